Background: an optimization exercise with open tools, aiming at small area and a short achievable clock period. Do not read the settings as production practice. Function was checked by simulation only, so behaviour that the tests miss may differ from the original. Order is by start time. A run may have started before the one above it ended, and the first run may already hold edits. Some runs may be left out. An edit can pass the tests and still lose a function that they never use.

### flow/design.v
module my_iir_tran_core (
  input  logic               clk,
  input  logic               reset,
  input  logic               load,
  input  logic signed [15:0] in,
  input  logic signed [15:0] cina,
  input  logic signed [15:0] cinb,
  output logic signed [15:0] out,
  output logic signed [31:0] outa1w,
  output logic signed [31:0] outb1w,
  output logic signed [31:0] outc1w,
  output logic signed [31:0] del0w,
  output logic signed [31:0] del2w,
  output logic signed [31:0] del3w,
  output logic signed [15:0] coeff_b0w
);
  logic signed [15:0] a_q [3];
  logic signed [15:0] b_q [3];
  logic signed [31:0] s1_q, s1_d;
  logic signed [31:0] s2_q, s2_d;
  logic signed [15:0] out_q, out_d;
  logic        [1:0]  idx_q, idx_d;
  logic               wr_en_s;
  logic signed [31:0] p_b0_s, p_b1_s, p_b2_s;
  logic signed [31:0] yacc_s, fb1_s, fb2_s, mid1_s, mid2_s;
  function automatic logic signed [31:0] sat32(input logic signed [33:0] v);
    if (v > 34'sd2147483647) begin
      sat32 = 32'sh7fffffff;
    end else if (v < -34'sd2147483648) begin
      sat32 = 32'sh80000000;
    end else begin
      sat32 = v[31:0];
    end
  endfunction
  function automatic logic signed [31:0] fb_scale(input logic signed [47:0] v);
    logic signed [47:0] sh;
    sh = v >>> 5'd14;
    if (sh > 48'sd2147483647) begin
      fb_scale = 32'sh7fffffff;
    end else if (sh < -48'sd2147483648) begin
      fb_scale = 32'sh80000000;
    end else begin
      fb_scale = sh[31:0];
    end
  endfunction
  function automatic logic signed [15:0] sat_out(input logic signed [31:0] v);
    logic signed [31:0] sh;
    sh = v >>> 5'd14;
    if (sh > 32'sd32767) begin
      sat_out = 16'sh7fff;
    end else if (sh < -32'sd32768) begin
      sat_out = 16'sh8000;
    end else begin
      sat_out = sh[15:0];
    end
  endfunction
  always_comb begin
    p_b0_s = 32'(b_q[0]) * 32'(in);
    p_b1_s = 32'(b_q[1]) * 32'(in);
    p_b2_s = 32'(b_q[2]) * 32'(in);
    yacc_s = sat32(34'(p_b0_s) + 34'(s1_q));
    fb1_s  = fb_scale(48'(a_q[1]) * 48'(yacc_s));
    fb2_s  = fb_scale(48'(a_q[2]) * 48'(yacc_s));
    mid1_s = sat32(34'(p_b1_s) - 34'(fb1_s));
    mid2_s = sat32(34'(p_b2_s) - 34'(fb2_s));
  end
  always_comb begin
    s1_d    = s1_q;
    s2_d    = s2_q;
    out_d   = out_q;
    idx_d   = idx_q;
    wr_en_s = 1'b0;
    if (load) begin
      s1_d  = sat32(34'(p_b1_s) - 34'(fb1_s) + 34'(s2_q));
      s2_d  = mid2_s;
      out_d = sat_out(yacc_s);
      idx_d = 2'd0;
    end else if (idx_q != 2'd3) begin
      wr_en_s = 1'b1;
      idx_d   = idx_q + 2'd1;
    end else begin
      idx_d = idx_q;
    end
  end
  always_ff @(posedge clk or negedge reset) begin
    if (!reset) begin
      a_q[0] <= 16'sd0;
      a_q[1] <= 16'sd0;
      a_q[2] <= 16'sd0;
      b_q[0] <= 16'sd0;
      b_q[1] <= 16'sd0;
      b_q[2] <= 16'sd0;
      s1_q   <= 32'sd0;
      s2_q   <= 32'sd0;
      out_q  <= 16'sd0;
      idx_q  <= 2'd0;
    end else begin
      s1_q  <= s1_d;
      s2_q  <= s2_d;
      out_q <= out_d;
      idx_q <= idx_d;
      if (wr_en_s) begin
        case (idx_q)
          2'd0: begin a_q[0] <= cina; b_q[0] <= cinb; end
          2'd1: begin a_q[1] <= cina; b_q[1] <= cinb; end
          2'd2: begin a_q[2] <= cina; b_q[2] <= cinb; end
          default: begin end
        endcase
      end
    end
  end
  assign out       = out_q;
  assign outa1w    = p_b0_s;
  assign outb1w    = mid1_s;
  assign outc1w    = mid2_s;
  assign del0w     = yacc_s;
  assign del2w     = s1_q;
  assign del3w     = s2_q;
  assign coeff_b0w = b_q[0];
endmodule
### flow/run.sh
#!/bin/bash
# synth_recipe.tcl (not shown) runs the flow's synth.tcl, then flattens the netlist and writes it again
# the make line also repeats each setting of config.mk as NAME=value (left out here)
make -C /OpenROAD-flow-scripts/flow DESIGN_CONFIG=/design/flow/config.mk WORK_HOME=/design/flow/orfs CLKGATE_MAP_FILE= SYNTH_SCRIPT=/design/flow/synth_recipe.tcl finish
### flow/config.mk
export PLATFORM = sky130hd
export DESIGN_NAME = my_iir_tran_core
export DESIGN_NICKNAME = my_iir_tran_core
export VERILOG_FILES = /design/flow/design.v
export SDC_FILE = /design/flow/constraint.sdc
export NUM_CORES = 4
export LEC_CHECK = 0
export CAP_MARGIN = 20
export CORE_MARGIN = 2
export CORE_UTILIZATION = 40
export SLEW_MARGIN = 20
### flow/constraint.sdc
create_clock -name core_clock -period 42.0 [get_ports {clk}]
set_input_delay 8.4000 -clock core_clock [delete_from_list [all_inputs] [get_ports {clk}]]
set_output_delay 8.4000 -clock core_clock [all_outputs]
set_load 0.01 [all_outputs]
==> summary.md, run 1 <==
| Metric | Value |
|---|---|
| Hpwl dp | `209.2 mm` |
| # setup viols final | `0` |
| Vias/cell | `5.258` |
| Routed wl met2 | `121.7 mm` |
| Starting Density | `40.21%` |
| Total GRT Usage | `26.71%` |
| Ys async rst share | `100.0%` |
| Top post-synthesis cells by area | `fa_1 48%, inv_1 9.7%, ha_1 9.0%, and2_1 5.9%, nand2_1 5.4%` |
| CP Capture Type | `output pin` |
| Layout cell share with drive strength beyond 1 | `4.289%` |
| Setup slack, reg-to-reg | `15.78 ns` |
| Total negative slack | `0 ns` |
| Fin Clk Skew | `0.03961 ns` |
| Crit path DAT | `32.62 ns` |
| DP Area | `0.08179 mm²` |
| Area Overhead vs Synth | `7.999%` |
| Unique masters post-synth | `89` |
| Max Cap Violations | `0` |
| Worst-Margin Slew | `1.237 ns` |
| Die height | `441.0 µm` |
| Die area | `0.1945 mm²` |
| Vias in the first global route | `62.60k` |
| Die W | `441.0 µm` |
| Filler Cell Count | `18.68k` |
| Final ANT Viol Nets | `0` |
| Commonest non-fill, non-tap cell in the layout | `inv_1` |
| Rows | `160` |
| Pins Over Slew Limit | `0` |
| Clock Root Buffer | `clkbuf_16` |
| #FFs+latches synth | `162` |
| TritonCTS Buffers | `17` |
| Status | `no timing/DRC/antenna violations` |
| Crit share post-route | `97.66%` |
| Uppermost layer routed | `met5` |
| Ys flop type | `dfrtp_1` |
| First-pass GRT wire length | `386.3 mm` |
| Slowest cell on crit path | `clkdlybuf4s50_1` |
| Routed WL | `251.2 mm` |
| Setup crit start kind | `primary input` |
| Critical-path maximum fanout | `25` |
| Clk latency of the worst-skew pair | `0.58 ns` |
| RSZ-0062 raised after global routing | `false` |
| Wl on met1 | `95.69 mm` |
| Via count | `57.62k` |
| PortBufs | `274` |
| YS warnings | `3` |
| Syn avg cell area | `9.098 µm²` |
| Final #Nets | `10.86k` |
| Top-area cell type share of the netlist area | `47.90%` |
| Slew headroom | `17.16%` |
| WS Path Type | `in2out` |
| Post-synthesis cell count | `8397` |
| Antenna violations before repair | `3` |
| Worst setup path start | `in[7]` |
| Most frequent cells in the layout | `1968 x inv_1, 1828 x fa_1, 1092 x nand2_1` |
| Place WS | `0.3914 ns` |
| CP endpoint | `outb1w[14]` |
| Post-route cell area | `0.08251 mm²` |
| Register area | `0.004063 mm²` |
| Req. time, crit path | `33.60 ns` |
| Multi-input gate area | `0.06353 mm²` |
| TritonRoute pass-1 iters | `6` |
| Largest net degree at the start of global routing | `76` |
| Hold depth | `1` |
| Final WS setup | `0.9837 ns` |
| Drt wl/cell | `22.93 µm` |
| Register area share after synthesis | `5.306%` |
| Cell mode on critical path | `fa_1` |
| Core Area | `0.1900 mm²` |
| RR Startpoint | `b_q[0][7]` |
| Metal3 WL | `15.91 mm` |
| Mapped cell area | `0.07640 mm²` |
| Global placer's final weighted congestion | `0.9685` |
| Number of remaining DRC errors | `0` |
| CTS tree | `done` |
| Max H-tree Level | `4` |
| Final hold vios | `0` |
| GR Overflow Total | `0` |
| Fmax | `0.02438 GHz` |
| Initial DRC count | `4091` |
| Clock-pin slew on the worst setup and hold paths | `0.11 ns` |
| HP Class | `reg2reg` |
| Reg2Reg Depth | `89` |
| IO Pins | `275` |
| CTS sink count | `162` |
| Synth area leader | `fa_1` |
| Max incr delay on CP | `0.69 ns` |
| Reg2reg end | `s1_q[21]` |
| Post-synth EDFFs | `0` |
| Clock Tree Buf Depth | `2` |
| Final Critical Period | `41.02 ns` |
==> synth_stat cells (26+ instances only) <==
cell and n:
inv_1 1968, fa_1 1828, nand2_1 1093, and2_1 719, ha_1 551, clkbuf_1 353, a21oi_1 292, nor2_1 194
xnor2_1 190, dfrtp_1 162, o21ai_0 136, a21o_1 128, mux2_2 103, xor2_1 71, nand2b_1 68, o21a_1 45
nand3_1 44, buf_1 31, nor3_1 30, and3_1 29, nand4_1 27, maj3_1 26
==> metrics by stage <==
stage | hold slack, ns | instances | utilization [%]
finish | 0.5257 | 10960 | 43.43
global route | 0.5398 | 10950 | 43.42
CTS | 0.5259 | 10950 | 43.38
detailed placement | 0.5010 | 10920 | 43.05
global placement | 0.4957 | 10920 | 43.05
floorplan | 0.5420 | 8397 | -
==> cell type report <==
cell class	instances	share of cell area (%)
multi-input combinational	5866	76.99
inverter	1969	8.957
sequential	162	4.924
timing repair buffer	412	4.545
tap	2511	3.808
clock buffer	17	0.5156
clock inverter	15	0.2441
antenna	5	0.01516
==> critical path: cells and delay by family <==
kind,cells,cell delay [ns]
AOI/OAI and AO/OA,27,7.06
adders and majority gates,22,10.40
and+or+nand+nor,17,3.33
buffers and inverters,15,2.74
xor gates and xnor gates,3,0.56
==> sequential cells by signal, indices dropped and copies added, names as in the netlist <==
register	cells
b_q	48
idx_q	2
s2_q	32
s1_q	32
a_q	32
out_q	16
==> how the worst min path moves through the flow <==
stage	start	endpoint	slack [ns]
5_1_grt	a_q[1][14]	a_q[1][14]	0.54
4_1_cts	a_q[1][14]	a_q[1][14]	0.53
2_1_floorplan	idx_q[1]	idx_q[1]	0.54
6_report	a_q[1][14]	a_q[1][14]	0.53
3_5_place_dp	a_q[1][14]	a_q[1][14]	0.50
3_3_place_gp	a_q[1][14]	a_q[1][14]	0.50
==> cells by family (layout without fill, tap and decap cells) <==
logic type                 count (synthesis)  count (layout)  share of synthesized area, %
muxes                                    107             107                         1.571
other                                      0               5                             0
adders and majority gates               2405            2405                         57.26
xor gates and xnor gates                 261             261                         2.992
buffers and inverters                   2369            2413                         11.67
DFF                                      162             162                         5.306
and+or+nand+nor                         2302            2302                         14.61
AOI/OAI and AO/OA                        791             791                         6.592
==> layer usage <==
layer,track usage (%),vias to the layer above
li1,-,24920
met5,0,-
met3,4.056,513
met2,44.36,2132
met1,32.93,30050
met4,15.78,2
==> timing repair <==
action                                  in CTS  in global routing
endpoints found under the setup margin       0                 62
gates resized for setup                      0                 14
setup buffers                                0                  3
hold buffers                                 0                  0
Power of run 1 is left out: the tool's default activity adds up to more than one toggle a clock period on the data nets, which glitch-free logic cannot reach.
## Run 2: large edit since run 1, in outline
flow/design.v: 120 -> 6060 lines; modules unchanged: 0
  my_iir_tran_core: edited, 120 -> 6060 lines, shown in part
==> module my_iir_tran_core, changes in run 2, first 52 of 6131 lines <==
@@ -16,69 +16,6009 @@
 );
-  logic signed [15:0] a_q [3];
-  logic signed [15:0] b_q [3];
-  logic signed [31:0] s1_q, s1_d;
-  logic signed [31:0] s2_q, s2_d;
-  logic signed [15:0] out_q, out_d;
-  logic        [1:0]  idx_q, idx_d;
-  logic               wr_en_s;
-  logic signed [31:0] p_b0_s, p_b1_s, p_b2_s;
-  logic signed [31:0] yacc_s, fb1_s, fb2_s, mid1_s, mid2_s;
-  function automatic logic signed [31:0] sat32(input logic signed [33:0] v);
-    if (v > 34'sd2147483647) begin
-      sat32 = 32'sh7fffffff;
-    end else if (v < -34'sd2147483648) begin
-      sat32 = 32'sh80000000;
-    end else begin
-      sat32 = v[31:0];
-    end
-  endfunction
-  function automatic logic signed [31:0] fb_scale(input logic signed [47:0] v);
-    logic signed [47:0] sh;
-    sh = v >>> 5'd14;
-    if (sh > 48'sd2147483647) begin
-      fb_scale = 32'sh7fffffff;
-    end else if (sh < -48'sd2147483648) begin
-      fb_scale = 32'sh80000000;
-    end else begin
-      fb_scale = sh[31:0];
-    end
-  endfunction
-  function automatic logic signed [15:0] sat_out(input logic signed [31:0] v);
-    logic signed [31:0] sh;
-    sh = v >>> 5'd14;
-    if (sh > 32'sd32767) begin
-      sat_out = 16'sh7fff;
-    end else if (sh < -32'sd32768) begin
-      sat_out = 16'sh8000;
-    end else begin
-      sat_out = sh[15:0];
-    end
+  logic signed [15:0] a1_q, a2_q, b0_q, b1_q, b2_q;
+  logic signed [31:0] s1_q, s2_q;
+  logic signed [15:0] out_q;
+  logic        [1:0]  idx_q;
+  function automatic logic [2:0] benc(input logic b1, input logic b0, input logic bm1);
+    benc[0] = b0 ^ bm1;
+    benc[1] = (b1 & ~b0 & ~bm1) | (~b1 & b0 & bm1);
+    benc[2] = b1;
   endfunction
+  wire [2:0] q0_e0 = benc(b0_q[1], b0_q[0], 1'b0);
+  wire [16:0] q0_p0;
--- a/flow/config.mk
+++ b/flow/config.mk
@@ -7,5 +7,6 @@
 export LEC_CHECK = 0
+export ABC_AREA = 1
 export CAP_MARGIN = 20
 export CORE_MARGIN = 2
-export CORE_UTILIZATION = 40
+export CORE_UTILIZATION = 70
 export SLEW_MARGIN = 20
==> summary.md, run 2 <==
| Metric | Value |
|---|---|
| Syn avg cell area | `7.845 µm² (-14%)` |
| #FFs+latches synth | `162 (unchanged)` |
| Reg2Reg Depth | `48 (-46%)` |
| Post-route insts no fill | `7853 (-28%)` |
| Top-area cell type share of the netlist area | `29.61% (-18 points)` |
| Req. time, crit path | `33.60 ns (about the same)` |
| PortBufs | `274 (unchanged)` |
| Max Cap Violations | `0 (unchanged)` |
| Die height | `281.8 µm (-36%)` |
| CTS sink count | `162 (unchanged)` |
| Starting Density | `70.89% (+31 points)` |
| TritonCTS Buffers | `17 (unchanged)` |
| Worst-Margin Slew | `1.194 ns (-0.04281 ns)` |
| Multi-input gate area | `0.04297 mm² (-32%)` |
| Max H-tree Level | `4 (unchanged)` |
| Post-synthesis cell count | `6886 (-18%)` |
| CP Capture Type | `output pin` |
| Layout cell share with drive strength beyond 1 | `4.107% (-0.18 points)` |
| Most frequent cells in the layout | `1254 x inv_1, 955 x nand2_1, 938 x xor2_1` |
| IO Pins | `275 (unchanged)` |
| Clock Root Buffer | `clkbuf_16` |
| Clk latency of the worst-skew pair | `0.52 ns (-0.06 ns)` |
| Crit path DAT | `25.54 ns (-7.08 ns)` |
| YS warnings | `1 (-2)` |
| Crit path buf inv count | `13 (-2)` |
| Largest registers | `s1_q x32, s2_q x32` |
| Total negative slack | `0 ns (unchanged)` |
| Unique masters post-synth | `56 (-37%)` |
| Die W | `281.8 µm (-36%)` |
| GR Overflow Total | `0 (unchanged)` |
| Largest net degree at the start of global routing | `60 (-21%)` |
| Total GRT Usage | `49.17% (+22 points)` |
| Final hold vios | `0 (unchanged)` |
| RR Startpoint | `b1_q[1]` |
| Slew headroom | `20.31% (+3.2 points)` |
| Antenna violations before repair | `6 (+3)` |
| First-pass GRT wire length | `295.1 mm (-24%)` |
| HP Class | `reg2reg` |
| GR Layer Usage met2 | `72.38% (+28 points)` |
| Crit share post-route | `80.81% (-17 points)` |
| Area Overhead vs Synth | `6.638%` |
| Filler Cell Count | `5796 (-69%)` |
| Top post-synthesis cells by area | `fa_1 30%, xor2_1 15%, o22ai_1 9.7%, inv_1 8.7%, ha_1 8.3%` |
| Rows | `101 (-37%)` |
| Post-CTS Setup Bufs | `0 (unchanged)` |
| Via count | `51.51k (-11%)` |
| Routed WL | `194.9 mm (-22%)` |
| Hold Path Origin | `b0_q[1]` |
| CTS tree | `done` |
| Cell mode on critical path | `nand2_1` |
| Final #Nets | `8016 (-26%)` |
| Critical-path maximum fanout | `49 (+96%)` |
| # setup viols final | `0 (unchanged)` |
| Fin Clk Skew | `0.02258 ns (-0.01703 ns)` |
| Slowest cell on crit path | `inv_1` |
| Die area | `0.07941 mm² (-59%)` |
| Top cells by count, synth | `1254 x inv_1, 957 x nand2_1, 938 x xor2_1, 837 x o22ai_1, 799 x fa_1` |
| Status | `no timing/DRC/antenna violations` |
| Core Area | `0.07620 mm² (-60%)` |
| Vias/cell | `6.559 (+25%)` |
| Hold depth | `2 (+1)` |
| Commonest non-fill, non-tap cell in the layout | `inv_1` |
| GR Util met1 | `61.91% (+29 points)` |
| Ys async rst share | `100.0% (unchanged)` |
| Max incr delay on CP | `0.95 ns (+0.26 ns)` |
| Drt wl/cell | `24.82 µm (+8.3%)` |
| Fmax | `0.02946 GHz (+21%)` |
| Pins Over Slew Limit | `0 (unchanged)` |
| Register area | `0.004054 mm² (-0.22%)` |
| Final ANT Viol Nets | `0 (unchanged)` |
| Vias in the first global route | `50.42k (-19%)` |
| Hpwl dp | `145.7 mm (-30%)` |
| Setup slack, reg-to-reg | `23.80 ns (+8.02 ns)` |
| Met3 usage | `19.32% (+15 points)` |
| Hold buffer count at cts | `0 (unchanged)` |
| Worst Hold End | `b0_q[1]` |
| Resize count post-CTS | `0 (unchanged)` |
| Clock Tree Buf Depth | `2 (unchanged)` |
| RSZ-0062 raised after global routing | `false` |
| Cell with the most instances after synthesis | `inv_1` |
| Post-synth EDFFs | `0 (unchanged)` |
| Final Critical Period | `33.94 ns (-7.076 ns)` |
| WS Path Type | `in2out` |
| TritonRoute pass-1 iters | `13 (+7)` |
| Placed insts | `7817 (-28%)` |
| Final WS setup | `8.060 ns (+7.076 ns)` |
| Post-route cell area | `0.05760 mm² (-30%)` |
| Mapped cell area | `0.05402 mm² (-29%)` |
| Global route hottest layer | `met2` |
| Clock-pin slew on the worst setup and hold paths | `0.07 ns (-0.04 ns)` |
| Place WS | `8.587 ns (+8.196 ns)` |
| Reg2reg end | `s1_q[27]` |
| Register area share after synthesis | `7.505% (+2.2 points)` |
| Initial DRC count | `7922 (+94%)` |
| Largest delay share family, worst path | `adder cells` |
| Number of remaining DRC errors | `0 (unchanged)` |
| Ys flop type | `dfrtp_1` |
| Synth area leader | `fa_1` |
| Setup crit start kind | `primary input` |
| Global placer's final weighted congestion | `1.056 (+9.0%)` |
| DP Area | `0.05696 mm² (-30%)` |
-- run 2: cell types whose count changed in the layout (fill, tap and decap cells not counted), moves of 137 or more --
| cell | delta |
|---|---|
| xnor2_1 | -147 |
| nand2_1 | -137 |
| xor2_1 | +868 |
| and2_1 | -717 |
| ha_1 | -191 |
| o22ai_1 | +835 |
| inv_1 | -714 |
| fa_1 | -1029 |
-- run 2: how the worst max path moves through the flow --
| stage | cells past startpoint | slack, ns | start | to |
|---|---|---|---|---|
| after floorplan | 45 | 11.22 | in[1] | outb1w[27] |
| final | 70 | 8.06 | in[7] | outc1w[21] |
| after global routing | 70 | 7.39 | in[7] | outc1w[21] |
| after global placement | 70 | 9.04 | in[6] | outc1w[21] |
| after detailed placement | 70 | 8.59 | in[7] | outc1w[21] |
| after CTS | 70 | 8.57 | in[7] | outc1w[21] |
-- run 2: layout make-up --
cell class	instances	area share, %
clock buffer	17	0.7385
timing repair buffer	415	6.601
antenna	5	0.02172
inverter	1294	8.432
clock inverter	14	0.3388
tap	1030	2.237
multi-input combinational	4916	74.59
sequential	162	7.038
-- run 2: metal layers --
layer / share of wire, % / vias to the layer above / wire length [µm]
li1: - / 21630 / -
met1: 35 / 24310 / 67460
met2: 42 / 4426 / 81850
met3: 16 / 1136 / 31530
met4: 7.2 / 2 / 14040
met5: 0.0072 / - / 14
-- run 2: kinds of logic after synthesis --
kind of cell	synth area share, %
XOR/XNOR	15.89
AND/OR/NAND/NOR	10.93
AO/OA/AOI/OAI	14.73
buffers and inverters	13.00
flip-flops	7.505
adder cells (fa/ha/maj)	37.95
-- run 2: worst min-delay path: cells and delay by family, from the launching register on --
family,cells,cell delay (ns)
AOI/OAI and AO/OA,1,0.06
and+or+nand+nor,1,0.06
DFF,1,0.35
-- run 2: through the flow --
step	util (%)	hold WS, ns
after floorplan	-	0.4748
after global placement	74.75	0.4688
after detailed placement	74.75	0.4802
after CTS	75.57	0.4970
after global routing	75.58	0.5117
final	75.59	0.5016
Power of run 2 is left out for the same reason.
==> run 3: too many edits to list; what changed since run 2 <==
flow/design.v: 6060 -> 5313 lines; modules unchanged: 0
  my_iir_tran_core: edited, 6060 -> 5305 lines, shown in part
  iir_fa: new, 4 lines
  iir_ha: new, 4 lines
==> module my_iir_tran_core, changes in run 3, first 36 of 4257 lines <==
@@ -178,596 +178,291 @@
   wire t0_s0, t0_c0;
-  assign t0_s0 = q0_e5[2] ^ q0_p0[10];
-  assign t0_c0 = q0_e5[2] & q0_p0[10];
+  iir_ha u_t0_s0 (.a(s1_q[14]), .b(q0_e7[2]), .s(t0_s0), .co(t0_c0));
   wire t0_s1, t0_c1;
-  assign t0_s1 = q0_p0[11] ^ q0_p1[9];
-  assign t0_c1 = q0_p0[11] & q0_p1[9];
+  iir_ha u_t0_s1 (.a(s1_q[15]), .b(q0_p0[15]), .s(t0_s1), .co(t0_c1));
   wire t0_s2, t0_c2;
-  assign t0_s2 = q0_e6[2] ^ q0_p0[12] ^ q0_p1[10];
-  assign t0_c2 = (q0_e6[2] & q0_p0[12]) | (q0_p1[10] & (q0_e6[2] ^ q0_p0[12]));
+  iir_fa u_t0_s2 (.a(1'b1), .b(s1_q[16]), .c(q0_p1[14]), .s(t0_s2), .co(t0_c2));
   wire t0_s3, t0_c3;
-  assign t0_s3 = q0_p2[8] ^ q0_p3[6];
-  assign t0_c3 = q0_p2[8] & q0_p3[6];
+  iir_ha u_t0_s3 (.a(1'b1), .b(s1_q[17]), .s(t0_s3), .co(t0_c3));
   wire t0_s4, t0_c4;
-  assign t0_s4 = q0_p0[13] ^ q0_p1[11] ^ q0_p2[9];
-  assign t0_c4 = (q0_p0[13] & q0_p1[11]) | (q0_p2[9] & (q0_p0[13] ^ q0_p1[11]));
+  iir_ha u_t0_s4 (.a(s1_q[8]), .b(q0_e4[2]), .s(t0_s4), .co(t0_c4));
   wire t0_s5, t0_c5;
-  assign t0_s5 = q0_p3[7] ^ q0_p4[5];
-  assign t0_c5 = q0_p3[7] & q0_p4[5];
+  iir_ha u_t0_s5 (.a(s1_q[9]), .b(q0_p0[9]), .s(t0_s5), .co(t0_c5));
   wire t0_s6, t0_c6;
-  assign t0_s6 = q0_e7[2] ^ q0_p0[14] ^ q0_p1[12];
-  assign t0_c6 = (q0_e7[2] & q0_p0[14]) | (q0_p1[12] & (q0_e7[2] ^ q0_p0[14]));
+  iir_fa u_t0_s6 (.a(s1_q[10]), .b(q0_e5[2]), .c(q0_p0[10]), .s(t0_s6), .co(t0_c6));
   wire t0_s7, t0_c7;
-  assign t0_s7 = q0_p2[10] ^ q0_p3[8] ^ q0_p4[6];
-  assign t0_c7 = (q0_p2[10] & q0_p3[8]) | (q0_p4[6] & (q0_p2[10] ^ q0_p3[8]));
+  iir_ha u_t0_s7 (.a(q0_p1[8]), .b(q0_p2[6]), .s(t0_s7), .co(t0_c7));
   wire t0_s8, t0_c8;
-  assign t0_s8 = q0_p5[4] ^ q0_p6[2];
-  assign t0_c8 = q0_p5[4] & q0_p6[2];
==> module iir_fa as of run 3 <==
module iir_fa (input logic a, input logic b, input logic c, output logic s, output logic co);
  assign s  = a ^ b ^ c;
  assign co = (a & b) | (c & (a ^ b));
endmodule
==> module iir_ha as of run 3 <==
module iir_ha (input logic a, input logic b, output logic s, output logic co);
  assign s  = a ^ b;
  assign co = a & b;
endmodule
--- a/flow/config.mk
+++ b/flow/config.mk
@@ -12 +12,3 @@
 export SLEW_MARGIN = 20
+export SYNTH_HIERARCHICAL = 1
+export SYNTH_MINIMUM_KEEP_SIZE = 0
==> summary.md, run 3 <==
| Metric | Value |
|---|---|
| Clock Tree Buf Depth | `2 (unchanged)` |
| Register area share after synthesis | `7.673% (+0.17 points)` |
| Critical-path maximum fanout | `48 (-2.0%)` |
| Wl on met1 | `65.52 mm (-2.9%)` |
| RSZ-0062 raised after global routing | `false` |
| Synth area leader | `fa_1` |
| Max H-tree Level | `4 (unchanged)` |
| Final #Nets | `7537 (-6.0%)` |
| Worst-Margin Slew | `1.169 ns (-0.02474 ns)` |
| IO Pins | `275 (unchanged)` |
| Fin Clk Skew | `0.02755 ns (+0.004966 ns)` |
| Reg2reg end | `s1_q[27]` |
| TritonRoute pass-1 iters | `12 (-1)` |
| PortBufs | `274 (unchanged)` |
| Vias in the first global route | `49.62k (-1.6%)` |
| Commonest non-fill, non-tap cell in the layout | `xor2_1` |
| Post-synth EDFFs | `0 (unchanged)` |
| Area Overhead vs Synth | `7.038%` |
| Top-area cell type share of the netlist area | `29.52% (-0.095 points)` |
| Core Area | `0.07457 mm² (-2.1%)` |
| Rows | `100 (-0.99%)` |
| Final hold vios | `0 (unchanged)` |
| Via count | `49.91k (-3.1%)` |
| Reg2Reg Depth | `81 (+69%)` |
| Layout cell share with drive strength beyond 1 | `4.989% (+0.88 points)` |
| YS warnings | `7 (+6)` |
| Die height | `278.7 µm (-1.1%)` |
| Max incr delay on CP | `0.57 ns (-0.38 ns)` |
| Antenna violations before repair | `6 (unchanged)` |
| Top post-synthesis cells by area | `fa_1 30%, xor2_1 15%, ha_1 11%, o22ai_1 9.8%, dfrtp_1 7.7%` |
| Worst Hold Slack | `0.4989 ns (-0.002764 ns)` |
| Post-synthesis cell count | `6321 (-8.2%)` |
| #FFs+latches synth | `162 (unchanged)` |
| Die W | `278.7 µm (-1.1%)` |
| Worst Hold End | `out_q[15]` |
| Crit path DAT | `24.90 ns (-0.64 ns)` |
| Place WS | `9.212 ns (+0.6246 ns)` |
| HP Class | `reg2reg` |
| Metal3 WL | `28.62 mm (-9.3%)` |
| Setup slack, reg-to-reg | `24.71 ns (+0.91 ns)` |
| Final WS setup | `8.699 ns (+0.6392 ns)` |
| Vias/cell | `6.891 (+5.1%)` |
| Routed WL | `196.6 mm (+0.89%)` |
| Unique masters post-synth | `60 (+7.1%)` |
| CTS sink count | `162 (unchanged)` |
| CTS tree | `done` |
| Number of remaining DRC errors | `0 (unchanged)` |
| Crit share post-route | `79.29% (-1.5 points)` |
| Final Critical Period | `33.30 ns (-0.6392 ns)` |
| Clock-pin slew on the worst setup and hold paths | `0.08 ns (about the same)` |
| Total negative slack | `0 ns (unchanged)` |
| Largest net degree at the start of global routing | `65 (+8.3%)` |
| WS Path Type | `in2out` |
| Die area | `0.07769 mm² (-2.2%)` |
| Largest registers | `s1_q x32, s2_q x32` |
| Hold Path Origin | `out_q[15]` |
| Hold depth | `2 (unchanged)` |
| RR Startpoint | `b0_q[3]` |
| First-pass GRT wire length | `296.8 mm (+0.60%)` |
| Global placer's final weighted congestion | `1.088 (+3.1%)` |
| Mapped cell area | `0.05284 mm² (-2.2%)` |
| Slew headroom | `21.96% (+1.7 points)` |
| Top cells by count, synth | `928 x xor2_1, 829 x o22ai_1, 779 x fa_1, 778 x nand2_1, 523 x inv_1` |
| GR Overflow Total | `0 (unchanged)` |
| Most frequent cells in the layout | `928 x xor2_1, 829 x o22ai_1, 779 x fa_1` |
| Drt wl/cell | `27.15 µm (+9.4%)` |
| Inserted Diodes | `0 (-5)` |
| Clock Root Buffer | `clkbuf_16` |
| Syn avg cell area | `8.359 µm² (+6.6%)` |
| Filler Cell Count | `5656 (-2.4%)` |
| Initial DRC count | `6491 (-18%)` |
| Register area | `0.004074 mm² (+0.49%)` |
| Routed wl met2 | `82.38 mm (+0.65%)` |
| Fmax | `0.03003 GHz (+1.9%)` |
| Cell with the most instances after synthesis | `xor2_1` |
| Clk latency of the worst-skew pair | `0.54 ns (+0.02 ns)` |
| Hold buffer count at cts | `0 (unchanged)` |
| Post-CTS Setup Bufs | `0 (unchanged)` |
| Status | `no timing/DRC/antenna violations` |
| Hpwl dp | `143.8 mm (-1.3%)` |
| Slowest cell on crit path | `buf_4` |
| Ys async rst share | `100.0% (unchanged)` |
| Multi-input gate area | `0.04483 mm² (+4.3%)` |
| Max Cap Violations | `0 (unchanged)` |
| Worst setup path start | `in[13]` |
| Pins Over Slew Limit | `0 (unchanged)` |
| # setup viols final | `0 (unchanged)` |
| Uppermost layer routed | `met5` |
| Req. time, crit path | `33.60 ns (about the same)` |
| CP Capture Type | `output pin` |
| Cell mode on critical path | `nand2_1` |
| TritonCTS Buffers | `17 (unchanged)` |
| Starting Density | `70.85% (about the same)` |
| Resize count post-CTS | `0 (unchanged)` |
| Setup crit start kind | `primary input` |
| Final ANT Viol Nets | `0 (unchanged)` |
| Ys flop type | `dfrtp_1` |
| Total GRT Usage | `50.57% (+1.4 points)` |
-- run 3: cell types whose count changed after synthesis, moves of 19 or more --
cell / before / now
a21oi_1: 205 / 314
clkbuf_1: 379 / 400
fa_1: 799 / 779
ha_1: 360 / 446
inv_1: 1254 / 523
inv_2: 34 / 15
nand2_1: 957 / 778
nand3_1: 140 / 83
nor2_1: 272 / 337
o21ai_0: 159 / 245
xnor2_1: 42 / 100
-- run 3: routing by layer --
| metal | track usage (%) | up-vias |
|---|---|---|
| li1 | - | 20950 |
| met1 | 59.28 | 23600 |
| met2 | 74.32 | 4186 |
| met3 | 19.42 | 1168 |
| met4 | 40.23 | 4 |
| met5 | 0 | - |
-- run 3: worst max-delay path: cells and delay by family --
| kind | cells | cell delay (ns) |
|---|---|---|
| compound gates | 16 | 3.36 |
| simple gates | 37 | 4.41 |
| buf+inv | 10 | 2.99 |
| fa+ha+maj | 13 | 5.45 |
| xor+xnor | 1 | 0.20 |
-- run 3: per-module statistics from Yosys (local to each module, per instance) --
module,area (µm²),cells inside
my_iir_tran_core,36910,5473
iir_fa,20.02,1
iir_ha,12.51,1
-- run 3: how the worst max path moves through the flow --
stage / end / cells after the start
2_1_floorplan: outa1w[31] / 40
3_3_place_gp: outa1w[31] / 39
3_5_place_dp: outb1w[24] / 77
4_1_cts: outb1w[24] / 77
5_1_grt: outb1w[24] / 77
6_report: outb1w[24] / 77
-- run 3: kinds of logic after synthesis --
logic type                 share of synthesized area, %
AOI/OAI and AO/OA                                 17.40
and+or+nand+nor                                   9.780
adders and majority gates                         40.08
buffers and inverters                             8.021
xor gates and xnor gates                          17.04
DFF                                               7.673
other                                          0.007097
-- run 3: through the flow --
step                      utilization [%]  area, µm²  cells
after floorplan                         -      52990   6362
after global placement              75.02      55940   7211
after detailed placement            75.02      55940   7211
after CTS                           75.82      56540   7243
after global routing                75.84      56550   7243
final                               75.84      56550   7243
-- run 3: final cells by class --
class / instances / share of cell area, %
repair buffers: 418 / 6.763
well taps: 969 / 2.144
flip-flops and latches: 162 / 7.204
multi-input cells: 5124 / 79.26
clock inverters: 14 / 0.2788
inverters: 538 / 3.571
clock buffers: 18 / 0.7765
Power of run 3 is left out for the same reason.
==> run 4: changes to the inputs <==
--- a/flow/design.v
+++ b/flow/design.v
@@ -1974,218 +1974,2 @@
   wire [31:0] p2 = {ap2_y31, ap2_y30, ap2_y29, ap2_y28, ap2_y27, ap2_y26, ap2_y25, ap2_y24, ap2_y23, ap2_y22, ap2_y21, ap2_y20, ap2_y19, ap2_y18, ap2_y17, ap2_y16, ap2_y15, ap2_y14, ap2_y13, ap2_y12, ap2_y11, ap2_y10, ap2_y9, ap2_y8, ap2_y7, ap2_y6, ap2_y5, ap2_y4, ap2_y3, ap2_y2, ap2_y1, ap2_p0[0]};
-  wire [32:0] at_g0, at_p0;
-  assign at_g0[0] = p1[0] & s2_q[0];
-  assign at_p0[0] = p1[0] ^ s2_q[0];
-  assign at_g0[1] = p1[1] & s2_q[1];
-  assign at_p0[1] = p1[1] ^ s2_q[1];
-  assign at_g0[2] = p1[2] & s2_q[2];
-  assign at_p0[2] = p1[2] ^ s2_q[2];
-  assign at_g0[3] = p1[3] & s2_q[3];
-  assign at_p0[3] = p1[3] ^ s2_q[3];
-  assign at_g0[4] = p1[4] & s2_q[4];
-  assign at_p0[4] = p1[4] ^ s2_q[4];
-  assign at_g0[5] = p1[5] & s2_q[5];
-  assign at_p0[5] = p1[5] ^ s2_q[5];
-  assign at_g0[6] = p1[6] & s2_q[6];
-  assign at_p0[6] = p1[6] ^ s2_q[6];
-  assign at_g0[7] = p1[7] & s2_q[7];
-  assign at_p0[7] = p1[7] ^ s2_q[7];
-  assign at_g0[8] = p1[8] & s2_q[8];
-  assign at_p0[8] = p1[8] ^ s2_q[8];
-  assign at_g0[9] = p1[9] & s2_q[9];
-  assign at_p0[9] = p1[9] ^ s2_q[9];
-  assign at_g0[10] = p1[10] & s2_q[10];
-  assign at_p0[10] = p1[10] ^ s2_q[10];
-  assign at_g0[11] = p1[11] & s2_q[11];
-  assign at_p0[11] = p1[11] ^ s2_q[11];
-  assign at_g0[12] = p1[12] & s2_q[12];
-  assign at_p0[12] = p1[12] ^ s2_q[12];
-  assign at_g0[13] = p1[13] & s2_q[13];
-  assign at_p0[13] = p1[13] ^ s2_q[13];
-  assign at_g0[14] = p1[14] & s2_q[14];
-  assign at_p0[14] = p1[14] ^ s2_q[14];
-  assign at_g0[15] = p1[15] & s2_q[15];
-  assign at_p0[15] = p1[15] ^ s2_q[15];
-  assign at_g0[16] = p1[16] & s2_q[16];
-  assign at_p0[16] = p1[16] ^ s2_q[16];
-  assign at_g0[17] = p1[17] & s2_q[17];
-  assign at_p0[17] = p1[17] ^ s2_q[17];
-  assign at_g0[18] = p1[18] & s2_q[18];
-  assign at_p0[18] = p1[18] ^ s2_q[18];
-  assign at_g0[19] = p1[19] & s2_q[19];
-  assign at_p0[19] = p1[19] ^ s2_q[19];
-  assign at_g0[20] = p1[20] & s2_q[20];
-  assign at_p0[20] = p1[20] ^ s2_q[20];
-  assign at_g0[21] = p1[21] & s2_q[21];
-  assign at_p0[21] = p1[21] ^ s2_q[21];
-  assign at_g0[22] = p1[22] & s2_q[22];
-  assign at_p0[22] = p1[22] ^ s2_q[22];
-  assign at_g0[23] = p1[23] & s2_q[23];
-  assign at_p0[23] = p1[23] ^ s2_q[23];
-  assign at_g0[24] = p1[24] & s2_q[24];
-  assign at_p0[24] = p1[24] ^ s2_q[24];
-  assign at_g0[25] = p1[25] & s2_q[25];
-  assign at_p0[25] = p1[25] ^ s2_q[25];
-  assign at_g0[26] = p1[26] & s2_q[26];
-  assign at_p0[26] = p1[26] ^ s2_q[26];
-  assign at_g0[27] = p1[27] & s2_q[27];
-  assign at_p0[27] = p1[27] ^ s2_q[27];
-  assign at_g0[28] = p1[28] & s2_q[28];
-  assign at_p0[28] = p1[28] ^ s2_q[28];
-  assign at_g0[29] = p1[29] & s2_q[29];
-  assign at_p0[29] = p1[29] ^ s2_q[29];
-  assign at_g0[30] = p1[30] & s2_q[30];
-  assign at_p0[30] = p1[30] ^ s2_q[30];
-  assign at_g0[31] = p1[31] & s2_q[31];
-  assign at_p0[31] = p1[31] ^ s2_q[31];
-  assign at_g0[32] = p1[31] & s2_q[31];
-  assign at_p0[32] = p1[31] ^ s2_q[31];
-  wire at_G0 = at_g0[1] | (at_p0[1] & at_g0[0]);
-  wire at_P0 = at_p0[1] & at_p0[0];
-  wire at_G1 = at_g0[3] | (at_p0[3] & at_g0[2]);
-  wire at_P1 = at_p0[3] & at_p0[2];
-  wire at_G2 = at_g0[5] | (at_p0[5] & at_g0[4]);
-  wire at_P2 = at_p0[5] & at_p0[4];
-  wire at_G3 = at_g0[7] | (at_p0[7] & at_g0[6]);
-  wire at_P3 = at_p0[7] & at_p0[6];
-  wire at_G4 = at_g0[9] | (at_p0[9] & at_g0[8]);
-  wire at_P4 = at_p0[9] & at_p0[8];
-  wire at_G5 = at_g0[11] | (at_p0[11] & at_g0[10]);
-  wire at_P5 = at_p0[11] & at_p0[10];
-  wire at_G6 = at_g0[13] | (at_p0[13] & at_g0[12]);
-  wire at_P6 = at_p0[13] & at_p0[12];
-  wire at_G7 = at_g0[15] | (at_p0[15] & at_g0[14]);
-  wire at_P7 = at_p0[15] & at_p0[14];
-  wire at_G8 = at_g0[17] | (at_p0[17] & at_g0[16]);
-  wire at_P8 = at_p0[17] & at_p0[16];
-  wire at_G9 = at_g0[19] | (at_p0[19] & at_g0[18]);
-  wire at_P9 = at_p0[19] & at_p0[18];
-  wire at_G10 = at_g0[21] | (at_p0[21] & at_g0[20]);
-  wire at_P10 = at_p0[21] & at_p0[20];
-  wire at_G11 = at_g0[23] | (at_p0[23] & at_g0[22]);
-  wire at_P11 = at_p0[23] & at_p0[22];
-  wire at_G12 = at_g0[25] | (at_p0[25] & at_g0[24]);
-  wire at_P12 = at_p0[25] & at_p0[24];
-  wire at_G13 = at_g0[27] | (at_p0[27] & at_g0[26]);
-  wire at_P13 = at_p0[27] & at_p0[26];
-  wire at_G14 = at_g0[29] | (at_p0[29] & at_g0[28]);
-  wire at_P14 = at_p0[29] & at_p0[28];
-  wire at_G15 = at_g0[31] | (at_p0[31] & at_g0[30]);
-  wire at_P15 = at_p0[31] & at_p0[30];
-  wire at_G16 = at_G1 | (at_P1 & at_G0);
-  wire at_P16 = at_P1 & at_P0;
-  wire at_G17 = at_G3 | (at_P3 & at_G2);
-  wire at_P17 = at_P3 & at_P2;
-  wire at_G18 = at_G5 | (at_P5 & at_G4);
-  wire at_P18 = at_P5 & at_P4;
-  wire at_G19 = at_G7 | (at_P7 & at_G6);
-  wire at_P19 = at_P7 & at_P6;
-  wire at_G20 = at_G9 | (at_P9 & at_G8);
-  wire at_P20 = at_P9 & at_P8;
-  wire at_G21 = at_G11 | (at_P11 & at_G10);
-  wire at_P21 = at_P11 & at_P10;
-  wire at_G22 = at_G13 | (at_P13 & at_G12);
-  wire at_P22 = at_P13 & at_P12;
-  wire at_G23 = at_G15 | (at_P15 & at_G14);
-  wire at_P23 = at_P15 & at_P14;
-  wire at_G24 = at_G17 | (at_P17 & at_G16);
-  wire at_P24 = at_P17 & at_P16;
-  wire at_G25 = at_G19 | (at_P19 & at_G18);
-  wire at_P25 = at_P19 & at_P18;
-  wire at_G26 = at_G21 | (at_P21 & at_G20);
-  wire at_P26 = at_P21 & at_P20;
-  wire at_G27 = at_G23 | (at_P23 & at_G22);
-  wire at_P27 = at_P23 & at_P22;
-  wire at_G28 = at_G25 | (at_P25 & at_G24);
-  wire at_P28 = at_P25 & at_P24;
-  wire at_G29 = at_G27 | (at_P27 & at_G26);
-  wire at_P29 = at_P27 & at_P26;
-  wire at_G30 = at_G29 | (at_P29 & at_G28);
-  wire at_P30 = at_P29 & at_P28;
-  wire at_G31 = at_G26 | (at_P26 & at_G28);
-  wire at_P31 = at_P26 & at_P28;
-  wire at_G32 = at_G18 | (at_P18 & at_G24);
-  wire at_P32 = at_P18 & at_P24;
-  wire at_G33 = at_G20 | (at_P20 & at_G28);
-  wire at_P33 = at_P20 & at_P28;
-  wire at_G34 = at_G22 | (at_P22 & at_G31);
-  wire at_P34 = at_P22 & at_P31;
-  wire at_G35 = at_G2 | (at_P2 & at_G16);
-  wire at_P35 = at_P2 & at_P16;
-  wire at_G36 = at_G4 | (at_P4 & at_G24);
-  wire at_P36 = at_P4 & at_P24;
-  wire at_G37 = at_G6 | (at_P6 & at_G32);
-  wire at_P37 = at_P6 & at_P32;
-  wire at_G38 = at_G8 | (at_P8 & at_G28);
-  wire at_P38 = at_P8 & at_P28;
-  wire at_G39 = at_G10 | (at_P10 & at_G33);
-  wire at_P39 = at_P10 & at_P33;
-  wire at_G40 = at_G12 | (at_P12 & at_G31);
-  wire at_P40 = at_P12 & at_P31;
-  wire at_G41 = at_G14 | (at_P14 & at_G34);
-  wire at_P41 = at_P14 & at_P34;
-  wire at_G42 = at_g0[2] | (at_p0[2] & at_G0);
-  wire at_P42 = at_p0[2] & at_P0;
-  wire at_G43 = at_g0[4] | (at_p0[4] & at_G16);
-  wire at_P43 = at_p0[4] & at_P16;
-  wire at_G44 = at_g0[6] | (at_p0[6] & at_G35);
-  wire at_P44 = at_p0[6] & at_P35;
-  wire at_G45 = at_g0[8] | (at_p0[8] & at_G24);
-  wire at_P45 = at_p0[8] & at_P24;
-  wire at_G46 = at_g0[10] | (at_p0[10] & at_G36);
-  wire at_P46 = at_p0[10] & at_P36;
-  wire at_G47 = at_g0[12] | (at_p0[12] & at_G32);
-  wire at_P47 = at_p0[12] & at_P32;
-  wire at_G48 = at_g0[14] | (at_p0[14] & at_G37);
-  wire at_P48 = at_p0[14] & at_P37;
-  wire at_G49 = at_g0[16] | (at_p0[16] & at_G28);
-  wire at_P49 = at_p0[16] & at_P28;
-  wire at_G50 = at_g0[18] | (at_p0[18] & at_G38);
-  wire at_P50 = at_p0[18] & at_P38;
-  wire at_G51 = at_g0[20] | (at_p0[20] & at_G33);
-  wire at_P51 = at_p0[20] & at_P33;
-  wire at_G52 = at_g0[22] | (at_p0[22] & at_G39);
-  wire at_P52 = at_p0[22] & at_P39;
-  wire at_G53 = at_g0[24] | (at_p0[24] & at_G31);
-  wire at_P53 = at_p0[24] & at_P31;
-  wire at_G54 = at_g0[26] | (at_p0[26] & at_G40);
-  wire at_P54 = at_p0[26] & at_P40;
-  wire at_G55 = at_g0[28] | (at_p0[28] & at_G34);
-  wire at_P55 = at_p0[28] & at_P34;
-  wire at_G56 = at_g0[30] | (at_p0[30] & at_G41);
-  wire at_P56 = at_p0[30] & at_P41;
-  wire at_G57 = at_g0[32] | (at_p0[32] & at_G30);
-  wire at_P57 = at_p0[32] & at_P30;
-  wire at_y1 = at_p0[1] ^ at_g0[0];
-  wire at_y2 = at_p0[2] ^ at_G0;
-  wire at_y3 = at_p0[3] ^ at_G42;
-  wire at_y4 = at_p0[4] ^ at_G16;
-  wire at_y5 = at_p0[5] ^ at_G43;
-  wire at_y6 = at_p0[6] ^ at_G35;
-  wire at_y7 = at_p0[7] ^ at_G44;
-  wire at_y8 = at_p0[8] ^ at_G24;
-  wire at_y9 = at_p0[9] ^ at_G45;
-  wire at_y10 = at_p0[10] ^ at_G36;
-  wire at_y11 = at_p0[11] ^ at_G46;
-  wire at_y12 = at_p0[12] ^ at_G32;
-  wire at_y13 = at_p0[13] ^ at_G47;
-  wire at_y14 = at_p0[14] ^ at_G37;
-  wire at_y15 = at_p0[15] ^ at_G48;
-  wire at_y16 = at_p0[16] ^ at_G28;
-  wire at_y17 = at_p0[17] ^ at_G49;
-  wire at_y18 = at_p0[18] ^ at_G38;
-  wire at_y19 = at_p0[19] ^ at_G50;
-  wire at_y20 = at_p0[20] ^ at_G33;
-  wire at_y21 = at_p0[21] ^ at_G51;
-  wire at_y22 = at_p0[22] ^ at_G39;
-  wire at_y23 = at_p0[23] ^ at_G52;
-  wire at_y24 = at_p0[24] ^ at_G31;
-  wire at_y25 = at_p0[25] ^ at_G53;
-  wire at_y26 = at_p0[26] ^ at_G40;
-  wire at_y27 = at_p0[27] ^ at_G54;
-  wire at_y28 = at_p0[28] ^ at_G34;
-  wire at_y29 = at_p0[29] ^ at_G55;
-  wire at_y30 = at_p0[30] ^ at_G41;
-  wire at_y31 = at_p0[31] ^ at_G56;
-  wire at_y32 = at_p0[32] ^ at_G30;
-  wire [32:0] tsum = {at_y32, at_y31, at_y30, at_y29, at_y28, at_y27, at_y26, at_y25, at_y24, at_y23, at_y22, at_y21, at_y20, at_y19, at_y18, at_y17, at_y16, at_y15, at_y14, at_y13, at_y12, at_y11, at_y10, at_y9, at_y8, at_y7, at_y6, at_y5, at_y4, at_y3, at_y2, at_y1, at_p0[0]};
   wire [2:0] r1_e0 = benc(a1_q[1], a1_q[0], 1'b0);
@@ -4982,73 +4766,140 @@
   wire [32:0] d2 = {ad2_y32, ad2_y31, ad2_y30, ad2_y29, ad2_y28, ad2_y27, ad2_y26, ad2_y25, ad2_y24, ad2_y23, ad2_y22, ad2_y21, ad2_y20, ad2_y19, ad2_y18, ad2_y17, ad2_y16, ad2_y15, ad2_y14, ad2_y13, ad2_y12, ad2_y11, ad2_y10, ad2_y9, ad2_y8, ad2_y7, ad2_y6, ad2_y5, ad2_y4, ad2_y3, ad2_y2, ad2_y1, ad2_y0};
+  wire tt_s0, tt_c0;
+  iir_fa u_tt_s0 (.a(p1[0]), .b(s2_q[0]), .c(~fb1[0]), .s(tt_s0), .co(tt_c0));
+  wire tt_s1, tt_c1;
+  iir_fa u_tt_s1 (.a(p1[1]), .b(s2_q[1]), .c(~fb1[1]), .s(tt_s1), .co(tt_c1));
+  wire tt_s2, tt_c2;
+  iir_fa u_tt_s2 (.a(p1[2]), .b(s2_q[2]), .c(~fb1[2]), .s(tt_s2), .co(tt_c2));
+  wire tt_s3, tt_c3;
+  iir_fa u_tt_s3 (.a(p1[3]), .b(s2_q[3]), .c(~fb1[3]), .s(tt_s3), .co(tt_c3));
+  wire tt_s4, tt_c4;
+  iir_fa u_tt_s4 (.a(p1[4]), .b(s2_q[4]), .c(~fb1[4]), .s(tt_s4), .co(tt_c4));
+  wire tt_s5, tt_c5;
+  iir_fa u_tt_s5 (.a(p1[5]), .b(s2_q[5]), .c(~fb1[5]), .s(tt_s5), .co(tt_c5));
+  wire tt_s6, tt_c6;
+  iir_fa u_tt_s6 (.a(p1[6]), .b(s2_q[6]), .c(~fb1[6]), .s(tt_s6), .co(tt_c6));
+  wire tt_s7, tt_c7;
+  iir_fa u_tt_s7 (.a(p1[7]), .b(s2_q[7]), .c(~fb1[7]), .s(tt_s7), .co(tt_c7));
+  wire tt_s8, tt_c8;
+  iir_fa u_tt_s8 (.a(p1[8]), .b(s2_q[8]), .c(~fb1[8]), .s(tt_s8), .co(tt_c8));
+  wire tt_s9, tt_c9;
+  iir_fa u_tt_s9 (.a(p1[9]), .b(s2_q[9]), .c(~fb1[9]), .s(tt_s9), .co(tt_c9));
+  wire tt_s10, tt_c10;
+  iir_fa u_tt_s10 (.a(p1[10]), .b(s2_q[10]), .c(~fb1[10]), .s(tt_s10), .co(tt_c10));
+  wire tt_s11, tt_c11;
+  iir_fa u_tt_s11 (.a(p1[11]), .b(s2_q[11]), .c(~fb1[11]), .s(tt_s11), .co(tt_c11));
+  wire tt_s12, tt_c12;
+  iir_fa u_tt_s12 (.a(p1[12]), .b(s2_q[12]), .c(~fb1[12]), .s(tt_s12), .co(tt_c12));
+  wire tt_s13, tt_c13;
+  iir_fa u_tt_s13 (.a(p1[13]), .b(s2_q[13]), .c(~fb1[13]), .s(tt_s13), .co(tt_c13));
+  wire tt_s14, tt_c14;
+  iir_fa u_tt_s14 (.a(p1[14]), .b(s2_q[14]), .c(~fb1[14]), .s(tt_s14), .co(tt_c14));
+  wire tt_s15, tt_c15;
+  iir_fa u_tt_s15 (.a(p1[15]), .b(s2_q[15]), .c(~fb1[15]), .s(tt_s15), .co(tt_c15));
+  wire tt_s16, tt_c16;
+  iir_fa u_tt_s16 (.a(p1[16]), .b(s2_q[16]), .c(~fb1[16]), .s(tt_s16), .co(tt_c16));
+  wire tt_s17, tt_c17;
+  iir_fa u_tt_s17 (.a(p1[17]), .b(s2_q[17]), .c(~fb1[17]), .s(tt_s17), .co(tt_c17));
+  wire tt_s18, tt_c18;
+  iir_fa u_tt_s18 (.a(p1[18]), .b(s2_q[18]), .c(~fb1[18]), .s(tt_s18), .co(tt_c18));
+  wire tt_s19, tt_c19;
+  iir_fa u_tt_s19 (.a(p1[19]), .b(s2_q[19]), .c(~fb1[19]), .s(tt_s19), .co(tt_c19));
+  wire tt_s20, tt_c20;
+  iir_fa u_tt_s20 (.a(p1[20]), .b(s2_q[20]), .c(~fb1[20]), .s(tt_s20), .co(tt_c20));
+  wire tt_s21, tt_c21;
+  iir_fa u_tt_s21 (.a(p1[21]), .b(s2_q[21]), .c(~fb1[21]), .s(tt_s21), .co(tt_c21));
+  wire tt_s22, tt_c22;
+  iir_fa u_tt_s22 (.a(p1[22]), .b(s2_q[22]), .c(~fb1[22]), .s(tt_s22), .co(tt_c22));
+  wire tt_s23, tt_c23;
+  iir_fa u_tt_s23 (.a(p1[23]), .b(s2_q[23]), .c(~fb1[23]), .s(tt_s23), .co(tt_c23));
+  wire tt_s24, tt_c24;
+  iir_fa u_tt_s24 (.a(p1[24]), .b(s2_q[24]), .c(~fb1[24]), .s(tt_s24), .co(tt_c24));
+  wire tt_s25, tt_c25;
+  iir_fa u_tt_s25 (.a(p1[25]), .b(s2_q[25]), .c(~fb1[25]), .s(tt_s25), .co(tt_c25));
+  wire tt_s26, tt_c26;
+  iir_fa u_tt_s26 (.a(p1[26]), .b(s2_q[26]), .c(~fb1[26]), .s(tt_s26), .co(tt_c26));
+  wire tt_s27, tt_c27;
+  iir_fa u_tt_s27 (.a(p1[27]), .b(s2_q[27]), .c(~fb1[27]), .s(tt_s27), .co(tt_c27));
+  wire tt_s28, tt_c28;
+  iir_fa u_tt_s28 (.a(p1[28]), .b(s2_q[28]), .c(~fb1[28]), .s(tt_s28), .co(tt_c28));
+  wire tt_s29, tt_c29;
+  iir_fa u_tt_s29 (.a(p1[29]), .b(s2_q[29]), .c(~fb1[29]), .s(tt_s29), .co(tt_c29));
+  wire tt_s30, tt_c30;
+  iir_fa u_tt_s30 (.a(p1[30]), .b(s2_q[30]), .c(~fb1[30]), .s(tt_s30), .co(tt_c30));
+  wire tt_s31, tt_c31;
+  iir_fa u_tt_s31 (.a(p1[31]), .b(s2_q[31]), .c(~fb1[31]), .s(tt_s31), .co(tt_c31));
+  wire tt_s32, tt_c32;
+  iir_fa u_tt_s32 (.a(p1[31]), .b(s2_q[31]), .c(~fb1[31]), .s(tt_s32), .co(tt_c32));
+  wire tt_s33, tt_c33;
+  iir_fa u_tt_s33 (.a(p1[31]), .b(s2_q[31]), .c(~fb1[31]), .s(tt_s33), .co(tt_c33));
   wire [33:0] at1_g0, at1_p0;
-  assign at1_g0[0] = tsum[0] & ~fb1[0];
-  assign at1_p0[0] = tsum[0] ^ ~fb1[0];
-  assign at1_g0[1] = tsum[1] & ~fb1[1];
-  assign at1_p0[1] = tsum[1] ^ ~fb1[1];
-  assign at1_g0[2] = tsum[2] & ~fb1[2];
-  assign at1_p0[2] = tsum[2] ^ ~fb1[2];
-  assign at1_g0[3] = tsum[3] & ~fb1[3];
-  assign at1_p0[3] = tsum[3] ^ ~fb1[3];
-  assign at1_g0[4] = tsum[4] & ~fb1[4];
-  assign at1_p0[4] = tsum[4] ^ ~fb1[4];
-  assign at1_g0[5] = tsum[5] & ~fb1[5];
-  assign at1_p0[5] = tsum[5] ^ ~fb1[5];
-  assign at1_g0[6] = tsum[6] & ~fb1[6];
-  assign at1_p0[6] = tsum[6] ^ ~fb1[6];
-  assign at1_g0[7] = tsum[7] & ~fb1[7];
-  assign at1_p0[7] = tsum[7] ^ ~fb1[7];
-  assign at1_g0[8] = tsum[8] & ~fb1[8];
-  assign at1_p0[8] = tsum[8] ^ ~fb1[8];
-  assign at1_g0[9] = tsum[9] & ~fb1[9];
-  assign at1_p0[9] = tsum[9] ^ ~fb1[9];
-  assign at1_g0[10] = tsum[10] & ~fb1[10];
-  assign at1_p0[10] = tsum[10] ^ ~fb1[10];
-  assign at1_g0[11] = tsum[11] & ~fb1[11];
-  assign at1_p0[11] = tsum[11] ^ ~fb1[11];
-  assign at1_g0[12] = tsum[12] & ~fb1[12];
-  assign at1_p0[12] = tsum[12] ^ ~fb1[12];
-  assign at1_g0[13] = tsum[13] & ~fb1[13];
-  assign at1_p0[13] = tsum[13] ^ ~fb1[13];
-  assign at1_g0[14] = tsum[14] & ~fb1[14];
-  assign at1_p0[14] = tsum[14] ^ ~fb1[14];
-  assign at1_g0[15] = tsum[15] & ~fb1[15];
-  assign at1_p0[15] = tsum[15] ^ ~fb1[15];
-  assign at1_g0[16] = tsum[16] & ~fb1[16];
-  assign at1_p0[16] = tsum[16] ^ ~fb1[16];
-  assign at1_g0[17] = tsum[17] & ~fb1[17];
-  assign at1_p0[17] = tsum[17] ^ ~fb1[17];
-  assign at1_g0[18] = tsum[18] & ~fb1[18];
-  assign at1_p0[18] = tsum[18] ^ ~fb1[18];
-  assign at1_g0[19] = tsum[19] & ~fb1[19];
-  assign at1_p0[19] = tsum[19] ^ ~fb1[19];
-  assign at1_g0[20] = tsum[20] & ~fb1[20];
-  assign at1_p0[20] = tsum[20] ^ ~fb1[20];
-  assign at1_g0[21] = tsum[21] & ~fb1[21];
-  assign at1_p0[21] = tsum[21] ^ ~fb1[21];
-  assign at1_g0[22] = tsum[22] & ~fb1[22];
-  assign at1_p0[22] = tsum[22] ^ ~fb1[22];
-  assign at1_g0[23] = tsum[23] & ~fb1[23];
-  assign at1_p0[23] = tsum[23] ^ ~fb1[23];
-  assign at1_g0[24] = tsum[24] & ~fb1[24];
-  assign at1_p0[24] = tsum[24] ^ ~fb1[24];
-  assign at1_g0[25] = tsum[25] & ~fb1[25];
-  assign at1_p0[25] = tsum[25] ^ ~fb1[25];
-  assign at1_g0[26] = tsum[26] & ~fb1[26];
-  assign at1_p0[26] = tsum[26] ^ ~fb1[26];
-  assign at1_g0[27] = tsum[27] & ~fb1[27];
-  assign at1_p0[27] = tsum[27] ^ ~fb1[27];
-  assign at1_g0[28] = tsum[28] & ~fb1[28];
-  assign at1_p0[28] = tsum[28] ^ ~fb1[28];
-  assign at1_g0[29] = tsum[29] & ~fb1[29];
-  assign at1_p0[29] = tsum[29] ^ ~fb1[29];
-  assign at1_g0[30] = tsum[30] & ~fb1[30];
-  assign at1_p0[30] = tsum[30] ^ ~fb1[30];
-  assign at1_g0[31] = tsum[31] & ~fb1[31];
-  assign at1_p0[31] = tsum[31] ^ ~fb1[31];
-  assign at1_g0[32] = tsum[32] & ~fb1[31];
-  assign at1_p0[32] = tsum[32] ^ ~fb1[31];
-  assign at1_g0[33] = tsum[32] & ~fb1[31];
-  assign at1_p0[33] = tsum[32] ^ ~fb1[31];
-  wire at1_gc = at1_g0[0] | (at1_p0[0] & 1'b1);
-  wire at1_G0 = at1_g0[1] | (at1_p0[1] & at1_gc);
+  assign at1_g0[0] = tt_s0 & 1'b1;
+  assign at1_p0[0] = tt_s0 ^ 1'b1;
+  assign at1_g0[1] = tt_s1 & tt_c0;
+  assign at1_p0[1] = tt_s1 ^ tt_c0;
+  assign at1_g0[2] = tt_s2 & tt_c1;
+  assign at1_p0[2] = tt_s2 ^ tt_c1;
+  assign at1_g0[3] = tt_s3 & tt_c2;
+  assign at1_p0[3] = tt_s3 ^ tt_c2;
+  assign at1_g0[4] = tt_s4 & tt_c3;
+  assign at1_p0[4] = tt_s4 ^ tt_c3;
+  assign at1_g0[5] = tt_s5 & tt_c4;
+  assign at1_p0[5] = tt_s5 ^ tt_c4;
+  assign at1_g0[6] = tt_s6 & tt_c5;
+  assign at1_p0[6] = tt_s6 ^ tt_c5;
+  assign at1_g0[7] = tt_s7 & tt_c6;
+  assign at1_p0[7] = tt_s7 ^ tt_c6;
+  assign at1_g0[8] = tt_s8 & tt_c7;
+  assign at1_p0[8] = tt_s8 ^ tt_c7;
+  assign at1_g0[9] = tt_s9 & tt_c8;
+  assign at1_p0[9] = tt_s9 ^ tt_c8;
+  assign at1_g0[10] = tt_s10 & tt_c9;
+  assign at1_p0[10] = tt_s10 ^ tt_c9;
+  assign at1_g0[11] = tt_s11 & tt_c10;
+  assign at1_p0[11] = tt_s11 ^ tt_c10;
+  assign at1_g0[12] = tt_s12 & tt_c11;
+  assign at1_p0[12] = tt_s12 ^ tt_c11;
+  assign at1_g0[13] = tt_s13 & tt_c12;
+  assign at1_p0[13] = tt_s13 ^ tt_c12;
+  assign at1_g0[14] = tt_s14 & tt_c13;
+  assign at1_p0[14] = tt_s14 ^ tt_c13;
+  assign at1_g0[15] = tt_s15 & tt_c14;
+  assign at1_p0[15] = tt_s15 ^ tt_c14;
+  assign at1_g0[16] = tt_s16 & tt_c15;
+  assign at1_p0[16] = tt_s16 ^ tt_c15;
+  assign at1_g0[17] = tt_s17 & tt_c16;
+  assign at1_p0[17] = tt_s17 ^ tt_c16;
+  assign at1_g0[18] = tt_s18 & tt_c17;
+  assign at1_p0[18] = tt_s18 ^ tt_c17;
+  assign at1_g0[19] = tt_s19 & tt_c18;
+  assign at1_p0[19] = tt_s19 ^ tt_c18;
+  assign at1_g0[20] = tt_s20 & tt_c19;
+  assign at1_p0[20] = tt_s20 ^ tt_c19;
+  assign at1_g0[21] = tt_s21 & tt_c20;
+  assign at1_p0[21] = tt_s21 ^ tt_c20;
+  assign at1_g0[22] = tt_s22 & tt_c21;
+  assign at1_p0[22] = tt_s22 ^ tt_c21;
+  assign at1_g0[23] = tt_s23 & tt_c22;
+  assign at1_p0[23] = tt_s23 ^ tt_c22;
+  assign at1_g0[24] = tt_s24 & tt_c23;
+  assign at1_p0[24] = tt_s24 ^ tt_c23;
+  assign at1_g0[25] = tt_s25 & tt_c24;
+  assign at1_p0[25] = tt_s25 ^ tt_c24;
+  assign at1_g0[26] = tt_s26 & tt_c25;
+  assign at1_p0[26] = tt_s26 ^ tt_c25;
+  assign at1_g0[27] = tt_s27 & tt_c26;
+  assign at1_p0[27] = tt_s27 ^ tt_c26;
+  assign at1_g0[28] = tt_s28 & tt_c27;
+  assign at1_p0[28] = tt_s28 ^ tt_c27;
+  assign at1_g0[29] = tt_s29 & tt_c28;
+  assign at1_p0[29] = tt_s29 ^ tt_c28;
+  assign at1_g0[30] = tt_s30 & tt_c29;
+  assign at1_p0[30] = tt_s30 ^ tt_c29;
+  assign at1_g0[31] = tt_s31 & tt_c30;
+  assign at1_p0[31] = tt_s31 ^ tt_c30;
+  assign at1_g0[32] = tt_s32 & tt_c31;
+  assign at1_p0[32] = tt_s32 ^ tt_c31;
+  assign at1_g0[33] = tt_s33 & tt_c32;
+  assign at1_p0[33] = tt_s33 ^ tt_c32;
+  wire at1_G0 = at1_g0[1] | (at1_p0[1] & at1_g0[0]);
   wire at1_P0 = at1_p0[1] & at1_p0[0];
@@ -5086,169 +4937,122 @@
   wire at1_P16 = at1_p0[33] & at1_p0[32];
-  wire at1_G17 = at1_g0[2] | (at1_p0[2] & at1_G0);
-  wire at1_P17 = at1_p0[2] & at1_P0;
-  wire at1_G18 = at1_G1 | (at1_P1 & at1_G0);
-  wire at1_P18 = at1_P1 & at1_P0;
-  wire at1_G19 = at1_g0[6] | (at1_p0[6] & at1_G2);
-  wire at1_P19 = at1_p0[6] & at1_P2;
-  wire at1_G20 = at1_G3 | (at1_P3 & at1_G2);
-  wire at1_P20 = at1_P3 & at1_P2;
-  wire at1_G21 = at1_g0[10] | (at1_p0[10] & at1_G4);
-  wire at1_P21 = at1_p0[10] & at1_P4;
-  wire at1_G22 = at1_G5 | (at1_P5 & at1_G4);
-  wire at1_P22 = at1_P5 & at1_P4;
-  wire at1_G23 = at1_g0[14] | (at1_p0[14] & at1_G6);
-  wire at1_P23 = at1_p0[14] & at1_P6;
-  wire at1_G24 = at1_G7 | (at1_P7 & at1_G6);
-  wire at1_P24 = at1_P7 & at1_P6;
-  wire at1_G25 = at1_g0[18] | (at1_p0[18] & at1_G8);
-  wire at1_P25 = at1_p0[18] & at1_P8;
-  wire at1_G26 = at1_G9 | (at1_P9 & at1_G8);
-  wire at1_P26 = at1_P9 & at1_P8;
-  wire at1_G27 = at1_g0[22] | (at1_p0[22] & at1_G10);
-  wire at1_P27 = at1_p0[22] & at1_P10;
-  wire at1_G28 = at1_G11 | (at1_P11 & at1_G10);
-  wire at1_P28 = at1_P11 & at1_P10;
-  wire at1_G29 = at1_g0[26] | (at1_p0[26] & at1_G12);
-  wire at1_P29 = at1_p0[26] & at1_P12;
-  wire at1_G30 = at1_G13 | (at1_P13 & at1_G12);
-  wire at1_P30 = at1_P13 & at1_P12;
-  wire at1_G31 = at1_g0[30] | (at1_p0[30] & at1_G14);
-  wire at1_P31 = at1_p0[30] & at1_P14;
-  wire at1_G32 = at1_G15 | (at1_P15 & at1_G14);
-  wire at1_P32 = at1_P15 & at1_P14;
-  wire at1_G33 = at1_g0[4] | (at1_p0[4] & at1_G18);
-  wire at1_P33 = at1_p0[4] & at1_P18;
-  wire at1_G34 = at1_G2 | (at1_P2 & at1_G18);
-  wire at1_P34 = at1_P2 & at1_P18;
-  wire at1_G35 = at1_G19 | (at1_P19 & at1_G18);
-  wire at1_P35 = at1_P19 & at1_P18;
-  wire at1_G36 = at1_G20 | (at1_P20 & at1_G18);
-  wire at1_P36 = at1_P20 & at1_P18;
-  wire at1_G37 = at1_g0[12] | (at1_p0[12] & at1_G22);
-  wire at1_P37 = at1_p0[12] & at1_P22;
-  wire at1_G38 = at1_G6 | (at1_P6 & at1_G22);
-  wire at1_P38 = at1_P6 & at1_P22;
-  wire at1_G39 = at1_G23 | (at1_P23 & at1_G22);
-  wire at1_P39 = at1_P23 & at1_P22;
-  wire at1_G40 = at1_G24 | (at1_P24 & at1_G22);
-  wire at1_P40 = at1_P24 & at1_P22;
-  wire at1_G41 = at1_g0[20] | (at1_p0[20] & at1_G26);
-  wire at1_P41 = at1_p0[20] & at1_P26;
-  wire at1_G42 = at1_G10 | (at1_P10 & at1_G26);
-  wire at1_P42 = at1_P10 & at1_P26;
-  wire at1_G43 = at1_G27 | (at1_P27 & at1_G26);
-  wire at1_P43 = at1_P27 & at1_P26;
-  wire at1_G44 = at1_G28 | (at1_P28 & at1_G26);
-  wire at1_P44 = at1_P28 & at1_P26;
-  wire at1_G45 = at1_g0[28] | (at1_p0[28] & at1_G30);
-  wire at1_P45 = at1_p0[28] & at1_P30;
-  wire at1_G46 = at1_G14 | (at1_P14 & at1_G30);
-  wire at1_P46 = at1_P14 & at1_P30;
-  wire at1_G47 = at1_G31 | (at1_P31 & at1_G30);
-  wire at1_P47 = at1_P31 & at1_P30;
-  wire at1_G48 = at1_G32 | (at1_P32 & at1_G30);
-  wire at1_P48 = at1_P32 & at1_P30;
-  wire at1_G49 = at1_g0[8] | (at1_p0[8] & at1_G36);
-  wire at1_P49 = at1_p0[8] & at1_P36;
-  wire at1_G50 = at1_G4 | (at1_P4 & at1_G36);
-  wire at1_P50 = at1_P4 & at1_P36;
-  wire at1_G51 = at1_G21 | (at1_P21 & at1_G36);
-  wire at1_P51 = at1_P21 & at1_P36;
-  wire at1_G52 = at1_G22 | (at1_P22 & at1_G36);
-  wire at1_P52 = at1_P22 & at1_P36;
-  wire at1_G53 = at1_G37 | (at1_P37 & at1_G36);
-  wire at1_P53 = at1_P37 & at1_P36;
-  wire at1_G54 = at1_G38 | (at1_P38 & at1_G36);
-  wire at1_P54 = at1_P38 & at1_P36;
-  wire at1_G55 = at1_G39 | (at1_P39 & at1_G36);
-  wire at1_P55 = at1_P39 & at1_P36;
-  wire at1_G56 = at1_G40 | (at1_P40 & at1_G36);
-  wire at1_P56 = at1_P40 & at1_P36;
-  wire at1_G57 = at1_g0[24] | (at1_p0[24] & at1_G44);
-  wire at1_P57 = at1_p0[24] & at1_P44;
-  wire at1_G58 = at1_G12 | (at1_P12 & at1_G44);
-  wire at1_P58 = at1_P12 & at1_P44;
-  wire at1_G59 = at1_G29 | (at1_P29 & at1_G44);
-  wire at1_P59 = at1_P29 & at1_P44;
-  wire at1_G60 = at1_G30 | (at1_P30 & at1_G44);
-  wire at1_P60 = at1_P30 & at1_P44;
-  wire at1_G61 = at1_G45 | (at1_P45 & at1_G44);
-  wire at1_P61 = at1_P45 & at1_P44;
-  wire at1_G62 = at1_G46 | (at1_P46 & at1_G44);
-  wire at1_P62 = at1_P46 & at1_P44;
-  wire at1_G63 = at1_G47 | (at1_P47 & at1_G44);
-  wire at1_P63 = at1_P47 & at1_P44;
-  wire at1_G64 = at1_G48 | (at1_P48 & at1_G44);
-  wire at1_P64 = at1_P48 & at1_P44;
-  wire at1_G65 = at1_g0[16] | (at1_p0[16] & at1_G56);
-  wire at1_P65 = at1_p0[16] & at1_P56;
-  wire at1_G66 = at1_G8 | (at1_P8 & at1_G56);
-  wire at1_P66 = at1_P8 & at1_P56;
-  wire at1_G67 = at1_G25 | (at1_P25 & at1_G56);
-  wire at1_P67 = at1_P25 & at1_P56;
-  wire at1_G68 = at1_G26 | (at1_P26 & at1_G56);
-  wire at1_P68 = at1_P26 & at1_P56;
-  wire at1_G69 = at1_G41 | (at1_P41 & at1_G56);
-  wire at1_P69 = at1_P41 & at1_P56;
-  wire at1_G70 = at1_G42 | (at1_P42 & at1_G56);
-  wire at1_P70 = at1_P42 & at1_P56;
-  wire at1_G71 = at1_G43 | (at1_P43 & at1_G56);
-  wire at1_P71 = at1_P43 & at1_P56;
-  wire at1_G72 = at1_G44 | (at1_P44 & at1_G56);
-  wire at1_P72 = at1_P44 & at1_P56;
-  wire at1_G73 = at1_G57 | (at1_P57 & at1_G56);
-  wire at1_P73 = at1_P57 & at1_P56;
-  wire at1_G74 = at1_G58 | (at1_P58 & at1_G56);
-  wire at1_P74 = at1_P58 & at1_P56;
-  wire at1_G75 = at1_G59 | (at1_P59 & at1_G56);
-  wire at1_P75 = at1_P59 & at1_P56;
-  wire at1_G76 = at1_G60 | (at1_P60 & at1_G56);
-  wire at1_P76 = at1_P60 & at1_P56;
-  wire at1_G77 = at1_G61 | (at1_P61 & at1_G56);
-  wire at1_P77 = at1_P61 & at1_P56;
-  wire at1_G78 = at1_G62 | (at1_P62 & at1_G56);
-  wire at1_P78 = at1_P62 & at1_P56;
-  wire at1_G79 = at1_G63 | (at1_P63 & at1_G56);
-  wire at1_P79 = at1_P63 & at1_P56;
-  wire at1_G80 = at1_G64 | (at1_P64 & at1_G56);
-  wire at1_P80 = at1_P64 & at1_P56;
-  wire at1_G81 = at1_g0[32] | (at1_p0[32] & at1_G80);
-  wire at1_P81 = at1_p0[32] & at1_P80;
-  wire at1_G82 = at1_G16 | (at1_P16 & at1_G80);
-  wire at1_P82 = at1_P16 & at1_P80;
-  wire at1_y0 = at1_p0[0] ^ 1'b1;
-  wire at1_y1 = at1_p0[1] ^ at1_gc;
+  wire at1_G17 = at1_G1 | (at1_P1 & at1_G0);
+  wire at1_P17 = at1_P1 & at1_P0;
+  wire at1_G18 = at1_G3 | (at1_P3 & at1_G2);
+  wire at1_P18 = at1_P3 & at1_P2;
+  wire at1_G19 = at1_G5 | (at1_P5 & at1_G4);
+  wire at1_P19 = at1_P5 & at1_P4;
+  wire at1_G20 = at1_G7 | (at1_P7 & at1_G6);
+  wire at1_P20 = at1_P7 & at1_P6;
+  wire at1_G21 = at1_G9 | (at1_P9 & at1_G8);
+  wire at1_P21 = at1_P9 & at1_P8;
+  wire at1_G22 = at1_G11 | (at1_P11 & at1_G10);
+  wire at1_P22 = at1_P11 & at1_P10;
+  wire at1_G23 = at1_G13 | (at1_P13 & at1_G12);
+  wire at1_P23 = at1_P13 & at1_P12;
+  wire at1_G24 = at1_G15 | (at1_P15 & at1_G14);
+  wire at1_P24 = at1_P15 & at1_P14;
+  wire at1_G25 = at1_G18 | (at1_P18 & at1_G17);
+  wire at1_P25 = at1_P18 & at1_P17;
+  wire at1_G26 = at1_G20 | (at1_P20 & at1_G19);
+  wire at1_P26 = at1_P20 & at1_P19;
+  wire at1_G27 = at1_G22 | (at1_P22 & at1_G21);
+  wire at1_P27 = at1_P22 & at1_P21;
+  wire at1_G28 = at1_G24 | (at1_P24 & at1_G23);
+  wire at1_P28 = at1_P24 & at1_P23;
+  wire at1_G29 = at1_G26 | (at1_P26 & at1_G25);
+  wire at1_P29 = at1_P26 & at1_P25;
+  wire at1_G30 = at1_G28 | (at1_P28 & at1_G27);
+  wire at1_P30 = at1_P28 & at1_P27;
+  wire at1_G31 = at1_G30 | (at1_P30 & at1_G29);
+  wire at1_P31 = at1_P30 & at1_P29;
+  wire at1_G32 = at1_G27 | (at1_P27 & at1_G29);
+  wire at1_P32 = at1_P27 & at1_P29;
+  wire at1_G33 = at1_G19 | (at1_P19 & at1_G25);
+  wire at1_P33 = at1_P19 & at1_P25;
+  wire at1_G34 = at1_G21 | (at1_P21 & at1_G29);
+  wire at1_P34 = at1_P21 & at1_P29;
+  wire at1_G35 = at1_G23 | (at1_P23 & at1_G32);
+  wire at1_P35 = at1_P23 & at1_P32;
+  wire at1_G36 = at1_G2 | (at1_P2 & at1_G17);
+  wire at1_P36 = at1_P2 & at1_P17;
+  wire at1_G37 = at1_G4 | (at1_P4 & at1_G25);
+  wire at1_P37 = at1_P4 & at1_P25;
+  wire at1_G38 = at1_G6 | (at1_P6 & at1_G33);
+  wire at1_P38 = at1_P6 & at1_P33;
+  wire at1_G39 = at1_G8 | (at1_P8 & at1_G29);
+  wire at1_P39 = at1_P8 & at1_P29;
+  wire at1_G40 = at1_G10 | (at1_P10 & at1_G34);
+  wire at1_P40 = at1_P10 & at1_P34;
+  wire at1_G41 = at1_G12 | (at1_P12 & at1_G32);
+  wire at1_P41 = at1_P12 & at1_P32;
+  wire at1_G42 = at1_G14 | (at1_P14 & at1_G35);
+  wire at1_P42 = at1_P14 & at1_P35;
+  wire at1_G43 = at1_G16 | (at1_P16 & at1_G31);
+  wire at1_P43 = at1_P16 & at1_P31;
+  wire at1_G44 = at1_g0[2] | (at1_p0[2] & at1_G0);
+  wire at1_P44 = at1_p0[2] & at1_P0;
+  wire at1_G45 = at1_g0[4] | (at1_p0[4] & at1_G17);
+  wire at1_P45 = at1_p0[4] & at1_P17;
+  wire at1_G46 = at1_g0[6] | (at1_p0[6] & at1_G36);
+  wire at1_P46 = at1_p0[6] & at1_P36;
+  wire at1_G47 = at1_g0[8] | (at1_p0[8] & at1_G25);
+  wire at1_P47 = at1_p0[8] & at1_P25;
+  wire at1_G48 = at1_g0[10] | (at1_p0[10] & at1_G37);
+  wire at1_P48 = at1_p0[10] & at1_P37;
+  wire at1_G49 = at1_g0[12] | (at1_p0[12] & at1_G33);
+  wire at1_P49 = at1_p0[12] & at1_P33;
+  wire at1_G50 = at1_g0[14] | (at1_p0[14] & at1_G38);
+  wire at1_P50 = at1_p0[14] & at1_P38;
+  wire at1_G51 = at1_g0[16] | (at1_p0[16] & at1_G29);
+  wire at1_P51 = at1_p0[16] & at1_P29;
+  wire at1_G52 = at1_g0[18] | (at1_p0[18] & at1_G39);
+  wire at1_P52 = at1_p0[18] & at1_P39;
+  wire at1_G53 = at1_g0[20] | (at1_p0[20] & at1_G34);
+  wire at1_P53 = at1_p0[20] & at1_P34;
+  wire at1_G54 = at1_g0[22] | (at1_p0[22] & at1_G40);
+  wire at1_P54 = at1_p0[22] & at1_P40;
+  wire at1_G55 = at1_g0[24] | (at1_p0[24] & at1_G32);
+  wire at1_P55 = at1_p0[24] & at1_P32;
+  wire at1_G56 = at1_g0[26] | (at1_p0[26] & at1_G41);
+  wire at1_P56 = at1_p0[26] & at1_P41;
+  wire at1_G57 = at1_g0[28] | (at1_p0[28] & at1_G35);
+  wire at1_P57 = at1_p0[28] & at1_P35;
+  wire at1_G58 = at1_g0[30] | (at1_p0[30] & at1_G42);
+  wire at1_P58 = at1_p0[30] & at1_P42;
+  wire at1_G59 = at1_g0[32] | (at1_p0[32] & at1_G31);
+  wire at1_P59 = at1_p0[32] & at1_P31;
+  wire at1_y1 = at1_p0[1] ^ at1_g0[0];
   wire at1_y2 = at1_p0[2] ^ at1_G0;
-  wire at1_y3 = at1_p0[3] ^ at1_G17;
-  wire at1_y4 = at1_p0[4] ^ at1_G18;
-  wire at1_y5 = at1_p0[5] ^ at1_G33;
-  wire at1_y6 = at1_p0[6] ^ at1_G34;
-  wire at1_y7 = at1_p0[7] ^ at1_G35;
-  wire at1_y8 = at1_p0[8] ^ at1_G36;
-  wire at1_y9 = at1_p0[9] ^ at1_G49;
-  wire at1_y10 = at1_p0[10] ^ at1_G50;
-  wire at1_y11 = at1_p0[11] ^ at1_G51;
-  wire at1_y12 = at1_p0[12] ^ at1_G52;
-  wire at1_y13 = at1_p0[13] ^ at1_G53;
-  wire at1_y14 = at1_p0[14] ^ at1_G54;
-  wire at1_y15 = at1_p0[15] ^ at1_G55;
-  wire at1_y16 = at1_p0[16] ^ at1_G56;
-  wire at1_y17 = at1_p0[17] ^ at1_G65;
-  wire at1_y18 = at1_p0[18] ^ at1_G66;
-  wire at1_y19 = at1_p0[19] ^ at1_G67;
-  wire at1_y20 = at1_p0[20] ^ at1_G68;
-  wire at1_y21 = at1_p0[21] ^ at1_G69;
-  wire at1_y22 = at1_p0[22] ^ at1_G70;
-  wire at1_y23 = at1_p0[23] ^ at1_G71;
-  wire at1_y24 = at1_p0[24] ^ at1_G72;
-  wire at1_y25 = at1_p0[25] ^ at1_G73;
-  wire at1_y26 = at1_p0[26] ^ at1_G74;
-  wire at1_y27 = at1_p0[27] ^ at1_G75;
-  wire at1_y28 = at1_p0[28] ^ at1_G76;
-  wire at1_y29 = at1_p0[29] ^ at1_G77;
-  wire at1_y30 = at1_p0[30] ^ at1_G78;
-  wire at1_y31 = at1_p0[31] ^ at1_G79;
-  wire at1_y32 = at1_p0[32] ^ at1_G80;
-  wire at1_y33 = at1_p0[33] ^ at1_G81;
-  wire [33:0] t1 = {at1_y33, at1_y32, at1_y31, at1_y30, at1_y29, at1_y28, at1_y27, at1_y26, at1_y25, at1_y24, at1_y23, at1_y22, at1_y21, at1_y20, at1_y19, at1_y18, at1_y17, at1_y16, at1_y15, at1_y14, at1_y13, at1_y12, at1_y11, at1_y10, at1_y9, at1_y8, at1_y7, at1_y6, at1_y5, at1_y4, at1_y3, at1_y2, at1_y1, at1_y0};
+  wire at1_y3 = at1_p0[3] ^ at1_G44;
+  wire at1_y4 = at1_p0[4] ^ at1_G17;
+  wire at1_y5 = at1_p0[5] ^ at1_G45;
+  wire at1_y6 = at1_p0[6] ^ at1_G36;
+  wire at1_y7 = at1_p0[7] ^ at1_G46;
+  wire at1_y8 = at1_p0[8] ^ at1_G25;
+  wire at1_y9 = at1_p0[9] ^ at1_G47;
+  wire at1_y10 = at1_p0[10] ^ at1_G37;
+  wire at1_y11 = at1_p0[11] ^ at1_G48;
+  wire at1_y12 = at1_p0[12] ^ at1_G33;
+  wire at1_y13 = at1_p0[13] ^ at1_G49;
+  wire at1_y14 = at1_p0[14] ^ at1_G38;
+  wire at1_y15 = at1_p0[15] ^ at1_G50;
+  wire at1_y16 = at1_p0[16] ^ at1_G29;
+  wire at1_y17 = at1_p0[17] ^ at1_G51;
+  wire at1_y18 = at1_p0[18] ^ at1_G39;
+  wire at1_y19 = at1_p0[19] ^ at1_G52;
+  wire at1_y20 = at1_p0[20] ^ at1_G34;
+  wire at1_y21 = at1_p0[21] ^ at1_G53;
+  wire at1_y22 = at1_p0[22] ^ at1_G40;
+  wire at1_y23 = at1_p0[23] ^ at1_G54;
+  wire at1_y24 = at1_p0[24] ^ at1_G32;
+  wire at1_y25 = at1_p0[25] ^ at1_G55;
+  wire at1_y26 = at1_p0[26] ^ at1_G41;
+  wire at1_y27 = at1_p0[27] ^ at1_G56;
+  wire at1_y28 = at1_p0[28] ^ at1_G35;
+  wire at1_y29 = at1_p0[29] ^ at1_G57;
+  wire at1_y30 = at1_p0[30] ^ at1_G42;
+  wire at1_y31 = at1_p0[31] ^ at1_G58;
+  wire at1_y32 = at1_p0[32] ^ at1_G31;
+  wire at1_y33 = at1_p0[33] ^ at1_G59;
+  wire [33:0] t1 = {at1_y33, at1_y32, at1_y31, at1_y30, at1_y29, at1_y28, at1_y27, at1_y26, at1_y25, at1_y24, at1_y23, at1_y22, at1_y21, at1_y20, at1_y19, at1_y18, at1_y17, at1_y16, at1_y15, at1_y14, at1_y13, at1_y12, at1_y11, at1_y10, at1_y9, at1_y8, at1_y7, at1_y6, at1_y5, at1_y4, at1_y3, at1_y2, at1_y1, at1_p0[0]};
   function automatic logic [31:0] sat33(input logic [32:0] v);
==> summary.md, run 4 <==
| Metric | Value |
|---|---|
| Status | `no timing/DRC/antenna violations` |
| Total negative slack | `0 ns (unchanged)` |
| TritonRoute pass-1 iters | `9 (-3)` |
| Largest net degree at the start of global routing | `94 (+45%)` |
| Final ANT Viol Nets | `0 (unchanged)` |
| Register area share after synthesis | `7.750% (+0.077 points)` |
| Worst-Margin Slew | `1.051 ns (-0.1182 ns)` |
| Total GRT Usage | `49.93% (-0.64 points)` |
| Top cells by count, synth | `922 x xor2_1, 843 x o22ai_1, 816 x nand2_1, 808 x fa_1, 474 x inv_1` |
| Vias/cell | `6.932 (+0.59%)` |
| Via count | `49.20k (-1.4%)` |
| Routed WL | `191.1 mm (-2.8%)` |
| #FFs+latches synth | `162 (unchanged)` |
| Syn avg cell area | `8.487 µm² (+1.5%)` |
| Drt wl/cell | `26.92 µm (-0.83%)` |
| Ys async rst share | `100.0% (unchanged)` |
| Most frequent cells in the layout | `922 x xor2_1, 843 x o22ai_1, 812 x nand2_1` |
| GR Overflow Total | `0 (unchanged)` |
| Cell mode on critical path | `nand2_1` |
| Setup crit start kind | `primary input` |
| Vias in the first global route | `49.26k (-0.73%)` |
| Antenna violations before repair | `10 (+4)` |
| Die height | `277.4 µm (-0.49%)` |
| Global placer's final weighted congestion | `1.058 (-2.8%)` |
| Cell with the most instances after synthesis | `xor2_1` |
| HP Class | `reg2reg` |
| Fin Clk Skew | `0.02453 ns (-0.003019 ns)` |
| Clock Tree Buf Depth | `2 (unchanged)` |
| IO Pins | `275 (unchanged)` |
| Fmax | `0.03007 GHz (+0.12%)` |
| Crit path DAT | `24.86 ns (-0.04 ns)` |
| Clk latency of the worst-skew pair | `0.54 ns (about the same)` |
| YS warnings | `7 (unchanged)` |
| Max incr delay on CP | `0.62 ns (+0.05 ns)` |
| Max Cap Violations | `0 (unchanged)` |
| Slowest cell on crit path | `nand3_1` |
| Rows | `100 (unchanged)` |
| Final hold vios | `0 (unchanged)` |
| CP Capture Type | `output pin` |
| Register area | `0.004071 mm² (about the same)` |
| TritonCTS Buffers | `17 (unchanged)` |
| Hpwl dp | `138.8 mm (-3.5%)` |
| Crit share post-route | `79.19% (-0.095 points)` |
| Mapped cell area | `0.05231 mm² (-1.0%)` |
| CTS sink count | `162 (unchanged)` |
| CTS tree | `done` |
| Post-CTS Setup Bufs | `0 (unchanged)` |
| Top-area cell type share of the netlist area | `30.92% (+1.4 points)` |
| Layout cell share with drive strength beyond 1 | `5.212% (+0.22 points)` |
| Critical-path maximum fanout | `49 (+2.1%)` |
| Die area | `0.07693 mm² (-0.98%)` |
| Final Critical Period | `33.26 ns (-0.03987 ns)` |
| Resize count post-CTS | `0 (unchanged)` |
| Post-synthesis cell count | `6163 (-2.5%)` |
| Die W | `277.4 µm (-0.49%)` |
| Ys flop type | `dfrtp_1` |
| Post-synth EDFFs | `0 (unchanged)` |
| WS Path Type | `in2out` |
| First-pass GRT wire length | `292.0 mm (-1.6%)` |
| Req. time, crit path | `33.60 ns (about the same)` |
| RSZ-0062 raised after global routing | `false` |
| Top post-synthesis cells by area | `fa_1 31%, xor2_1 15%, o22ai_1 10%, ha_1 9.9%, dfrtp_1 7.8%` |
| Multi-input gate area | `0.04448 mm² (-0.78%)` |
| Filler Cell Count | `5633 (-0.41%)` |
| Initial DRC count | `7080 (+9.1%)` |
| Hold buffer count at cts | `0 (unchanged)` |
| Synth area leader | `fa_1` |
| Setup slack, reg-to-reg | `24.27 ns (-0.44 ns)` |
| Pins Over Slew Limit | `0 (unchanged)` |
| Final #Nets | `7381 (-2.1%)` |
| Clock Root Buffer | `clkbuf_16` |
| Largest registers | `s1_q x32, s2_q x32` |
| Area Overhead vs Synth | `7.128% (about the same)` |
| Commonest non-fill, non-tap cell in the layout | `xor2_1` |
| Starting Density | `70.50% (-0.35 points)` |
| Clock-pin slew on the worst setup and hold paths | `0.07 ns (about the same)` |
| PortBufs | `274 (unchanged)` |
| Unique masters post-synth | `52 (-13%)` |
| # setup viols final | `0 (unchanged)` |
| Max H-tree Level | `4 (unchanged)` |
| Number of remaining DRC errors | `0 (unchanged)` |
| Slew headroom | `29.85% (+7.9 points)` |
| Core Area | `0.07420 mm² (-0.50%)` |
## run 4: cell types whose count changed after synthesis, sizes merged, moves of 14 or more
cell,delta
a21oi,+30
buf,-22
clkbuf,+23
fa,+29
ha,-32
inv,-51
nand2,+45
nand3,+35
nor2,-100
o21ai,-80
o22ai,+14
xnor2,-24
## run 4: cell families (layout without fill, tap and decap cells)
kind of cell / after synthesis / count (layout) / share of synthesized area (%)
other cells: 1 / 50 / 0.007169
xor+xnor: 998 / 998 / 16.71
fa+ha+maj: 1222 / 1222 / 40.83
compound gates: 1500 / 1500 / 17.02
flops: 162 / 162 / 7.750
simple gates: 1253 / 1253 / 9.886
buf+inv: 1027 / 944 / 7.796
## run 4: worst max-delay path, delay by kind of cell
family	cells	cell delay (ns)
XOR/XNOR	1	0.19
buffers and inverters	10	2.65
AND/OR/NAND/NOR	31	4.81
AO/OA/AOI/OAI	17	3.30
adder cells (fa/ha/maj)	13	5.46
## run 4: cell type report
cell class / count / share of cell area (%)
antenna: 8 / 0.03573
clock buffer: 19 / 0.7726
clock inverter: 13 / 0.2166
inverter: 488 / 3.269
multi-input combinational: 5015 / 79.38
sequential: 162 / 7.266
tap: 969 / 2.164
timing repair buffer: 424 / 6.902
## run 4: per-layer routing
layer | GRT usage, % | routed length (µm) | vias up
met5 | 3.315 | 324 | -
li1 | - | - | 20490
met3 | 16.36 | 25360 | 1097
met2 | 75.59 | 83040 | 4049
met1 | 59.51 | 64860 | 23550
met4 | 36.44 | 17510 | 16
## run 4: final timing paths
kind,startpoint,endpoint,cells past startpoint
setup / recovery,in[13],outc1w[28],72
max in group asynchronous,reset,b1_q[3],2
min in group asynchronous,reset,out_q[12],1
hold reg to reg,out_q[15],out_q[15],2
hold / removal,out_q[15],out_q[15],2
setup reg to reg,b0_q[1],s1_q[30],75
## run 4: metrics by stage
stage / area (µm²) / worst slack (ns) / cells / hold slack, ns / utilization, %
after detailed placement: 55440 / 9.203 / 7058 / 0.4850 / 74.73
after CTS: 56000 / 9.171 / 7090 / 0.5017 / 75.47
final: 56040 / 8.739 / 7098 / 0.5008 / 75.52
after global routing: 56020 / 7.811 / 7092 / 0.5507 / 75.50
after global placement: 55440 / 9.427 / 7058 / 0.4698 / 74.73
after floorplan: 52460 / 11.44 / 6204 / 0.4748 / -
## run 4: per-module statistics from Yosys (local to each module, per instance)
module	flip-flops and latches	cells inside
my_iir_tran_core	162	5281
iir_ha	0	1
iir_fa	0	1
Power of run 4 is left out for the same reason.
==> run 5: changes to the inputs <==
==> flow/flow/run.sh (new file) <==
#!/bin/bash
# The standard layout (standard.sh, all steps), with one change: the
# input and output ports are buffered with sky130_fd_sc_hd__buf_2 cells
# instead of the buffer that buffer_ports picks by default (the
# clkdlybuf4s50_1 delay buffer, twice the area and slower). Every port still
# gets its own buffer. The whole output of the standard flow is kept in
# standard.log; ORFS's per-step logs are under orfs/logs/.
set -euo pipefail
export BUFFER_PORTS_ARGS="-buffer_cell sky130_fd_sc_hd__buf_2"
bash ./standard.sh finish > standard.log 2>&1
==> flow/standard.sh (new file) <==
#!/bin/bash
# synth_recipe.tcl (not shown) runs the flow's synth.tcl, then flattens the netlist and writes it again
# the make line also repeats each setting of config.mk as NAME=value (left out here)
make -C /OpenROAD-flow-scripts/flow DESIGN_CONFIG=/design/flow/config.mk WORK_HOME=/design/flow/orfs CLKGATE_MAP_FILE= SYNTH_SCRIPT=/design/flow/synth_recipe.tcl "${@:-finish}"
removed: flow/run.sh
==> summary.md, run 5 <==
| Metric | Value |
|---|---|
| Clock Tree Buf Depth | `2 (unchanged)` |
| PortBufs | `274 (unchanged)` |
| CP Capture Type | `output pin` |
| Fin Clk Skew | `0.02356 ns (-0.0009657 ns)` |
| Reg2Reg Depth | `74 (-1.3%)` |
| IO Pins | `275 (unchanged)` |
| TritonCTS Buffers | `17 (unchanged)` |
| Req. time, crit path | `33.60 ns (about the same)` |
| Fmax | `0.03010 GHz (+0.11%)` |
| Post-synth EDFFs | `0 (unchanged)` |
| Post-CTS Setup Bufs | `0 (unchanged)` |
| Total negative slack | `0 ns (unchanged)` |
| Final ANT Viol Nets | `0 (unchanged)` |
| Total GRT Usage | `49.90% (about the same)` |
| Setup crit start kind | `primary input` |
| Largest net degree at the start of global routing | `65 (-31%)` |
| Synth area leader | `fa_1` |
| Crit share post-route | `79.11% (-0.085 points)` |
| HP Class | `reg2reg` |
| Starting Density | `70.50% (unchanged)` |
| Number of remaining DRC errors | `0 (unchanged)` |
| Top-area cell type share of the netlist area | `30.92% (unchanged)` |
| Post-synthesis cell count | `6163 (unchanged)` |
| Compound-cell area share of the yosys netlist | `17.02% (unchanged)` |
| Slew headroom | `23.84% (-6.0 points)` |
| Final hold vios | `0 (unchanged)` |
| XOR/XNOR share of the synthesized area | `16.71% (unchanged)` |
| #FFs+latches synth | `162 (unchanged)` |
| Top post-synthesis cells by area | `fa_1 31%, xor2_1 15%, o22ai_1 10%, ha_1 9.9%, dfrtp_1 7.8%` |
| Ys flop type | `dfrtp_1` |
| Crit path buf inv count | `8 (-2)` |
| Die W | `277.4 µm (unchanged)` |
| Hold buffer count at cts | `0 (unchanged)` |
| CTS tree | `done` |
| First-pass GRT wire length | `291.3 mm (-0.23%)` |
| Hold depth | `2 (unchanged)` |
| Antenna violations before repair | `5 (-5)` |
| Max Cap Violations | `0 (unchanged)` |
| Largest registers | `s1_q x32, s2_q x32` |
| Worst-Margin Slew | `1.135 ns (+0.08367 ns)` |
| Initial DRC count | `6462 (-8.7%)` |
| Uppermost layer routed | `met5` |
| Syn avg cell area | `8.487 µm² (unchanged)` |
| Register area share after synthesis | `7.750% (unchanged)` |
| Global placer's final weighted congestion | `1.058 (about the same)` |
| Drt wl/cell | `27.09 µm (+0.60%)` |
| Main combinational cell family by area after synthesis | `adder cells` |
| Ys async rst share | `100.0% (unchanged)` |
| Hpwl dp | `140.0 mm (+0.89%)` |
| Max incr delay on CP | `0.87 ns (+0.25 ns)` |
| GR Overflow Total | `0 (unchanged)` |
| Vias in the first global route | `48.71k (-1.1%)` |
| Fraction of the mapped netlist area in simple logic gates | `9.886% (unchanged)` |
| Vias/cell | `6.911 (-0.30%)` |
| Max H-tree Level | `4 (unchanged)` |
| Commonest non-fill, non-tap cell in the layout | `xor2_1` |
| Critical-path maximum fanout | `49 (unchanged)` |
| WS Path Type | `in2out` |
| CTS sink count | `162 (unchanged)` |
| Final Critical Period | `33.23 ns (-0.03584 ns)` |
| Unique masters post-synth | `52 (unchanged)` |
| RSZ-0062 raised after global routing | `false` |
| Wl on met1 | `65.81 mm (+1.5%)` |
| Top cells by count, synth | `922 x xor2_1, 843 x o22ai_1, 816 x nand2_1, 808 x fa_1, 474 x inv_1` |
| Mux cell area share after synthesis | `0% (unchanged)` |
| Pins Over Slew Limit | `0 (unchanged)` |
| Metal3 WL | `25.59 mm (+0.93%)` |
| # setup viols final | `0 (unchanged)` |
| Slowest cell on crit path | `o21ai_0` |
| Final #Nets | `7381 (unchanged)` |
| Rows | `100 (unchanged)` |
| Largest delay share family, worst path | `adder cells` |
| Via count | `49.01k (-0.39%)` |
| Routed wl met2 | `83.96 mm (+1.1%)` |
| YS warnings | `7 (unchanged)` |
| Clock-pin slew on the worst setup and hold paths | `0.07 ns (about the same)` |
| Cell mode on critical path | `nand2_1` |
| Routed WL | `192.1 mm (+0.51%)` |
| Cell with the most instances after synthesis | `xor2_1` |
| Resize count post-CTS | `0 (unchanged)` |
| Mapped cell area | `0.05231 mm² (unchanged)` |
| Area Overhead vs Synth | `4.533%` |
| Adder-Cell Fraction of Synth Area | `40.83% (unchanged)` |
| Die height | `277.4 µm (unchanged)` |
| Layout cell share with drive strength beyond 1 | `9.690% (+4.5 points)` |
| Status | `no timing/DRC/antenna violations` |
| Die area | `0.07693 mm² (unchanged)` |
| Crit path DAT | `24.83 ns (-0.03 ns)` |
| Core Area | `0.07420 mm² (unchanged)` |
| Clk latency of the worst-skew pair | `0.53 ns (about the same)` |
| Critical Path Stages | `67 (-6.9%)` |
| Clock Root Buffer | `clkbuf_16` |
| TritonRoute pass-1 iters | `7 (-2)` |
| Most frequent cells in the layout | `922 x xor2_1, 843 x o22ai_1, 814 x nand2_1` |
[run 5: tightest hold or removal path, stage by stage, from the launching register on]
cell and delay, ns:
dfrtp_1 0.35, nand2_1 0.05, o21ai_0 0.06
[run 5: kinds of logic after synthesis]
kind of cell | count (synthesis)
simple gates | 1253
fa+ha+maj | 1222
xor+xnor | 998
flops | 162
other cells | 1
buf+inv | 1027
compound gates | 1500
[run 5: worst paths after layout]
kind | end | slack (ns) | from
setup reg to reg | s1_q[22] | 23.41 | b0_q[1]
hold reg to reg | out_q[15] | 0.51 | out_q[15]
hold / removal | out_q[15] | 0.51 | out_q[15]
setup / recovery | outb1w[27] | 8.77 | in[13]
min in group asynchronous | s2_q[31] | 7.86 | reset
max in group asynchronous | b0_q[2] | 32.11 | reset
[run 5: per-stage QoR]
step	hold WS (ns)	cells	instance area, µm²	utilization, %	setup slack (ns)
floorplan	0.4748	6204	52460	-	11.44
global placement	0.4627	7058	54080	72.89	9.470
detailed placement	0.4788	7058	54090	72.90	9.427
CTS	0.4966	7089	54650	73.66	9.425
global route	0.5557	7089	54670	73.69	7.988
finish	0.5054	7091	54680	73.69	8.775
[run 5: modules after synthesis, one instance, submodules excluded]
module / area, µm² / cells inside / times used
my_iir_tran_core: 35700 / 5281 / 1
iir_fa: 20.02 / 1 / 742
iir_ha: 12.51 / 1 / 140
[run 5: layout make-up]
class,count,area (µm²)
multi-input cells,5015,44490
fillers,5738,19520
flip-flops and latches,162,4073
repair buffers,424,2506
inverters,488,1832
well taps,969,1212
clock buffers,18,439.2
clock inverters,13,123.9
diodes,2,5.005
[run 5: routing by layer]
| metal | global-route usage, % | vias to the layer above |
|---|---|---|
| li1 | - | 20480 |
| met1 | 60.79 | 23520 |
| met2 | 76.19 | 4004 |
| met3 | 15.25 | 1000 |
| met4 | 34.34 | 4 |
| met5 | 0 | - |
Power of run 5 is left out for the same reason.
==> run 6: changes to the inputs <==
--- a/flow/design.v
+++ b/flow/design.v
@@ -1241,145 +1241,93 @@
   wire ap1_P0 = ap1_p0[1] & ap1_p0[0];
-  wire ap1_G1 = ap1_g0[3] | (ap1_p0[3] & ap1_g0[2]);
-  wire ap1_P1 = ap1_p0[3] & ap1_p0[2];
-  wire ap1_G2 = ap1_g0[5] | (ap1_p0[5] & ap1_g0[4]);
-  wire ap1_P2 = ap1_p0[5] & ap1_p0[4];
-  wire ap1_G3 = ap1_g0[7] | (ap1_p0[7] & ap1_g0[6]);
-  wire ap1_P3 = ap1_p0[7] & ap1_p0[6];
-  wire ap1_G4 = ap1_g0[9] | (ap1_p0[9] & ap1_g0[8]);
-  wire ap1_P4 = ap1_p0[9] & ap1_p0[8];
-  wire ap1_G5 = ap1_g0[11] | (ap1_p0[11] & ap1_g0[10]);
-  wire ap1_P5 = ap1_p0[11] & ap1_p0[10];
-  wire ap1_G6 = ap1_g0[13] | (ap1_p0[13] & ap1_g0[12]);
-  wire ap1_P6 = ap1_p0[13] & ap1_p0[12];
-  wire ap1_G7 = ap1_g0[15] | (ap1_p0[15] & ap1_g0[14]);
-  wire ap1_P7 = ap1_p0[15] & ap1_p0[14];
-  wire ap1_G8 = ap1_g0[17] | (ap1_p0[17] & ap1_g0[16]);
-  wire ap1_P8 = ap1_p0[17] & ap1_p0[16];
-  wire ap1_G9 = ap1_g0[19] | (ap1_p0[19] & ap1_g0[18]);
-  wire ap1_P9 = ap1_p0[19] & ap1_p0[18];
-  wire ap1_G10 = ap1_g0[21] | (ap1_p0[21] & ap1_g0[20]);
-  wire ap1_P10 = ap1_p0[21] & ap1_p0[20];
-  wire ap1_G11 = ap1_g0[23] | (ap1_p0[23] & ap1_g0[22]);
-  wire ap1_P11 = ap1_p0[23] & ap1_p0[22];
-  wire ap1_G12 = ap1_g0[25] | (ap1_p0[25] & ap1_g0[24]);
-  wire ap1_P12 = ap1_p0[25] & ap1_p0[24];
-  wire ap1_G13 = ap1_g0[27] | (ap1_p0[27] & ap1_g0[26]);
-  wire ap1_P13 = ap1_p0[27] & ap1_p0[26];
-  wire ap1_G14 = ap1_g0[29] | (ap1_p0[29] & ap1_g0[28]);
-  wire ap1_P14 = ap1_p0[29] & ap1_p0[28];
-  wire ap1_G15 = ap1_g0[31] | (ap1_p0[31] & ap1_g0[30]);
-  wire ap1_P15 = ap1_p0[31] & ap1_p0[30];
-  wire ap1_G16 = ap1_G1 | (ap1_P1 & ap1_G0);
-  wire ap1_P16 = ap1_P1 & ap1_P0;
-  wire ap1_G17 = ap1_G3 | (ap1_P3 & ap1_G2);
-  wire ap1_P17 = ap1_P3 & ap1_P2;
-  wire ap1_G18 = ap1_G5 | (ap1_P5 & ap1_G4);
-  wire ap1_P18 = ap1_P5 & ap1_P4;
-  wire ap1_G19 = ap1_G7 | (ap1_P7 & ap1_G6);
-  wire ap1_P19 = ap1_P7 & ap1_P6;
-  wire ap1_G20 = ap1_G9 | (ap1_P9 & ap1_G8);
-  wire ap1_P20 = ap1_P9 & ap1_P8;
-  wire ap1_G21 = ap1_G11 | (ap1_P11 & ap1_G10);
-  wire ap1_P21 = ap1_P11 & ap1_P10;
-  wire ap1_G22 = ap1_G13 | (ap1_P13 & ap1_G12);
-  wire ap1_P22 = ap1_P13 & ap1_P12;
-  wire ap1_G23 = ap1_G15 | (ap1_P15 & ap1_G14);
-  wire ap1_P23 = ap1_P15 & ap1_P14;
-  wire ap1_G24 = ap1_G17 | (ap1_P17 & ap1_G16);
-  wire ap1_P24 = ap1_P17 & ap1_P16;
-  wire ap1_G25 = ap1_G19 | (ap1_P19 & ap1_G18);
-  wire ap1_P25 = ap1_P19 & ap1_P18;
-  wire ap1_G26 = ap1_G21 | (ap1_P21 & ap1_G20);
-  wire ap1_P26 = ap1_P21 & ap1_P20;
-  wire ap1_G27 = ap1_G23 | (ap1_P23 & ap1_G22);
-  wire ap1_P27 = ap1_P23 & ap1_P22;
-  wire ap1_G28 = ap1_G25 | (ap1_P25 & ap1_G24);
-  wire ap1_P28 = ap1_P25 & ap1_P24;
-  wire ap1_G29 = ap1_G27 | (ap1_P27 & ap1_G26);
-  wire ap1_P29 = ap1_P27 & ap1_P26;
-  wire ap1_G30 = ap1_G29 | (ap1_P29 & ap1_G28);
-  wire ap1_P30 = ap1_P29 & ap1_P28;
-  wire ap1_G31 = ap1_G26 | (ap1_P26 & ap1_G28);
-  wire ap1_P31 = ap1_P26 & ap1_P28;
-  wire ap1_G32 = ap1_G18 | (ap1_P18 & ap1_G24);
-  wire ap1_P32 = ap1_P18 & ap1_P24;
-  wire ap1_G33 = ap1_G20 | (ap1_P20 & ap1_G28);
-  wire ap1_P33 = ap1_P20 & ap1_P28;
-  wire ap1_G34 = ap1_G22 | (ap1_P22 & ap1_G31);
-  wire ap1_P34 = ap1_P22 & ap1_P31;
-  wire ap1_G35 = ap1_G2 | (ap1_P2 & ap1_G16);
-  wire ap1_P35 = ap1_P2 & ap1_P16;
-  wire ap1_G36 = ap1_G4 | (ap1_P4 & ap1_G24);
-  wire ap1_P36 = ap1_P4 & ap1_P24;
-  wire ap1_G37 = ap1_G6 | (ap1_P6 & ap1_G32);
-  wire ap1_P37 = ap1_P6 & ap1_P32;
-  wire ap1_G38 = ap1_G8 | (ap1_P8 & ap1_G28);
-  wire ap1_P38 = ap1_P8 & ap1_P28;
-  wire ap1_G39 = ap1_G10 | (ap1_P10 & ap1_G33);
-  wire ap1_P39 = ap1_P10 & ap1_P33;
-  wire ap1_G40 = ap1_G12 | (ap1_P12 & ap1_G31);
-  wire ap1_P40 = ap1_P12 & ap1_P31;
-  wire ap1_G41 = ap1_G14 | (ap1_P14 & ap1_G34);
-  wire ap1_P41 = ap1_P14 & ap1_P34;
-  wire ap1_G42 = ap1_g0[2] | (ap1_p0[2] & ap1_G0);
-  wire ap1_P42 = ap1_p0[2] & ap1_P0;
-  wire ap1_G43 = ap1_g0[4] | (ap1_p0[4] & ap1_G16);
-  wire ap1_P43 = ap1_p0[4] & ap1_P16;
-  wire ap1_G44 = ap1_g0[6] | (ap1_p0[6] & ap1_G35);
-  wire ap1_P44 = ap1_p0[6] & ap1_P35;
-  wire ap1_G45 = ap1_g0[8] | (ap1_p0[8] & ap1_G24);
-  wire ap1_P45 = ap1_p0[8] & ap1_P24;
-  wire ap1_G46 = ap1_g0[10] | (ap1_p0[10] & ap1_G36);
-  wire ap1_P46 = ap1_p0[10] & ap1_P36;
-  wire ap1_G47 = ap1_g0[12] | (ap1_p0[12] & ap1_G32);
-  wire ap1_P47 = ap1_p0[12] & ap1_P32;
-  wire ap1_G48 = ap1_g0[14] | (ap1_p0[14] & ap1_G37);
-  wire ap1_P48 = ap1_p0[14] & ap1_P37;
-  wire ap1_G49 = ap1_g0[16] | (ap1_p0[16] & ap1_G28);
-  wire ap1_P49 = ap1_p0[16] & ap1_P28;
-  wire ap1_G50 = ap1_g0[18] | (ap1_p0[18] & ap1_G38);
-  wire ap1_P50 = ap1_p0[18] & ap1_P38;
-  wire ap1_G51 = ap1_g0[20] | (ap1_p0[20] & ap1_G33);
-  wire ap1_P51 = ap1_p0[20] & ap1_P33;
-  wire ap1_G52 = ap1_g0[22] | (ap1_p0[22] & ap1_G39);
-  wire ap1_P52 = ap1_p0[22] & ap1_P39;
-  wire ap1_G53 = ap1_g0[24] | (ap1_p0[24] & ap1_G31);
-  wire ap1_P53 = ap1_p0[24] & ap1_P31;
-  wire ap1_G54 = ap1_g0[26] | (ap1_p0[26] & ap1_G40);
-  wire ap1_P54 = ap1_p0[26] & ap1_P40;
-  wire ap1_G55 = ap1_g0[28] | (ap1_p0[28] & ap1_G34);
-  wire ap1_P55 = ap1_p0[28] & ap1_P34;
-  wire ap1_G56 = ap1_g0[30] | (ap1_p0[30] & ap1_G41);
-  wire ap1_P56 = ap1_p0[30] & ap1_P41;
+  wire ap1_G1 = ap1_g0[2] | (ap1_p0[2] & ap1_G0);
+  wire ap1_P1 = ap1_p0[2] & ap1_P0;
+  wire ap1_G2 = ap1_g0[3] | (ap1_p0[3] & ap1_G1);
+  wire ap1_P2 = ap1_p0[3] & ap1_P1;
+  wire ap1_G3 = ap1_g0[4] | (ap1_p0[4] & ap1_G2);
+  wire ap1_P3 = ap1_p0[4] & ap1_P2;
+  wire ap1_G4 = ap1_g0[5] | (ap1_p0[5] & ap1_G3);
+  wire ap1_P4 = ap1_p0[5] & ap1_P3;
+  wire ap1_G5 = ap1_g0[6] | (ap1_p0[6] & ap1_G4);
+  wire ap1_P5 = ap1_p0[6] & ap1_P4;
+  wire ap1_G6 = ap1_g0[7] | (ap1_p0[7] & ap1_G5);
+  wire ap1_P6 = ap1_p0[7] & ap1_P5;
+  wire ap1_G7 = ap1_g0[8] | (ap1_p0[8] & ap1_G6);
+  wire ap1_P7 = ap1_p0[8] & ap1_P6;
+  wire ap1_G8 = ap1_g0[9] | (ap1_p0[9] & ap1_G7);
+  wire ap1_P8 = ap1_p0[9] & ap1_P7;
+  wire ap1_G9 = ap1_g0[10] | (ap1_p0[10] & ap1_G8);
+  wire ap1_P9 = ap1_p0[10] & ap1_P8;
+  wire ap1_G10 = ap1_g0[11] | (ap1_p0[11] & ap1_G9);
+  wire ap1_P10 = ap1_p0[11] & ap1_P9;
+  wire ap1_G11 = ap1_g0[12] | (ap1_p0[12] & ap1_G10);
+  wire ap1_P11 = ap1_p0[12] & ap1_P10;
+  wire ap1_G12 = ap1_g0[13] | (ap1_p0[13] & ap1_G11);
+  wire ap1_P12 = ap1_p0[13] & ap1_P11;
+  wire ap1_G13 = ap1_g0[14] | (ap1_p0[14] & ap1_G12);
+  wire ap1_P13 = ap1_p0[14] & ap1_P12;
+  wire ap1_G14 = ap1_g0[15] | (ap1_p0[15] & ap1_G13);
+  wire ap1_P14 = ap1_p0[15] & ap1_P13;
+  wire ap1_G15 = ap1_g0[16] | (ap1_p0[16] & ap1_G14);
+  wire ap1_P15 = ap1_p0[16] & ap1_P14;
+  wire ap1_G16 = ap1_g0[17] | (ap1_p0[17] & ap1_G15);
+  wire ap1_P16 = ap1_p0[17] & ap1_P15;
+  wire ap1_G17 = ap1_g0[18] | (ap1_p0[18] & ap1_G16);
+  wire ap1_P17 = ap1_p0[18] & ap1_P16;
+  wire ap1_G18 = ap1_g0[19] | (ap1_p0[19] & ap1_G17);
+  wire ap1_P18 = ap1_p0[19] & ap1_P17;
+  wire ap1_G19 = ap1_g0[20] | (ap1_p0[20] & ap1_G18);
+  wire ap1_P19 = ap1_p0[20] & ap1_P18;
+  wire ap1_G20 = ap1_g0[21] | (ap1_p0[21] & ap1_G19);
+  wire ap1_P20 = ap1_p0[21] & ap1_P19;
+  wire ap1_G21 = ap1_g0[22] | (ap1_p0[22] & ap1_G20);
+  wire ap1_P21 = ap1_p0[22] & ap1_P20;
+  wire ap1_G22 = ap1_g0[23] | (ap1_p0[23] & ap1_G21);
+  wire ap1_P22 = ap1_p0[23] & ap1_P21;
+  wire ap1_G23 = ap1_g0[24] | (ap1_p0[24] & ap1_G22);
+  wire ap1_P23 = ap1_p0[24] & ap1_P22;
+  wire ap1_G24 = ap1_g0[25] | (ap1_p0[25] & ap1_G23);
+  wire ap1_P24 = ap1_p0[25] & ap1_P23;
+  wire ap1_G25 = ap1_g0[26] | (ap1_p0[26] & ap1_G24);
+  wire ap1_P25 = ap1_p0[26] & ap1_P24;
+  wire ap1_G26 = ap1_g0[27] | (ap1_p0[27] & ap1_G25);
+  wire ap1_P26 = ap1_p0[27] & ap1_P25;
+  wire ap1_G27 = ap1_g0[28] | (ap1_p0[28] & ap1_G26);
+  wire ap1_P27 = ap1_p0[28] & ap1_P26;
+  wire ap1_G28 = ap1_g0[29] | (ap1_p0[29] & ap1_G27);
+  wire ap1_P28 = ap1_p0[29] & ap1_P27;
+  wire ap1_G29 = ap1_g0[30] | (ap1_p0[30] & ap1_G28);
+  wire ap1_P29 = ap1_p0[30] & ap1_P28;
+  wire ap1_G30 = ap1_g0[31] | (ap1_p0[31] & ap1_G29);
+  wire ap1_P30 = ap1_p0[31] & ap1_P29;
   wire ap1_y1 = ap1_p0[1] ^ ap1_g0[0];
   wire ap1_y2 = ap1_p0[2] ^ ap1_G0;
-  wire ap1_y3 = ap1_p0[3] ^ ap1_G42;
-  wire ap1_y4 = ap1_p0[4] ^ ap1_G16;
-  wire ap1_y5 = ap1_p0[5] ^ ap1_G43;
-  wire ap1_y6 = ap1_p0[6] ^ ap1_G35;
-  wire ap1_y7 = ap1_p0[7] ^ ap1_G44;
-  wire ap1_y8 = ap1_p0[8] ^ ap1_G24;
-  wire ap1_y9 = ap1_p0[9] ^ ap1_G45;
-  wire ap1_y10 = ap1_p0[10] ^ ap1_G36;
-  wire ap1_y11 = ap1_p0[11] ^ ap1_G46;
-  wire ap1_y12 = ap1_p0[12] ^ ap1_G32;
-  wire ap1_y13 = ap1_p0[13] ^ ap1_G47;
-  wire ap1_y14 = ap1_p0[14] ^ ap1_G37;
-  wire ap1_y15 = ap1_p0[15] ^ ap1_G48;
-  wire ap1_y16 = ap1_p0[16] ^ ap1_G28;
-  wire ap1_y17 = ap1_p0[17] ^ ap1_G49;
-  wire ap1_y18 = ap1_p0[18] ^ ap1_G38;
-  wire ap1_y19 = ap1_p0[19] ^ ap1_G50;
-  wire ap1_y20 = ap1_p0[20] ^ ap1_G33;
-  wire ap1_y21 = ap1_p0[21] ^ ap1_G51;
-  wire ap1_y22 = ap1_p0[22] ^ ap1_G39;
-  wire ap1_y23 = ap1_p0[23] ^ ap1_G52;
-  wire ap1_y24 = ap1_p0[24] ^ ap1_G31;
-  wire ap1_y25 = ap1_p0[25] ^ ap1_G53;
-  wire ap1_y26 = ap1_p0[26] ^ ap1_G40;
-  wire ap1_y27 = ap1_p0[27] ^ ap1_G54;
-  wire ap1_y28 = ap1_p0[28] ^ ap1_G34;
-  wire ap1_y29 = ap1_p0[29] ^ ap1_G55;
-  wire ap1_y30 = ap1_p0[30] ^ ap1_G41;
-  wire ap1_y31 = ap1_p0[31] ^ ap1_G56;
+  wire ap1_y3 = ap1_p0[3] ^ ap1_G1;
+  wire ap1_y4 = ap1_p0[4] ^ ap1_G2;
+  wire ap1_y5 = ap1_p0[5] ^ ap1_G3;
+  wire ap1_y6 = ap1_p0[6] ^ ap1_G4;
+  wire ap1_y7 = ap1_p0[7] ^ ap1_G5;
+  wire ap1_y8 = ap1_p0[8] ^ ap1_G6;
+  wire ap1_y9 = ap1_p0[9] ^ ap1_G7;
+  wire ap1_y10 = ap1_p0[10] ^ ap1_G8;
+  wire ap1_y11 = ap1_p0[11] ^ ap1_G9;
+  wire ap1_y12 = ap1_p0[12] ^ ap1_G10;
+  wire ap1_y13 = ap1_p0[13] ^ ap1_G11;
+  wire ap1_y14 = ap1_p0[14] ^ ap1_G12;
+  wire ap1_y15 = ap1_p0[15] ^ ap1_G13;
+  wire ap1_y16 = ap1_p0[16] ^ ap1_G14;
+  wire ap1_y17 = ap1_p0[17] ^ ap1_G15;
+  wire ap1_y18 = ap1_p0[18] ^ ap1_G16;
+  wire ap1_y19 = ap1_p0[19] ^ ap1_G17;
+  wire ap1_y20 = ap1_p0[20] ^ ap1_G18;
+  wire ap1_y21 = ap1_p0[21] ^ ap1_G19;
+  wire ap1_y22 = ap1_p0[22] ^ ap1_G20;
+  wire ap1_y23 = ap1_p0[23] ^ ap1_G21;
+  wire ap1_y24 = ap1_p0[24] ^ ap1_G22;
+  wire ap1_y25 = ap1_p0[25] ^ ap1_G23;
+  wire ap1_y26 = ap1_p0[26] ^ ap1_G24;
+  wire ap1_y27 = ap1_p0[27] ^ ap1_G25;
+  wire ap1_y28 = ap1_p0[28] ^ ap1_G26;
+  wire ap1_y29 = ap1_p0[29] ^ ap1_G27;
+  wire ap1_y30 = ap1_p0[30] ^ ap1_G28;
+  wire ap1_y31 = ap1_p0[31] ^ ap1_G29;
   wire [31:0] p1 = {ap1_y31, ap1_y30, ap1_y29, ap1_y28, ap1_y27, ap1_y26, ap1_y25, ap1_y24, ap1_y23, ap1_y22, ap1_y21, ap1_y20, ap1_y19, ap1_y18, ap1_y17, ap1_y16, ap1_y15, ap1_y14, ap1_y13, ap1_y12, ap1_y11, ap1_y10, ap1_y9, ap1_y8, ap1_y7, ap1_y6, ap1_y5, ap1_y4, ap1_y3, ap1_y2, ap1_y1, ap1_p0[0]};
@@ -1830,145 +1778,93 @@
   wire ap2_P0 = ap2_p0[1] & ap2_p0[0];
-  wire ap2_G1 = ap2_g0[3] | (ap2_p0[3] & ap2_g0[2]);
-  wire ap2_P1 = ap2_p0[3] & ap2_p0[2];
-  wire ap2_G2 = ap2_g0[5] | (ap2_p0[5] & ap2_g0[4]);
-  wire ap2_P2 = ap2_p0[5] & ap2_p0[4];
-  wire ap2_G3 = ap2_g0[7] | (ap2_p0[7] & ap2_g0[6]);
-  wire ap2_P3 = ap2_p0[7] & ap2_p0[6];
-  wire ap2_G4 = ap2_g0[9] | (ap2_p0[9] & ap2_g0[8]);
-  wire ap2_P4 = ap2_p0[9] & ap2_p0[8];
-  wire ap2_G5 = ap2_g0[11] | (ap2_p0[11] & ap2_g0[10]);
-  wire ap2_P5 = ap2_p0[11] & ap2_p0[10];
-  wire ap2_G6 = ap2_g0[13] | (ap2_p0[13] & ap2_g0[12]);
-  wire ap2_P6 = ap2_p0[13] & ap2_p0[12];
-  wire ap2_G7 = ap2_g0[15] | (ap2_p0[15] & ap2_g0[14]);
-  wire ap2_P7 = ap2_p0[15] & ap2_p0[14];
-  wire ap2_G8 = ap2_g0[17] | (ap2_p0[17] & ap2_g0[16]);
-  wire ap2_P8 = ap2_p0[17] & ap2_p0[16];
-  wire ap2_G9 = ap2_g0[19] | (ap2_p0[19] & ap2_g0[18]);
-  wire ap2_P9 = ap2_p0[19] & ap2_p0[18];
-  wire ap2_G10 = ap2_g0[21] | (ap2_p0[21] & ap2_g0[20]);
-  wire ap2_P10 = ap2_p0[21] & ap2_p0[20];
-  wire ap2_G11 = ap2_g0[23] | (ap2_p0[23] & ap2_g0[22]);
-  wire ap2_P11 = ap2_p0[23] & ap2_p0[22];
-  wire ap2_G12 = ap2_g0[25] | (ap2_p0[25] & ap2_g0[24]);
-  wire ap2_P12 = ap2_p0[25] & ap2_p0[24];
-  wire ap2_G13 = ap2_g0[27] | (ap2_p0[27] & ap2_g0[26]);
-  wire ap2_P13 = ap2_p0[27] & ap2_p0[26];
-  wire ap2_G14 = ap2_g0[29] | (ap2_p0[29] & ap2_g0[28]);
-  wire ap2_P14 = ap2_p0[29] & ap2_p0[28];
-  wire ap2_G15 = ap2_g0[31] | (ap2_p0[31] & ap2_g0[30]);
-  wire ap2_P15 = ap2_p0[31] & ap2_p0[30];
-  wire ap2_G16 = ap2_G1 | (ap2_P1 & ap2_G0);
-  wire ap2_P16 = ap2_P1 & ap2_P0;
-  wire ap2_G17 = ap2_G3 | (ap2_P3 & ap2_G2);
-  wire ap2_P17 = ap2_P3 & ap2_P2;
-  wire ap2_G18 = ap2_G5 | (ap2_P5 & ap2_G4);
-  wire ap2_P18 = ap2_P5 & ap2_P4;
-  wire ap2_G19 = ap2_G7 | (ap2_P7 & ap2_G6);
-  wire ap2_P19 = ap2_P7 & ap2_P6;
-  wire ap2_G20 = ap2_G9 | (ap2_P9 & ap2_G8);
-  wire ap2_P20 = ap2_P9 & ap2_P8;
-  wire ap2_G21 = ap2_G11 | (ap2_P11 & ap2_G10);
-  wire ap2_P21 = ap2_P11 & ap2_P10;
-  wire ap2_G22 = ap2_G13 | (ap2_P13 & ap2_G12);
-  wire ap2_P22 = ap2_P13 & ap2_P12;
-  wire ap2_G23 = ap2_G15 | (ap2_P15 & ap2_G14);
-  wire ap2_P23 = ap2_P15 & ap2_P14;
-  wire ap2_G24 = ap2_G17 | (ap2_P17 & ap2_G16);
-  wire ap2_P24 = ap2_P17 & ap2_P16;
-  wire ap2_G25 = ap2_G19 | (ap2_P19 & ap2_G18);
-  wire ap2_P25 = ap2_P19 & ap2_P18;
-  wire ap2_G26 = ap2_G21 | (ap2_P21 & ap2_G20);
-  wire ap2_P26 = ap2_P21 & ap2_P20;
-  wire ap2_G27 = ap2_G23 | (ap2_P23 & ap2_G22);
-  wire ap2_P27 = ap2_P23 & ap2_P22;
-  wire ap2_G28 = ap2_G25 | (ap2_P25 & ap2_G24);
-  wire ap2_P28 = ap2_P25 & ap2_P24;
-  wire ap2_G29 = ap2_G27 | (ap2_P27 & ap2_G26);
-  wire ap2_P29 = ap2_P27 & ap2_P26;
-  wire ap2_G30 = ap2_G29 | (ap2_P29 & ap2_G28);
-  wire ap2_P30 = ap2_P29 & ap2_P28;
-  wire ap2_G31 = ap2_G26 | (ap2_P26 & ap2_G28);
-  wire ap2_P31 = ap2_P26 & ap2_P28;
-  wire ap2_G32 = ap2_G18 | (ap2_P18 & ap2_G24);
-  wire ap2_P32 = ap2_P18 & ap2_P24;
-  wire ap2_G33 = ap2_G20 | (ap2_P20 & ap2_G28);
-  wire ap2_P33 = ap2_P20 & ap2_P28;
-  wire ap2_G34 = ap2_G22 | (ap2_P22 & ap2_G31);
-  wire ap2_P34 = ap2_P22 & ap2_P31;
-  wire ap2_G35 = ap2_G2 | (ap2_P2 & ap2_G16);
-  wire ap2_P35 = ap2_P2 & ap2_P16;
-  wire ap2_G36 = ap2_G4 | (ap2_P4 & ap2_G24);
-  wire ap2_P36 = ap2_P4 & ap2_P24;
-  wire ap2_G37 = ap2_G6 | (ap2_P6 & ap2_G32);
-  wire ap2_P37 = ap2_P6 & ap2_P32;
-  wire ap2_G38 = ap2_G8 | (ap2_P8 & ap2_G28);
-  wire ap2_P38 = ap2_P8 & ap2_P28;
-  wire ap2_G39 = ap2_G10 | (ap2_P10 & ap2_G33);
-  wire ap2_P39 = ap2_P10 & ap2_P33;
-  wire ap2_G40 = ap2_G12 | (ap2_P12 & ap2_G31);
-  wire ap2_P40 = ap2_P12 & ap2_P31;
-  wire ap2_G41 = ap2_G14 | (ap2_P14 & ap2_G34);
-  wire ap2_P41 = ap2_P14 & ap2_P34;
-  wire ap2_G42 = ap2_g0[2] | (ap2_p0[2] & ap2_G0);
-  wire ap2_P42 = ap2_p0[2] & ap2_P0;
-  wire ap2_G43 = ap2_g0[4] | (ap2_p0[4] & ap2_G16);
-  wire ap2_P43 = ap2_p0[4] & ap2_P16;
-  wire ap2_G44 = ap2_g0[6] | (ap2_p0[6] & ap2_G35);
-  wire ap2_P44 = ap2_p0[6] & ap2_P35;
-  wire ap2_G45 = ap2_g0[8] | (ap2_p0[8] & ap2_G24);
-  wire ap2_P45 = ap2_p0[8] & ap2_P24;
-  wire ap2_G46 = ap2_g0[10] | (ap2_p0[10] & ap2_G36);
-  wire ap2_P46 = ap2_p0[10] & ap2_P36;
-  wire ap2_G47 = ap2_g0[12] | (ap2_p0[12] & ap2_G32);
-  wire ap2_P47 = ap2_p0[12] & ap2_P32;
-  wire ap2_G48 = ap2_g0[14] | (ap2_p0[14] & ap2_G37);
-  wire ap2_P48 = ap2_p0[14] & ap2_P37;
-  wire ap2_G49 = ap2_g0[16] | (ap2_p0[16] & ap2_G28);
-  wire ap2_P49 = ap2_p0[16] & ap2_P28;
-  wire ap2_G50 = ap2_g0[18] | (ap2_p0[18] & ap2_G38);
-  wire ap2_P50 = ap2_p0[18] & ap2_P38;
-  wire ap2_G51 = ap2_g0[20] | (ap2_p0[20] & ap2_G33);
-  wire ap2_P51 = ap2_p0[20] & ap2_P33;
-  wire ap2_G52 = ap2_g0[22] | (ap2_p0[22] & ap2_G39);
-  wire ap2_P52 = ap2_p0[22] & ap2_P39;
-  wire ap2_G53 = ap2_g0[24] | (ap2_p0[24] & ap2_G31);
-  wire ap2_P53 = ap2_p0[24] & ap2_P31;
-  wire ap2_G54 = ap2_g0[26] | (ap2_p0[26] & ap2_G40);
-  wire ap2_P54 = ap2_p0[26] & ap2_P40;
-  wire ap2_G55 = ap2_g0[28] | (ap2_p0[28] & ap2_G34);
-  wire ap2_P55 = ap2_p0[28] & ap2_P34;
-  wire ap2_G56 = ap2_g0[30] | (ap2_p0[30] & ap2_G41);
-  wire ap2_P56 = ap2_p0[30] & ap2_P41;
+  wire ap2_G1 = ap2_g0[2] | (ap2_p0[2] & ap2_G0);
+  wire ap2_P1 = ap2_p0[2] & ap2_P0;
+  wire ap2_G2 = ap2_g0[3] | (ap2_p0[3] & ap2_G1);
+  wire ap2_P2 = ap2_p0[3] & ap2_P1;
+  wire ap2_G3 = ap2_g0[4] | (ap2_p0[4] & ap2_G2);
+  wire ap2_P3 = ap2_p0[4] & ap2_P2;
+  wire ap2_G4 = ap2_g0[5] | (ap2_p0[5] & ap2_G3);
+  wire ap2_P4 = ap2_p0[5] & ap2_P3;
+  wire ap2_G5 = ap2_g0[6] | (ap2_p0[6] & ap2_G4);
+  wire ap2_P5 = ap2_p0[6] & ap2_P4;
+  wire ap2_G6 = ap2_g0[7] | (ap2_p0[7] & ap2_G5);
+  wire ap2_P6 = ap2_p0[7] & ap2_P5;
+  wire ap2_G7 = ap2_g0[8] | (ap2_p0[8] & ap2_G6);
+  wire ap2_P7 = ap2_p0[8] & ap2_P6;
+  wire ap2_G8 = ap2_g0[9] | (ap2_p0[9] & ap2_G7);
+  wire ap2_P8 = ap2_p0[9] & ap2_P7;
+  wire ap2_G9 = ap2_g0[10] | (ap2_p0[10] & ap2_G8);
+  wire ap2_P9 = ap2_p0[10] & ap2_P8;
+  wire ap2_G10 = ap2_g0[11] | (ap2_p0[11] & ap2_G9);
+  wire ap2_P10 = ap2_p0[11] & ap2_P9;
+  wire ap2_G11 = ap2_g0[12] | (ap2_p0[12] & ap2_G10);
+  wire ap2_P11 = ap2_p0[12] & ap2_P10;
+  wire ap2_G12 = ap2_g0[13] | (ap2_p0[13] & ap2_G11);
+  wire ap2_P12 = ap2_p0[13] & ap2_P11;
+  wire ap2_G13 = ap2_g0[14] | (ap2_p0[14] & ap2_G12);
+  wire ap2_P13 = ap2_p0[14] & ap2_P12;
+  wire ap2_G14 = ap2_g0[15] | (ap2_p0[15] & ap2_G13);
+  wire ap2_P14 = ap2_p0[15] & ap2_P13;
+  wire ap2_G15 = ap2_g0[16] | (ap2_p0[16] & ap2_G14);
+  wire ap2_P15 = ap2_p0[16] & ap2_P14;
+  wire ap2_G16 = ap2_g0[17] | (ap2_p0[17] & ap2_G15);
+  wire ap2_P16 = ap2_p0[17] & ap2_P15;
+  wire ap2_G17 = ap2_g0[18] | (ap2_p0[18] & ap2_G16);
+  wire ap2_P17 = ap2_p0[18] & ap2_P16;
+  wire ap2_G18 = ap2_g0[19] | (ap2_p0[19] & ap2_G17);
+  wire ap2_P18 = ap2_p0[19] & ap2_P17;
+  wire ap2_G19 = ap2_g0[20] | (ap2_p0[20] & ap2_G18);
+  wire ap2_P19 = ap2_p0[20] & ap2_P18;
+  wire ap2_G20 = ap2_g0[21] | (ap2_p0[21] & ap2_G19);
+  wire ap2_P20 = ap2_p0[21] & ap2_P19;
+  wire ap2_G21 = ap2_g0[22] | (ap2_p0[22] & ap2_G20);
+  wire ap2_P21 = ap2_p0[22] & ap2_P20;
+  wire ap2_G22 = ap2_g0[23] | (ap2_p0[23] & ap2_G21);
+  wire ap2_P22 = ap2_p0[23] & ap2_P21;
+  wire ap2_G23 = ap2_g0[24] | (ap2_p0[24] & ap2_G22);
+  wire ap2_P23 = ap2_p0[24] & ap2_P22;
+  wire ap2_G24 = ap2_g0[25] | (ap2_p0[25] & ap2_G23);
+  wire ap2_P24 = ap2_p0[25] & ap2_P23;
+  wire ap2_G25 = ap2_g0[26] | (ap2_p0[26] & ap2_G24);
+  wire ap2_P25 = ap2_p0[26] & ap2_P24;
+  wire ap2_G26 = ap2_g0[27] | (ap2_p0[27] & ap2_G25);
+  wire ap2_P26 = ap2_p0[27] & ap2_P25;
+  wire ap2_G27 = ap2_g0[28] | (ap2_p0[28] & ap2_G26);
+  wire ap2_P27 = ap2_p0[28] & ap2_P26;
+  wire ap2_G28 = ap2_g0[29] | (ap2_p0[29] & ap2_G27);
+  wire ap2_P28 = ap2_p0[29] & ap2_P27;
+  wire ap2_G29 = ap2_g0[30] | (ap2_p0[30] & ap2_G28);
+  wire ap2_P29 = ap2_p0[30] & ap2_P28;
+  wire ap2_G30 = ap2_g0[31] | (ap2_p0[31] & ap2_G29);
+  wire ap2_P30 = ap2_p0[31] & ap2_P29;
   wire ap2_y1 = ap2_p0[1] ^ ap2_g0[0];
   wire ap2_y2 = ap2_p0[2] ^ ap2_G0;
-  wire ap2_y3 = ap2_p0[3] ^ ap2_G42;
-  wire ap2_y4 = ap2_p0[4] ^ ap2_G16;
-  wire ap2_y5 = ap2_p0[5] ^ ap2_G43;
-  wire ap2_y6 = ap2_p0[6] ^ ap2_G35;
-  wire ap2_y7 = ap2_p0[7] ^ ap2_G44;
-  wire ap2_y8 = ap2_p0[8] ^ ap2_G24;
-  wire ap2_y9 = ap2_p0[9] ^ ap2_G45;
-  wire ap2_y10 = ap2_p0[10] ^ ap2_G36;
-  wire ap2_y11 = ap2_p0[11] ^ ap2_G46;
-  wire ap2_y12 = ap2_p0[12] ^ ap2_G32;
-  wire ap2_y13 = ap2_p0[13] ^ ap2_G47;
-  wire ap2_y14 = ap2_p0[14] ^ ap2_G37;
-  wire ap2_y15 = ap2_p0[15] ^ ap2_G48;
-  wire ap2_y16 = ap2_p0[16] ^ ap2_G28;
-  wire ap2_y17 = ap2_p0[17] ^ ap2_G49;
-  wire ap2_y18 = ap2_p0[18] ^ ap2_G38;
-  wire ap2_y19 = ap2_p0[19] ^ ap2_G50;
-  wire ap2_y20 = ap2_p0[20] ^ ap2_G33;
-  wire ap2_y21 = ap2_p0[21] ^ ap2_G51;
-  wire ap2_y22 = ap2_p0[22] ^ ap2_G39;
-  wire ap2_y23 = ap2_p0[23] ^ ap2_G52;
-  wire ap2_y24 = ap2_p0[24] ^ ap2_G31;
-  wire ap2_y25 = ap2_p0[25] ^ ap2_G53;
-  wire ap2_y26 = ap2_p0[26] ^ ap2_G40;
-  wire ap2_y27 = ap2_p0[27] ^ ap2_G54;
-  wire ap2_y28 = ap2_p0[28] ^ ap2_G34;
-  wire ap2_y29 = ap2_p0[29] ^ ap2_G55;
-  wire ap2_y30 = ap2_p0[30] ^ ap2_G41;
-  wire ap2_y31 = ap2_p0[31] ^ ap2_G56;
+  wire ap2_y3 = ap2_p0[3] ^ ap2_G1;
+  wire ap2_y4 = ap2_p0[4] ^ ap2_G2;
+  wire ap2_y5 = ap2_p0[5] ^ ap2_G3;
+  wire ap2_y6 = ap2_p0[6] ^ ap2_G4;
+  wire ap2_y7 = ap2_p0[7] ^ ap2_G5;
+  wire ap2_y8 = ap2_p0[8] ^ ap2_G6;
+  wire ap2_y9 = ap2_p0[9] ^ ap2_G7;
+  wire ap2_y10 = ap2_p0[10] ^ ap2_G8;
+  wire ap2_y11 = ap2_p0[11] ^ ap2_G9;
+  wire ap2_y12 = ap2_p0[12] ^ ap2_G10;
+  wire ap2_y13 = ap2_p0[13] ^ ap2_G11;
+  wire ap2_y14 = ap2_p0[14] ^ ap2_G12;
+  wire ap2_y15 = ap2_p0[15] ^ ap2_G13;
+  wire ap2_y16 = ap2_p0[16] ^ ap2_G14;
+  wire ap2_y17 = ap2_p0[17] ^ ap2_G15;
+  wire ap2_y18 = ap2_p0[18] ^ ap2_G16;
+  wire ap2_y19 = ap2_p0[19] ^ ap2_G17;
+  wire ap2_y20 = ap2_p0[20] ^ ap2_G18;
+  wire ap2_y21 = ap2_p0[21] ^ ap2_G19;
+  wire ap2_y22 = ap2_p0[22] ^ ap2_G20;
+  wire ap2_y23 = ap2_p0[23] ^ ap2_G21;
+  wire ap2_y24 = ap2_p0[24] ^ ap2_G22;
+  wire ap2_y25 = ap2_p0[25] ^ ap2_G23;
+  wire ap2_y26 = ap2_p0[26] ^ ap2_G24;
+  wire ap2_y27 = ap2_p0[27] ^ ap2_G25;
+  wire ap2_y28 = ap2_p0[28] ^ ap2_G26;
+  wire ap2_y29 = ap2_p0[29] ^ ap2_G27;
+  wire ap2_y30 = ap2_p0[30] ^ ap2_G28;
+  wire ap2_y31 = ap2_p0[31] ^ ap2_G29;
   wire [31:0] p2 = {ap2_y31, ap2_y30, ap2_y29, ap2_y28, ap2_y27, ap2_y26, ap2_y25, ap2_y24, ap2_y23, ap2_y22, ap2_y21, ap2_y20, ap2_y19, ap2_y18, ap2_y17, ap2_y16, ap2_y15, ap2_y14, ap2_y13, ap2_y12, ap2_y11, ap2_y10, ap2_y9, ap2_y8, ap2_y7, ap2_y6, ap2_y5, ap2_y4, ap2_y3, ap2_y2, ap2_y1, ap2_p0[0]};
==> summary.md, run 6 <==
| Metric | Value |
|---|---|
| Status | `no timing/DRC/antenna violations` |
| Reg2reg end | `s1_q[30]` |
| Reg2Reg Depth | `75 (+1.4%)` |
| Top cells by count, synth | `936 x xor2_1, 836 x fa_1, 822 x o22ai_1, 774 x nand2_1, 513 x inv_1` |
| Starting Density | `70.37% (-0.13 points)` |
| Antenna violations before repair | `10 (+5)` |
| CP endpoint | `outb1w[15]` |
| Compound-cell area share of the yosys netlist | `16.50% (-0.52 points)` |
| Filler Cell Count | `5691 (-0.82%)` |
| Vias in the first global route | `45.74k (-6.1%)` |
| Final ANT Viol Nets | `0 (unchanged)` |
| Setup slack, reg-to-reg | `24.05 ns (+0.64 ns)` |
| TritonCTS Buffers | `17 (unchanged)` |
| Post-synth EDFFs | `0 (unchanged)` |
| Top-area cell type share of the netlist area | `32.71% (+1.8 points)` |
| Total negative slack | `0 ns (unchanged)` |
| Post-synthesis cell count | `5957 (-3.3%)` |
| # setup viols final | `0 (unchanged)` |
| Max Cap Violations | `0 (unchanged)` |
| Setup crit start kind | `primary input` |
| #FFs+latches synth | `162 (unchanged)` |
| Clk latency of the worst-skew pair | `0.52 ns (about the same)` |
| Drt wl/cell | `26.35 µm (-2.7%)` |
| Post-CTS Setup Bufs | `0 (unchanged)` |
| Via count | `47.25k (-3.6%)` |
| First-pass GRT wire length | `272.6 mm (-6.4%)` |
| Mux cell area share after synthesis | `0% (unchanged)` |
| Post-route cell area | `0.05355 mm² (-2.1%)` |
| CTS tree | `done` |
| Clock Tree Buf Depth | `2 (unchanged)` |
| Hold buffer count at cts | `0 (unchanged)` |
| Max incr delay on CP | `0.71 ns (-0.16 ns)` |
| Final hold vios | `0 (unchanged)` |
| Cell with the most instances after synthesis | `xor2_1` |
| Resize count post-CTS | `0 (unchanged)` |
| Worst-Margin Slew | `1.132 ns (-0.002924 ns)` |
| YS warnings | `7 (unchanged)` |
| Area Overhead vs Synth | `4.656%` |
| HP Class | `reg2reg` |
| Commonest non-fill, non-tap cell in the layout | `xor2_1` |
| Clock Root Buffer | `clkbuf_16` |
| GR Overflow Total | `0 (unchanged)` |
| Crit share post-route | `77.65% (-1.5 points)` |
| Vias/cell | `6.866 (-0.65%)` |
| IO Pins | `275 (unchanged)` |
| Register area share after synthesis | `7.923% (+0.17 points)` |
| Layout cell share with drive strength beyond 1 | `9.444% (-0.25 points)` |
| TritonRoute pass-1 iters | `9 (+2)` |
| Final #Nets | `7152 (-3.1%)` |
| Syn avg cell area | `8.589 µm² (+1.2%)` |
| Top post-synthesis cells by area | `fa_1 33%, xor2_1 16%, o22ai_1 10%, ha_1 8.8%, dfrtp_1 7.9%` |
| Hpwl dp | `131.6 mm (-6.0%)` |
| Critical-path maximum fanout | `49 (unchanged)` |
| Fmax | `0.03066 GHz (+1.9%)` |
| Initial DRC count | `7037 (+8.9%)` |
| Worst setup path start | `in[13]` |
| Largest net degree at the start of global routing | `91 (+40%)` |
| RSZ-0062 raised after global routing | `false` |
| Most frequent cells in the layout | `936 x xor2_1, 836 x fa_1, 822 x o22ai_1` |
| Mapped cell area | `0.05117 mm² (-2.2%)` |
| Largest registers | `s1_q x32, s2_q x32` |
| Cell mode on critical path | `nand2_1` |
| Die area | `0.07527 mm² (-2.2%)` |
| Die height | `274.4 µm (-1.1%)` |
| WS Path Type | `in2out` |
| Fraction of the mapped netlist area in simple logic gates | `9.004% (-0.88 points)` |
| Routed WL | `181.3 mm (-5.6%)` |
| Adder-Cell Fraction of Synth Area | `41.46% (+0.64 points)` |
| CTS sink count | `162 (unchanged)` |
| Fin Clk Skew | `0.02472 ns (+0.001157 ns)` |
| Number of remaining DRC errors | `0 (unchanged)` |
| Die W | `274.4 µm (-1.1%)` |
| RR Startpoint | `b0_q[5]` |
| Global placer's final weighted congestion | `1.014 (-4.1%)` |
| Unique masters post-synth | `54 (+3.8%)` |
| Slew headroom | `24.26% (+0.42 points)` |
| CP Capture Type | `output pin` |
| Clock-pin slew on the worst setup and hold paths | `0.07 ns (about the same)` |
| Slowest cell on crit path | `nand4_1` |
| Req. time, crit path | `33.60 ns (about the same)` |
| Main combinational cell family by area after synthesis | `adder cells` |
| Pins Over Slew Limit | `0 (unchanged)` |
| Rows | `99 (-1.0%)` |
| DP Area | `0.05294 mm² (-2.1%)` |
| Crit path DAT | `24.21 ns (-0.62 ns)` |
| Ys flop type | `dfrtp_1` |
| XOR/XNOR share of the synthesized area | `17.05% (+0.34 points)` |
| Final Critical Period | `32.61 ns (-0.6126 ns)` |
| Total GRT Usage | `48.22% (-1.7 points)` |
| Synth area leader | `fa_1` |
| Max H-tree Level | `4 (unchanged)` |
| Core Area | `0.07271 mm² (-2.0%)` |
| Ys async rst share | `100.0% (unchanged)` |
| PortBufs | `274 (unchanged)` |
-- run 6: cell count changes in the layout (fill, tap and decap cells not counted), moves of 15 or more --
| cell | previous run | this run |
|---|---|---|
| a21oi_1 | 314 | 258 |
| ha_1 | 414 | 358 |
| nand2_1 | 814 | 771 |
| inv_1 | 474 | 510 |
| nand3_1 | 114 | 81 |
| fa_1 | 808 | 836 |
| o221ai_1 | 0 | 25 |
| a31oi_1 | 31 | 8 |
| o22ai_1 | 843 | 822 |
| xnor2_1 | 76 | 60 |
| a21oi_2 | 35 | 20 |
-- run 6: layout make-up --
type                    count  area [µm²]  area share [%]
multi-input cells        4785       43290           80.84
flip-flops and latches    162        4074           7.608
repair buffers            414        2442           4.561
inverters                 527        1978           3.694
well taps                 959        1200           2.241
clock buffers              17       425.4          0.7944
clock inverters            14       127.6          0.2383
diodes                      4       10.01         0.01869
-- run 6: kinds of logic after synthesis --
group	count (synthesis)
flops	162
other cells	1
buf+inv	1051
simple gates	1145
compound gates	1408
fa+ha+maj	1194
xor+xnor	996
-- run 6: metal layers --
metal	track usage, %	share of wire (%)	up-vias
met5	1.861	0.15	-
met4	24.33	6.2	12
li1	-	-	19670
met2	68.43	42	3986
met1	63.71	36	22740
met3	19.18	16	840
-- run 6: worst max-delay path, delay by kind of cell --
kind                       cells  cell delay (ns)
AOI/OAI and AO/OA             14             3.23
xor gates and xnor gates       2             0.44
adders and majority gates     13             5.11
buffers and inverters          8             1.89
and+or+nand+nor               32             5.04
-- run 6: Yosys stat by module (local to each module, per instance) --
module / flip-flops and latches / times used / area, µm² / cells
my_iir_tran_core: 162 / 1 / 34560 / 5075
iir_ha: 0 / 140 / 12.51 / 1
iir_fa: 0 / 742 / 20.02 / 1
-- run 6: how the worst min path moves through the flow --
stage / slack, ns / cells past startpoint / endpoint / from
floorplan: 0.47 / 2 / a1_q[14] / a1_q[14]
global placement: 0.47 / 2 / b0_q[15] / b0_q[15]
detailed placement: 0.48 / 2 / b1_q[11] / b1_q[11]
CTS: 0.49 / 2 / b1_q[11] / b1_q[11]
global route: 0.53 / 2 / a1_q[3] / a1_q[3]
finish: 0.49 / 2 / b1_q[11] / b1_q[11]
-- run 6: through the flow --
stage	instances	setup slack (ns)	hold WS [ns]	util, %
floorplan	5998	11.56	0.4748	-
global placement	6846	9.852	0.4719	72.81
detailed placement	6846	9.477	0.4759	72.81
CTS	6877	9.455	0.4924	73.57
global route	6879	8.259	0.5270	73.64
finish	6882	9.387	0.4882	73.65
Power of run 6 is left out for the same reason.

==> static timing again, ports no longer ideal <==
The results above use ideal ports. As a check the final layouts listed here were re-extracted and re-timed, cells and wires unchanged. Step 1 sets driving cells, clkbuf_16 on the clock port and buf_2 on the other inputs (assumed; they add their load-dependent delay and slew). Step 2 moves the port delays by t, midway between the first and last clock arrival at a register: inputs arrive t later, outputs are due t later. That takes back most of the time a late clock gives input paths. a / b / c = no drivers / after step 1 / after step 2; a / b = the first two.
| run | t (ns) | setup WS [ns] | worst setup path after step 2 | clock arrival spread, ns | slew at the worst register clock pin (ns) |
|---|---|---|---|---|---|
| run 1 | 0.641 | 0.984 / 0.963 / 0.963 | input to output | 0.040 / 0.040 | 0.11 / 0.11 |
| run 2 | 0.575 | 8.060 / 8.036 / 8.036 | input to output | 0.023 / 0.024 | 0.09 / 0.09 |
| run 3 | 0.597 | 8.699 / 8.674 / 8.674 | input to output | 0.028 / 0.027 | 0.10 / 0.10 |
| run 4 | 0.602 | 8.739 / 8.708 / 8.708 | input to output | 0.026 / 0.026 | 0.09 / 0.09 |
| run 5 | 0.583 | 8.775 / 8.752 / 8.752 | input to output | 0.023 / 0.023 | 0.09 / 0.09 |
| run 6 | 0.575 | 9.387 / 9.368 / 9.368 | input to output | 0.024 / 0.024 | 0.09 / 0.09 |
After both steps setup and hold are still met in every run listed. The setup slack of run 4, which loses most, moves by -0.031 ns with the drivers and by -0.031 ns with both steps.
